What follows belongs to an exercise in optimizing a design on an open flow for small area and a short achievable clock period; a production flow would make more cautious choices. RTL that was checked went through simulation tests only; none was proved equivalent to the original. Runs are listed by start time; runs that overlapped did not see each other's results, and the first one shown may already differ from the original design. The series may have gaps, and a smaller design here may also do less where the tests do not look. The RTL of runs 1, 3, 4 and 15 was laid out without a check of its function. No activity file was given, so power comes from the tool's default toggle rates.

File: config.mk
export PLATFORM = sky130hd
export DESIGN_NAME = branch_detect_top
export DESIGN_NICKNAME = branch_detect_top
export VERILOG_FILES = /design/flow/design.v
export SDC_FILE = /design/flow/constraint.sdc
export NUM_CORES = 4
export LEC_CHECK = 0
export CAP_MARGIN = 20
export CORE_AREA = 5 5 675 675
export DIE_AREA = 0 0 680 680
export SLEW_MARGIN = 20
File: constraint.sdc
create_clock -name core_clock -period 8.0 [get_ports {w_IssueFifoFire_1}]
set_input_delay 1.6000 -clock core_clock [delete_from_list [all_inputs] [get_ports {w_IssueFifoFire_1}]]
set_output_delay 1.6000 -clock core_clock [all_outputs]
set_load 0.01 [all_outputs]
File: design.v
package branch_pkg;
  localparam int slot_count = 8;
  localparam int slot_idx_w = 3;
  localparam int count_w    = 4;
  localparam int data_w     = 32;
  localparam int offset_w   = 16;
  localparam logic [2:0] op_nop   = 3'd0;
  localparam logic [2:0] op_alu   = 3'd1;
  localparam logic [2:0] op_load  = 3'd2;
  localparam logic [2:0] op_store = 3'd3;
  localparam logic [2:0] op_bjp   = 3'd4;
  localparam logic [1:0] cond_eq = 2'd0;
  localparam logic [1:0] cond_ne = 2'd1;
  localparam logic [1:0] cond_lt = 2'd2;
  localparam logic [1:0] cond_ge = 2'd3;
  localparam int inst_w   = 3 + 2 + data_w + offset_w + data_w + data_w;
  localparam int opr_lsb  = 0;
  localparam int opl_lsb  = data_w;
  localparam int off_lsb  = 2 * data_w;
  localparam int pc_lsb   = 2 * data_w + offset_w;
  localparam int cond_lsb = 3 * data_w + offset_w;
  localparam int op_lsb   = 3 * data_w + offset_w + 2;
  localparam int packet_w = slot_count * inst_w;
  localparam int decoded_w = packet_w + slot_count + count_w;
  localparam int resolved_w = packet_w + slot_count + 1 + slot_idx_w + count_w;
  localparam int issue_w = packet_w + count_w;
  function automatic logic [slot_idx_w-1:0] first_set_index(
    input logic [slot_count-1:0] mask
  );
    logic [slot_idx_w-1:0] idx;
    logic [3:0]            half;
    logic [1:0]            quarter;
    idx[2]  = ~(|mask[3:0]);
    half    = idx[2] ? mask[7:4] : mask[3:0];
    idx[1]  = ~(|half[1:0]);
    quarter = idx[1] ? half[3:2] : half[1:0];
    idx[0]  = ~quarter[0];
    first_set_index = idx;
  endfunction
endpackage
`timescale 1ns/1ns
module branch_decode (
  input  logic                               w_IssueFifoFire_1,
  input  logic                               rstn,
  input  logic                               i_pkt_valid,
  input  logic [branch_pkg::packet_w-1:0]    i_pkt,
  output logic                               o_dec_valid,
  output logic [branch_pkg::decoded_w-1:0]   o_dec
);
  logic [branch_pkg::slot_count-1:0] branch_mask;
  logic [branch_pkg::count_w-1:0]    branch_count;
  always_comb begin
    branch_count = '0;
    for (int i = 0; i < branch_pkg::slot_count; i++) begin
      branch_mask[i] = (i_pkt[branch_pkg::inst_w*i+branch_pkg::op_lsb +: 3] == branch_pkg::op_bjp);
      branch_count   = branch_count + {{(branch_pkg::count_w-1){1'b0}}, branch_mask[i]};
    end
  end
  always_ff @(posedge w_IssueFifoFire_1 or negedge rstn) begin
    if (!rstn) begin
      o_dec_valid <= 1'b0;
    end else begin
      o_dec_valid <= i_pkt_valid;
    end
  end
  always_ff @(posedge w_IssueFifoFire_1 or negedge rstn) begin
    if (!rstn) begin
      o_dec <= '0;
    end else if (i_pkt_valid) begin
      o_dec <= {i_pkt, branch_mask, branch_count};
    end
  end
endmodule
`timescale 1ns/1ns
module branch_execute (
  input  logic                               w_IssueFifoFire_1,
  input  logic                               rstn,
  input  logic                               i_dec_valid,
  input  logic [branch_pkg::decoded_w-1:0]   i_dec,
  output logic                               o_exe_valid,
  output logic [branch_pkg::resolved_w-1:0]  o_exe
);
  logic [branch_pkg::packet_w-1:0]   packet;
  logic [branch_pkg::slot_count-1:0] branch_mask;
  logic [branch_pkg::count_w-1:0]    branch_count;
  logic [branch_pkg::slot_count-1:0] cond_hit;
  logic [branch_pkg::slot_count-1:0] taken_mask;
  logic                  has_taken;
  logic [branch_pkg::slot_idx_w-1:0] taken_idx;
  logic [branch_pkg::count_w-1:0]    resolved_count;
  assign {packet, branch_mask, branch_count} = i_dec;
  always_comb begin
    for (int i = 0; i < branch_pkg::slot_count; i++) begin
      case (packet[branch_pkg::inst_w*i+branch_pkg::cond_lsb +: 2])
        branch_pkg::cond_eq:
          cond_hit[i] = (packet[branch_pkg::inst_w*i+branch_pkg::opl_lsb +: branch_pkg::data_w] ==
                         packet[branch_pkg::inst_w*i+branch_pkg::opr_lsb +: branch_pkg::data_w]);
        branch_pkg::cond_ne:
          cond_hit[i] = (packet[branch_pkg::inst_w*i+branch_pkg::opl_lsb +: branch_pkg::data_w] !=
                         packet[branch_pkg::inst_w*i+branch_pkg::opr_lsb +: branch_pkg::data_w]);
        branch_pkg::cond_lt:
          cond_hit[i] = ($signed(packet[branch_pkg::inst_w*i+branch_pkg::opl_lsb +: branch_pkg::data_w]) <
                         $signed(packet[branch_pkg::inst_w*i+branch_pkg::opr_lsb +: branch_pkg::data_w]));
        default:
          cond_hit[i] = ($signed(packet[branch_pkg::inst_w*i+branch_pkg::opl_lsb +: branch_pkg::data_w]) >=
                         $signed(packet[branch_pkg::inst_w*i+branch_pkg::opr_lsb +: branch_pkg::data_w]));
      endcase
    end
  end
  assign taken_mask = cond_hit & branch_mask;
  assign has_taken  = |taken_mask;
  assign taken_idx  = branch_pkg::first_set_index(taken_mask);
  always_comb begin
    resolved_count = branch_count;
    if (has_taken) begin
      resolved_count = '0;
      for (int i = 0; i < branch_pkg::slot_count; i++) begin
        if (i <= int'(taken_idx)) begin
          resolved_count = resolved_count + {{(branch_pkg::count_w-1){1'b0}}, branch_mask[i]};
        end
      end
    end
  end
  always_ff @(posedge w_IssueFifoFire_1 or negedge rstn) begin
    if (!rstn) begin
      o_exe_valid <= 1'b0;
    end else begin
      o_exe_valid <= i_dec_valid;
    end
  end
  always_ff @(posedge w_IssueFifoFire_1 or negedge rstn) begin
    if (!rstn) begin
      o_exe <= '0;
    end else if (i_dec_valid) begin
      o_exe <= {packet, taken_mask, has_taken, taken_idx, resolved_count};
    end
  end
endmodule
`timescale 1ns/1ns
module branch_result (
  input  logic                               w_IssueFifoFire_1,
  input  logic                               rstn,
  input  logic                               i_exe_valid,
  input  logic [branch_pkg::resolved_w-1:0]  i_exe,
  output logic                               o_issue_valid,
  output logic [branch_pkg::issue_w-1:0]     o_issue,
  output logic                               o_redirect_valid,
  output logic [branch_pkg::data_w-1:0]      o_redirect
);
  logic [branch_pkg::packet_w-1:0]   packet;
  logic [branch_pkg::slot_count-1:0] taken_mask;
  logic                  has_taken;
  logic [branch_pkg::slot_idx_w-1:0] taken_idx;
  logic [branch_pkg::count_w-1:0]    resolved_count;
  logic [branch_pkg::packet_w-1:0]   issue_pkt;
  logic [branch_pkg::slot_idx_w-1:0] redirect_idx;
  logic [branch_pkg::inst_w-1:0]     taken_inst;
  logic [branch_pkg::data_w-1:0]     target_pc;
  assign {packet, taken_mask, has_taken, taken_idx, resolved_count} = i_exe;
  always_comb begin
    for (int i = 0; i < branch_pkg::slot_count; i++) begin
      if (has_taken && (i > int'(taken_idx))) begin
        issue_pkt[branch_pkg::inst_w*i +: branch_pkg::inst_w] = '0;
      end else begin
        issue_pkt[branch_pkg::inst_w*i +: branch_pkg::inst_w] = packet[branch_pkg::inst_w*i +: branch_pkg::inst_w];
      end
    end
  end
  assign redirect_idx = branch_pkg::first_set_index(taken_mask);
  assign taken_inst   = packet[branch_pkg::inst_w*redirect_idx +: branch_pkg::inst_w];
  assign target_pc    = taken_inst[branch_pkg::pc_lsb +: branch_pkg::data_w] +
                        {{(branch_pkg::data_w-branch_pkg::offset_w){taken_inst[branch_pkg::off_lsb+branch_pkg::offset_w-1]}},
                         taken_inst[branch_pkg::off_lsb +: branch_pkg::offset_w]};
  always_ff @(posedge w_IssueFifoFire_1 or negedge rstn) begin
    if (!rstn) begin
      o_issue_valid    <= 1'b0;
      o_redirect_valid <= 1'b0;
    end else begin
      o_issue_valid    <= i_exe_valid;
      o_redirect_valid <= i_exe_valid && has_taken;
    end
  end
  always_ff @(posedge w_IssueFifoFire_1 or negedge rstn) begin
    if (!rstn) begin
      o_issue    <= '0;
      o_redirect <= '0;
    end else if (i_exe_valid) begin
      o_issue <= {issue_pkt, resolved_count};
      if (has_taken) begin
        o_redirect <= target_pc;
      end
    end
  end
endmodule
`timescale 1ns/1ns
module branch_detect_top (
  input  logic          w_IssueFifoFire_1,
  input  logic          rstn,
  input  logic          i_pkt_valid,
  input  logic [935:0]  i_pkt,
  output logic          o_issue_valid,
  output logic [939:0]  o_issue,
  output logic          o_redirect_valid,
  output logic [31:0]   o_redirect
);
  logic                                dec_valid;
  logic [branch_pkg::decoded_w-1:0]    dec;
  logic                                exe_valid;
  logic [branch_pkg::resolved_w-1:0]   exe;
  branch_decode u_decode (
    .w_IssueFifoFire_1 (w_IssueFifoFire_1),
    .rstn              (rstn),
    .i_pkt_valid       (i_pkt_valid),
    .i_pkt             (i_pkt),
    .o_dec_valid       (dec_valid),
    .o_dec             (dec)
  );
  branch_execute u_execute (
    .w_IssueFifoFire_1 (w_IssueFifoFire_1),
    .rstn              (rstn),
    .i_dec_valid       (dec_valid),
    .i_dec             (dec),
    .o_exe_valid       (exe_valid),
    .o_exe             (exe)
  );
  branch_result u_result (
    .w_IssueFifoFire_1 (w_IssueFifoFire_1),
    .rstn              (rstn),
    .i_exe_valid       (exe_valid),
    .i_exe             (exe),
    .o_issue_valid     (o_issue_valid),
    .o_issue           (o_issue),
    .o_redirect_valid  (o_redirect_valid),
    .o_redirect        (o_redirect)
  );
endmodule
File: run.sh
#!/bin/bash
# synth_recipe.tcl (not shown) runs the flow's synth.tcl, then flattens the netlist and writes it again
# the make line also repeats each setting of config.mk as NAME=value (left out here)
make -C /OpenROAD-flow-scripts/flow DESIGN_CONFIG=/design/flow/config.mk WORK_HOME=/design/flow/orfs CLKGATE_MAP_FILE= SYNTH_SCRIPT=/design/flow/synth_recipe.tcl finish
==> impl_summary.log, run 1 <==
[metrics] CP peak stage delay: 0.35 ns
[metrics] top cell type's share of synthesized area: 0.6066
[metrics] #FFs+latches synth: 2,875
[metrics] Most used DFF post-synth: dfrtp_1
[metrics] clock-pin slew of the registers on the worst-case setup and hold paths: 0.06 ns
[metrics] library cell with the largest summed area after synthesis: dfrtp_1
[metrics] area added between synthesis and finish: 31.90%
[metrics] share of synthesized area occupied by flip-flops and latches: 0.6066
[metrics] antenna violations before repair: 196
[metrics] standard-cell rows: 246
[metrics] number of detailed-route iterations in the first pass: 5
[metrics] highest attainable clock frequency: 133.1 MHz
[metrics] die boundary height: 680 um
[metrics] power per cell area: 294.0 nW/um^2
[metrics] total die area: 462,400 um^2
[metrics] headroom to the max-slew limit: 0.09072
[metrics] maximum clock insertion buffer count: 4
[metrics] count of max-cap constraint violations: 0
[metrics] deepest level of the CTS H-tree: 5
[metrics] async set-reset flop share out of synthesis: 1.000
[metrics] RSZ-0062 raised after global routing: false
[metrics] commonest non-fill, non-tap cell in the layout: dfrtp_1
[metrics] net count after synthesis: 11,013
[metrics] Leakage Power: 67.98 nW
[metrics] R2R setup slack: 0.49 ns
[metrics] ranking of synthesized cells by area: dfrtp_1 (61%), mux2_2 (17%), o21ai_0 (4.9%)
[metrics] setup TNS: 0 ns
[metrics] number of remaining DRC errors: 0
[metrics] number of nets in the final layout: 12,898
[metrics] average footprint of a synthesized cell: 12.14 um^2
[metrics] count of flip-flops with a built-in enable after synthesis: 0
[metrics] Worst Path Class, Setup: register to register
[metrics] DIE WIDTH: 680 um
[metrics] worst endpoint data arrival time: 8.31 ns
[metrics] violation count after the first detailed-route iteration: 6,688
[metrics] filler cell count in the final layout: 44,706
[metrics] Post-Route WL: 542.1 mm
[metrics] clock tree root buffer cell: clkbuf_16
[metrics] length in cells of the worst reg-to-reg path: 36
[metrics] clock latency of the later-clocked register in the worst-skew pair: 0.93 ns
[metrics] share of cells above drive strength 1: 0.2111
[metrics] number of nets still failing antenna checks after routing: 0
[metrics] Total GRT Usage: 0.2266
[metrics] number of global-route vias before repair: 85,010
[metrics] kind of path behind the tightest hold check: register to register
[metrics] timing endpoint of the critical path: u_execute.o_exe[1]
[metrics] floorplan core area: 448,200 um^2
[metrics] dominant cell type by count on the critical path: ha_1
[metrics] slew at the pin closest to its max-slew limit: 1.352 ns
[metrics] kind of end point of the critical path: register
[metrics] WL per Instance: 30.16 um
[metrics] Buffers on Ports: 1,912
[metrics] Reg2Reg Launch Point: u_decode.o_dec[26]
[metrics] pin count of the biggest net entering global routing: 194
[metrics] placed cell count: 17,268
[metrics] number of warnings issued by yosys: 3
[metrics] area taken by multi-input logic gates: 40,730 um^2
[metrics] distinct cell type count after synthesis: 83
[metrics] run status: finished clean
[metrics] area occupied by registers: 71,950 um^2
[metrics] global-route wire length before repair: 731.9 mm
[metrics] kind of start point of the critical path: register
[metrics] commonest non-fill, non-tap cells in the layout: dfrtp_1 (2,873), clkdlybuf4s50_1 (1,910), mux2_2 (1,756)
[metrics] total half-perimeter wirelength after legalization and detailed placement: 424.0 mm
[metrics] worst-path cell with the longest stage delay: mux2_1
[metrics] Critical path origin: u_decode.o_dec[26]
[metrics] vias per inst: 4.728
[metrics] mapped cell area: 118,600 um^2
[metrics] number of max-slew violations in the final report: 0
[metrics] number of sinks on the clock net: 2,875
[metrics] final worst-path cycle share: 0.9392
[metrics] largest driver fanout on the critical path: 3
[metrics] gate count after technology mapping: 9,766
[metrics] worst supply voltage drop on vdd: 0.1655 mV
[metrics] FF-to-FF End: u_execute.o_exe[1]
[metrics] final weighted congestion in routability-driven placement: 0.9653
[metrics] TritonCTS Buffers: 333
[metrics] endpoints failing hold: 0
[metrics] clock tree from TritonCTS: built
[metrics] boundary pin count: 1,913
[metrics] Initial Util: 0.2646
[metrics] sum of overflow across all layers after global routing: 0
[metrics] final instance count without filler cells: 17,974
[metrics] critical path required time: 8.80 ns
[metrics] Final Setup Violations: 0
[metrics] min Tclk post-route: 7.514 ns
[metrics] maximum clock skew at final layout: 0.06235 ns
[metrics] total via count in the routed design: 84,984
## kinds of logic (layout without fill, tap and decap cells)
kind of cell | count (synthesis) | in the layout | share of synthesized area
flip-flops | 2875 | 2875 | 0.6066
other | 0 | 105 | 0
buffers and inverters | 1608 | 3759 | 0.05094
multiplexers | 1825 | 1825 | 0.1778
adder cells (fa/ha/maj) | 308 | 308 | 0.03281
AO/OA/AOI/OAI | 1611 | 1611 | 0.07614
XOR/XNOR | 34 | 34 | 0.002638
AND/OR/NAND/NOR | 1505 | 1505 | 0.05302
## registers in the layout, summed over array words and instances, names as in the netlist
name and count:
u_decode.o_dec 948, u_decode.o_dec_valid 1, u_execute.o_exe 951, u_execute.o_exe_valid 1, u_result.o_issue 940, u_result.o_issue_valid 1, u_result.o_redirect 32, u_result.o_redirect_valid 1
## routing by layer
metal | share of wire | global-route usage | routed length [um]
met3 | 0.083 | 0.06740 | 45170
met4 | 0.058 | 0.1162 | 31470
met5 | 0.00092 | 0 | 498
met2 | 0.45 | 0.3484 | 243500
met1 | 0.41 | 0.2884 | 221500
## synthesized netlist by cell type (13+ instances only)
master and count:
mux2i_1 16, o221ai_1 33, xor2_1 13, nand3_1 41
nor2_1 64, xnor2_1 20, clkbuf_1 468, nand4_1 58
inv_1 1108, mux2_2 1756, mux4_2 48, nand2_1 1217
ha_1 303, nor3_1 20, a21o_1 58, o31ai_1 35
o21ai_1 13, o21ai_0 1158, nor2b_1 21, dfrtp_1 2875
a21oi_1 142, a221oi_1 68, a211oi_1 15, buf_1 30
## stage by stage
stage | setup slack [ns] | power [W] | instance area (um^2) | util | hold slack [ns]
after floorplan | 0.9850 | 0.02303 | 118600 | - | 0.3519
after global placement | 0.2780 | 0.03029 | 144800 | 0.3232 | 0.4532
after detailed placement | 0.3065 | 0.03039 | 144800 | 0.3232 | 0.4589
after CTS | 0.2992 | 0.04643 | 156100 | 0.3484 | 0.4567
after global routing | 0.008987 | 0.04790 | 156300 | 0.3488 | 0.4834
final | 0.4862 | 0.04599 | 156400 | 0.3490 | 0.4612
## worst min path at each step
stage	start	endpoint	slack [ns]	cells after the start
detailed placement	u_result.o_redirect[11]	u_result.o_redirect[11]	0.46	2
finish	u_execute.o_exe[413]	u_result.o_issue[401]	0.46	2
floorplan	u_decode.o_dec_valid	u_execute.o_exe_valid	0.35	0
CTS	u_execute.o_exe[413]	u_result.o_issue[401]	0.46	2
global route	u_execute.o_exe[129]	u_result.o_issue[117]	0.48	1
global placement	u_execute.o_exe[406]	u_result.o_issue[394]	0.45	2
## where the power goes
group | internal, W | total, W | switching (W)
Sequential | 0.0168 | 0.0187 | 0.00195
Combinational | 0.00487 | 0.0114 | 0.00655
Clock | 0.00924 | 0.0159 | 0.00662
Total | 0.0309 | 0.0460 | 0.0151
## repair_timing
item | CTS | global route
resized for setup | 0 | 1
hold buffers | 0 | 0
setup buffers | 0 | 0
setup endpoints to repair | 0 | 2
## area by class of cell
class,count,area share
Clock buffer,494,0.06266
Inverter,1108,0.02659
Tap cell,5952,0.04761
Timing Repair Buffer,2050,0.1315
Multi-Input combinational cell,5283,0.2604
Antenna cell,105,0.001680
Clock inverter,107,0.009623
Sequential cell,2875,0.4600
## critical path: cells and delay by family, from the launching register on
kind / cells / cell delay [ns]
AOI/OAI and AO/OA: 7 / 1.21
adders and majority gates: 8 / 2.20
buffers and inverters: 4 / 0.43
DFF: 1 / 0.34
muxes: 10 / 2.18
and+or+nand+nor: 7 / 1.03
==> run 2, diff against run 1 <==
==> design.v (replaced) <==
package branch_pkg;
  localparam int slot_count = 8;
  localparam int slot_idx_w = 3;
  localparam int count_w    = 4;
  localparam int data_w     = 32;
  localparam int offset_w   = 16;
  localparam logic [2:0] op_bjp   = 3'd4;
  localparam logic [1:0] cond_eq = 2'd0;
  localparam logic [1:0] cond_ne = 2'd1;
  localparam logic [1:0] cond_lt = 2'd2;
  localparam logic [1:0] cond_ge = 2'd3;
  localparam int inst_w   = 3 + 2 + data_w + offset_w + data_w + data_w;
  localparam int opr_lsb  = 0;
  localparam int opl_lsb  = data_w;
  localparam int off_lsb  = 2 * data_w;
  localparam int pc_lsb   = 2 * data_w + offset_w;
  localparam int cond_lsb = 3 * data_w + offset_w;
  localparam int op_lsb   = 3 * data_w + offset_w + 2;
  localparam int packet_w = slot_count * inst_w;
  localparam int issue_w = packet_w + count_w;
endpackage
`timescale 1ns/1ns
module branch_decode (
  input  logic                               w_IssueFifoFire_1,
  input  logic                               rstn,
  input  logic                               i_pkt_valid,
  input  logic [branch_pkg::packet_w-1:0]    i_pkt,
  output logic                               o_dec_valid,
  output logic [branch_pkg::packet_w-1:0]    o_dec
);
  always_ff @(posedge w_IssueFifoFire_1 or negedge rstn) begin
    if (!rstn) begin
      o_dec_valid <= 1'b0;
    end else begin
      o_dec_valid <= i_pkt_valid;
    end
  end
  always_ff @(posedge w_IssueFifoFire_1) begin
    o_dec <= i_pkt;
  end
endmodule
`timescale 1ns/1ns
module branch_execute (
  input  logic                               w_IssueFifoFire_1,
  input  logic                               rstn,
  input  logic                               i_dec_valid,
  input  logic [branch_pkg::packet_w-1:0]    i_dec,
  output logic                               o_exe_valid,
  output logic [branch_pkg::packet_w-1:0]    o_exe,
  output logic [branch_pkg::slot_count-1:0]  o_keep,      
  output logic [branch_pkg::slot_count-1:0]  o_first,     
  output logic                               o_taken
);
  localparam int W = branch_pkg::inst_w;
  localparam int N = branch_pkg::slot_count;
  logic [N-1:0] taken;
  logic [N-1:0] keep;
  always_comb begin
    for (int i = 0; i < N; i++) begin
      logic [31:0] l, r;
      logic        eq, lt;
      logic [1:0]  c;
      l  = i_dec[W*i+branch_pkg::opl_lsb +: 32];
      r  = i_dec[W*i+branch_pkg::opr_lsb +: 32];
      c  = i_dec[W*i+branch_pkg::cond_lsb +: 2];
      eq = (l == r);
      lt = ($signed(l) < $signed(r));
      taken[i] = (i_dec[W*i+branch_pkg::op_lsb +: 3] == branch_pkg::op_bjp) &&
                 (c[1] ? (lt ^ c[0]) : (eq ^ c[0]));
    end
    keep[0] = 1'b1;
    for (int i = 1; i < N; i++) keep[i] = keep[i-1] & ~taken[i-1];
  end
  always_ff @(posedge w_IssueFifoFire_1 or negedge rstn) begin
    if (!rstn) begin
      o_exe_valid <= 1'b0;
    end else begin
      o_exe_valid <= i_dec_valid;
    end
  end
  always_ff @(posedge w_IssueFifoFire_1) begin
    o_exe   <= i_dec;
    o_keep  <= keep;
    o_first <= taken & keep;
    o_taken <= |taken;
  end
endmodule
`timescale 1ns/1ns
module branch_result (
  input  logic                               w_IssueFifoFire_1,
  input  logic                               rstn,
  input  logic                               i_exe_valid,
  input  logic [branch_pkg::packet_w-1:0]    i_exe,
  input  logic [branch_pkg::slot_count-1:0]  i_keep,
  input  logic [branch_pkg::slot_count-1:0]  i_first,
  input  logic                               i_taken,
  output logic                               o_issue_valid,
  output logic [branch_pkg::issue_w-1:0]     o_issue,
  output logic                               o_redirect_valid,
  output logic [branch_pkg::data_w-1:0]      o_redirect
);
  localparam int W = branch_pkg::inst_w;
  localparam int N = branch_pkg::slot_count;
  logic [branch_pkg::packet_w-1:0] issue_pkt;
  logic [branch_pkg::count_w-1:0]  count;
  logic [31:0]                     pc_sel;
  logic [15:0]                     off_sel;
  always_comb begin
    count   = '0;
    pc_sel  = '0;
    off_sel = '0;
    for (int i = 0; i < N; i++) begin
      issue_pkt[W*i +: W] = i_exe[W*i +: W] & {W{i_keep[i]}};
      count   = count + {3'b0, i_keep[i] & (i_exe[W*i+branch_pkg::op_lsb +: 3] == branch_pkg::op_bjp)};
      pc_sel  = pc_sel  | (i_exe[W*i+branch_pkg::pc_lsb  +: 32] & {32{i_first[i]}});
      off_sel = off_sel | (i_exe[W*i+branch_pkg::off_lsb +: 16] & {16{i_first[i]}});
    end
  end
  always_ff @(posedge w_IssueFifoFire_1 or negedge rstn) begin
    if (!rstn) begin
      o_issue_valid    <= 1'b0;
      o_redirect_valid <= 1'b0;
    end else begin
      o_issue_valid    <= i_exe_valid;
      o_redirect_valid <= i_exe_valid & i_taken;
    end
  end
  always_ff @(posedge w_IssueFifoFire_1) begin
    o_issue    <= {issue_pkt, count};
    o_redirect <= pc_sel + {{16{off_sel[15]}}, off_sel};
  end
endmodule
`timescale 1ns/1ns
module branch_detect_top (
  input  logic          w_IssueFifoFire_1,
  input  logic          rstn,
  input  logic          i_pkt_valid,
  input  logic [935:0]  i_pkt,
  output logic          o_issue_valid,
  output logic [939:0]  o_issue,
  output logic          o_redirect_valid,
  output logic [31:0]   o_redirect
);
  logic                                dec_valid;
  logic [branch_pkg::packet_w-1:0]     dec;
  logic                                exe_valid;
  logic [branch_pkg::packet_w-1:0]     exe;
  logic [branch_pkg::slot_count-1:0]   keep;
  logic [branch_pkg::slot_count-1:0]   first;
  logic                                taken;
  branch_decode u_decode (
    .w_IssueFifoFire_1 (w_IssueFifoFire_1),
    .rstn              (rstn),
    .i_pkt_valid       (i_pkt_valid),
    .i_pkt             (i_pkt),
    .o_dec_valid       (dec_valid),
    .o_dec             (dec)
  );
  branch_execute u_execute (
    .w_IssueFifoFire_1 (w_IssueFifoFire_1),
    .rstn              (rstn),
    .i_dec_valid       (dec_valid),
    .i_dec             (dec),
    .o_exe_valid       (exe_valid),
    .o_exe             (exe),
    .o_keep            (keep),
    .o_first           (first),
    .o_taken           (taken)
  );
  branch_result u_result (
    .w_IssueFifoFire_1 (w_IssueFifoFire_1),
    .rstn              (rstn),
    .i_exe_valid       (exe_valid),
    .i_exe             (exe),
    .i_keep            (keep),
    .i_first           (first),
    .i_taken           (taken),
    .o_issue_valid     (o_issue_valid),
    .o_issue           (o_issue),
    .o_redirect_valid  (o_redirect_valid),
    .o_redirect        (o_redirect)
  );
endmodule
==> run 2 against run 1 <==
Highest routed layer unchanged. Synthesized cell count is 46% lower. Power is 23% lower. Combinational power is 66% lower. Register-to-register slack better by 2.3 ns. Still clean on timing, DRC and antenna.
==> impl_summary.log, run 2 <==
[metrics] FF-to-FF End: u_result.o_redirect[28]
[metrics] antenna violations before repair: 139 (-29%)
[metrics] floorplan core area: 448,200 um^2 (unchanged)
[metrics] net load switching power: 0.009320 W (-38%)
[metrics] kind of start point of the critical path: register
[metrics] endpoints failing hold: 0 (unchanged)
[metrics] deepest level of the CTS H-tree: 5 (unchanged)
[metrics] clock group share of total power: 0.440 (+0.095)
[metrics] maximum clock skew at final layout: 0.07056 ns (+0.008212 ns)
[metrics] share of synthesized area occupied by flip-flops and latches: 0.7822 (+0.1756)
[metrics] async set-reset flop share out of synthesis: 0.001397 (-0.9986)
[metrics] final worst-path cycle share: 0.6534 (-0.2859)
[metrics] Int Pwr: 0.02624 W (-15%)
[metrics] routed wire length on met3: 51.27 mm (+14%)
[metrics] number of global-route vias before repair: 48,459 (-43%)
[metrics] die boundary height: 680 um (unchanged)
[metrics] DIE WIDTH: 680 um (unchanged)
[metrics] ranking of synthesized cells by area: dfxtp_1 (78%), and2_1 (7.0%), ha_1 (4.9%)
[metrics] maximum clock insertion buffer count: 4 (unchanged)
[metrics] Post-CTS Hold Fix Bufs: 0 (unchanged)
[metrics] kind of end point of the critical path: register
[metrics] slew at the pin closest to its max-slew limit: 1.200 ns (-0.1521 ns)
[metrics] global-route wire length before repair: 555.7 mm (-24%)
[metrics] number of nets in the final layout: 8,619 (-33%)
[metrics] sum of overflow across all layers after global routing: 0 (unchanged)
[metrics] number of nets still failing antenna checks after routing: 0 (unchanged)
[metrics] number of sinks on the clock net: 2,864 (-0.38%)
[metrics] net count after synthesis: 6,494 (-41%)
[metrics] vias per inst: 3.561 (-25%)
[metrics] boundary pin count: 1,913 (unchanged)
[metrics] violation count after the first detailed-route iteration: 4,040 (-40%)
[metrics] Total GRT Usage: 0.1872 (-0.03934)
[metrics] RSZ-0062 raised after global routing: false
[metrics] count of flip-flops with a built-in enable after synthesis: 0 (unchanged)
[metrics] length in cells of the worst reg-to-reg path: 14 (-61%)
[metrics] setup TNS: 0 ns (unchanged)
[metrics] gate count after technology mapping: 5,260 (-46%)
[metrics] largest driver fanout on the critical path: 31 (+28)
[metrics] Switching Share: 0.2621 (-0.06678)
[metrics] critical path required time: 8.86 ns (+0.06 ns)
[metrics] highest metal layer used by the detailed router: met5
[metrics] Post-Route WL: 451.8 mm (-17%)
[metrics] met2 wirelength from detailed routing: 217.9 mm (-11%)
[metrics] kind of path behind the tightest hold check: register to register
[metrics] headroom to the max-slew limit: 0.1999 (+0.1091)
[metrics] worst supply voltage drop on vdd: 0.1670 mV (+0.89%)
[metrics] hold path start: u_decode.o_dec[227]
[metrics] dominant cell type by count on the critical path: a21oi_1
[metrics] commonest non-fill, non-tap cells in the layout: dfxtp_1 (2,845), clkdlybuf4s50_1 (1,907), and2_1 (821)
[metrics] critical-path cell list: buf_4 -> a22oi_1 -> nand4_1 -> ha_1 -> fa_1 -> a211oi_1 -> o21ai_0 -> a21boi_0 -> o21a_1 -> o21bai_1 -> a21oi_1 -> o311ai_0 -> a21oi_1 -> xnor2_1
[metrics] #FFs+latches synth: 2,864 (-0.38%)
[metrics] mapped cell area: 73,330 um^2 (-38%)
[metrics] worst-path cell with the longest stage delay: a21boi_0
[metrics] Initial Util: 0.1636 (-0.1010)
[metrics] fraction of power consumed by combinational cells: 0.109 (-0.139)
[metrics] Leakage Power: 44.85 nW (-34%)
[metrics] power per cell area: 320.2 nW/um^2 (+8.9%)
[metrics] total via count in the routed design: 48,600 (-43%)
[metrics] post-CTS setup buffer count: 0 (unchanged)
[metrics] pin count of the biggest net entering global routing: 74 (-62%)
[metrics] Worst Path Class, Setup: register to register
[metrics] sequential share of power: 0.450 (+0.043)
[metrics] min Tclk post-route: 5.227 ns (-2.287 ns)
[metrics] hold-critical path depth: 0 (-2)
[metrics] distinct cell type count after synthesis: 68 (-18%)
[metrics] WL per Instance: 33.11 um (+9.8%)
[metrics] end point of the worst hold path: u_execute.o_exe[227]
[metrics] clock-pin slew of the registers on the worst-case setup and hold paths: 0.06 ns (about the same)
[metrics] sum of routed wire segments on met1: 168.1 mm (-24%)
[metrics] top register by number of flip-flops: u_result.o_issue
[metrics] total half-perimeter wirelength after legalization and detailed placement: 379.6 mm (-10%)
[metrics] commonest non-fill, non-tap cell in the layout: dfxtp_1
[metrics] number of warnings issued by yosys: 3 (unchanged)
[metrics] run status: finished clean
[metrics] final instance area: 111,100 um^2 (-29%)
[metrics] Final Setup Violations: 0 (unchanged)
[metrics] number of resized instances in the post-cts repair step: 0 (unchanged)
[metrics] final weighted congestion in routability-driven placement: 0.9658 (about the same)
[metrics] clock tree from TritonCTS: built
[metrics] highest attainable clock frequency: 191.3 MHz (+44%)
[metrics] clock latency of the later-clocked register in the worst-skew pair: 0.93 ns (about the same)
[metrics] total die area: 462,400 um^2 (unchanged)
[metrics] biggest regs: u_result.o_issue (940), u_decode.o_dec (936), u_execute.o_exe (936)
[metrics] standard-cell rows: 246 (unchanged)
[metrics] Most used DFF post-synth: dfxtp_1
[metrics] CP peak stage delay: 0.69 ns (+0.34 ns)
[metrics] TritonCTS Buffers: 318 (-4.5%)
[metrics] filler cell count in the final layout: 46,920 (+5.0%)
[metrics] worst endpoint data arrival time: 6.09 ns (-2.22 ns)
[metrics] placed cell areas: 99,720 um^2 (-31%)
[metrics] area added between synthesis and finish: 51.47%
[metrics] share of cells above drive strength 1: 0.07828 (-0.1328)
[metrics] number of detailed-route iterations in the first pass: 7 (+2)
[metrics] Reg2Reg Launch Point: u_execute.o_first[0]
[metrics] count of max-cap constraint violations: 0 (unchanged)
[metrics] flip-flop count of the largest register after layout: 940 (-1.2%)
[metrics] Final Core Density: 0.2478 (-0.1012)
[metrics] clock tree root buffer cell: clkbuf_16
[metrics] library cell with the largest summed area after synthesis: dfxtp_1
[metrics] top cell type's share of synthesized area: 0.7808 (+0.1742)
[metrics] Buffers on Ports: 1,912 (unchanged)
[metrics] top-count cell post-synth: dfxtp_1
[metrics] number of remaining DRC errors: 0 (unchanged)
[metrics] R2R setup slack: 2.77 ns (+2.29 ns)
[metrics] number of max-slew violations in the final report: 0 (unchanged)
[metrics] commonest cells in the netlist: dfxtp_1 (2,860), and2_1 (821), ha_1 (290)
[metrics] average footprint of a synthesized cell: 13.94 um^2 (+15%)
[run 2: changes by cell type in the layout (fill, tap and decap cells not counted), moves of 818 or more]
cell,previous run,this run
o21ai_0,1158,40
dfrtp_1,2873,4
dfxtp_1,0,2845
inv_1,1108,283
nand2_1,1214,58
mux2_2,1756,0
and2_1,3,821
[run 2: power by group through the flow]
stage,clock network [W],registers (W),logic (W)
floorplan,0,0.0161,0.000824
global placement,0,0.0164,0.00396
detailed placement,0,0.0164,0.00396
CTS,0.0161,0.0161,0.00398
global route,0.0167,0.0161,0.00411
finish,0.0157,0.0160,0.00389
[run 2: final cells by class]
| cell class | count | area (um^2) | area share |
|---|---|---|---|
| Inverter | 283 | 1062 | 0.009564 |
| Sequential cell | 2864 | 57410 | 0.5169 |
| Tap cell | 5952 | 7447 | 0.06705 |
| Timing Repair Buffer | 1939 | 19350 | 0.1743 |
| Multi-Input combinational cell | 1979 | 14440 | 0.1300 |
| Antenna cell | 55 | 137.6 | 0.001239 |
| Clock buffer | 419 | 8991 | 0.08095 |
| Clock inverter | 155 | 2218 | 0.01997 |
[run 2: kinds of logic after synthesis]
family          after synthesis  synth area share
flops                      2864            0.7822
xor+xnor                     35          0.004181
buf+inv                     417           0.02135
compound gates              496           0.04628
fa+ha+maj                   295           0.05085
simple gates               1152           0.09501
mux                           1         0.0001365
[run 2: stage by stage]
stage                     cells  hold slack, ns  total power (W)  setup WS [ns]
after floorplan            5260          0.3096          0.01696          4.573
after global placement    13015          0.3098          0.02032          2.853
after detailed placement  13017          0.3121          0.02031          2.979
after CTS                 13591          0.2960          0.03614          2.884
after global routing      13619          0.3066          0.03687          2.493
final                     13646          0.3016          0.03556          2.773
[run 2: critical path: cells and delay by family (launching register included)]
family | cells | cell delay [ns]
compound gates | 9 | 2.89
simple gates | 1 | 0.27
buf+inv | 1 | 0.36
xor+xnor | 1 | 0.13
flops | 1 | 0.49
fa+ha+maj | 2 | 0.89
[run 2: worst max path at each step]
stage	startpoint	end	slack [ns]	cells past startpoint
finish	u_execute.o_first[0]	u_result.o_redirect[28]	2.77	14
global route	u_execute.o_first[0]	u_result.o_redirect[28]	2.49	14
CTS	u_execute.o_first[0]	u_result.o_redirect[28]	2.88	14
detailed placement	u_execute.o_first[0]	u_result.o_redirect[28]	2.98	14
global placement	u_execute.o_first[2]	u_result.o_redirect[31]	2.85	13
floorplan	u_execute.o_first[0]	u_result.o_redirect[28]	4.57	15
[run 2: routing by layer]
| metal | GRT usage | up-vias |
|---|---|---|
| li1 | - | 21529 |
| met1 | 0.2105 | 24005 |
| met2 | 0.3192 | 2460 |
| met3 | 0.08339 | 586 |
| met4 | 0.05300 | 20 |
| met5 | 0 | - |
==> run 3, diff against run 2 <==
--- a/design.v
+++ b/design.v
@@ -57,14 +57,25 @@
   logic [N-1:0] keep;
+  function automatic logic [1:0] cmp32(input logic [31:0] a, input logic [31:0] b);
+    logic [31:0] e, l;
+    e = ~(a ^ b);
+    l = ~a & b;
+    l[31] = a[31] & ~b[31];
+    for (int lv = 0; lv < 5; lv++) begin
+      for (int k = 0; k < 32; k++) begin
+        if (k % (2 << lv) == 0) begin
+          l[k] = l[k+(1<<lv)] | (e[k+(1<<lv)] & l[k]);
+          e[k] = e[k+(1<<lv)] & e[k];
+        end
+      end
+    end
+    cmp32 = {e[0], l[0]};
+  endfunction
   always_comb begin
     for (int i = 0; i < N; i++) begin
-      logic [31:0] l, r;
-      logic        eq, lt;
-      logic [1:0]  c;
-      l  = i_dec[W*i+branch_pkg::opl_lsb +: 32];
-      r  = i_dec[W*i+branch_pkg::opr_lsb +: 32];
+      logic [1:0] el;
+      logic [1:0] c;
+      el = cmp32(i_dec[W*i+branch_pkg::opl_lsb +: 32], i_dec[W*i+branch_pkg::opr_lsb +: 32]);
       c  = i_dec[W*i+branch_pkg::cond_lsb +: 2];
-      eq = (l == r);
-      lt = ($signed(l) < $signed(r));
       taken[i] = (i_dec[W*i+branch_pkg::op_lsb +: 3] == branch_pkg::op_bjp) &&
-                 (c[1] ? (lt ^ c[0]) : (eq ^ c[0]));
+                 (c[1] ? (el[0] ^ c[0]) : (el[1] ^ c[0]));
     end
@@ -118,2 +129,39 @@
   end
+  logic [31:0] target;
+  always_comb begin
+    logic [15:0] g, p, c;
+    logic [15:0] gg, pp;
+    logic [15:0] hi, hi_inc, hi_dec;
+    logic        c16;
+    logic        all1, all0;
+    g  = pc_sel[15:0] & off_sel;
+    p  = pc_sel[15:0] ^ off_sel;
+    gg = g;
+    pp = p;
+    for (int lv = 0; lv < 4; lv++) begin
+      for (int k = 15; k >= 0; k--) begin
+        if (k >= (1 << lv)) begin
+          gg[k] = gg[k] | (pp[k] & gg[k-(1<<lv)]);
+          pp[k] = pp[k] & pp[k-(1<<lv)];
+        end
+      end
+    end
+    c   = {gg[14:0], 1'b0};
+    c16 = gg[15];
+    target[15:0] = p ^ c;
+    hi     = pc_sel[31:16];
+    all1   = '1;
+    all0   = '1;
+    for (int k = 0; k < 16; k++) begin
+      hi_inc[k] = hi[k] ^ all1;
+      hi_dec[k] = hi[k] ^ all0;
+      all1 = all1 & hi[k];
+      all0 = all0 & ~hi[k];
+    end
+    case ({c16, off_sel[15]})
+      2'b10:   target[31:16] = hi_inc;
+      2'b01:   target[31:16] = hi_dec;
+      default: target[31:16] = hi;
+    endcase
+  end
   always_ff @(posedge w_IssueFifoFire_1 or negedge rstn) begin
@@ -129,3 +177,3 @@
     o_issue    <= {issue_pkt, count};
-    o_redirect <= pc_sel + {{16{off_sel[15]}}, off_sel};
+    o_redirect <= target;
   end
--- a/config.mk
+++ b/config.mk
@@ -7,2 +7,3 @@
 export LEC_CHECK = 0
+export ABC_CLOCK_PERIOD_IN_PS = 2500
 export CAP_MARGIN = 20
==> run 3 against run 2 <==
Still clean on timing, DRC and antenna. Worst setup slack got worse by 1.6 ns. Sequential power about the same. Final area decreased by 0.25%. Clock power about the same. Register-to-register slack got worse by 1.6 ns. Cell count about the same. Power decreased by 0.61%. Largest power group unchanged. Highest routed layer unchanged.
==> impl_summary.log, run 3 <==
[metrics] min Tclk post-route: 6.875 ns (+1.648 ns)
[metrics] area taken by multi-input logic gates: 14,080 um^2 (-2.5%)
[metrics] number of global-route vias before repair: 48,232 (-0.47%)
[metrics] final setup margin: 1.125 ns (-1.648 ns)
[metrics] commonest cells in the netlist: dfxtp_1 (2,860), and2_1 (828), inv_1 (283)
[metrics] final instance area: 110,800 um^2 (-0.25%)
[metrics] CP peak stage delay: 0.63 ns (-0.06 ns)
[metrics] commonest non-fill, non-tap cells in the layout: dfxtp_1 (2,844), clkdlybuf4s50_1 (1,906), and2_1 (828)
[metrics] worst-path cell with the longest stage delay: or4_1
[metrics] distinct cell type count after synthesis: 71 (+4.4%)
[metrics] global-route wire length before repair: 566.1 mm (+1.9%)
[metrics] #FFs+latches synth: 2,864 (unchanged)
[metrics] number of max-slew violations in the final report: 0 (unchanged)
[metrics] total via count in the routed design: 48,665 (+0.13%)
[metrics] ranking of synthesized cells by area: dfxtp_1 (78%), and2_1 (7.1%), ha_1 (4.7%)
[metrics] total die area: 462,400 um^2 (unchanged)
[metrics] pin count of the biggest net entering global routing: 76 (+2.7%)
[metrics] deepest level of the CTS H-tree: 5 (unchanged)
[metrics] Total GRT Usage: 0.1922 (+0.004932)
[metrics] setup TNS: 0 ns (unchanged)
[metrics] final weighted congestion in routability-driven placement: 0.9427 (-2.4%)
[metrics] TritonCTS Buffers: 324 (+1.9%)
[metrics] top register by number of flip-flops: u_result.o_issue
[metrics] Most used DFF post-synth: dfxtp_1
[metrics] filler cell count in the final layout: 46,985 (+0.14%)
[metrics] share of synthesized area occupied by flip-flops and latches: 0.7860 (+0.003823)
[metrics] antenna violations before repair: 225 (+62%)
[metrics] vias per inst: 3.566 (+0.12%)
[metrics] area occupied by registers: 57,410 um^2 (about the same)
[metrics] post-CTS setup buffer count: 0 (unchanged)
[metrics] sum of overflow across all layers after global routing: 0 (unchanged)
[metrics] highest attainable clock frequency: 145.5 MHz (-24%)
[metrics] RSZ-0062 raised after global routing: false
[metrics] count of max-cap constraint violations: 0 (unchanged)
[metrics] boundary pin count: 1,913 (unchanged)
[metrics] commonest non-fill, non-tap cell in the layout: dfxtp_1
[metrics] worst supply voltage drop on vdd: 0.1906 mV (+14%)
[metrics] gate count after technology mapping: 5,206 (-1.0%)
[metrics] maximum clock skew at final layout: 0.09469 ns (+0.02413 ns)
[metrics] violation count after the first detailed-route iteration: 4,273 (+5.8%)
[metrics] kind of path behind the tightest hold check: register to register
[metrics] Initial Util: 0.1628 (-0.0007957)
[metrics] number of remaining DRC errors: 0 (unchanged)
[metrics] standard-cell rows: 246 (unchanged)
[metrics] number of warnings issued by yosys: 3 (unchanged)
[metrics] Hold WS: 0.2926 ns (-0.008976 ns)
[metrics] largest driver fanout on the critical path: 26 (-16%)
[metrics] top cell type's share of synthesized area: 0.7846 (+0.003816)
[metrics] number of sinks on the clock net: 2,864 (unchanged)
[metrics] clock latency of the later-clocked register in the worst-skew pair: 0.95 ns (+0.02 ns)
[metrics] Levels on crit path: 21 (+7)
[metrics] top-count cell post-synth: dfxtp_1
[metrics] floorplan core area: 448,200 um^2 (unchanged)
[metrics] headroom to the max-slew limit: 0.2695 (+0.06966)
[metrics] count of flip-flops with a built-in enable after synthesis: 0 (unchanged)
[metrics] total chip power: 0.03535 W (-0.61%)
[metrics] critical-path cell list: a22oi_1 -> nand4_1 -> ha_1 -> fa_1 -> a21o_1 -> a21oi_1 -> o21ai_0 -> nand3_1 -> a31oi_1 -> a311o_1 -> a21o_1 -> a21oi_1 -> buf_4 -> ha_1 -> inv_1 -> or4_1 -> mux2i_1 -> o2111a_1 -> a21boi_2 -> o21ai_1 -> xnor2_1
[metrics] number of nets in the final layout: 8,572 (-0.55%)
[metrics] critical path required time: 8.80 ns (-0.06 ns)
[metrics] Post-Route WL: 464.1 mm (+2.7%)
[metrics] run status: finished clean
[metrics] number of resized instances in the post-cts repair step: 0 (unchanged)
[metrics] clock-pin slew of the registers on the worst-case setup and hold paths: 0.07 ns (about the same)
[metrics] share of cells above drive strength 1: 0.07999 (+0.001712)
[metrics] total half-perimeter wirelength after legalization and detailed placement: 394.1 mm (+3.8%)
[metrics] area added between synthesis and finish: 51.83%
[metrics] WL per Instance: 34.01 um (+2.7%)
[metrics] number of detailed-route iterations in the first pass: 7 (unchanged)
[metrics] Buffers on Ports: 1,912 (unchanged)
[metrics] placed cell areas: 99,430 um^2 (-0.29%)
[metrics] library cell with the largest summed area after synthesis: dfxtp_1
[metrics] Final Setup Violations: 0 (unchanged)
[metrics] flip-flop count of the largest register after layout: 940 (unchanged)
[metrics] number of nets still failing antenna checks after routing: 0 (unchanged)
[metrics] power per cell area: 319.0 nW/um^2 (-0.36%)
[metrics] clock tree root buffer cell: clkbuf_16
[metrics] length in cells of the worst reg-to-reg path: 21 (+7)
[metrics] Post-CTS Hold Fix Bufs: 0 (unchanged)
[metrics] Worst Path Class, Setup: register to register
[metrics] minimum setup slack after placement: 1.325 ns (-1.654 ns)
[metrics] final worst-path cycle share: 0.8594 (+0.2060)
[metrics] Leakage Power: 44.60 nW (-0.57%)
[metrics] biggest regs: u_result.o_issue (940), u_decode.o_dec (936), u_execute.o_exe (936)
[metrics] clock tree from TritonCTS: built
[metrics] kind of cell adding the most delay to the critical path: compound AO/OA/AOI/OAI gates
[metrics] mapped cell area: 72,970 um^2 (-0.49%)
[metrics] DIE WIDTH: 680 um (unchanged)
[metrics] die boundary height: 680 um (unchanged)
[metrics] worst endpoint data arrival time: 7.68 ns (+1.59 ns)
[metrics] hold-critical path depth: 0 (unchanged)
[metrics] async set-reset flop share out of synthesis: 0.001397 (unchanged)
[metrics] kind of end point of the critical path: register
[metrics] average footprint of a synthesized cell: 14.02 um^2 (+0.55%)
[metrics] kind of start point of the critical path: register
[metrics] CP bufs+invs: 2 (+1)
[metrics] slew at the pin closest to its max-slew limit: 1.092 ns (-0.1079 ns)
[metrics] maximum clock insertion buffer count: 4 (unchanged)
[metrics] net count after synthesis: 6,426 (-1.0%)
[metrics] endpoints failing hold: 0 (unchanged)
[run 3: cell count changes after synthesis, moves of 5 or more]
cell | before | now
nor4_1 | 14 | 5
nand2_1 | 58 | 53
o21bai_1 | 10 | 3
and2_1 | 821 | 828
a41oi_1 | 0 | 8
and4_1 | 5 | 14
a21o_1 | 50 | 35
and3_1 | 8 | 22
a21oi_1 | 117 | 94
o21ai_0 | 40 | 35
nand4_1 | 103 | 89
ha_1 | 290 | 276
[run 3: layer usage]
| metal | track usage | share of wire | vias to the layer above |
|---|---|---|---|
| li1 | - | - | 21389 |
| met1 | 0.2287 | 0.39 | 23772 |
| met2 | 0.2979 | 0.44 | 2729 |
| met3 | 0.08968 | 0.12 | 721 |
| met4 | 0.07809 | 0.047 | 54 |
| met5 | 0 | 0.00079 | - |
[run 3: kinds of logic (layout without fill, tap and decap cells)]
logic type	count (synthesis)	count (layout)	share of synthesized area
buffers and inverters	416	2823	0.02140
AND/OR/NAND/NOR	1160	1160	0.09664
AO/OA/AOI/OAI	443	443	0.04213
XOR/XNOR	38	38	0.004561
adder cells (fa/ha/maj)	281	281	0.04870
flip-flops	2864	2864	0.7860
multiplexers	4	4	0.0005487
other	0	83	0
[run 3: worst reg2reg max path: cells and delay by family, from the launching register on]
| family | cells | cell delay (ns) |
|---|---|---|
| buffers and inverters | 2 | 0.62 |
| and+or+nand+nor | 3 | 1.01 |
| adders and majority gates | 3 | 1.16 |
| AOI/OAI and AO/OA | 11 | 3.14 |
| muxes | 1 | 0.23 |
| xor gates and xnor gates | 1 | 0.14 |
| DFF | 1 | 0.47 |
[run 3: per-stage QoR]
stage	util	cells
2_1_floorplan	-	5206
5_1_grt	0.2469	13598
4_1_cts	0.2467	13564
3_3_place_gp	0.2219	12977
6_report	0.2472	13648
3_5_place_dp	0.2219	12977
[run 3: power breakdown]
part	switching (W)	total [W]	internal (W)
logic	0.00209	0.00376	0.00166
registers	0.000690	0.0160	0.0153
clock network	0.00648	0.0156	0.00912
total	0.00926	0.0353	0.0261
[run 3: worst paths after layout]
kind                                                  end                 start  slack (ns)
worst max-delay path              u_result.o_redirect[31]  u_execute.o_first[1]        1.13
worst min-delay path                 u_execute.o_exe[111]   u_decode.o_dec[111]        0.29
worst max register to register    u_result.o_redirect[31]  u_execute.o_first[1]        1.13
worst min register to register       u_execute.o_exe[111]   u_decode.o_dec[111]        0.29
max in group asynchronous          u_result.o_issue_valid                  rstn        6.90
min in group asynchronous       u_result.o_redirect_valid                  rstn        0.91
[run 3: cell type report]
type	count	area share
clock buffers	430	0.08122
repair buffers	1953	0.1754
clock inverters	157	0.01939
multi-input cells	1926	0.1271
well taps	5952	0.06722
flip-flops and latches	2864	0.5182
diodes	83	0.001875
inverters	283	0.009588
==> run 4, diff against run 3 <==
==> design.v (replaced) <==
package branch_pkg;
  localparam int slot_count = 8;
  localparam int slot_idx_w = 3;
  localparam int count_w    = 4;
  localparam int data_w     = 32;
  localparam int offset_w   = 16;
  localparam logic [2:0] op_bjp   = 3'd4;
  localparam logic [1:0] cond_eq = 2'd0;
  localparam logic [1:0] cond_ne = 2'd1;
  localparam logic [1:0] cond_lt = 2'd2;
  localparam logic [1:0] cond_ge = 2'd3;
  localparam int inst_w   = 3 + 2 + data_w + offset_w + data_w + data_w;
  localparam int opr_lsb  = 0;
  localparam int opl_lsb  = data_w;
  localparam int off_lsb  = 2 * data_w;
  localparam int pc_lsb   = 2 * data_w + offset_w;
  localparam int cond_lsb = 3 * data_w + offset_w;
  localparam int op_lsb   = 3 * data_w + offset_w + 2;
  localparam int packet_w = slot_count * inst_w;
  localparam int issue_w = packet_w + count_w;
endpackage
`timescale 1ns/1ns
module branch_decode (
  input  logic                               w_IssueFifoFire_1,
  input  logic                               rstn,
  input  logic                               i_pkt_valid,
  input  logic [branch_pkg::packet_w-1:0]    i_pkt,
  output logic                               o_dec_valid,
  output logic [branch_pkg::packet_w-1:0]    o_dec,
  output logic [branch_pkg::slot_count-1:0]  o_first      
);
  localparam int W = branch_pkg::inst_w;
  localparam int N = branch_pkg::slot_count;
  function automatic logic [1:0] cmp32(input logic [31:0] a, input logic [31:0] b);
    logic [31:0] e, l;
    e = ~(a ^ b);
    l = ~a & b;
    l[31] = a[31] & ~b[31];
    for (int lv = 0; lv < 5; lv++) begin
      for (int k = 0; k < 32; k++) begin
        if (k % (2 << lv) == 0) begin
          l[k] = l[k+(1<<lv)] | (e[k+(1<<lv)] & l[k]);
          e[k] = e[k+(1<<lv)] & e[k];
        end
      end
    end
    cmp32 = {e[0], l[0]};
  endfunction
  logic [N-1:0] taken;
  logic [N-1:0] first;
  always_comb begin
    for (int i = 0; i < N; i++) begin
      logic [1:0] el;
      logic [1:0] c;
      el = cmp32(i_pkt[W*i+branch_pkg::opl_lsb +: 32], i_pkt[W*i+branch_pkg::opr_lsb +: 32]);
      c  = i_pkt[W*i+branch_pkg::cond_lsb +: 2];
      taken[i] = (i_pkt[W*i+branch_pkg::op_lsb +: 3] == branch_pkg::op_bjp) &&
                 (c[1] ? (el[0] ^ c[0]) : (el[1] ^ c[0]));
    end
    first[0] = taken[0];
    for (int i = 1; i < N; i++) begin
      first[i] = taken[i];
      for (int j = 0; j < i; j++) first[i] = first[i] & ~taken[j];
    end
  end
  always_ff @(posedge w_IssueFifoFire_1 or negedge rstn) begin
    if (!rstn) begin
      o_dec_valid <= 1'b0;
    end else begin
      o_dec_valid <= i_pkt_valid;
    end
  end
  always_ff @(posedge w_IssueFifoFire_1) begin
    o_dec   <= i_pkt;
    o_first <= first;
  end
endmodule
`timescale 1ns/1ns
module branch_execute (
  input  logic                               w_IssueFifoFire_1,
  input  logic                               rstn,
  input  logic                               i_dec_valid,
  input  logic [branch_pkg::packet_w-1:0]    i_dec,
  input  logic [branch_pkg::slot_count-1:0]  i_first,
  output logic                               o_exe_valid,
  output logic                               o_exe_taken,
  output logic [branch_pkg::packet_w-1:0]    o_exe,       
  output logic [branch_pkg::data_w-1:0]      o_target
);
  localparam int W = branch_pkg::inst_w;
  localparam int N = branch_pkg::slot_count;
  logic [N-1:0]                    keep;
  logic [branch_pkg::packet_w-1:0] issue_pkt;
  logic [31:0]                     pc_sel;
  logic [15:0]                     off_sel;
  logic [31:0]                     target;
  always_comb begin
    keep[0] = 1'b1;
    for (int i = 1; i < N; i++) begin
      keep[i] = 1'b1;
      for (int j = 0; j < i; j++) keep[i] = keep[i] & ~i_first[j];
    end
    pc_sel  = '0;
    off_sel = '0;
    for (int i = 0; i < N; i++) begin
      issue_pkt[W*i +: W] = i_dec[W*i +: W] & {W{keep[i]}};
      pc_sel  = pc_sel  | (i_dec[W*i+branch_pkg::pc_lsb  +: 32] & {32{i_first[i]}});
      off_sel = off_sel | (i_dec[W*i+branch_pkg::off_lsb +: 16] & {16{i_first[i]}});
    end
  end
  always_comb begin
    logic [31:0] b, g, p, gg, pp;
    b  = {{16{off_sel[15]}}, off_sel};
    g  = pc_sel & b;
    p  = pc_sel ^ b;
    gg = g;
    pp = p;
    for (int lv = 0; lv < 5; lv++) begin
      for (int k = 31; k >= 0; k--) begin
        if (k >= (1 << lv)) begin
          gg[k] = gg[k] | (pp[k] & gg[k-(1<<lv)]);
          pp[k] = pp[k] & pp[k-(1<<lv)];
        end
      end
    end
    target = p ^ {gg[30:0], 1'b0};
  end
  always_ff @(posedge w_IssueFifoFire_1 or negedge rstn) begin
    if (!rstn) begin
      o_exe_valid <= 1'b0;
      o_exe_taken <= 1'b0;
    end else begin
      o_exe_valid <= i_dec_valid;
      o_exe_taken <= i_dec_valid & (|i_first);
    end
  end
  always_ff @(posedge w_IssueFifoFire_1) begin
    o_exe    <= issue_pkt;
    o_target <= target;
  end
endmodule
`timescale 1ns/1ns
module branch_result (
  input  logic                               w_IssueFifoFire_1,
  input  logic                               rstn,
  input  logic                               i_exe_valid,
  input  logic                               i_exe_taken,
  input  logic [branch_pkg::packet_w-1:0]    i_exe,
  input  logic [branch_pkg::data_w-1:0]      i_target,
  output logic                               o_issue_valid,
  output logic [branch_pkg::issue_w-1:0]     o_issue,
  output logic                               o_redirect_valid,
  output logic [branch_pkg::data_w-1:0]      o_redirect
);
  logic [branch_pkg::count_w-1:0] count;
  always_comb begin
    count = '0;
    for (int i = 0; i < branch_pkg::slot_count; i++) begin
      count = count + {3'b0, (i_exe[branch_pkg::inst_w*i+branch_pkg::op_lsb +: 3] == branch_pkg::op_bjp)};
    end
  end
  always_ff @(posedge w_IssueFifoFire_1 or negedge rstn) begin
    if (!rstn) begin
      o_issue_valid    <= 1'b0;
      o_redirect_valid <= 1'b0;
    end else begin
      o_issue_valid    <= i_exe_valid;
      o_redirect_valid <= i_exe_taken;
    end
  end
  always_ff @(posedge w_IssueFifoFire_1) begin
    o_issue    <= {i_exe, count};
    o_redirect <= i_target;
  end
endmodule
`timescale 1ns/1ns
module branch_detect_top (
  input  logic          w_IssueFifoFire_1,
  input  logic          rstn,
  input  logic          i_pkt_valid,
  input  logic [935:0]  i_pkt,
  output logic          o_issue_valid,
  output logic [939:0]  o_issue,
  output logic          o_redirect_valid,
  output logic [31:0]   o_redirect
);
  logic                                dec_valid;
  logic [branch_pkg::packet_w-1:0]     dec;
  logic [branch_pkg::slot_count-1:0]   first;
  logic                                exe_valid;
  logic                                exe_taken;
  logic [branch_pkg::packet_w-1:0]     exe;
  logic [branch_pkg::data_w-1:0]       target;
  branch_decode u_decode (
    .w_IssueFifoFire_1 (w_IssueFifoFire_1),
    .rstn              (rstn),
    .i_pkt_valid       (i_pkt_valid),
    .i_pkt             (i_pkt),
    .o_dec_valid       (dec_valid),
    .o_dec             (dec),
    .o_first           (first)
  );
  branch_execute u_execute (
    .w_IssueFifoFire_1 (w_IssueFifoFire_1),
    .rstn              (rstn),
    .i_dec_valid       (dec_valid),
    .i_dec             (dec),
    .i_first           (first),
    .o_exe_valid       (exe_valid),
    .o_exe_taken       (exe_taken),
    .o_exe             (exe),
    .o_target          (target)
  );
  branch_result u_result (
    .w_IssueFifoFire_1 (w_IssueFifoFire_1),
    .rstn              (rstn),
    .i_exe_valid       (exe_valid),
    .i_exe_taken       (exe_taken),
    .i_exe             (exe),
    .i_target          (target),
    .o_issue_valid     (o_issue_valid),
    .o_issue           (o_issue),
    .o_redirect_valid  (o_redirect_valid),
    .o_redirect        (o_redirect)
  );
endmodule
==> flow/run.sh (new file) <==
#!/bin/bash
# Standard ORFS layout with two placement options changed:
#  - every port still gets a buffer, but a small buf_1 instead of the
#    default pick (clkdlybuf4s50_1), which is larger and slower;
#  - pins may sit one routing track apart, which lets the die shrink.
set -uo pipefail
bash standard.sh \
  'BUFFER_PORTS_ARGS=-buffer_cell sky130_fd_sc_hd__buf_1' \
  'PLACE_PINS_ARGS=-min_distance 1 -min_distance_in_tracks' \
  finish > standard.log 2>&1
==> standard.sh (new file) <==
#!/bin/bash
# synth_recipe.tcl (not shown) runs the flow's synth.tcl, then flattens the netlist and writes it again
# the make line also repeats each setting of config.mk as NAME=value (left out here)
make -C /OpenROAD-flow-scripts/flow DESIGN_CONFIG=/design/flow/config.mk WORK_HOME=/design/flow/orfs CLKGATE_MAP_FILE= SYNTH_SCRIPT=/design/flow/synth_recipe.tcl "${@:-finish}"
--- a/config.mk
+++ b/config.mk
@@ -7,6 +7,5 @@
 export LEC_CHECK = 0
-export ABC_CLOCK_PERIOD_IN_PS = 2500
 export CAP_MARGIN = 20
-export CORE_AREA = 5 5 675 675
-export DIE_AREA = 0 0 680 680
+export CORE_AREA = 4 4 396 396
+export DIE_AREA = 0 0 400 400
 export SLEW_MARGIN = 20
removed: run.sh
==> run 4 against run 3 <==
The run now fails in global routing (5_1_grt). Synthesized cell count up 2.2%. Synthesized area grew 1.4%.
==> impl_summary.log, run 4 <==
[metrics] pin count of the biggest net entering global routing: 97
[metrics] Buffers on Ports: 1,912 (unchanged)
[metrics] post-CTS setup buffer count: 0 (unchanged)
[metrics] die boundary height: 400 um (-41%)
[metrics] mapped cell area: 73,990 um^2 (+1.4%)
[metrics] ranking of synthesized cells by area: dfxtp_1 (78%), and2_1 (6.0%), ha_1 (4.9%)
[metrics] share of synthesized area occupied by flip-flops and latches: 0.7820 (-0.004014)
[metrics] boundary pin count: 1,913 (unchanged)
[metrics] standard-cell rows: 143 (-42%)
[metrics] TritonCTS Buffers: 291 (-10%)
[metrics] number of sinks on the clock net: 2,889 (+0.87%)
[metrics] #FFs+latches synth: 2,889 (+0.87%)
[metrics] gate count after technology mapping: 5,319 (+2.2%)
[metrics] final weighted congestion in routability-driven placement: 1.005 (+6.6%)
[metrics] async set-reset flop share out of synthesis: 0.001731 (+0.0003341)
[metrics] deepest level of the CTS H-tree: 5 (unchanged)
[metrics] DIE WIDTH: 400 um (-41%)
[metrics] distinct cell type count after synthesis: 66 (-7.0%)
[metrics] count of flip-flops with a built-in enable after synthesis: 0 (unchanged)
[metrics] maximum clock insertion buffer count: 4 (unchanged)
[metrics] library cell with the largest summed area after synthesis: dfxtp_1
[metrics] Log Error: [ERROR GRT-0116] Global routing finished with congestion. Check the congestion regions in the DRC Viewer.
[metrics] net count after synthesis: 6,553 (+2.0%)
[metrics] number of global-route vias before repair: 49,030
[metrics] Stop stage: global routing (5_1_grt)
[metrics] commonest cells in the netlist: dfxtp_1 (2,884), and2_1 (704), inv_1 (299)
[metrics] Total GRT Usage: 0.3283
[metrics] number of resized instances in the post-cts repair step: 0 (unchanged)
[metrics] sum of overflow across all layers after global routing: 11
[metrics] Post-CTS Hold Fix Bufs: 0 (unchanged)
[metrics] global-route wire length before repair: 359.6 mm
[metrics] top-count cell post-synth: dfxtp_1
[metrics] Most used DFF post-synth: dfxtp_1
[metrics] clock tree root buffer cell: clkbuf_16
[metrics] Initial Util: 0.4859 (+0.3231)
[metrics] total half-perimeter wirelength after legalization and detailed placement: 202.6 mm (-49%)
[metrics] run status: did not finish
[metrics] average footprint of a synthesized cell: 13.91 um^2 (-0.75%)
[metrics] top cell type's share of synthesized area: 0.7803 (-0.004334)
[metrics] placed cell count: 9,145 (-30%)
[metrics] number of warnings issued by yosys: 3 (unchanged)
## run 4: cells by family after synthesis
kind of cell / count (synthesis) / share of synthesized area
buf+inv: 432 / 0.02202
xor+xnor: 25 / 0.002959
mux: 6 / 0.0008624
compound gates: 515 / 0.04743
fa+ha+maj: 295 / 0.05039
simple gates: 1157 / 0.09433
flops: 2889 / 0.7820
## run 4: metrics by stage
stage,utilization,total power (W),worst slack [ns],area [um^2]
2_1_floorplan,-,0.01739,3.875,73990
3_5_place_dp,0.5477,0.01894,3.136,83390
4_1_cts,0.6093,0.03211,3.102,92770
3_3_place_gp,0.5477,0.01890,3.120,83390
## run 4: power groups by stage
stage | clock network, W | logic [W] | registers, W
CTS | 0.0135 | 0.00250 | 0.0162
detailed placement | 0 | 0.00249 | 0.0165
global placement | 0 | 0.00247 | 0.0164
floorplan | 0 | 0.000847 | 0.0165
## run 4: how the worst max path moves through the flow
| stage | to | cells past startpoint |
|---|---|---|
| 4_1_cts | u_execute.o_target[30] | 14 |
| 3_5_place_dp | u_decode.o_first[7] | 12 |
| 3_3_place_gp | u_decode.o_first[7] | 12 |
| 2_1_floorplan | u_execute.o_target[30] | 18 |
## run 4: metal layers
| metal | GRT overflow | global-route usage |
|---|---|---|
| met5 | 0 | 0.01078 |
| met4 | 5 | 0.3315 |
| met3 | 0 | 0.1677 |
| met2 | 6 | 0.4737 |
| met1 | 0 | 0.3339 |
==> run 5, diff against run 4 <==
--- a/design.v
+++ b/design.v
@@ -29,3 +29,3 @@
   output logic [branch_pkg::packet_w-1:0]    o_dec,
-  output logic [branch_pkg::slot_count-1:0]  o_first      
+  output logic [branch_pkg::slot_count-1:0]  o_taken      
 );
@@ -49,3 +49,2 @@
   logic [N-1:0] taken;
-  logic [N-1:0] first;
   always_comb begin
@@ -59,7 +58,2 @@
     end
-    first[0] = taken[0];
-    for (int i = 1; i < N; i++) begin
-      first[i] = taken[i];
-      for (int j = 0; j < i; j++) first[i] = first[i] & ~taken[j];
-    end
   end
@@ -74,3 +68,3 @@
     o_dec   <= i_pkt;
-    o_first <= first;
+    o_taken <= taken;
   end
@@ -83,3 +77,3 @@
   input  logic [branch_pkg::packet_w-1:0]    i_dec,
-  input  logic [branch_pkg::slot_count-1:0]  i_first,
+  input  logic [branch_pkg::slot_count-1:0]  i_taken,
   output logic                               o_exe_valid,
@@ -87,3 +81,4 @@
   output logic [branch_pkg::packet_w-1:0]    o_exe,       
-  output logic [branch_pkg::data_w-1:0]      o_target
+  output logic [branch_pkg::data_w-1:0]      o_pc,
+  output logic [branch_pkg::offset_w-1:0]    o_off
 );
@@ -92,2 +87,3 @@
   logic [N-1:0]                    keep;
+  logic [N-1:0]                    first;
   logic [branch_pkg::packet_w-1:0] issue_pkt;
@@ -95,3 +91,2 @@
   logic [15:0]                     off_sel;
-  logic [31:0]                     target;
   always_comb begin
@@ -100,4 +95,5 @@
       keep[i] = 1'b1;
-      for (int j = 0; j < i; j++) keep[i] = keep[i] & ~i_first[j];
-    end
+      for (int j = 0; j < i; j++) keep[i] = keep[i] & ~i_taken[j];
+    end
+    first = i_taken & keep;
     pc_sel  = '0;
@@ -106,22 +102,5 @@
       issue_pkt[W*i +: W] = i_dec[W*i +: W] & {W{keep[i]}};
-      pc_sel  = pc_sel  | (i_dec[W*i+branch_pkg::pc_lsb  +: 32] & {32{i_first[i]}});
-      off_sel = off_sel | (i_dec[W*i+branch_pkg::off_lsb +: 16] & {16{i_first[i]}});
-    end
-  end
-  always_comb begin
-    logic [31:0] b, g, p, gg, pp;
-    b  = {{16{off_sel[15]}}, off_sel};
-    g  = pc_sel & b;
-    p  = pc_sel ^ b;
-    gg = g;
-    pp = p;
-    for (int lv = 0; lv < 5; lv++) begin
-      for (int k = 31; k >= 0; k--) begin
-        if (k >= (1 << lv)) begin
-          gg[k] = gg[k] | (pp[k] & gg[k-(1<<lv)]);
-          pp[k] = pp[k] & pp[k-(1<<lv)];
-        end
-      end
-    end
-    target = p ^ {gg[30:0], 1'b0};
+      pc_sel  = pc_sel  | (i_dec[W*i+branch_pkg::pc_lsb  +: 32] & {32{first[i]}});
+      off_sel = off_sel | (i_dec[W*i+branch_pkg::off_lsb +: 16] & {16{first[i]}});
+    end
   end
@@ -133,3 +112,3 @@
       o_exe_valid <= i_dec_valid;
-      o_exe_taken <= i_dec_valid & (|i_first);
+      o_exe_taken <= i_dec_valid & (|i_taken);
     end
@@ -138,3 +117,4 @@
     o_exe    <= issue_pkt;
-    o_target <= target;
+    o_pc     <= pc_sel;
+    o_off    <= off_sel;
   end
@@ -148,3 +128,4 @@
   input  logic [branch_pkg::packet_w-1:0]    i_exe,
-  input  logic [branch_pkg::data_w-1:0]      i_target,
+  input  logic [branch_pkg::data_w-1:0]      i_pc,
+  input  logic [branch_pkg::offset_w-1:0]    i_off,
   output logic                               o_issue_valid,
@@ -156,6 +137,21 @@
   always_comb begin
-    count = '0;
+    logic [7:0] b;
+    logic       s0, c0, s1, c1, s2, c2, s3, c3, x1, x2;
     for (int i = 0; i < branch_pkg::slot_count; i++) begin
-      count = count + {3'b0, (i_exe[branch_pkg::inst_w*i+branch_pkg::op_lsb +: 3] == branch_pkg::op_bjp)};
-    end
+      b[i] = (i_exe[branch_pkg::inst_w*i+branch_pkg::op_lsb +: 3] == branch_pkg::op_bjp);
+    end
+    s0 = b[0] ^ b[1] ^ b[2];
+    c0 = (b[0] & b[1]) | (b[0] & b[2]) | (b[1] & b[2]);
+    s1 = b[3] ^ b[4] ^ b[5];
+    c1 = (b[3] & b[4]) | (b[3] & b[5]) | (b[4] & b[5]);
+    s2 = b[6] ^ b[7];
+    c2 = b[6] & b[7];
+    s3 = s0 ^ s1 ^ s2;
+    c3 = (s0 & s1) | (s0 & s2) | (s1 & s2);
+    x1 = c0 ^ c1 ^ c2;
+    x2 = (c0 & c1) | (c0 & c2) | (c1 & c2);
+    count[0] = s3;
+    count[1] = x1 ^ c3;
+    count[2] = x2 ^ (x1 & c3);
+    count[3] = x2 & x1 & c3;
   end
@@ -172,3 +168,3 @@
     o_issue    <= {i_exe, count};
-    o_redirect <= i_target;
+    o_redirect <= i_pc + {{16{i_off[15]}}, i_off};
   end
@@ -188,3 +184,3 @@
   logic [branch_pkg::packet_w-1:0]     dec;
-  logic [branch_pkg::slot_count-1:0]   first;
+  logic [branch_pkg::slot_count-1:0]   taken;
   logic                                exe_valid;
@@ -192,3 +188,4 @@
   logic [branch_pkg::packet_w-1:0]     exe;
-  logic [branch_pkg::data_w-1:0]       target;
+  logic [branch_pkg::data_w-1:0]       pc;
+  logic [branch_pkg::offset_w-1:0]     off;
   branch_decode u_decode (
@@ -200,3 +197,3 @@
     .o_dec             (dec),
-    .o_first           (first)
+    .o_taken           (taken)
   );
@@ -207,3 +204,3 @@
     .i_dec             (dec),
-    .i_first           (first),
+    .i_taken           (taken),
     .o_exe_valid       (exe_valid),
@@ -211,3 +208,4 @@
     .o_exe             (exe),
-    .o_target          (target)
+    .o_pc              (pc),
+    .o_off             (off)
   );
@@ -219,3 +217,4 @@
     .i_exe             (exe),
-    .i_target          (target),
+    .i_pc              (pc),
+    .i_off             (off),
     .o_issue_valid     (o_issue_valid),
--- a/config.mk
+++ b/config.mk
@@ -8,4 +8,4 @@
 export CAP_MARGIN = 20
-export CORE_AREA = 4 4 396 396
-export DIE_AREA = 0 0 400 400
+export CORE_AREA = 4 4 436 436
+export DIE_AREA = 0 0 440 440
 export SLEW_MARGIN = 20
==> run 5 against run 4 <==
The flow again stops in global routing (5_1_grt). Synthesized cell count up 7.8%. Synthesized area up 2.5%.
==> impl_summary.log, run 5 <==
[metrics] Most used DFF post-synth: dfxtp_1
[metrics] Initial Util: 0.4092 (-0.07676)
[metrics] number of warnings issued by yosys: 3 (unchanged)
[metrics] die boundary height: 440 um (+10%)
[metrics] pin count of the biggest net entering global routing: 101
[metrics] maximum clock insertion buffer count: 4 (unchanged)
[metrics] deepest level of the CTS H-tree: 5 (unchanged)
[metrics] async set-reset flop share out of synthesis: 0.001721 (-0.000009532)
[metrics] DIE WIDTH: 440 um (+10%)
[metrics] Post-CTS Hold Fix Bufs: 0 (unchanged)
[metrics] #FFs+latches synth: 2,905 (+0.55%)
[metrics] sum of overflow across all layers after global routing: 9
[metrics] clock tree root buffer cell: clkbuf_16
[metrics] Buffers on Ports: 1,912 (unchanged)
[metrics] Stop stage: global routing (5_1_grt)
[metrics] gate count after technology mapping: 5,733 (+7.8%)
[metrics] commonest cells in the netlist: dfxtp_1 (2,900), and2_1 (709), nand2_1 (295)
[metrics] net count after synthesis: 6,966 (+6.3%)
[metrics] number of global-route vias before repair: 51,412
[metrics] boundary pin count: 1,913 (unchanged)
[metrics] distinct cell type count after synthesis: 62 (-6.1%)
[metrics] mapped cell area: 75,880 um^2 (+2.5%)
[metrics] number of sinks on the clock net: 2,905 (+0.55%)
[metrics] post-CTS setup buffer count: 0 (unchanged)
[metrics] count of flip-flops with a built-in enable after synthesis: 0 (unchanged)
[metrics] library cell with the largest summed area after synthesis: dfxtp_1
[metrics] top-count cell post-synth: dfxtp_1
[metrics] average footprint of a synthesized cell: 13.23 um^2 (-4.9%)
[metrics] run status: did not finish
[metrics] placed cell count: 9,979 (+9.1%)
[metrics] top cell type's share of synthesized area: 0.7651 (-0.01517)
[metrics] Total GRT Usage: 0.2906
[metrics] total half-perimeter wirelength after legalization and detailed placement: 224.1 mm (+11%)
[metrics] ranking of synthesized cells by area: dfxtp_1 (77%), and2_1 (5.8%), ha_1 (4.8%)
[metrics] share of synthesized area occupied by flip-flops and latches: 0.7668 (-0.01521)
[metrics] number of resized instances in the post-cts repair step: 0 (unchanged)
[metrics] TritonCTS Buffers: 301 (+3.4%)
[metrics] global-route wire length before repair: 386.2 mm
[metrics] final weighted congestion in routability-driven placement: 1.030 (+2.6%)
[metrics] Log Error: [ERROR GRT-0116] Global routing finished with congestion. Check the congestion regions in the DRC Viewer.
[metrics] standard-cell rows: 158 (+10%)
## run 5: cell types whose count changed after synthesis, sizes merged, moves of 50 or more
cell,delta
a22oi,-194
nand3b,+51
nand4,-62
nand2,+233
o21ai,+50
a21oi,+168
## run 5: power groups by stage
stage | Clock (W) | Combinational [W] | Sequential [W]
floorplan | 0 | 0.000858 | 0.0165
CTS | 0.0140 | 0.00247 | 0.0161
global placement | 0 | 0.00245 | 0.0164
detailed placement | 0 | 0.00245 | 0.0164
## run 5: per-stage QoR
stage / setup slack, ns / cell area, um^2 / hold WS, ns
after CTS: 4.550 / 95450 / 0.2734
after detailed placement: 4.222 / 85690 / 0.3121
after global placement: 4.291 / 85690 / 0.3096
after floorplan: 4.828 / 75880 / 0.3096
## run 5: worst max-delay path by stage
stage,from,end
floorplan,i_pkt[647],u_decode.o_taken[5]
global placement,i_pkt[616],u_decode.o_taken[5]
detailed placement,i_pkt[616],u_decode.o_taken[5]
CTS,u_decode.o_taken[1],u_execute.o_exe[525]
## run 5: logic make-up after synthesis
group                    Yosys count  share of synthesized area
AND/OR/NAND/NOR                 1441                     0.1064
XOR/XNOR                          29                   0.003347
buffers and inverters            450                    0.02299
adder cells (fa/ha/maj)          294                    0.04898
flip-flops                      2905                     0.7668
AO/OA/AOI/OAI                    559                    0.04424
multiplexers                      55                   0.007256
## run 5: routing by layer
layer  GRT overflow  track usage
met3              0       0.1377
met1              0       0.3040
met2              5       0.4133
met4              4       0.2992
met5              0      0.02772
==> run 6, diff against run 5 <==
--- a/config.mk
+++ b/config.mk
@@ -9,2 +9,3 @@
 export CORE_AREA = 4 4 436 436
+export CTS_BUF_LIST = sky130_fd_sc_hd__clkbuf_4 sky130_fd_sc_hd__clkbuf_8
 export DIE_AREA = 0 0 440 440
==> run 6 against run 5 <==
The run again fails in global routing (5_1_grt). Synthesized cell count stayed put. Synthesized area stayed put.
==> impl_summary.log, run 6 <==
[metrics] number of warnings issued by yosys: 3 (unchanged)
[metrics] DIE WIDTH: 440 um (unchanged)
[metrics] boundary pin count: 1,913 (unchanged)
[metrics] adder and majority cell fraction of the synthesized area: 0.04898 (unchanged)
[metrics] gate count after technology mapping: 5,733 (unchanged)
[metrics] number of sinks on the clock net: 2,905 (unchanged)
[metrics] pin count of the biggest net entering global routing: 101
[metrics] net count after synthesis: 6,966 (unchanged)
[metrics] xor and xnor fraction of the mapped netlist area: 0.003348 (unchanged)
[metrics] average footprint of a synthesized cell: 13.23 um^2 (unchanged)
[metrics] async set-reset flop share out of synthesis: 0.001721 (unchanged)
[metrics] maximum clock insertion buffer count: 4 (unchanged)
[metrics] fraction of synthesized area in multiplexers: 0.007256 (unchanged)
[metrics] commonest cells in the netlist: dfxtp_1 (2,900), and2_1 (709), nand2_1 (295)
[metrics] global-route wire length before repair: 387.0 mm
[metrics] deepest level of the CTS H-tree: 5 (unchanged)
[metrics] top-count cell post-synth: dfxtp_1
[metrics] Buffers on Ports: 1,912 (unchanged)
[metrics] share of synthesized cell area in and, or, nand and nor gates: 0.1064 (unchanged)
[metrics] standard-cell rows: 158 (unchanged)
[metrics] largest family of logic cells by synthesized area: simple AND/OR/NAND/NOR gates
[metrics] die boundary height: 440 um (unchanged)
[metrics] number of resized instances in the post-cts repair step: 0 (unchanged)
[metrics] number of global-route vias before repair: 52,529
[metrics] Post-CTS Hold Fix Bufs: 0 (unchanged)
[metrics] Initial Util: 0.4092 (unchanged)
[metrics] sum of overflow across all layers after global routing: 11
[metrics] library cell with the largest summed area after synthesis: dfxtp_1
[metrics] ranking of synthesized cells by area: dfxtp_1 (77%), and2_1 (5.8%), ha_1 (4.8%)
[metrics] distinct cell type count after synthesis: 62 (unchanged)
[metrics] top cell type's share of synthesized area: 0.7651 (unchanged)
[metrics] Total GRT Usage: 0.2905
[metrics] share of synthesized area occupied by flip-flops and latches: 0.7668 (unchanged)
[metrics] mapped cell area: 75,880 um^2 (unchanged)
[metrics] Stop stage: global routing (5_1_grt)
[metrics] #FFs+latches synth: 2,905 (unchanged)
[metrics] run status: did not finish
[metrics] Log Error: [ERROR GRT-0116] Global routing finished with congestion. Check the congestion regions in the DRC Viewer.
[metrics] total half-perimeter wirelength after legalization and detailed placement: 224.1 mm (unchanged)
[metrics] count of flip-flops with a built-in enable after synthesis: 0 (unchanged)
[metrics] final weighted congestion in routability-driven placement: 1.030 (unchanged)
[metrics] TritonCTS Buffers: 452 (+50%)
[metrics] clock tree root buffer cell: clkbuf_8
[metrics] Most used DFF post-synth: dfxtp_1
[metrics] area fraction in compound gates after synthesis: 0.04424 (unchanged)
[metrics] post-CTS setup buffer count: 0 (unchanged)
run 6: cell counts after synthesis:
No cell type changed its count.
run 6: through the flow:
stage / total power [W] / area [um^2] / std cells / worst slack, ns / util
after floorplan: 0.01738 / 75880 / 5733 / 4.828 / -
after detailed placement: 0.01889 / 85690 / 9979 / 4.222 / 0.4621
after global placement: 0.01886 / 85690 / 9979 / 4.291 / 0.4621
after CTS: 0.03169 / 95220 / 10756 / 4.433 / 0.5135
run 6: power by group through the flow:
stage                     Combinational (W)  Clock (W)  Sequential, W
after floorplan                    0.000858          0         0.0165
after CTS                           0.00247     0.0131         0.0161
after global placement              0.00245          0         0.0164
after detailed placement            0.00245          0         0.0164
run 6: logic make-up after synthesis:
kind of cell,after synthesis
muxes,55
xor gates and xnor gates,29
adders and majority gates,294
and+or+nand+nor,1441
DFF,2905
AOI/OAI and AO/OA,559
buffers and inverters,450
run 6: how the worst min path moves through the flow:
stage,cells past startpoint,endpoint,from,slack (ns)
4_1_cts,1,u_result.o_issue_valid,rstn,0.23
3_5_place_dp,0,u_result.o_issue[534],u_execute.o_exe[530],0.31
3_3_place_gp,0,u_result.o_issue[182],u_execute.o_exe[178],0.31
2_1_floorplan,0,u_execute.o_exe[0],u_decode.o_dec[0],0.31
run 6: layer usage:
metal | GRT usage | GRT overflow
met1 | 0.3027 | 0
met2 | 0.4144 | 8
met3 | 0.1362 | 0
met4 | 0.3048 | 3
met5 | 0.01310 | 0
==> run 7, diff against run 6 <==
--- a/config.mk
+++ b/config.mk
@@ -8,5 +8,4 @@
 export CAP_MARGIN = 20
-export CORE_AREA = 4 4 436 436
-export CTS_BUF_LIST = sky130_fd_sc_hd__clkbuf_4 sky130_fd_sc_hd__clkbuf_8
-export DIE_AREA = 0 0 440 440
+export CORE_AREA = 4 4 496 496
+export DIE_AREA = 0 0 500 500
 export SLEW_MARGIN = 20
==> run 7 against run 6 <==
The flow again stops in global routing (5_1_grt). Synthesized cell count unchanged. Synthesized area unchanged.
==> impl_summary.log, run 7 <==
[metrics] boundary pin count: 1,913 (unchanged)
[metrics] Total GRT Usage: 0.2406
[metrics] TritonCTS Buffers: 313 (-31%)
[metrics] total half-perimeter wirelength after legalization and detailed placement: 240.4 mm (+7.3%)
[metrics] number of sinks on the clock net: 2,905 (unchanged)
[metrics] Most used DFF post-synth: dfxtp_1
[metrics] library cell with the largest summed area after synthesis: dfxtp_1
[metrics] die boundary height: 500 um (+14%)
[metrics] pin count of the biggest net entering global routing: 137
[metrics] async set-reset flop share out of synthesis: 0.001721 (unchanged)
[metrics] share of synthesized area occupied by flip-flops and latches: 0.7668 (unchanged)
[metrics] deepest level of the CTS H-tree: 5 (unchanged)
[metrics] number of global-route vias before repair: 52,853
[metrics] #FFs+latches synth: 2,905 (unchanged)
[metrics] mapped cell area: 75,880 um^2 (unchanged)
[metrics] count of flip-flops with a built-in enable after synthesis: 0 (unchanged)
[metrics] sum of overflow across all layers after global routing: 10
[metrics] final weighted congestion in routability-driven placement: 1.037 (+0.61%)
[metrics] Stop stage: global routing (5_1_grt)
[metrics] run status: did not finish
[metrics] maximum clock insertion buffer count: 4 (unchanged)
[metrics] top cell type's share of synthesized area: 0.7651 (unchanged)
[metrics] placed cell count: 10,683 (+7.1%)
[metrics] post-CTS setup buffer count: 0 (unchanged)
[metrics] average footprint of a synthesized cell: 13.23 um^2 (unchanged)
[metrics] Post-CTS Hold Fix Bufs: 0 (unchanged)
[metrics] Initial Util: 0.3152 (-0.09402)
[metrics] gate count after technology mapping: 5,733 (unchanged)
[metrics] clock tree root buffer cell: clkbuf_16
[metrics] top-count cell post-synth: dfxtp_1
[metrics] number of resized instances in the post-cts repair step: 0 (unchanged)
[metrics] DIE WIDTH: 500 um (+14%)
[metrics] standard-cell rows: 180 (+14%)
[metrics] distinct cell type count after synthesis: 62 (unchanged)
[metrics] global-route wire length before repair: 411.2 mm
[metrics] placed cell areas: 86,580 um^2 (+1.0%)
[metrics] number of warnings issued by yosys: 3 (unchanged)
[metrics] Buffers on Ports: 1,912 (unchanged)
[metrics] net count after synthesis: 6,966 (unchanged)
[metrics] ranking of synthesized cells by area: dfxtp_1 (77%), and2_1 (5.8%), ha_1 (4.8%)
[metrics] Log Error: [ERROR GRT-0116] Global routing finished with congestion. Check the congestion regions in the DRC Viewer.
[metrics] commonest cells in the netlist: dfxtp_1 (2,900), and2_1 (709), nand2_1 (295)
[run 7: cell counts after synthesis]
Identical to the previous run, type by type.
[run 7: worst max-delay path by stage]
stage | start | endpoint | cells after the start
after detailed placement | i_pkt[47] | u_decode.o_taken[0] | 9
after global placement | i_pkt[47] | u_decode.o_taken[0] | 9
after floorplan | i_pkt[647] | u_decode.o_taken[5] | 8
after CTS | u_decode.o_taken[1] | u_execute.o_exe[928] | 5
[run 7: kinds of logic after synthesis]
kind of cell               share of synthesized area
DFF                                           0.7668
and+or+nand+nor                               0.1064
xor gates and xnor gates                    0.003347
buffers and inverters                        0.02299
AOI/OAI and AO/OA                            0.04424
muxes                                       0.007256
adders and majority gates                    0.04898
[run 7: power groups by stage]
stage / registers [W] / clock network [W] / logic [W]
floorplan: 0.0165 / 0 / 0.000858
global placement: 0.0165 / 0 / 0.00245
detailed placement: 0.0165 / 0 / 0.00246
CTS: 0.0162 / 0.0151 / 0.00247
[run 7: through the flow]
step	utilization	setup WS, ns	hold WS, ns
global placement	0.3596	3.606	0.3097
CTS	0.4037	4.403	0.2599
floorplan	-	4.828	0.3096
detailed placement	0.3596	3.571	0.3121
[run 7: per-layer routing]
metal	track usage	overflow
met1	0.2539	0
met2	0.3450	6
met4	0.2236	4
met5	0.01216	0
met3	0.1235	0
==> run 8, diff against run 7 <==
==> flow/run.sh (replaced) <==
#!/bin/bash
# Standard ORFS layout, except that every port gets a small buf_1 as its
# buffer instead of the default pick (clkdlybuf4s50_1), which is larger
# and slower.
set -uo pipefail
bash standard.sh \
  'BUFFER_PORTS_ARGS=-buffer_cell sky130_fd_sc_hd__buf_1' \
  finish > standard.log 2>&1
--- a/config.mk
+++ b/config.mk
@@ -8,4 +8,5 @@
 export CAP_MARGIN = 20
-export CORE_AREA = 4 4 496 496
-export DIE_AREA = 0 0 500 500
+export CORE_AREA = 4 4 566 566
+export CTS_BUF_LIST = sky130_fd_sc_hd__clkbuf_4 sky130_fd_sc_hd__clkbuf_8
+export DIE_AREA = 0 0 570 570
 export SLEW_MARGIN = 20
==> run 8 against run 7 <==
Now clean on timing, DRC and antenna. Synthesized area unchanged. Synthesized cell count unchanged.
==> impl_summary.log, run 8 <==
[metrics] run status: finished clean
[metrics] area taken by multi-input logic gates: 15,980 um^2
[metrics] Final Setup Violations: 0
[metrics] RSZ-0062 raised after global routing: false
[metrics] vias per inst: 4.016
[metrics] number of remaining DRC errors: 0
[metrics] commonest non-fill, non-tap cells in the layout: dfxtp_1 (2,892), buf_1 (1,911), and2_1 (709)
[metrics] Worst Path Class, Setup: register to register
[metrics] mapped cell area: 75,880 um^2 (unchanged)
[metrics] slew at the pin closest to its max-slew limit: 1.133 ns
[metrics] number of nets in the final layout: 9,220
[metrics] routed wire length on met3: 36.38 mm
[metrics] Hold WS: 0.2859 ns
[metrics] commonest cells in the netlist: dfxtp_1 (2,900), and2_1 (709), nand2_1 (295)
[metrics] library cell with the largest summed area after synthesis: dfxtp_1
[metrics] sum of overflow across all layers after global routing: 0
[metrics] top-count cell post-synth: dfxtp_1
[metrics] violation count after the first detailed-route iteration: 3,909
[metrics] clock group share of total power: 0.426
[metrics] critical-path cell list: or3_4 -> nor4_4 -> buf_4 -> and2b_4 -> buf_4 -> a21boi_0
[metrics] clock tree root buffer cell: clkbuf_8
[metrics] final instance area: 98,710 um^2
[metrics] Total GRT Usage: 0.2158
[metrics] kind of path behind the tightest hold check: register to register
[metrics] async set-reset flop share out of synthesis: 0.001721 (unchanged)
[metrics] post-CTS setup buffer count: 0 (unchanged)
[metrics] final worst-path cycle share: 0.4957
[metrics] maximum clock insertion buffer count: 4 (unchanged)
[metrics] flip-flop count of the largest register after layout: 940
[metrics] total half-perimeter wirelength after legalization and detailed placement: 305.5 mm (+27%)
[metrics] total via count in the routed design: 50,510
[metrics] largest driver fanout on the critical path: 65
[metrics] kind of start point of the critical path: register
[metrics] kind of cell adding the most delay to the critical path: simple AND/OR/NAND/NOR gates
[metrics] count of flip-flops with a built-in enable after synthesis: 0 (unchanged)
[metrics] placed cell areas: 88,060 um^2 (+1.7%)
[metrics] share of cells above drive strength 1: 0.1085
[metrics] net load switching power: 0.008623 W
[metrics] number of nets still failing antenna checks after routing: 0
[metrics] headroom to the max-slew limit: 0.2391
[metrics] sum of routed wire segments on met1: 141.5 mm
[metrics] area occupied by registers: 58,210 um^2
[metrics] CP peak stage delay: 0.77 ns
[metrics] Most used DFF post-synth: dfxtp_1
[metrics] pin count of the biggest net entering global routing: 90
[metrics] Post-Route WL: 368.6 mm
[metrics] top register by number of flip-flops: u_result.o_issue
[metrics] CP bufs+invs: 2
[metrics] area added between synthesis and finish: 30.10%
[metrics] gate count after technology mapping: 5,733 (unchanged)
[metrics] count of max-cap constraint violations: 0
[metrics] fraction of power consumed by combinational cells: 0.080
[metrics] worst endpoint data arrival time: 4.85 ns
[metrics] clock tree from TritonCTS: built
[metrics] Initial Util: 0.2411 (-0.07406)
[metrics] final weighted congestion in routability-driven placement: 1.007 (-2.9%)
[metrics] met2 wirelength from detailed routing: 168.7 mm
[metrics] Buffers on Ports: 1,912 (unchanged)
[metrics] sequential share of power: 0.494
[metrics] filler cell count in the final layout: 32,137
[metrics] average footprint of a synthesized cell: 13.23 um^2 (unchanged)
[metrics] clock-pin slew of the registers on the worst-case setup and hold paths: 0.07 ns
[metrics] number of sinks on the clock net: 2,905 (unchanged)
[metrics] setup TNS: 0 ns
[metrics] power per cell area: 335.2 nW/um^2
[metrics] #FFs+latches synth: 2,905 (unchanged)
[metrics] WL per Instance: 29.31 um
[metrics] deepest level of the CTS H-tree: 5 (unchanged)
[metrics] biggest regs: u_result.o_issue (940), u_decode.o_dec (936), u_execute.o_exe (936)
[metrics] highest attainable clock frequency: 252.2 MHz
[metrics] worst-path cell with the longest stage delay: and2b_4
[metrics] highest metal layer used by the detailed router: met5
[metrics] number of max-slew violations in the final report: 0
[metrics] share of synthesized area occupied by flip-flops and latches: 0.7668 (unchanged)
[metrics] clock latency of the later-clocked register in the worst-skew pair: 1.06 ns
[metrics] die boundary height: 570 um (+14%)
[metrics] antenna violations before repair: 131
[metrics] boundary pin count: 1,913 (unchanged)
[metrics] Final Core Density: 0.3137
[metrics] Switching Share: 0.2606
[metrics] number of detailed-route iterations in the first pass: 5
[metrics] worst supply voltage drop on vdd: 0.2058 mV
[metrics] floorplan core area: 314,700 um^2
[metrics] DIE WIDTH: 570 um (+14%)
[metrics] Int Pwr: 0.02446 W
[metrics] min Tclk post-route: 3.966 ns
[metrics] number of resized instances in the post-cts repair step: 0 (unchanged)
[metrics] TritonCTS Buffers: 457 (+46%)
[metrics] critical path required time: 8.88 ns
[metrics] dominant cell type by count on the critical path: buf_4
[metrics] commonest non-fill, non-tap cell in the layout: dfxtp_1
[metrics] Leakage Power: 40.66 nW
[metrics] kind of end point of the critical path: register
[metrics] number of global-route vias before repair: 49,551
[metrics] endpoints failing hold: 0
[metrics] total chip power: 0.03309 W
[metrics] net count after synthesis: 6,966 (unchanged)
[metrics] ranking of synthesized cells by area: dfxtp_1 (77%), and2_1 (5.8%), ha_1 (4.8%)
[metrics] distinct cell type count after synthesis: 62 (unchanged)
[metrics] number of warnings issued by yosys: 3 (unchanged)
[metrics] top cell type's share of synthesized area: 0.7651 (unchanged)
[metrics] total die area: 324,900 um^2
[metrics] standard-cell rows: 206 (+14%)
[metrics] global-route wire length before repair: 464.2 mm
[metrics] Post-CTS Hold Fix Bufs: 0 (unchanged)
[metrics] maximum clock skew at final layout: 0.06026 ns
==> run 8: final timing paths <==
path / cells after the start / slack (ns) / start / endpoint
max: 6 / 4.03 / u_decode.o_taken[0] / u_execute.o_exe_taken
min in group asynchronous: 1 / 0.42 / rstn / u_execute.o_exe_taken
max reg2reg: 6 / 4.03 / u_decode.o_taken[0] / u_execute.o_exe_taken
min: 0 / 0.29 / u_execute.o_exe[744] / u_result.o_issue[748]
min reg2reg: 0 / 0.29 / u_execute.o_exe[744] / u_result.o_issue[748]
max in group asynchronous: 1 / 7.35 / rstn / u_decode.o_dec_valid
==> run 8: final cells by class <==
cell class / instances / area share
flip-flops and latches: 2905 / 0.5897
multi-input cells: 2378 / 0.1619
clock buffers: 703 / 0.09047
repair buffers: 1963 / 0.07698
well taps: 4160 / 0.05273
clock inverters: 129 / 0.01606
inverters: 282 / 0.01072
diodes: 56 / 0.001420
==> run 8: layer usage <==
layer  global-route usage  up-vias
met2               0.3478     2485
met5                    0        -
met4               0.1167       52
met1               0.2480    24104
li1                     -    23190
met3              0.08028      679
==> run 8: cell families (layout without fill, tap and decap cells) <==
kind of cell    count (synthesis)  count (layout)  synth area share
simple gates                 1441            1441            0.1064
flops                        2905            2905            0.7668
buf+inv                       450            3077           0.02299
xor+xnor                       29              29          0.003347
fa+ha+maj                     294             294           0.04898
compound gates                559             559           0.04424
mux                            55              55          0.007256
other cells                     0              56                 0
==> run 8: per-stage QoR <==
step                worst slack (ns)  std cells
global placement               3.877      11687
global route                   3.942      12541
CTS                            3.968      12520
finish                         4.034      12576
detailed placement             3.915      11688
floorplan                      4.828       5733
==> run 8: power groups by stage <==
stage	registers [W]	logic, W	clock network [W]
after floorplan	0.0165	0.000858	0
after detailed placement	0.0166	0.00270	0
after CTS	0.0164	0.00271	0.0144
after global routing	0.0164	0.00284	0.0150
final	0.0164	0.00264	0.0141
after global placement	0.0166	0.00269	0
==> run 9, diff against run 8 <==
--- a/config.mk
+++ b/config.mk
@@ -8,5 +8,7 @@
 export CAP_MARGIN = 20
-export CORE_AREA = 4 4 566 566
-export CTS_BUF_LIST = sky130_fd_sc_hd__clkbuf_4 sky130_fd_sc_hd__clkbuf_8
-export DIE_AREA = 0 0 570 570
+export CORE_AREA = 4 4 556 556
+export CTS_CLUSTER_DIAMETER = 60
+export CTS_CLUSTER_SIZE = 30
+export DIE_AREA = 0 0 560 560
+export SETUP_SLACK_MARGIN = 5
 export SLEW_MARGIN = 20
==> run 9 against run 8 <==
Sequential share of layout area shrank 2.5 points. Combinational power up 31%. Synthesized cell count stayed put. Largest power group unchanged.
==> impl_summary.log, run 9 <==
[metrics] run status: finished clean
[metrics] setup TNS: 0 ns (unchanged)
[metrics] flip-flop count of the largest register after layout: 940 (unchanged)
[metrics] filler cell count in the final layout: 29,923 (-6.9%)
[metrics] sum of routed wire segments on met1: 155.6 mm (+10%)
[metrics] worst supply voltage drop on vdd: 0.2297 mV (+12%)
[metrics] CP bufs+invs: 1 (-1)
[metrics] number of remaining DRC errors: 0 (unchanged)
[metrics] kind of cell adding the most delay to the critical path: flip-flops
[metrics] maximum clock skew at final layout: 0.1108 ns (+0.05054 ns)
[metrics] antenna violations before repair: 171 (+31%)
[metrics] final instance count without filler cells: 11,983 (-4.7%)
[metrics] WL per Instance: 33.73 um (+15%)
[metrics] critical-path cell list: buf_6
[metrics] average footprint of a synthesized cell: 13.23 um^2 (unchanged)
[metrics] number of nets still failing antenna checks after routing: 0 (unchanged)
[metrics] Most used DFF post-synth: dfxtp_1
[metrics] boundary pin count: 1,913 (unchanged)
[metrics] number of sinks on the clock net: 2,905 (unchanged)
[metrics] standard-cell rows: 202 (-1.9%)
[metrics] number of global-route vias before repair: 51,021 (+3.0%)
[metrics] die boundary height: 560 um (-1.8%)
[metrics] number of max-slew violations in the final report: 0 (unchanged)
[metrics] top register by number of flip-flops: u_result.o_issue
[metrics] #FFs+latches synth: 2,905 (unchanged)
[metrics] maximum clock insertion buffer count: 4 (unchanged)
[metrics] power per cell area: 312.7 nW/um^2 (-6.7%)
[metrics] Total GRT Usage: 0.2478 (+0.03201)
[metrics] total die area: 313,600 um^2 (-3.5%)
[metrics] clock-pin slew of the registers on the worst-case setup and hold paths: 0.10 ns (+0.03 ns)
[metrics] net count after synthesis: 6,966 (unchanged)
[metrics] TritonCTS Buffers: 229 (-50%)
[metrics] deepest level of the CTS H-tree: 4 (-1)
[metrics] met2 wirelength from detailed routing: 198.3 mm (+18%)
[metrics] number of warnings issued by yosys: 3 (unchanged)
[metrics] count of flip-flops with a built-in enable after synthesis: 0 (unchanged)
[metrics] kind of end point of the critical path: output port
[metrics] endpoints failing hold: 0 (unchanged)
[metrics] clock tree from TritonCTS: built
[metrics] distinct cell type count after synthesis: 62 (unchanged)
[metrics] total half-perimeter wirelength after legalization and detailed placement: 338.5 mm (+11%)
[metrics] total via count in the routed design: 50,170 (-0.67%)
[metrics] share of cells above drive strength 1: 0.3009 (+0.1924)
[metrics] routed wire length on met3: 26.23 mm (-28%)
[metrics] min Tclk post-route: 3.094 ns (-0.8713 ns)
[metrics] slew at the pin closest to its max-slew limit: 0.9081 ns (-0.2245 ns)
[metrics] headroom to the max-slew limit: 0.3946 (+0.1555)
[metrics] clock tree root buffer cell: clkbuf_16
[metrics] pin count of the biggest net entering global routing: 90 (unchanged)
[metrics] placed cell count: 11,502 (-1.6%)
[metrics] biggest regs: u_result.o_issue (940), u_decode.o_dec (936), u_execute.o_exe (936)
[metrics] sum of overflow across all layers after global routing: 0 (unchanged)
[metrics] Buffers on Ports: 1,912 (unchanged)
[metrics] commonest cells in the netlist: dfxtp_1 (2,900), and2_1 (709), nand2_1 (295)
[metrics] Leakage Power: 44.18 nW (+8.7%)
[metrics] Initial Util: 0.2504 (+0.009286)
[metrics] final weighted congestion in routability-driven placement: 0.9945 (-1.2%)
[metrics] worst endpoint data arrival time: 1.49 ns (-3.36 ns)
[metrics] commonest non-fill, non-tap cells in the layout: dfxtp_1 (2,030), buf_1 (938), buf_6 (795)
[metrics] final worst-path cycle share: 0.3868 (-0.1089)
[metrics] mapped cell area: 75,880 um^2 (unchanged)
[metrics] count of max-cap constraint violations: 0 (unchanged)
[metrics] Final Setup Violations: 0 (unchanged)
[metrics] critical path required time: 6.40 ns (-2.48 ns)
[metrics] DIE WIDTH: 560 um (-1.8%)
[metrics] final instance area: 105,700 um^2 (+7.1%)
[metrics] gate count after technology mapping: 5,733 (unchanged)
[metrics] largest driver fanout on the critical path: 1 (-98%)
[metrics] floorplan core area: 303,000 um^2 (-3.7%)
[metrics] violation count after the first detailed-route iteration: 4,048 (+3.6%)
[metrics] number of detailed-route iterations in the first pass: 5 (unchanged)
[metrics] async set-reset flop share out of synthesis: 0.001721 (unchanged)
[metrics] area added between synthesis and finish: 39.36%
[metrics] number of nets in the final layout: 8,992 (-2.5%)
[metrics] commonest non-fill, non-tap cell in the layout: dfxtp_1
[metrics] highest attainable clock frequency: 323.2 MHz (+28%)
[metrics] Post-Route WL: 404.2 mm (+9.7%)
[metrics] Final Core Density: 0.3489 (+0.03526)
[metrics] worst-path cell with the longest stage delay: dfxtp_4
[metrics] global-route wire length before repair: 514.0 mm (+11%)
[metrics] library cell with the largest summed area after synthesis: dfxtp_1
[metrics] clock latency of the later-clocked register in the worst-skew pair: 0.93 ns (-0.13 ns)
[metrics] vias per inst: 4.187 (+4.2%)
[metrics] kind of start point of the critical path: register
[metrics] kind of path behind the tightest hold check: register to register
[metrics] top-count cell post-synth: dfxtp_1
[metrics] highest metal layer used by the detailed router: met5
[metrics] Worst Path Class, Setup: register to output port
[metrics] share of synthesized area occupied by flip-flops and latches: 0.7668 (unchanged)
[metrics] placed cell areas: 88,180 um^2 (+0.14%)
[metrics] top cell type's share of synthesized area: 0.7651 (unchanged)
[metrics] CP peak stage delay: 0.44 ns (-0.33 ns)
[metrics] ranking of synthesized cells by area: dfxtp_1 (77%), and2_1 (5.8%), ha_1 (4.8%)
[metrics] Post-CTS Hold Fix Bufs: 0 (unchanged)
[metrics] RSZ-0062 raised after global routing: true
run 9: cell counts after synthesis:
No cell type changed its count.
run 9: logic make-up after synthesis:
kind of cell,synth area share
mux,0.007256
flops,0.7668
buf+inv,0.02299
compound gates,0.04424
xor+xnor,0.003347
fa+ha+maj,0.04898
simple gates,0.1064
run 9: power by group:
part	switching, W	internal [W]
logic	0.00196	0.00151
clock network	0.00658	0.00629
registers	0.000921	0.0158
total	0.00947	0.0236
run 9: repair_timing:
item,4_1_cts,5_1_grt
setup endpoints to repair,1190,968
cloned,2,0
setup buffers,1,1
pin swaps,2,2
resized for setup,3369,140
run 9: routing by layer:
metal / up-vias / track usage
li1: 22644 / -
met4: 36 / 0.1229
met5: - / 0
met2: 2286 / 0.4298
met1: 24527 / 0.2863
met3: 677 / 0.05680
run 9: worst reg2reg max path: stages (launching register included):
cell	delay, ns
dfxtp_4	0.49
or3_4	0.61
nor4_4	0.23
buf_8	0.34
buf_6	0.60
and2_1	0.52
run 9: worst paths after layout:
kind                                             from                     to  slack [ns]  depth (start not counted)
worst max-delay path            u_result.o_issue[443]           o_issue[443]        4.91                          1
worst min-delay path             u_execute.o_exe[865]  u_result.o_issue[869]        0.27                          0
worst max register to register    u_decode.o_taken[0]   u_execute.o_exe[726]        5.10                          5
worst min register to register   u_execute.o_exe[865]  u_result.o_issue[869]        0.27                          0
max in group asynchronous                        rstn  u_execute.o_exe_taken        6.89                          1
min in group asynchronous                        rstn   u_decode.o_dec_valid        0.67                          1
run 9: area by class of cell:
cell class / count / area, um^2 / area share
clock inverters: 182 / 2798 / 0.02646
repair buffers: 1961 / 14660 / 0.1386
multi-input cells: 2380 / 16500 / 0.1560
inverters: 282 / 1059 / 0.01001
clock buffers: 246 / 5949 / 0.05627
diodes: 49 / 122.6 / 0.001160
flip-flops and latches: 2905 / 59680 / 0.5644
well taps: 3978 / 4977 / 0.04707
run 9: per-stage QoR:
stage	hold WS, ns	setup WS, ns	total power, W
after floorplan	0.3096	4.997	0.01740
after global placement	0.3095	3.754	0.01964
after detailed placement	0.3121	3.677	0.01964
after CTS	0.2661	4.770	0.03341
after global routing	0.2823	4.799	0.03417
final	0.2696	4.906	0.03307
==> run 10, diff against run 9 <==
--- a/config.mk
+++ b/config.mk
@@ -12,3 +12,2 @@
 export DIE_AREA = 0 0 560 560
-export SETUP_SLACK_MARGIN = 5
 export SLEW_MARGIN = 20
==> run 10 against run 9 <==
Worst hold slack better by 0.021 ns. Combinational power decreased by 22%. Clock power shrank 4%.
==> impl_summary.log, run 10 <==
[metrics] number of resized instances in the post-cts repair step: 0 (-100%)
[metrics] gate count after technology mapping: 5,733 (unchanged)
[metrics] Worst Path Class, Setup: register to output port
[metrics] endpoints failing hold: 0 (unchanged)
[metrics] net load switching power: 0.009086 W (-4.0%)
[metrics] Final Core Density: 0.3175 (-0.03143)
[metrics] adder and majority cell fraction of the synthesized area: 0.04898 (unchanged)
[metrics] CP bufs+invs: 1 (unchanged)
[metrics] headroom to the max-slew limit: 0.2703 (-0.1243)
[metrics] filler cell count in the final layout: 31,045 (+3.7%)
[metrics] min Tclk post-route: 3.668 ns (+0.5738 ns)
[metrics] deepest level of the CTS H-tree: 4 (unchanged)
[metrics] clock tree root buffer cell: clkbuf_16
[metrics] DIE WIDTH: 560 um (unchanged)
[metrics] CP peak stage delay: 0.80 ns (+0.36 ns)
[metrics] xor and xnor fraction of the mapped netlist area: 0.003348 (unchanged)
[metrics] Buffers on Ports: 1,912 (unchanged)
[metrics] global-route wire length before repair: 470.7 mm (-8.4%)
[metrics] antenna violations before repair: 134 (-22%)
[metrics] share of synthesized area occupied by flip-flops and latches: 0.7668 (unchanged)
[metrics] final worst-path cycle share: 0.4585 (+0.07172)
[metrics] kind of end point of the critical path: output port
[metrics] Most used DFF post-synth: dfxtp_1
[metrics] kind of path behind the tightest hold check: register to register
[metrics] RSZ-0062 raised after global routing: false
[metrics] number of sinks on the clock net: 2,905 (unchanged)
[metrics] flip-flop count of the largest register after layout: 940 (unchanged)
[metrics] top cell type's share of synthesized area: 0.7651 (unchanged)
[metrics] TritonCTS Buffers: 212 (-7.4%)
[metrics] area taken by multi-input logic gates: 15,980 um^2 (-3.1%)
[metrics] area occupied by registers: 58,210 um^2 (-2.5%)
[metrics] maximum clock skew at final layout: 0.1117 ns (+0.0008540 ns)
[metrics] Final Setup Violations: 0 (unchanged)
[metrics] top-count cell post-synth: dfxtp_1
[metrics] commonest cells in the netlist: dfxtp_1 (2,900), and2_1 (709), nand2_1 (295)
[metrics] Switching Share: 0.2888 (+0.002485)
[metrics] kind of start point of the critical path: register
[metrics] count of max-cap constraint violations: 0 (unchanged)
[metrics] Total GRT Usage: 0.2282 (-0.01969)
[metrics] #FFs+latches synth: 2,905 (unchanged)
[metrics] standard-cell rows: 202 (unchanged)
[metrics] sequential share of power: 0.519 (+0.013)
[metrics] biggest regs: u_result.o_issue (940), u_decode.o_dec (936), u_execute.o_exe (936)
[metrics] largest family of logic cells by synthesized area: simple AND/OR/NAND/NOR gates
[metrics] slew at the pin closest to its max-slew limit: 1.099 ns (+0.1909 ns)
[metrics] total chip power: 0.03146 W (-4.9%)
[metrics] async set-reset flop share out of synthesis: 0.001721 (unchanged)
[metrics] final instance count without filler cells: 11,920 (-0.53%)
[metrics] clock group share of total power: 0.395 (+0.006)
[metrics] boundary pin count: 1,913 (unchanged)
[metrics] net count after synthesis: 6,966 (unchanged)
[metrics] pin count of the biggest net entering global routing: 90 (unchanged)
[metrics] power per cell area: 327.0 nW/um^2 (+4.6%)
[metrics] setup TNS: 0 ns (unchanged)
[metrics] top register by number of flip-flops: u_result.o_issue
[metrics] number of warnings issued by yosys: 3 (unchanged)
[metrics] area added between synthesis and finish: 26.80%
[metrics] run status: finished clean
[metrics] fraction of power consumed by combinational cells: 0.086 (-0.019)
[metrics] highest attainable clock frequency: 272.6 MHz (-16%)
[metrics] minimum setup slack after placement: 3.880 ns (+0.2027 ns)
[metrics] vias per inst: 4.053 (-3.2%)
[metrics] critical path required time: 6.40 ns (about the same)
[metrics] kind of cell adding the most delay to the critical path: buffers and inverters
[metrics] area fraction in compound gates after synthesis: 0.04424 (unchanged)
[metrics] Leakage Power: 39.03 nW (-12%)
[metrics] number of nets still failing antenna checks after routing: 0 (unchanged)
[metrics] total half-perimeter wirelength after legalization and detailed placement: 315.1 mm (-6.9%)
[metrics] Int Pwr: 0.02237 W (-5.2%)
[metrics] worst-path cell with the longest stage delay: buf_1
[metrics] clock-pin slew of the registers on the worst-case setup and hold paths: 0.11 ns (about the same)
[metrics] number of global-route vias before repair: 46,709 (-8.5%)
[metrics] ranking of synthesized cells by area: dfxtp_1 (77%), and2_1 (5.8%), ha_1 (4.8%)
[metrics] count of flip-flops with a built-in enable after synthesis: 0 (unchanged)
[metrics] Post-Route WL: 374.1 mm (-7.5%)
[metrics] critical-path cell list: buf_1
[metrics] share of synthesized cell area in and, or, nand and nor gates: 0.1064 (unchanged)
[metrics] violation count after the first detailed-route iteration: 4,089 (+1.0%)
[metrics] number of max-slew violations in the final report: 0 (unchanged)
[metrics] clock latency of the later-clocked register in the worst-skew pair: 0.94 ns (about the same)
[metrics] distinct cell type count after synthesis: 62 (unchanged)
[metrics] average footprint of a synthesized cell: 13.23 um^2 (unchanged)
[metrics] Post-CTS Hold Fix Bufs: 0 (unchanged)
[metrics] number of remaining DRC errors: 0 (unchanged)
[metrics] fraction of synthesized area in multiplexers: 0.007256 (unchanged)
[metrics] number of nets in the final layout: 8,957 (-0.39%)
[metrics] post-CTS setup buffer count: 0 (-1)
[metrics] maximum clock insertion buffer count: 4 (unchanged)
[metrics] number of detailed-route iterations in the first pass: 6 (+1)
[metrics] placed cell count: 11,488 (-0.12%)
[metrics] final weighted congestion in routability-driven placement: 0.9993 (+0.48%)
[metrics] sum of overflow across all layers after global routing: 0 (unchanged)
[metrics] library cell with the largest summed area after synthesis: dfxtp_1
[metrics] total via count in the routed design: 48,310 (-3.7%)
[metrics] worst supply voltage drop on vdd: 0.2234 mV (-2.7%)
[metrics] WL per Instance: 31.38 um (-7.0%)
[metrics] die boundary height: 560 um (unchanged)
[metrics] Initial Util: 0.2504 (unchanged)
[metrics] commonest non-fill, non-tap cell in the layout: dfxtp_1
[metrics] clock tree from TritonCTS: built
[metrics] final setup margin: 4.332 ns (-0.5738 ns)
[metrics] share of cells above drive strength 1: 0.05774 (-0.2432)
[metrics] commonest non-fill, non-tap cells in the layout: dfxtp_1 (2,892), buf_1 (1,896), and2_1 (709)
[metrics] mapped cell area: 75,880 um^2 (unchanged)
[metrics] worst endpoint data arrival time: 2.07 ns (+0.58 ns)
[metrics] largest driver fanout on the critical path: 1 (unchanged)
[metrics] total die area: 313,600 um^2 (unchanged)
[metrics] floorplan core area: 303,000 um^2 (unchanged)
-- run 10: logic make-up after synthesis --
logic type               after synthesis
AO/OA/AOI/OAI                        559
AND/OR/NAND/NOR                     1441
buffers and inverters                450
multiplexers                          55
flip-flops                          2905
adder cells (fa/ha/maj)              294
XOR/XNOR                              29
-- run 10: metrics by stage --
step / area, um^2 / hold WS (ns)
2_1_floorplan: 75880 / 0.3096
3_3_place_gp: 87720 / 0.3098
3_5_place_dp: 87720 / 0.3121
4_1_cts: 96100 / 0.3025
5_1_grt: 96150 / 0.3071
6_report: 96210 / 0.2906
-- run 10: metal layers --
metal | global-route usage | wire length (um) | vias to the layer above
li1 | - | - | 22506
met4 | 0.1078 | 20620 | 46
met2 | 0.3889 | 179900 | 2058
met5 | 0 | 267 | -
met1 | 0.2635 | 144800 | 23149
met3 | 0.06459 | 28420 | 551
-- run 10: layout make-up --
type / count / area share
flip-flops and latches: 2905 / 0.6050
multi-input cells: 2378 / 0.1661
repair buffers: 1945 / 0.07779
clock buffers: 221 / 0.05623
well taps: 3978 / 0.05173
clock inverters: 166 / 0.03092
inverters: 282 / 0.01100
diodes: 45 / 0.001170
-- run 10: power by group through the flow --
stage | clock network [W] | registers, W | logic [W]
global placement | 0 | 0.0167 | 0.00276
finish | 0.0124 | 0.0163 | 0.00270
floorplan | 0 | 0.0165 | 0.000858
detailed placement | 0 | 0.0167 | 0.00277
global route | 0.0132 | 0.0164 | 0.00288
CTS | 0.0127 | 0.0163 | 0.00278
-- run 10: path summary, 6_finish.rpt --
path | startpoint | to | slack (ns) | cells past startpoint
worst min register to register | u_execute.o_exe[795] | u_result.o_issue[799] | 0.29 | 0
worst min-delay path | u_execute.o_exe[795] | u_result.o_issue[799] | 0.29 | 0
worst max register to register | u_execute.o_pc[0] | u_result.o_redirect[10] | 4.49 | 9
worst max-delay path | u_result.o_issue[909] | o_issue[909] | 4.33 | 1
min in group asynchronous | rstn | u_decode.o_dec_valid | 0.61 | 1
max in group asynchronous | rstn | u_result.o_issue_valid | 7.16 | 1
==> run 11, diff against run 10 <==
==> flow/run.sh (replaced) <==
#!/bin/bash
# Standard ORFS layout with two changes to how it is placed:
#  - every port still gets a buffer, but a small buf_1 instead of the
#    default pick (clkdlybuf4s50_1), which is larger and slower;
#  - the pin placer keeps each packet input bit next to the output bit it
#    becomes (i_pkt[j] beside o_issue[j+4]), so that bit's three pipeline
#    registers can sit in a short chain between its two pins.
set -uo pipefail
groups=""
for ((j = 0; j < 936; j++)); do
  groups+=" -group_pins {i_pkt[$j] o_issue[$((j + 4))]}"
done
bash standard.sh \
  'BUFFER_PORTS_ARGS=-buffer_cell sky130_fd_sc_hd__buf_1' \
  "PLACE_PINS_ARGS=$groups" \
  finish > standard.log 2>&1
--- a/config.mk
+++ b/config.mk
@@ -12,2 +12,3 @@
 export DIE_AREA = 0 0 560 560
+export SETUP_SLACK_MARGIN = 5
 export SLEW_MARGIN = 20
==> run 11 against run 10 <==
Still clean. Final area rose by 5.2%. Critical path depth is the same. Sequential share of layout area fell by 2.3 points. Via count is 1.4% lower. Power fell by 4.7%. Clock power fell by 15%. Count of clock-buffer cells in the layout fell by 34. Global-route usage down 5.2 points. Worst setup slack better by 0.62 ns. Critical endpoint is now o_issue_valid.
==> impl_summary.log, run 11 <==
[metrics] final weighted congestion in routability-driven placement: 0.9716 (-2.8%)
[metrics] boundary pin count: 1,913 (unchanged)
[metrics] endpoints failing hold: 0 (unchanged)
[metrics] Buffers on Ports: 1,912 (unchanged)
[metrics] slew at the pin closest to its max-slew limit: 1.053 ns (-0.04550 ns)
[metrics] top cell type's share of synthesized area: 0.7651 (unchanged)
[metrics] Leakage Power: 42.46 nW (+8.8%)
[metrics] CP bufs+invs: 1 (unchanged)
[metrics] biggest regs: u_result.o_issue (940), u_decode.o_dec (936), u_execute.o_exe (936)
[metrics] deepest level of the CTS H-tree: 4 (unchanged)
[metrics] sum of overflow across all layers after global routing: 0 (unchanged)
[metrics] kind of start point of the critical path: register
[metrics] standard-cell rows: 202 (unchanged)
[metrics] violation count after the first detailed-route iteration: 3,308 (-19%)
[metrics] mapped cell area: 75,880 um^2 (unchanged)
[metrics] number of warnings issued by yosys: 3 (unchanged)
[metrics] top-count cell post-synth: dfxtp_1
[metrics] commonest non-fill, non-tap cell in the layout: dfxtp_1
[metrics] kind of cell adding the most delay to the critical path: flip-flops
[metrics] min Tclk post-route: 3.050 ns (-0.6181 ns)
[metrics] worst supply voltage drop on vdd: 0.2006 mV (-10%)
[metrics] async set-reset flop share out of synthesis: 0.001721 (unchanged)
[metrics] maximum clock insertion buffer count: 4 (unchanged)
[metrics] share of synthesized area occupied by flip-flops and latches: 0.7668 (unchanged)
[metrics] library cell with the largest summed area after synthesis: dfxtp_1
[metrics] net count after synthesis: 6,966 (unchanged)
[metrics] critical path required time: 6.40 ns (about the same)
[metrics] global-route wire length before repair: 389.9 mm (-17%)
[metrics] commonest non-fill, non-tap cells in the layout: dfxtp_1 (2,334), buf_1 (954), and2_1 (709)
[metrics] Most used DFF post-synth: dfxtp_1
[metrics] share of cells above drive strength 1: 0.2532 (+0.1954)
[metrics] worst-path cell with the longest stage delay: dfrtp_2
[metrics] vias per inst: 4.012 (-1.0%)
[metrics] number of global-route vias before repair: 49,353 (+5.7%)
[metrics] count of max-cap constraint violations: 0 (unchanged)
[metrics] critical-path cell list: buf_6
[metrics] Hold WS: 0.2895 ns (-0.001084 ns)
[metrics] clock tree root buffer cell: clkbuf_16
[metrics] die boundary height: 560 um (unchanged)
[metrics] DIE WIDTH: 560 um (unchanged)
[metrics] number of nets in the final layout: 8,931 (-0.29%)
[metrics] gate count after technology mapping: 5,733 (unchanged)
[metrics] number of remaining DRC errors: 0 (unchanged)
[metrics] headroom to the max-slew limit: 0.2977 (+0.02736)
[metrics] final worst-path cycle share: 0.3813 (-0.07726)
[metrics] kind of path behind the tightest hold check: register to register
[metrics] maximum clock skew at final layout: 0.07192 ns (-0.03973 ns)
[metrics] total via count in the routed design: 47,632 (-1.4%)
[metrics] antenna violations before repair: 58 (-57%)
[metrics] number of detailed-route iterations in the first pass: 8 (+2)
[metrics] Total GRT Usage: 0.1762 (-0.05201)
[metrics] run status: finished clean
[metrics] average footprint of a synthesized cell: 13.23 um^2 (unchanged)
[metrics] clock tree from TritonCTS: built
[metrics] distinct cell type count after synthesis: 62 (unchanged)
[metrics] filler cell count in the final layout: 29,928 (-3.6%)
[metrics] WL per Instance: 24.39 um (-22%)
[metrics] Final Setup Violations: 0 (unchanged)
[metrics] number of max-slew violations in the final report: 0 (unchanged)
[metrics] number of nets still failing antenna checks after routing: 0 (unchanged)
[metrics] top register by number of flip-flops: u_result.o_issue
[metrics] Initial Util: 0.2504 (unchanged)
[metrics] TritonCTS Buffers: 174 (-18%)
[metrics] CP peak stage delay: 0.47 ns (-0.33 ns)
[metrics] Post-Route WL: 289.5 mm (-23%)
[metrics] worst endpoint data arrival time: 1.45 ns (-0.62 ns)
[metrics] kind of end point of the critical path: output port
[metrics] floorplan core area: 303,000 um^2 (unchanged)
[metrics] setup TNS: 0 ns (unchanged)
[metrics] pin count of the biggest net entering global routing: 89 (-1.1%)
[metrics] total half-perimeter wirelength after legalization and detailed placement: 231.3 mm (-27%)
[metrics] number of sinks on the clock net: 2,905 (unchanged)
[metrics] count of flip-flops with a built-in enable after synthesis: 0 (unchanged)
[metrics] RSZ-0062 raised after global routing: true
[metrics] ranking of synthesized cells by area: dfxtp_1 (77%), and2_1 (5.8%), ha_1 (4.8%)
[metrics] highest attainable clock frequency: 327.9 MHz (+20%)
[metrics] #FFs+latches synth: 2,905 (unchanged)
[metrics] total die area: 313,600 um^2 (unchanged)
[metrics] flip-flop count of the largest register after layout: 940 (unchanged)
[metrics] largest driver fanout on the critical path: 1 (unchanged)
[metrics] area added between synthesis and finish: 33.36%
[metrics] commonest cells in the netlist: dfxtp_1 (2,900), and2_1 (709), nand2_1 (295)
[metrics] clock-pin slew of the registers on the worst-case setup and hold paths: 0.10 ns (about the same)
[metrics] clock latency of the later-clocked register in the worst-skew pair: 0.87 ns (-0.07 ns)
[metrics] Worst Path Class, Setup: register to output port
[metrics] power per cell area: 296.1 nW/um^2 (-9.4%)
-- run 11: final cells by class --
class | instances | area (um^2) | share of cell area
repair buffers | 1955 | 12540 | 0.1239
inverters | 282 | 1059 | 0.01046
multi-input cells | 2380 | 16750 | 0.1656
clock inverters | 128 | 2286 | 0.02259
flip-flops and latches | 2905 | 58940 | 0.5825
clock buffers | 187 | 4496 | 0.04443
diodes | 56 | 140.1 | 0.001385
well taps | 3978 | 4977 | 0.04919
-- run 11: metal layers --
metal | routed length, um | GRT usage
met1 | 106200 | 0.1917
met2 | 149800 | 0.3253
met3 | 21000 | 0.04567
met4 | 12350 | 0.06692
met5 | 119 | 0
-- run 11: kinds of logic after synthesis --
| group | after synthesis | synth area share |
|---|---|---|
| adder cells (fa/ha/maj) | 294 | 0.04898 |
| XOR/XNOR | 29 | 0.003347 |
| flip-flops | 2905 | 0.7668 |
| AND/OR/NAND/NOR | 1441 | 0.1064 |
| multiplexers | 55 | 0.007256 |
| buffers and inverters | 450 | 0.02299 |
| AO/OA/AOI/OAI | 559 | 0.04424 |
-- run 11: path summary, 6_finish.rpt --
path	start	to	slack [ns]	cells after the start
worst min-delay path	u_execute.o_exe[697]	u_result.o_issue[701]	0.29	0
worst max register to register	u_execute.o_pc[0]	u_result.o_redirect[28]	5.11	9
max in group asynchronous	rstn	u_result.o_redirect_valid	6.97	1
worst min register to register	u_execute.o_exe[697]	u_result.o_issue[701]	0.29	0
worst max-delay path	u_result.o_issue_valid	o_issue_valid	4.95	1
min in group asynchronous	rstn	u_execute.o_exe_valid	0.68	1
-- run 11: per-stage QoR --
step	worst slack [ns]	std cells	area [um^2]	util	total power (W)
2_1_floorplan	4.997	5733	76240	-	0.01740
5_1_grt	4.868	11851	101100	0.3337	0.03105
4_1_cts	4.839	11815	100400	0.3313	0.03017
3_5_place_dp	3.664	11491	88160	0.2909	0.01903
6_report	4.950	11871	101200	0.3339	0.02997
3_3_place_gp	3.238	11487	88100	0.2907	0.01898
-- run 11: what timing repair did --
| action | CTS | global route |
|---|---|---|
| pin swaps | 4 | 0 |
| gates resized for setup | 2288 | 200 |
| setup buffers | 7 | 0 |
| cloned | 2 | 0 |
| hold buffers | 0 | 0 |
| setup endpoints to repair | 1064 | 379 |
-- run 11: power breakdown --
part	switching (W)	total (W)	internal (W)	leakage (nW)
clock network	0.00583	0.0106	0.00479	3.20
registers	0.000582	0.0163	0.0158	24.6
logic	0.00168	0.00301	0.00133	14.7
==> run 12, diff against run 11 <==
==> flow/run.sh (replaced) <==
#!/bin/bash
set -uo pipefail
groups=""
for ((j = 0; j < 936; j++)); do
  groups+=" -group_pins {i_pkt[$j] o_issue[$((j + 4))]}"
done
bash standard.sh \
  'BUFFER_PORTS_ARGS=-buffer_cell sky130_fd_sc_hd__buf_1' \
  "PLACE_PINS_ARGS=$groups" \
  SETUP_SLACK_MARGIN=5.6 \
  finish > standard.log 2>&1
--- a/config.mk
+++ b/config.mk
@@ -8,6 +8,6 @@
 export CAP_MARGIN = 20
-export CORE_AREA = 4 4 556 556
-export CTS_CLUSTER_DIAMETER = 60
-export CTS_CLUSTER_SIZE = 30
-export DIE_AREA = 0 0 560 560
+export CORE_AREA = 4 4 996 216
+export CTS_CLUSTER_DIAMETER = 50
+export CTS_CLUSTER_SIZE = 25
+export DIE_AREA = 0 0 1000 220
 export SETUP_SLACK_MARGIN = 5
==> run 12 against run 11 <==
Clock power shrank 25%. Sequential power is essentially flat. Count of clock-buffer cells in the layout shrank 36. Power shrank 7.0%. Sequential share of layout area shrank 0.71 points. Synthesized cell count is the same. Clock skew shrank 0.013 ns. Critical path type unchanged. Critical endpoint is now o_redirect[31]. Highest routed layer unchanged.
==> impl_summary.log, run 12 <==
[metrics] run status: finished clean
[metrics] floorplan core area: 207,700 um^2 (-31%)
[metrics] final weighted congestion in routability-driven placement: 0.9760 (+0.45%)
[metrics] number of nets in the final layout: 8,958 (+0.30%)
[metrics] CP peak stage delay: 0.49 ns (+0.02 ns)
[metrics] WL per Instance: 26.50 um (+8.6%)
[metrics] Hold WS: 0.3026 ns (+0.01303 ns)
[metrics] ranking of synthesized cells by area: dfxtp_1 (77%), and2_1 (5.8%), ha_1 (4.8%)
[metrics] critical path required time: 6.40 ns (about the same)
[metrics] headroom to the max-slew limit: 0.2247 (-0.07304)
[metrics] sum of overflow across all layers after global routing: 0 (unchanged)
[metrics] placed cell count: 10,307 (-10%)
[metrics] violation count after the first detailed-route iteration: 3,568 (+7.9%)
[metrics] net count after synthesis: 6,966 (unchanged)
[metrics] top register by number of flip-flops: u_result.o_issue
[metrics] count of max-cap constraint violations: 0 (unchanged)
[metrics] number of global-route vias before repair: 47,821 (-3.1%)
[metrics] worst supply voltage drop on vdd: 0.1819 mV (-9.3%)
[metrics] antenna violations before repair: 78 (+34%)
[metrics] flip-flop count of the largest register after layout: 940 (unchanged)
[metrics] commonest non-fill, non-tap cells in the layout: dfxtp_1 (2,046), buf_6 (904), dfxtp_2 (838)
[metrics] Most used DFF post-synth: dfxtp_1
[metrics] endpoints failing hold: 0 (unchanged)
[metrics] slew at the pin closest to its max-slew limit: 1.155 ns (+0.1013 ns)
[metrics] DIE WIDTH: 1.000 mm (+79%)
[metrics] mapped cell area: 75,880 um^2 (unchanged)
[metrics] kind of end point of the critical path: output port
[metrics] TritonCTS Buffers: 143 (-18%)
[metrics] Switching Share: 0.2545 (-0.01545)
[metrics] library cell with the largest summed area after synthesis: dfxtp_1
[metrics] final worst-path cycle share: 0.3920 (+0.01075)
[metrics] power per cell area: 270.4 nW/um^2 (-8.7%)
[metrics] biggest regs: u_result.o_issue (940), u_decode.o_dec (936), u_execute.o_exe (936)
[metrics] pin count of the biggest net entering global routing: 118 (+33%)
[metrics] highest attainable clock frequency: 318.9 MHz (-2.7%)
[metrics] commonest non-fill, non-tap cell in the layout: dfxtp_1
[metrics] filler cell count in the final layout: 18,256 (-39%)
[metrics] clock group share of total power: 0.284 (-0.070)
[metrics] Worst Path Class, Setup: register to output port
[metrics] largest driver fanout on the critical path: 1 (unchanged)
[metrics] top cell type's share of synthesized area: 0.7651 (unchanged)
[metrics] kind of start point of the critical path: register
[metrics] Initial Util: 0.3653 (+0.1149)
[metrics] RSZ-0062 raised after global routing: true
[metrics] number of nets still failing antenna checks after routing: 0 (unchanged)
[metrics] deepest level of the CTS H-tree: 4 (unchanged)
[metrics] final instance count without filler cells: 10,578 (-11%)
[metrics] clock tree root buffer cell: clkbuf_16
[metrics] top-count cell post-synth: dfxtp_1
[metrics] fraction of power consumed by combinational cells: 0.130 (+0.030)
[metrics] Final Core Density: 0.4961 (+0.1622)
[metrics] kind of path behind the tightest hold check: register to register
[metrics] Leakage Power: 42.85 nW (+0.94%)
[metrics] number of max-slew violations in the final report: 0 (unchanged)
[metrics] total via count in the routed design: 48,120 (+1.0%)
[metrics] maximum clock skew at final layout: 0.05887 ns (-0.01305 ns)
[metrics] Int Pwr: 0.02077 W (-5.1%)
[metrics] hold-critical path depth: 0 (unchanged)
[metrics] Post-Route WL: 280.3 mm (-3.2%)
[metrics] area added between synthesis and finish: 35.81%
[metrics] clock latency of the later-clocked register in the worst-skew pair: 0.87 ns (about the same)
[metrics] critical-path cell list: buf_12
[metrics] total half-perimeter wirelength after legalization and detailed placement: 215.4 mm (-6.9%)
[metrics] worst-path cell with the longest stage delay: dfxtp_4
[metrics] share of cells above drive strength 1: 0.3601 (+0.1070)
[metrics] #FFs+latches synth: 2,905 (unchanged)
[metrics] worst endpoint data arrival time: 1.54 ns (+0.09 ns)
[metrics] gate count after technology mapping: 5,733 (unchanged)
[metrics] CP bufs+invs: 1 (unchanged)
[metrics] number of remaining DRC errors: 0 (unchanged)
[metrics] net load switching power: 0.007093 W (-12%)
[metrics] number of sinks on the clock net: 2,905 (unchanged)
[metrics] global-route wire length before repair: 371.0 mm (-4.8%)
[metrics] setup TNS: 0 ns (unchanged)
[metrics] number of detailed-route iterations in the first pass: 6 (-2)
[metrics] maximum clock insertion buffer count: 4 (unchanged)
[metrics] boundary pin count: 1,913 (unchanged)
[metrics] clock tree from TritonCTS: built
[metrics] Levels on crit path: 1 (unchanged)
[metrics] vias per inst: 4.549 (+13%)
[metrics] number of warnings issued by yosys: 3 (unchanged)
[metrics] die boundary height: 220 um (-61%)
[metrics] async set-reset flop share out of synthesis: 0.001721 (unchanged)
[metrics] clock-pin slew of the registers on the worst-case setup and hold paths: 0.10 ns (about the same)
[metrics] Buffers on Ports: 1,912 (unchanged)
[metrics] Total GRT Usage: 0.2415 (+0.06535)
[metrics] Post-CTS Hold Fix Bufs: 0 (unchanged)
[metrics] total die area: 220,000 um^2 (-30%)
[metrics] sequential share of power: 0.586 (+0.041)
[metrics] average footprint of a synthesized cell: 13.23 um^2 (unchanged)
[metrics] standard-cell rows: 77 (-62%)
[metrics] share of synthesized area occupied by flip-flops and latches: 0.7668 (unchanged)
[metrics] length in cells of the worst reg-to-reg path: 11 (+2)
[metrics] min Tclk post-route: 3.136 ns (+0.08598 ns)
[metrics] distinct cell type count after synthesis: 62 (unchanged)
[metrics] Final Setup Violations: 0 (unchanged)
[metrics] kind of cell adding the most delay to the critical path: flip-flops
[metrics] commonest cells in the netlist: dfxtp_1 (2,900), and2_1 (709), nand2_1 (295)
[metrics] count of flip-flops with a built-in enable after synthesis: 0 (unchanged)
## run 12: stage by stage
stage,worst slack (ns),total power (W),instance area [um^2]
global placement,3.341,0.01900,87460
global route,4.797,0.02887,103000
floorplan,5.031,0.01743,77200
finish,4.864,0.02786,103000
CTS,4.809,0.02777,100600
detailed placement,3.701,0.01904,87470
## run 12: cell families (layout without fill, tap and decap cells)
family | after synthesis | after routing | synth area share
DFF | 2905 | 2905 | 0.7668
and+or+nand+nor | 1441 | 1442 | 0.1064
AOI/OAI and AO/OA | 559 | 559 | 0.04424
buffers and inverters | 450 | 2458 | 0.02299
adders and majority gates | 294 | 294 | 0.04898
muxes | 55 | 55 | 0.007256
xor gates and xnor gates | 29 | 29 | 0.003347
other | 0 | 32 | 0
## run 12: path summary, 6_finish.rpt
path	start	to	slack, ns
max reg2reg	u_execute.o_off[0]	u_result.o_redirect[18]	5.31
min in group asynchronous	rstn	u_execute.o_exe_taken	0.56
min reg2reg	u_execute.o_exe[234]	u_result.o_issue[238]	0.30
max	u_result.o_redirect[31]	o_redirect[31]	4.86
max in group asynchronous	rstn	u_execute.o_exe_valid	7.24
min	u_execute.o_exe[234]	u_result.o_issue[238]	0.30
## run 12: per-layer routing
| layer | track usage | vias up | share of wire |
|---|---|---|---|
| li1 | - | 22316 | - |
| met1 | 0.3128 | 24152 | 0.42 |
| met2 | 0.4181 | 1296 | 0.50 |
| met3 | 0.04969 | 354 | 0.064 |
| met4 | 0.05587 | 2 | 0.024 |
| met5 | 0 | - | 0.000036 |
## run 12: cell type report
class	count	area (um^2)	area share
Antenna cell	32	80.08	0.0007771
Timing Repair Buffer	2014	15630	0.1516
Tap cell	2804	3508	0.03405
Sequential cell	2905	59290	0.5754
Multi-Input combinational cell	2379	19530	0.1895
Inverter	282	1251	0.01214
Clock buffer	151	3630	0.03522
Clock inverter	11	131.4	0.001275
## run 12: what timing repair did
| item | in CTS | in global routing |
|---|---|---|
| setup endpoints to repair | 1623 | 1205 |
| resized for setup | 3443 | 609 |
| hold endpoints to repair | 0 | 0 |
| gates cloned | 5 | 2 |
| setup buffers | 46 | 24 |
| pin swaps | 105 | 153 |
## run 12: power by group through the flow
stage / Clock [W] / Combinational (W) / Sequential [W]
3_5_place_dp: 0 / 0.00258 / 0.0165
6_report: 0.00792 / 0.00362 / 0.0163
5_1_grt: 0.00864 / 0.00381 / 0.0164
2_1_floorplan: 0 / 0.000906 / 0.0165
4_1_cts: 0.00803 / 0.00344 / 0.0163
3_3_place_gp: 0 / 0.00257 / 0.0164
==> run 13, diff against run 12 <==
--- a/flow/run.sh
+++ b/flow/run.sh
@@ -1,2 +1,8 @@
 #!/bin/bash
+# Standard ORFS layout with two changes to how it is placed:
+#  - every port still gets a buffer, but a small buf_1 instead of the
+#    default pick (clkdlybuf4s50_1), which is larger and slower;
+#  - the pin placer keeps each packet input bit next to the output bit it
+#    becomes (i_pkt[j] beside o_issue[j+4]), so that bit's three pipeline
+#    registers can sit in a short chain between its two pins.
 set -uo pipefail
@@ -9,3 +15,2 @@
   "PLACE_PINS_ARGS=$groups" \
-  SETUP_SLACK_MARGIN=5.6 \
   finish > standard.log 2>&1
==> run 13 against run 12 <==
Still clean. Final area decreased by 10%. Critical path depth up 6. Utilization decreased by 5.0 points. Die area unchanged. Worst setup slack improved by 0.039 ns. Non-clock buffer count down 68. Global-route usage down 1.6 points. Critical path type is now register to register. Largest cell class unchanged.
==> impl_summary.log, run 13 <==
[metrics] final weighted congestion in routability-driven placement: 0.9521 (-2.4%)
[metrics] count of flip-flops with a built-in enable after synthesis: 0 (unchanged)
[metrics] biggest regs: u_result.o_issue (940), u_decode.o_dec (936), u_execute.o_exe (936)
[metrics] area taken by multi-input logic gates: 16,760 um^2 (-14%)
[metrics] clock latency of the later-clocked register in the worst-skew pair: 0.85 ns (-0.02 ns)
[metrics] FF-to-FF End: u_execute.o_pc[30]
[metrics] Leakage Power: 39.75 nW (-7.3%)
[metrics] minimum setup slack after placement: 3.653 ns (-0.04763 ns)
[metrics] average footprint of a synthesized cell: 13.23 um^2 (unchanged)
[metrics] area added between synthesis and finish: 22.20%
[metrics] flip-flop count of the largest register after layout: 940 (unchanged)
[metrics] count of max-cap constraint violations: 0 (unchanged)
[metrics] number of nets in the final layout: 8,892 (-0.74%)
[metrics] global-route wire length before repair: 348.7 mm (-6.0%)
[metrics] maximum clock insertion buffer count: 4 (unchanged)
[metrics] Critical path origin: u_decode.o_taken[6]
[metrics] endpoints failing hold: 0 (unchanged)
[metrics] run status: finished clean
[metrics] final setup margin: 4.903 ns (+0.03936 ns)
[metrics] number of global-route vias before repair: 46,215 (-3.4%)
[metrics] Post-CTS Hold Fix Bufs: 0 (unchanged)
[metrics] highest attainable clock frequency: 322.9 MHz (+1.3%)
[metrics] length in cells of the worst reg-to-reg path: 7 (-4)
[metrics] top-count cell post-synth: dfxtp_1
[metrics] Total GRT Usage: 0.2259 (-0.01559)
[metrics] #FFs+latches synth: 2,905 (unchanged)
[metrics] boundary pin count: 1,913 (unchanged)
[metrics] clock-pin slew of the registers on the worst-case setup and hold paths: 0.10 ns (about the same)
[metrics] share of cells above drive strength 1: 0.1638 (-0.1963)
[metrics] number of warnings issued by yosys: 3 (unchanged)
[metrics] worst-path cell with the longest stage delay: nand3b_1
[metrics] top cell type's share of synthesized area: 0.7651 (unchanged)
[metrics] net count after synthesis: 6,966 (unchanged)
[metrics] DIE WIDTH: 1.000 mm (unchanged)
[metrics] RSZ-0062 raised after global routing: true
[metrics] clock group share of total power: 0.298 (+0.014)
[metrics] Switching Share: 0.2516 (-0.002930)
[metrics] library cell with the largest summed area after synthesis: dfxtp_1
[metrics] Buffers on Ports: 1,912 (unchanged)
[metrics] Hold WS: 0.3057 ns (+0.003133 ns)
[metrics] kind of path behind the tightest hold check: register to register
[metrics] mapped cell area: 75,880 um^2 (unchanged)
[metrics] die boundary height: 220 um (unchanged)
[metrics] slew at the pin closest to its max-slew limit: 0.9918 ns (-0.1629 ns)
[metrics] Int Pwr: 0.02012 W (-3.1%)
[metrics] floorplan core area: 207,700 um^2 (unchanged)
[metrics] total half-perimeter wirelength after legalization and detailed placement: 207.8 mm (-3.6%)
[metrics] worst supply voltage drop on vdd: 0.1605 mV (-12%)
[metrics] largest driver fanout on the critical path: 68 (+67)
[metrics] sequential share of power: 0.599 (+0.013)
[metrics] timing endpoint of the critical path: u_execute.o_pc[30]
[metrics] number of detailed-route iterations in the first pass: 5 (-1)
[metrics] headroom to the max-slew limit: 0.3388 (+0.1142)
[metrics] number of sinks on the clock net: 2,905 (unchanged)
[metrics] final worst-path cycle share: 0.3871 (-0.004920)
[metrics] filler cell count in the final layout: 19,382 (+6.2%)
[metrics] standard-cell rows: 77 (unchanged)
[metrics] kind of end point of the critical path: register
[metrics] commonest cells in the netlist: dfxtp_1 (2,900), and2_1 (709), nand2_1 (295)
[metrics] maximum clock skew at final layout: 0.03813 ns (-0.02075 ns)
[metrics] CP peak stage delay: 0.63 ns (+0.14 ns)
[metrics] hold-critical path depth: 0 (unchanged)
[metrics] total via count in the routed design: 47,376 (-1.5%)
[metrics] number of nets still failing antenna checks after routing: 0 (unchanged)
[metrics] fraction of power consumed by combinational cells: 0.103 (-0.027)
[metrics] share of synthesized area occupied by flip-flops and latches: 0.7668 (unchanged)
[metrics] vias per inst: 4.502 (-1.0%)
[metrics] deepest level of the CTS H-tree: 4 (unchanged)
[metrics] number of remaining DRC errors: 0 (unchanged)
[metrics] Final Setup Violations: 0 (unchanged)
[metrics] Post-Route WL: 263.3 mm (-6.0%)
[metrics] Most used DFF post-synth: dfxtp_1
[metrics] violation count after the first detailed-route iteration: 3,820 (+7.1%)
[metrics] TritonCTS Buffers: 143 (unchanged)
[metrics] R2R setup slack: 4.90 ns (-0.41 ns)
[metrics] WL per Instance: 25.02 um (-5.6%)
[metrics] commonest non-fill, non-tap cells in the layout: dfxtp_1 (2,789), buf_1 (1,068), and2_1 (709)
[metrics] power per cell area: 290.0 nW/um^2 (+7.3%)
[metrics] total die area: 220,000 um^2 (unchanged)
[metrics] clock tree from TritonCTS: built
[metrics] pin count of the biggest net entering global routing: 142 (+20%)
[metrics] number of max-slew violations in the final report: 0 (unchanged)
[metrics] sum of overflow across all layers after global routing: 0 (unchanged)
[metrics] Final Core Density: 0.4464 (-0.04973)
[metrics] worst endpoint data arrival time: 3.81 ns (+2.27 ns)
[metrics] min Tclk post-route: 3.097 ns (-0.03936 ns)
[metrics] commonest non-fill, non-tap cell in the layout: dfxtp_1
[metrics] net load switching power: 0.006766 W (-4.6%)
[metrics] distinct cell type count after synthesis: 62 (unchanged)
[metrics] gate count after technology mapping: 5,733 (unchanged)
[metrics] kind of start point of the critical path: register
[metrics] async set-reset flop share out of synthesis: 0.001721 (unchanged)
[metrics] setup TNS: 0 ns (unchanged)
[metrics] critical path required time: 8.72 ns (+2.32 ns)
[metrics] Worst Path Class, Setup: register to register
[metrics] antenna violations before repair: 56 (-28%)
[metrics] area occupied by registers: 58,330 um^2 (-1.6%)
[metrics] Initial Util: 0.3653 (unchanged)
[metrics] clock tree root buffer cell: clkbuf_16
[metrics] top register by number of flip-flops: u_result.o_issue
[metrics] total chip power: 0.02689 W (-3.5%)
[metrics] critical-path cell list: buf_8 -> nand3b_1 -> a21oi_1 -> a21oi_1 -> o21ai_1 -> mux2i_1 -> o221ai_1
[metrics] dominant cell type by count on the critical path: a21oi_1
[metrics] Reg2Reg Launch Point: u_decode.o_taken[6]
[metrics] ranking of synthesized cells by area: dfxtp_1 (77%), and2_1 (5.8%), ha_1 (4.8%)
==> run 13: how the worst min path moves through the flow <==
| stage | from | endpoint | slack, ns |
|---|---|---|---|
| floorplan | u_decode.o_dec[0] | u_execute.o_exe[0] | 0.31 |
| global placement | u_execute.o_exe[867] | u_result.o_issue[871] | 0.31 |
| detailed placement | u_execute.o_exe[605] | u_result.o_issue[609] | 0.31 |
| CTS | u_execute.o_exe[786] | u_result.o_issue[790] | 0.31 |
| global route | u_execute.o_exe[472] | u_result.o_issue[476] | 0.31 |
| finish | u_execute.o_exe[751] | u_result.o_issue[755] | 0.31 |
==> run 13: cell families after synthesis <==
kind of cell | Yosys count | share of synthesized area
buffers and inverters | 450 | 0.02299
muxes | 55 | 0.007256
DFF | 2905 | 0.7668
AOI/OAI and AO/OA | 559 | 0.04424
and+or+nand+nor | 1441 | 0.1064
adders and majority gates | 294 | 0.04898
xor gates and xnor gates | 29 | 0.003347
==> run 13: worst max-delay path, delay by kind of cell (launching register included) <==
family	cells	cell delay (ns)
multiplexers	1	0.13
AND/OR/NAND/NOR	1	0.63
buffers and inverters	1	0.34
flip-flops	1	0.49
AO/OA/AOI/OAI	4	1.21
==> run 13: power groups by stage <==
stage	registers (W)	logic (W)	clock network, W
2_1_floorplan	0.0165	0.000874	0
3_3_place_gp	0.0164	0.00250	0
3_5_place_dp	0.0164	0.00251	0
4_1_cts	0.0161	0.00274	0.00818
5_1_grt	0.0162	0.00295	0.00875
6_report	0.0161	0.00277	0.00801
==> run 13: through the flow <==
stage	instances	area, um^2
4_1_cts	10478	92000
5_1_grt	10510	92680
6_report	10523	92720
3_3_place_gp	10308	86500
3_5_place_dp	10308	86520
2_1_floorplan	5733	76240
==> run 13: layout make-up <==
class                      instances  share of cell area
tap                             2804             0.03784
clock buffer                     154             0.03950
clock inverter                    13            0.002119
sequential                      2905              0.6292
timing repair buffer            1946             0.09819
antenna                           38            0.001026
multi-input combinational       2381              0.1807
inverter                         282             0.01142
==> run 13: timing repair <==
item | in CTS | in global routing
setup buffers | 1 | 6
gates resized for setup | 985 | 231
pin swaps | 2 | 14
gates cloned | 2 | 1
endpoints found under the setup margin | 1249 | 485
==> run 13: routing by layer <==
layer | up-vias | wire [um] | track usage
met2 | 1312 | 131700 | 0.3941
met3 | 368 | 17980 | 0.05678
met5 | - | 46 | 0
met4 | 6 | 7347 | 0.06176
li1 | 22188 | - | -
met1 | 23502 | 106200 | 0.2800
==> run 14, diff against run 13 <==
==> flow/run.sh (replaced) <==
#!/bin/bash
# Standard ORFS layout, except that every port gets a small buf_1 as its
# buffer instead of the default pick (clkdlybuf4s50_1), which is larger
# and slower.
set -uo pipefail
bash standard.sh \
  'BUFFER_PORTS_ARGS=-buffer_cell sky130_fd_sc_hd__buf_1' \
  finish > standard.log 2>&1
==> run 14 against run 13 <==
Via count up 3.0%. Critical path depth shrank 6. Count of clock-buffer cells in the layout fell by 2. Highest routed layer unchanged. Final area increased by 1.5%.
==> impl_summary.log, run 14 <==
[metrics] run status: finished clean
[metrics] kind of cell adding the most delay to the critical path: flip-flops
[metrics] Final Core Density: 0.4529 (+0.006518)
[metrics] antenna violations before repair: 134 (+140%)
[metrics] kind of end point of the critical path: output port
[metrics] Reg2Reg Launch Point: u_execute.o_off[3]
[metrics] deepest level of the CTS H-tree: 4 (unchanged)
[metrics] sum of overflow across all layers after global routing: 0 (unchanged)
[metrics] min Tclk post-route: 3.071 ns (-0.02576 ns)
[metrics] DIE WIDTH: 1.000 mm (unchanged)
[metrics] largest driver fanout on the critical path: 1 (-99%)
[metrics] minimum setup slack after placement: 3.542 ns (-0.1115 ns)
[metrics] highest attainable clock frequency: 325.6 MHz (+0.84%)
[metrics] top-count cell post-synth: dfxtp_1
[metrics] distinct cell type count after synthesis: 62 (unchanged)
[metrics] worst supply voltage drop on vdd: 0.1510 mV (-5.9%)
[metrics] commonest non-fill, non-tap cells in the layout: dfxtp_1 (2,634), buf_1 (1,001), and2_1 (703)
[metrics] share of cells above drive strength 1: 0.1885 (+0.02470)
[metrics] total via count in the routed design: 48,806 (+3.0%)
[metrics] area added between synthesis and finish: 23.98%
[metrics] violation count after the first detailed-route iteration: 4,716 (+23%)
[metrics] Leakage Power: 40.27 nW (+1.3%)
[metrics] hold path start: u_execute.o_exe[487]
[metrics] commonest cells in the netlist: dfxtp_1 (2,900), and2_1 (709), nand2_1 (295)
[metrics] async set-reset flop share out of synthesis: 0.001721 (unchanged)
[metrics] slew at the pin closest to its max-slew limit: 0.9993 ns (+0.007527 ns)
[metrics] end point of the worst hold path: u_result.o_issue[491]
[metrics] standard-cell rows: 77 (unchanged)
[metrics] total half-perimeter wirelength after legalization and detailed placement: 273.5 mm (+32%)
[metrics] clock tree root buffer cell: clkbuf_16
[metrics] maximum clock skew at final layout: 0.05634 ns (+0.01822 ns)
[metrics] worst-path cell with the longest stage delay: dfxtp_4
[metrics] pin count of the biggest net entering global routing: 118 (-17%)
[metrics] number of nets in the final layout: 8,886 (-0.067%)
[metrics] die boundary height: 220 um (unchanged)
[metrics] headroom to the max-slew limit: 0.3338 (-0.005018)
[metrics] Post-CTS Hold Fix Bufs: 0 (unchanged)
[metrics] FF-to-FF End: u_result.o_redirect[31]
[metrics] number of warnings issued by yosys: 3 (unchanged)
[metrics] number of nets still failing antenna checks after routing: 0 (unchanged)
[metrics] total die area: 220,000 um^2 (unchanged)
[metrics] RSZ-0062 raised after global routing: true
[metrics] boundary pin count: 1,913 (unchanged)
[metrics] power per cell area: 291.8 nW/um^2 (+0.61%)
[metrics] floorplan core area: 207,700 um^2 (unchanged)
[metrics] CP peak stage delay: 0.49 ns (-0.14 ns)
[metrics] mapped cell area: 75,880 um^2 (unchanged)
[metrics] gate count after technology mapping: 5,733 (unchanged)
[metrics] Worst Path Class, Setup: register to output port
[metrics] Most used DFF post-synth: dfxtp_1
[metrics] #FFs+latches synth: 2,905 (unchanged)
[metrics] flip-flop count of the largest register after layout: 940 (unchanged)
[metrics] number of global-route vias before repair: 46,177 (-0.082%)
[metrics] number of sinks on the clock net: 2,905 (unchanged)
[metrics] count of max-cap constraint violations: 0 (unchanged)
[metrics] top cell type's share of synthesized area: 0.7651 (unchanged)
[metrics] net count after synthesis: 6,966 (unchanged)
[metrics] top register by number of flip-flops: u_result.o_issue
[metrics] hold-critical path depth: 0 (unchanged)
[metrics] final weighted congestion in routability-driven placement: 1.166 (+22%)
[metrics] CP bufs+invs: 1 (unchanged)
[metrics] clock-pin slew of the registers on the worst-case setup and hold paths: 0.12 ns (+0.02 ns)
[metrics] endpoints failing hold: 0 (unchanged)
[metrics] biggest regs: u_result.o_issue (940), u_decode.o_dec (936), u_execute.o_exe (936)
[metrics] Post-Route WL: 329.8 mm (+25%)
[metrics] vias per inst: 4.631 (+2.9%)
[metrics] kind of start point of the critical path: register
[metrics] number of max-slew violations in the final report: 0 (unchanged)
[metrics] share of synthesized area occupied by flip-flops and latches: 0.7668 (unchanged)
[metrics] commonest non-fill, non-tap cell in the layout: dfxtp_1
[metrics] length in cells of the worst reg-to-reg path: 8 (+1)
[metrics] critical path required time: 6.40 ns (-2.32 ns)
[metrics] maximum clock insertion buffer count: 4 (unchanged)
[metrics] setup TNS: 0 ns (unchanged)
[metrics] WL per Instance: 31.29 um (+25%)
[metrics] Final Setup Violations: 0 (unchanged)
[metrics] clock tree from TritonCTS: built
[metrics] critical-path cell list: buf_6
[metrics] final setup margin: 4.929 ns (+0.02576 ns)
[metrics] ranking of synthesized cells by area: dfxtp_1 (77%), and2_1 (5.8%), ha_1 (4.8%)
[metrics] R2R setup slack: 4.98 ns (+0.08 ns)
[metrics] count of flip-flops with a built-in enable after synthesis: 0 (unchanged)
[metrics] library cell with the largest summed area after synthesis: dfxtp_1
[metrics] global-route wire length before repair: 418.4 mm (+20%)
[metrics] number of detailed-route iterations in the first pass: 5 (unchanged)
[metrics] final worst-path cycle share: 0.3839 (-0.003220)
[metrics] TritonCTS Buffers: 143 (unchanged)
[metrics] kind of path behind the tightest hold check: register to register
[metrics] Initial Util: 0.3653 (unchanged)
[metrics] Total GRT Usage: 0.2862 (+0.06031)
[metrics] Buffers on Ports: 1,912 (unchanged)
[metrics] average footprint of a synthesized cell: 13.23 um^2 (unchanged)
[metrics] worst endpoint data arrival time: 1.47 ns (-2.34 ns)
[metrics] clock latency of the later-clocked register in the worst-skew pair: 0.86 ns (about the same)
[metrics] number of remaining DRC errors: 0 (unchanged)
run 14: cell counts after synthesis:
Identical to the previous run, type by type.
run 14: stage by stage:
stage | instances | area (um^2) | hold slack [ns] | power (W)
after global routing | 10498 | 93970 | 0.3098 | 0.02841
after floorplan | 5733 | 76240 | 0.3096 | 0.01740
final | 10539 | 94070 | 0.3028 | 0.02745
after detailed placement | 10307 | 86540 | 0.3121 | 0.01933
after global placement | 10306 | 86510 | 0.3100 | 0.01932
after CTS | 10473 | 93080 | 0.3005 | 0.02745
run 14: how the worst max path moves through the flow:
| stage | endpoint | start | slack [ns] | cells past startpoint |
|---|---|---|---|---|
| after floorplan | u_decode.o_taken[5] | i_pkt[639] | 5.00 | 8 |
| after global placement | u_decode.o_taken[0] | i_pkt[45] | 3.55 | 8 |
| after detailed placement | u_decode.o_taken[0] | i_pkt[45] | 3.54 | 9 |
| after CTS | o_issue[820] | u_result.o_issue[820] | 4.86 | 1 |
| after global routing | o_issue[821] | u_result.o_issue[821] | 4.84 | 1 |
| final | o_issue[820] | u_result.o_issue[820] | 4.93 | 1 |
run 14: metal layers:
metal | GRT usage | vias up | share of wire
li1 | - | 22190 | -
met1 | 0.3955 | 24342 | 0.44
met2 | 0.4320 | 1786 | 0.44
met3 | 0.09905 | 444 | 0.092
met4 | 0.06687 | 44 | 0.024
met5 | 0 | - | 0.0019
run 14: cell type report:
| cell class | count | area [um^2] |
|---|---|---|
| fillers | 19506 | 113600 |
| inverters | 282 | 1059 |
| flip-flops and latches | 2905 | 58680 |
| well taps | 2804 | 3508 |
| clock inverters | 12 | 111.4 |
| multi-input cells | 2379 | 16540 |
| clock buffers | 152 | 3655 |
| repair buffers | 1942 | 10360 |
| diodes | 63 | 157.7 |
run 14: repair_timing:
item / CTS / global route
setup endpoints to repair: 992 / 474
gates resized for setup: 1459 / 365
gates cloned: 0 / 1
setup buffers: 2 / 2
pin swaps: 3 / 4
run 14: logic make-up after synthesis:
kind of cell    synth area share
flops                     0.7668
simple gates              0.1064
compound gates           0.04424
buf+inv                  0.02299
fa+ha+maj                0.04898
mux                     0.007256
xor+xnor                0.003347
run 14: report_power, final:
part           switching (W)  internal (W)  leakage (nW)
clock network        0.00468       0.00331          1.85
registers           0.000727        0.0157          24.5
logic                0.00190       0.00112          13.9
==> run 15, diff against run 14 <==
--- a/design.v
+++ b/design.v
@@ -34,6 +34,6 @@
   function automatic logic [1:0] cmp32(input logic [31:0] a, input logic [31:0] b);
-    logic [31:0] e, l;
-    e = ~(a ^ b);
-    l = ~a & b;
-    l[31] = a[31] & ~b[31];
+    logic [31:0] d, l;
+    d = a ^ b;
+    l = b;
+    l[31] = a[31];
     for (int lv = 0; lv < 5; lv++) begin
@@ -41,4 +41,4 @@
         if (k % (2 << lv) == 0) begin
-          l[k] = l[k+(1<<lv)] | (e[k+(1<<lv)] & l[k]);
-          e[k] = e[k+(1<<lv)] & e[k];
+          l[k] = d[k+(1<<lv)] ? l[k+(1<<lv)] : l[k];
+          d[k] = d[k+(1<<lv)] | d[k];
         end
@@ -46,3 +46,3 @@
     end
-    cmp32 = {e[0], l[0]};
+    cmp32 = {~d[0], d[0] & l[0]};
   endfunction
==> run 15 against run 14 <==
Power is 0.14% higher. Global-route usage is 2.9 points higher. Utilization is 0.37 points lower. Via count is 1.6% higher. Largest power group unchanged. The layout now fails its checks (antenna violations).
==> impl_summary.log, run 15 <==
[metrics] top-count cell post-synth: dfxtp_1
[metrics] die boundary height: 220 um (unchanged)
[metrics] commonest non-fill, non-tap cell in the layout: dfxtp_1
[metrics] kind of end point of the critical path: register
[metrics] TritonCTS Buffers: 138 (-3.5%)
[metrics] DIE WIDTH: 1.000 mm (unchanged)
[metrics] endpoints failing hold: 0 (unchanged)
[metrics] number of max-slew violations in the final report: 0 (unchanged)
[metrics] clock tree root buffer cell: clkbuf_16
[metrics] kind of start point of the critical path: primary input
[metrics] antenna violations before repair: 136 (+1.5%)
[metrics] area taken by multi-input logic gates: 16,160 um^2 (-2.3%)
[metrics] largest driver fanout on the critical path: 3 (+2)
[metrics] number of nets still failing antenna checks after routing: 3 (+3)
[metrics] area occupied by registers: 58,680 um^2 (about the same)
[metrics] Most used DFF post-synth: dfxtp_1
[metrics] RSZ-0062 raised after global routing: true
[metrics] Hold WS: 0.2722 ns (-0.03064 ns)
[metrics] top register by number of flip-flops: u_result.o_issue
[metrics] total via count in the routed design: 49,563 (+1.6%)
[metrics] WL per Instance: 34.42 um (+10%)
[metrics] commonest non-fill, non-tap cells in the layout: dfxtp_1 (2,662), buf_1 (1,081), and2_1 (695)
[metrics] kind of path behind the tightest hold check: register to register
[metrics] share of cells above drive strength 1: 0.1922 (+0.003673)
[metrics] Final Setup Violations: 0 (unchanged)
[metrics] Post-Route WL: 364.1 mm (+10%)
[metrics] highest attainable clock frequency: 303.9 MHz (-6.7%)
[metrics] distinct cell type count after synthesis: 66 (+6.5%)
[metrics] count of max-cap constraint violations: 0 (unchanged)
[metrics] share of synthesized area occupied by flip-flops and latches: 0.7757 (+0.008929)
[metrics] floorplan core area: 207,700 um^2 (unchanged)
[metrics] worst endpoint data arrival time: 4.10 ns (+2.63 ns)
[metrics] clock tree from TritonCTS: built
[metrics] placed cell areas: 85,490 um^2 (-1.2%)
[metrics] SO Viols: antenna violations
[metrics] area added between synthesis and finish: 24.41%
[metrics] standard-cell rows: 77 (unchanged)
[metrics] number of warnings issued by yosys: 3 (unchanged)
[metrics] total half-perimeter wirelength after legalization and detailed placement: 301.4 mm (+10%)
[metrics] Total GRT Usage: 0.3157 (+0.02945)
[metrics] flip-flop count of the largest register after layout: 940 (unchanged)
[metrics] average footprint of a synthesized cell: 13.25 um^2 (+0.14%)
[metrics] Final Core Density: 0.4492 (-0.003675)
[metrics] R2R setup slack: 4.99 ns (about the same)
[metrics] power per cell area: 294.6 nW/um^2 (+0.96%)
[metrics] library cell with the largest summed area after synthesis: dfxtp_1
[metrics] net count after synthesis: 6,636 (-4.7%)
[metrics] maximum clock skew at final layout: 0.09246 ns (+0.03611 ns)
[metrics] violation count after the first detailed-route iteration: 6,146 (+30%)
[metrics] Initial Util: 0.3611 (-0.004205)
[metrics] Worst Path Class, Setup: primary input to register
[metrics] final worst-path cycle share: 0.4113 (+0.02742)
[metrics] vias per inst: 4.686 (+1.2%)
[metrics] critical path required time: 8.81 ns (+2.41 ns)
[metrics] clock latency of the later-clocked register in the worst-skew pair: 0.87 ns (about the same)
[metrics] Post-CTS Hold Fix Bufs: 0 (unchanged)
[metrics] clock-pin slew of the registers on the worst-case setup and hold paths: 0.10 ns (-0.02 ns)
[metrics] final setup margin: 4.710 ns (-0.2194 ns)
[metrics] number of nets in the final layout: 8,554 (-3.7%)
[metrics] async set-reset flop share out of synthesis: 0.001721 (unchanged)
[metrics] gate count after technology mapping: 5,659 (-1.3%)
[metrics] slew at the pin closest to its max-slew limit: 1.054 ns (+0.05463 ns)
[metrics] number of sinks on the clock net: 2,905 (unchanged)
[metrics] final instance area: 93,310 um^2 (-0.81%)
[metrics] mapped cell area: 75,000 um^2 (-1.2%)
[metrics] top cell type's share of synthesized area: 0.7741 (+0.008910)
[metrics] maximum clock insertion buffer count: 4 (unchanged)
[metrics] headroom to the max-slew limit: 0.2974 (-0.03642)
[metrics] setup TNS: 0 ns (unchanged)
[metrics] sum of overflow across all layers after global routing: 0 (unchanged)
[metrics] run status: complete, but fails checks
[metrics] number of remaining DRC errors: 0 (unchanged)
[metrics] final weighted congestion in routability-driven placement: 1.081 (-7.3%)
[metrics] ranking of synthesized cells by area: dfxtp_1 (77%), and2_1 (5.9%), xor2_1 (2.3%)
[metrics] #FFs+latches synth: 2,905 (unchanged)
[metrics] worst supply voltage drop on vdd: 0.1501 mV (-0.64%)
[metrics] number of detailed-route iterations in the first pass: 5 (unchanged)
[metrics] total die area: 220,000 um^2 (unchanged)
[metrics] min Tclk post-route: 3.290 ns (+0.2194 ns)
[metrics] biggest regs: u_result.o_issue (940), u_decode.o_dec (936), u_execute.o_exe (936)
[metrics] number of global-route vias before repair: 44,716 (-3.2%)
[metrics] global-route wire length before repair: 450.4 mm (+7.6%)
[metrics] deepest level of the CTS H-tree: 4 (unchanged)
[metrics] Buffers on Ports: 1,912 (unchanged)
[metrics] Leakage Power: 38.75 nW (-3.8%)
[metrics] count of flip-flops with a built-in enable after synthesis: 0 (unchanged)
[metrics] hold-critical path depth: 0 (unchanged)
[metrics] commonest cells in the netlist: dfxtp_1 (2,900), and2_1 (703), nand2_1 (254)
[metrics] filler cell count in the final layout: 19,442 (-0.33%)
[metrics] minimum setup slack after placement: 3.061 ns (-0.4804 ns)
[metrics] length in cells of the worst reg-to-reg path: 6 (-2)
[metrics] pin count of the biggest net entering global routing: 152 (+29%)
[metrics] boundary pin count: 1,913 (unchanged)
## run 15: cell types whose count changed after synthesis, sizes merged, moves of 39 or more
cell / delta
inv: -90
nor2: +86
xor2: +184
nand2: -41
maj3: +152
nand3b: -52
o221ai: -46
ha: -256
xnor2: +66
nor4: +39
mux2i: -52
a21oi: -71
o22ai: +52
## run 15: worst paths after layout
path | startpoint | to
hold / removal | u_execute.o_exe[465] | u_result.o_issue[469]
setup reg to reg | u_decode.o_taken[1] | u_execute.o_exe[897]
max in group asynchronous | rstn | u_result.o_issue_valid
setup / recovery | i_pkt[52] | u_decode.o_taken[0]
min in group asynchronous | rstn | u_decode.o_dec_valid
hold reg to reg | u_execute.o_exe[465] | u_result.o_issue[469]
## run 15: cell families after synthesis
logic type,share of synthesized area
flip-flops,0.7757
AND/OR/NAND/NOR,0.1073
AO/OA/AOI/OAI,0.03837
buffers and inverters,0.01803
XOR/XNOR,0.03258
adder cells (fa/ha/maj),0.02733
multiplexers,0.0007006
## run 15: power by group
group	switching (W)	internal [W]	total, W
sequential	0.000869	0.0157	0.0166
clock	0.00477	0.00326	0.00803
combinational	0.00183	0.00106	0.00289
total	0.00747	0.0200	0.0275
## run 15: cell type report
type	count	area share
repair buffers	1945	0.1079
multi-input cells	2395	0.1732
diodes	179	0.004801
clock buffers	149	0.03859
flip-flops and latches	2905	0.6289
inverters	192	0.008019
well taps	2804	0.03760
clock inverters	7	0.001019
## run 15: critical path, cell delays in order
cell and delay, ns:
buf_1 0.13, nor2b_1 0.16, maj3_1 0.36, maj3_1 0.41, nor2_1 0.12, a21oi_1 0.05, o31a_1 0.30, o21ai_4 0.41
xor2_4 0.28, and3_4 0.26
## run 15: routing by layer
metal | vias up | share of wire | GRT usage
met1 | 25100 | 0.49 | 0.4917
met4 | 28 | 0.020 | 0.05407
li1 | 21891 | - | -
met2 | 2096 | 0.41 | 0.4438
met3 | 448 | 0.085 | 0.07437
met5 | - | 0.00047 | 0
## run 15: timing repair
item,CTS,global route
hold endpoints to repair,0,0
gates resized for setup,1267,455
setup endpoints to repair,1031,424
pin swaps,34,41
setup buffers,8,3
gates cloned,2,0
## run 15: through the flow
| step | instances | power (W) |
|---|---|---|
| after floorplan | 5659 | 0.01734 |
| after global placement | 10228 | 0.01932 |
| after detailed placement | 10228 | 0.01932 |
| after CTS | 10394 | 0.02738 |
| after global routing | 10426 | 0.02834 |
| final | 10576 | 0.02749 |
==> run 16, diff against run 15 <==
--- a/design.v
+++ b/design.v
@@ -34,6 +34,6 @@
   function automatic logic [1:0] cmp32(input logic [31:0] a, input logic [31:0] b);
-    logic [31:0] d, l;
-    d = a ^ b;
-    l = b;
-    l[31] = a[31];
+    logic [31:0] e, l;
+    e = ~(a ^ b);
+    l = ~a & b;
+    l[31] = a[31] & ~b[31];
     for (int lv = 0; lv < 5; lv++) begin
@@ -41,4 +41,4 @@
         if (k % (2 << lv) == 0) begin
-          l[k] = d[k+(1<<lv)] ? l[k+(1<<lv)] : l[k];
-          d[k] = d[k+(1<<lv)] | d[k];
+          l[k] = l[k+(1<<lv)] | (e[k+(1<<lv)] & l[k]);
+          e[k] = e[k+(1<<lv)] & e[k];
         end
@@ -46,3 +46,3 @@
     end
-    cmp32 = {~d[0], d[0] & l[0]};
+    cmp32 = {e[0], l[0]};
   endfunction
--- a/config.mk
+++ b/config.mk
@@ -8,6 +8,6 @@
 export CAP_MARGIN = 20
-export CORE_AREA = 4 4 996 216
+export CORE_AREA = 4 4 1196 180
 export CTS_CLUSTER_DIAMETER = 50
 export CTS_CLUSTER_SIZE = 25
-export DIE_AREA = 0 0 1000 220
+export DIE_AREA = 0 0 1200 184
 export SETUP_SLACK_MARGIN = 5
==> run 16 against run 15 <==
Now clean on timing, DRC and antenna. Global-route usage fell by 8.9 points. Non-clock buffer count fell by 3. Flip-flop and latch count unchanged. Clock power fell by 0.6%. Via count down 4.7%. Critical path depth fell by 9. Count of clock-buffer cells in the layout rose by 2. Final area is 0.93% lower. Power shrank 2.2%. Largest power group unchanged.
==> impl_summary.log, run 16 <==
[metrics] run status: finished clean
[metrics] deepest level of the CTS H-tree: 4 (unchanged)
[metrics] area added between synthesis and finish: 21.84%
[metrics] Post-CTS Hold Fix Bufs: 0 (unchanged)
[metrics] WL per Instance: 24.97 um (-27%)
[metrics] slew at the pin closest to its max-slew limit: 1.110 ns (+0.05616 ns)
[metrics] Total GRT Usage: 0.2264 (-0.08924)
[metrics] net count after synthesis: 6,966 (+5.0%)
[metrics] floorplan core area: 207,500 um^2 (-0.11%)
[metrics] number of sinks on the clock net: 2,905 (unchanged)
[metrics] top register by number of flip-flops: u_result.o_issue
[metrics] number of global-route vias before repair: 46,098 (+3.1%)
[metrics] area taken by multi-input logic gates: 16,460 um^2 (+1.9%)
[metrics] RSZ-0062 raised after global routing: true
[metrics] worst endpoint data arrival time: 1.48 ns (-2.62 ns)
[metrics] library cell with the largest summed area after synthesis: dfxtp_1
[metrics] share of cells above drive strength 1: 0.1481 (-0.04404)
[metrics] min Tclk post-route: 3.079 ns (-0.2117 ns)
[metrics] antenna violations before repair: 69 (-49%)
[metrics] total die area: 220,800 um^2 (+0.36%)
[metrics] headroom to the max-slew limit: 0.2599 (-0.03744)
[metrics] kind of path behind the tightest hold check: register to register
[metrics] sum of overflow across all layers after global routing: 0 (unchanged)
[metrics] maximum clock insertion buffer count: 4 (unchanged)
[metrics] async set-reset flop share out of synthesis: 0.001721 (unchanged)
[metrics] Initial Util: 0.3657 (+0.004619)
[metrics] violation count after the first detailed-route iteration: 3,830 (-38%)
[metrics] endpoints failing hold: 0 (unchanged)
[metrics] TritonCTS Buffers: 139 (+0.72%)
[metrics] commonest non-fill, non-tap cells in the layout: dfxtp_1 (2,786), buf_1 (1,148), and2_1 (709)
[metrics] count of max-cap constraint violations: 0 (unchanged)
[metrics] top cell type's share of synthesized area: 0.7651 (-0.008910)
[metrics] total half-perimeter wirelength after legalization and detailed placement: 210.9 mm (-30%)
[metrics] standard-cell rows: 64 (-17%)
[metrics] Leakage Power: 39.43 nW (+1.8%)
[metrics] distinct cell type count after synthesis: 62 (-6.1%)
[metrics] worst-path cell with the longest stage delay: dfxtp_4
[metrics] critical path required time: 6.40 ns (-2.41 ns)
[metrics] power per cell area: 290.8 nW/um^2 (-1.3%)
[metrics] ranking of synthesized cells by area: dfxtp_1 (77%), and2_1 (5.8%), ha_1 (4.8%)
[metrics] top-count cell post-synth: dfxtp_1
[metrics] clock tree from TritonCTS: built
[metrics] setup TNS: 0 ns (unchanged)
[metrics] clock-pin slew of the registers on the worst-case setup and hold paths: 0.10 ns (about the same)
[metrics] mapped cell area: 75,880 um^2 (+1.2%)
[metrics] Final Core Density: 0.4456 (-0.003651)
[metrics] die boundary height: 184 um (-16%)
[metrics] Buffers on Ports: 1,912 (unchanged)
[metrics] number of detailed-route iterations in the first pass: 5 (unchanged)
[metrics] Most used DFF post-synth: dfxtp_1
[metrics] boundary pin count: 1,913 (unchanged)
[metrics] pin count of the biggest net entering global routing: 156 (+2.6%)
[metrics] share of synthesized area occupied by flip-flops and latches: 0.7668 (-0.008929)
[metrics] DIE WIDTH: 1.200 mm (+20%)
[metrics] total chip power: 0.02688 W (-2.2%)
[metrics] gate count after technology mapping: 5,733 (+1.3%)
[metrics] maximum clock skew at final layout: 0.05241 ns (-0.04004 ns)
[metrics] critical-path cell list: buf_6
[metrics] clock tree root buffer cell: clkbuf_16
[metrics] vias per inst: 4.477 (-4.5%)
[metrics] largest driver fanout on the critical path: 1 (-2)
[metrics] highest attainable clock frequency: 324.8 MHz (+6.9%)
[metrics] commonest cells in the netlist: dfxtp_1 (2,900), and2_1 (709), nand2_1 (295)
[metrics] final worst-path cycle share: 0.3848 (-0.02646)
[metrics] number of nets still failing antenna checks after routing: 0 (-3)
[metrics] final weighted congestion in routability-driven placement: 1.012 (-6.4%)
[metrics] worst supply voltage drop on vdd: 0.1511 mV (+0.68%)
[metrics] number of nets in the final layout: 8,881 (+3.8%)
[metrics] filler cell count in the final layout: 19,315 (-0.65%)
[metrics] count of flip-flops with a built-in enable after synthesis: 0 (unchanged)
[metrics] kind of cell adding the most delay to the critical path: flip-flops
[metrics] kind of end point of the critical path: output port
[metrics] #FFs+latches synth: 2,905 (unchanged)
[metrics] commonest non-fill, non-tap cell in the layout: dfxtp_1
[metrics] number of warnings issued by yosys: 3 (unchanged)
[metrics] number of max-slew violations in the final report: 0 (unchanged)
[metrics] CP bufs+invs: 1 (unchanged)
[metrics] biggest regs: u_result.o_issue (940), u_decode.o_dec (936), u_execute.o_exe (936)
[metrics] clock latency of the later-clocked register in the worst-skew pair: 0.86 ns (about the same)
[metrics] Post-Route WL: 263.4 mm (-28%)
[metrics] global-route wire length before repair: 351.1 mm (-22%)
[metrics] area occupied by registers: 58,450 um^2 (-0.40%)
[metrics] total via count in the routed design: 47,222 (-4.7%)
[metrics] average footprint of a synthesized cell: 13.23 um^2 (-0.14%)
[metrics] CP peak stage delay: 0.47 ns (+0.06 ns)
[metrics] flip-flop count of the largest register after layout: 940 (unchanged)
[metrics] kind of start point of the critical path: register
[metrics] Final Setup Violations: 0 (unchanged)
[metrics] Worst Path Class, Setup: register to output port
[metrics] number of remaining DRC errors: 0 (unchanged)
run 16: cell types whose count changed after synthesis, moves of 66 or more:
cell,before,now
ha_1,33,289
xor2_1,197,13
maj3_1,140,0
inv_1,192,282
nor2_1,185,100
a21oi_1,200,271
xnor2_1,82,16
run 16: layout make-up:
cell class,count,area share
diodes,39,0.001056
flip-flops and latches,2905,0.6323
well taps,2838,0.03841
repair buffers,1942,0.09796
inverters,282,0.01145
multi-input cells,2378,0.1781
clock buffers,151,0.03891
clock inverters,12,0.001814
run 16: worst paths after layout:
kind                                       start                        end  slack [ns]  cells after the start
max                        u_result.o_issue[748]               o_issue[748]        4.92                      1
min                         u_execute.o_exe[236]      u_result.o_issue[240]        0.30                      0
max reg2reg                   u_execute.o_off[0]    u_result.o_redirect[10]        5.00                      9
min reg2reg                 u_execute.o_exe[236]      u_result.o_issue[240]        0.30                      0
max in group asynchronous                   rstn  u_result.o_redirect_valid        7.16                      1
min in group asynchronous                   rstn       u_decode.o_dec_valid        0.62                      1
run 16: cells by family after synthesis:
logic type / after synthesis / synth area share
compound gates: 559 / 0.04424
xor+xnor: 29 / 0.003347
fa+ha+maj: 294 / 0.04898
buf+inv: 450 / 0.02299
flops: 2905 / 0.7668
mux: 55 / 0.007256
simple gates: 1441 / 0.1064
run 16: per-layer routing:
layer / part of all wire / track usage / routed length, um / vias up
met4: 0.027 / 0.06026 / 7161 / 4
li1: - / - / - / 22146
met2: 0.47 / 0.3759 / 124500 / 1425
met1: 0.44 / 0.3060 / 115000 / 23301
met3: 0.064 / 0.04282 / 16780 / 346
met5: 0.000087 / 0 / 23 / -
run 16: what timing repair did:
action                     in CTS  in global routing
setup buffers                   4                  0
pin swaps                       4                  2
resized for setup             785                363
setup endpoints to repair     715                381
gates cloned                    0                  0
run 16: metrics by stage:
step / setup slack [ns] / hold slack (ns) / area [um^2] / cells
after floorplan: 4.997 / 0.3096 / 76240 / 5733
after global placement: 3.431 / 0.3098 / 86560 / 10341
after detailed placement: 3.813 / 0.3121 / 86560 / 10341
after CTS: 4.736 / 0.3088 / 91650 / 10508
after global routing: 4.875 / 0.3048 / 92420 / 10537
final: 4.921 / 0.3014 / 92440 / 10547
run 16: power by group:
| group | switching, W | internal (W) | total (W) |
|---|---|---|---|
| combinational | 0.00168 | 0.000984 | 0.00267 |
| clock | 0.00470 | 0.00327 | 0.00798 |
| sequential | 0.000533 | 0.0157 | 0.0162 |
==> run 17, diff against run 16 <==
==> flow/run.sh (replaced) <==
#!/bin/bash
set -uo pipefail
bash standard.sh \
  'BUFFER_PORTS_ARGS=-buffer_cell sky130_fd_sc_hd__buf_1' \
  SETUP_SLACK_MARGIN=5.3 \
  finish > standard.log 2>&1
--- a/config.mk
+++ b/config.mk
@@ -8,6 +8,6 @@
 export CAP_MARGIN = 20
-export CORE_AREA = 4 4 1196 180
+export CORE_AREA = 4 4 996 216
 export CTS_CLUSTER_DIAMETER = 50
 export CTS_CLUSTER_SIZE = 25
-export DIE_AREA = 0 0 1200 184
+export DIE_AREA = 0 0 1000 220
 export SETUP_SLACK_MARGIN = 5
==> run 17 against run 16 <==
Largest power group unchanged. First-iteration DRC count grew 18%. Count of clock-buffer cells in the layout grew 4. Synthesized cell count unchanged. Largest cell class unchanged.
==> impl_summary.log, run 17 <==
[metrics] power per cell area: 279.7 nW/um^2 (-3.8%)
[metrics] number of warnings issued by yosys: 3 (unchanged)
[metrics] average footprint of a synthesized cell: 13.23 um^2 (unchanged)
[metrics] vias per inst: 4.612 (+3.0%)
[metrics] pin count of the biggest net entering global routing: 110 (-29%)
[metrics] number of global-route vias before repair: 47,134 (+2.2%)
[metrics] share of cells above drive strength 1: 0.3039 (+0.1558)
[metrics] clock tree from TritonCTS: built
[metrics] standard-cell rows: 77 (+20%)
[metrics] total half-perimeter wirelength after legalization and detailed placement: 268.0 mm (+27%)
[metrics] boundary pin count: 1,913 (unchanged)
[metrics] Post-CTS Hold Fix Bufs: 0 (unchanged)
[metrics] area added between synthesis and finish: 32.16%
[metrics] top cell type's share of synthesized area: 0.7651 (unchanged)
[metrics] commonest non-fill, non-tap cell in the layout: dfxtp_1
[metrics] gate count after technology mapping: 5,733 (unchanged)
[metrics] clock latency of the later-clocked register in the worst-skew pair: 0.85 ns (about the same)
[metrics] TritonCTS Buffers: 142 (+2.2%)
[metrics] kind of start point of the critical path: register
[metrics] die boundary height: 220 um (+20%)
[metrics] clock tree root buffer cell: clkbuf_16
[metrics] sum of overflow across all layers after global routing: 0 (unchanged)
[metrics] Buffers on Ports: 1,912 (unchanged)
[metrics] final instance area: 100,300 um^2 (+8.5%)
[metrics] total die area: 220,000 um^2 (-0.36%)
[metrics] CP bufs+invs: 1 (unchanged)
[metrics] number of detailed-route iterations in the first pass: 6 (+1)
[metrics] final worst-path cycle share: 0.3797 (-0.005101)
[metrics] violation count after the first detailed-route iteration: 4,528 (+18%)
[metrics] maximum clock skew at final layout: 0.04012 ns (-0.01229 ns)
[metrics] library cell with the largest summed area after synthesis: dfxtp_1
[metrics] Leakage Power: 41.88 nW (+6.2%)
[metrics] net count after synthesis: 6,966 (unchanged)
[metrics] DIE WIDTH: 1.000 mm (-17%)
[metrics] antenna violations before repair: 142 (+110%)
[metrics] count of max-cap constraint violations: 0 (unchanged)
[metrics] ranking of synthesized cells by area: dfxtp_1 (77%), and2_1 (5.8%), ha_1 (4.8%)
[metrics] filler cell count in the final layout: 18,685 (-3.3%)
[metrics] distinct cell type count after synthesis: 62 (unchanged)
[metrics] critical-path cell list: buf_6
[metrics] number of sinks on the clock net: 2,905 (unchanged)
[metrics] min Tclk post-route: 3.038 ns (-0.04081 ns)
[metrics] worst-path cell with the longest stage delay: dfxtp_4
[metrics] total via count in the routed design: 48,691 (+3.1%)
[metrics] Most used DFF post-synth: dfxtp_1
[metrics] Total GRT Usage: 0.2849 (+0.05843)
[metrics] kind of path behind the tightest hold check: register to register
[metrics] setup TNS: 0 ns (unchanged)
[metrics] number of nets in the final layout: 8,906 (+0.28%)
[metrics] commonest non-fill, non-tap cells in the layout: dfxtp_1 (2,035), buf_1 (895), buf_6 (852)
[metrics] Worst Path Class, Setup: register to output port
[metrics] Initial Util: 0.3653 (-0.0004141)
[metrics] headroom to the max-slew limit: 0.1998 (-0.06013)
[metrics] run status: finished clean
[metrics] number of remaining DRC errors: 0 (unchanged)
[metrics] WL per Instance: 31.22 um (+25%)
[metrics] worst endpoint data arrival time: 1.44 ns (-0.04 ns)
[metrics] biggest regs: u_result.o_issue (940), u_decode.o_dec (936), u_execute.o_exe (936)
[metrics] flip-flop count of the largest register after layout: 940 (unchanged)
[metrics] async set-reset flop share out of synthesis: 0.001721 (unchanged)
[metrics] floorplan core area: 207,700 um^2 (+0.11%)
[metrics] kind of end point of the critical path: output port
[metrics] number of nets still failing antenna checks after routing: 0 (unchanged)
[metrics] critical path required time: 6.40 ns (about the same)
[metrics] mapped cell area: 75,880 um^2 (unchanged)
[metrics] clock-pin slew of the registers on the worst-case setup and hold paths: 0.10 ns (about the same)
[metrics] maximum clock insertion buffer count: 4 (unchanged)
[metrics] number of max-slew violations in the final report: 0 (unchanged)
[metrics] commonest cells in the netlist: dfxtp_1 (2,900), and2_1 (709), nand2_1 (295)
[metrics] slew at the pin closest to its max-slew limit: 1.200 ns (+0.09019 ns)
[metrics] CP peak stage delay: 0.46 ns (about the same)
[metrics] top-count cell post-synth: dfxtp_1
[metrics] final weighted congestion in routability-driven placement: 1.115 (+10%)
[metrics] highest attainable clock frequency: 329.2 MHz (+1.3%)
[metrics] global-route wire length before repair: 419.8 mm (+20%)
[metrics] largest driver fanout on the critical path: 1 (unchanged)
[metrics] placed cell areas: 87,480 um^2 (+1.1%)
[metrics] #FFs+latches synth: 2,905 (unchanged)
[metrics] top register by number of flip-flops: u_result.o_issue
[metrics] Post-Route WL: 329.6 mm (+25%)
[metrics] deepest level of the CTS H-tree: 4 (unchanged)
[metrics] Final Setup Violations: 0 (unchanged)
[metrics] RSZ-0062 raised after global routing: true
[metrics] count of flip-flops with a built-in enable after synthesis: 0 (unchanged)
[metrics] worst supply voltage drop on vdd: 0.1844 mV (+22%)
[metrics] share of synthesized area occupied by flip-flops and latches: 0.7668 (unchanged)
[metrics] endpoints failing hold: 0 (unchanged)
[metrics] kind of cell adding the most delay to the critical path: flip-flops
## run 17: cell count changes in the layout (fill, tap and decap cells not counted), sizes merged
cell      delta
diode       +24
buf        +219
clkinv       -1
bufbuf       +2
inv          -3
clkinvlp     -1
clkbuf     -197
and2b        +2
## run 17: metrics by stage
| stage | setup slack, ns | power (W) | util | hold slack, ns | instances |
|---|---|---|---|---|---|
| after floorplan | 5.031 | 0.01743 | - | 0.3096 | 5733 |
| after global placement | 3.815 | 0.01930 | 0.4210 | 0.3098 | 10303 |
| after detailed placement | 3.813 | 0.01931 | 0.4212 | 0.3121 | 10304 |
| after CTS | 4.923 | 0.02802 | 0.4777 | 0.3050 | 10485 |
| after global routing | 4.888 | 0.02896 | 0.4824 | 0.3115 | 10524 |
| final | 4.962 | 0.02805 | 0.4828 | 0.3046 | 10558 |
## run 17: cells by family after synthesis
kind of cell / after synthesis / synth area share
AND/OR/NAND/NOR: 1441 / 0.1064
buffers and inverters: 450 / 0.02299
XOR/XNOR: 29 / 0.003347
adder cells (fa/ha/maj): 294 / 0.04898
multiplexers: 55 / 0.007256
flip-flops: 2905 / 0.7668
AO/OA/AOI/OAI: 559 / 0.04424
## run 17: worst paths after layout
check / slack (ns) / depth (start not counted) / from / to
min: 0.30 / 0 / u_execute.o_exe[355] / u_result.o_issue[359]
min in group asynchronous: 0.59 / 1 / rstn / u_decode.o_dec_valid
max: 4.96 / 1 / u_result.o_issue[733] / o_issue[733]
min reg2reg: 0.30 / 0 / u_execute.o_exe[355] / u_result.o_issue[359]
max reg2reg: 5.26 / 7 / u_execute.o_pc[4] / u_result.o_redirect[25]
max in group asynchronous: 7.18 / 1 / rstn / u_execute.o_exe_taken
## run 17: repair_timing
item | in CTS | in global routing
pin swaps | 14 | 30
setup buffers | 14 | 9
endpoints found under the setup margin | 1376 | 1229
hold endpoints to repair | 0 | 0
cloned | 5 | 1
gates resized for setup | 3269 | 234
## run 17: where the power goes
| group | internal, W | total, W | switching (W) |
|---|---|---|---|
| clock | 0.00334 | 0.00802 | 0.00468 |
| combinational | 0.00156 | 0.00344 | 0.00188 |
| sequential | 0.0158 | 0.0166 | 0.000807 |
| total | 0.0207 | 0.0280 | 0.00737 |
## run 17: routing by layer
layer	routed length, um	track usage	share of wire
met5	266	0	0.00081
met4	6733	0.06035	0.020
met3	26240	0.08383	0.080
met2	147900	0.4403	0.45
met1	148500	0.3971	0.45
## run 17: final cells by class
class / count / area (um^2) / area share
multi-input combinational: 2380 / 17650 / 0.1760
tap: 2804 / 3508 / 0.03499
sequential: 2905 / 59420 / 0.5925
clock inverter: 7 / 53.80 / 0.0005365
antenna: 63 / 157.7 / 0.001572
inverter: 282 / 1189 / 0.01185
clock buffer: 155 / 3709 / 0.03698
timing repair buffer: 1962 / 14590 / 0.1455
==> run 18, diff against run 17 <==
==> flow/run.sh (replaced) <==
#!/bin/bash
# Standard ORFS layout, except that every port gets a small buf_1 as its
# buffer instead of the default pick (clkdlybuf4s50_1), which is larger
# and slower.
set -uo pipefail
bash standard.sh \
  'BUFFER_PORTS_ARGS=-buffer_cell sky130_fd_sc_hd__buf_1' \
  finish > standard.log 2>&1
--- a/config.mk
+++ b/config.mk
@@ -12,2 +12,3 @@
 export DIE_AREA = 0 0 1000 220
+export PLACE_DENSITY = 0.45
 export SETUP_SLACK_MARGIN = 5
==> run 18 against run 17 <==
Count of clock-buffer cells in the layout is 6 lower. Combinational power is 28% lower. Power is 5.8% lower. Register-to-register slack worse by 0.26 ns. Largest cell class unchanged. Highest routed layer unchanged.
==> impl_summary.log, run 18 <==
[metrics] Total GRT Usage: 0.2161 (-0.06872)
[metrics] die boundary height: 220 um (unchanged)
[metrics] final instance count without filler cells: 10,490 (-0.64%)
[metrics] headroom to the max-slew limit: 0.3601 (+0.1602)
[metrics] vias per inst: 4.284 (-7.1%)
[metrics] violation count after the first detailed-route iteration: 2,355 (-48%)
[metrics] boundary pin count: 1,913 (unchanged)
[metrics] clock tree root buffer cell: clkbuf_16
[metrics] pin count of the biggest net entering global routing: 93 (-15%)
[metrics] flip-flop count of the largest register after layout: 940 (unchanged)
[metrics] Initial Util: 0.3653 (unchanged)
[metrics] placed cell count: 10,306 (+0.019%)
[metrics] number of remaining DRC errors: 0 (unchanged)
[metrics] number of global-route vias before repair: 44,162 (-6.3%)
[metrics] top cell type's share of synthesized area: 0.7651 (unchanged)
[metrics] total half-perimeter wirelength after legalization and detailed placement: 198.6 mm (-26%)
[metrics] clock latency of the later-clocked register in the worst-skew pair: 0.83 ns (-0.02 ns)
[metrics] Critical path origin: u_result.o_issue[817]
[metrics] standard-cell rows: 77 (unchanged)
[metrics] net count after synthesis: 6,966 (unchanged)
[metrics] kind of cell adding the most delay to the critical path: flip-flops
[metrics] Int Pwr: 0.01988 W (-3.9%)
[metrics] net load switching power: 0.006549 W (-11%)
[metrics] top register by number of flip-flops: u_result.o_issue
[metrics] number of sinks on the clock net: 2,905 (unchanged)
[metrics] Reg2Reg Launch Point: u_execute.o_off[4]
[metrics] final weighted congestion in routability-driven placement: 0.8877 (-20%)
[metrics] worst endpoint data arrival time: 1.45 ns (about the same)
[metrics] biggest regs: u_result.o_issue (940), u_decode.o_dec (936), u_execute.o_exe (936)
[metrics] worst supply voltage drop on vdd: 0.1359 mV (-26%)
[metrics] commonest non-fill, non-tap cells in the layout: dfxtp_1 (2,833), buf_1 (1,154), and2_1 (709)
[metrics] #FFs+latches synth: 2,905 (unchanged)
[metrics] timing endpoint of the critical path: o_issue[817]
[metrics] final setup margin: 4.955 ns (-0.007280 ns)
[metrics] number of warnings issued by yosys: 3 (unchanged)
[metrics] Post-Route WL: 249.7 mm (-24%)
[metrics] final worst-path cycle share: 0.3806 (+0.0009100)
[metrics] run status: finished clean
[metrics] final instance area: 91,690 um^2 (-8.6%)
[metrics] total via count in the routed design: 44,940 (-7.7%)
[metrics] commonest non-fill, non-tap cell in the layout: dfxtp_1
[metrics] library cell with the largest summed area after synthesis: dfxtp_1
[metrics] Leakage Power: 39.25 nW (-6.3%)
[metrics] Worst Path Class, Setup: register to output port
[metrics] Post-CTS Hold Fix Bufs: 0 (unchanged)
[metrics] top-count cell post-synth: dfxtp_1
[metrics] length in cells of the worst reg-to-reg path: 7 (unchanged)
[metrics] critical-path cell list: buf_6
[metrics] worst-path cell with the longest stage delay: dfxtp_4
[metrics] CP bufs+invs: 1 (unchanged)
[metrics] floorplan core area: 207,700 um^2 (unchanged)
[metrics] RSZ-0062 raised after global routing: true
[metrics] Switching Share: 0.2478 (-0.01487)
[metrics] clock tree from TritonCTS: built
[metrics] async set-reset flop share out of synthesis: 0.001721 (unchanged)
[metrics] Levels on crit path: 1 (unchanged)
[metrics] number of nets still failing antenna checks after routing: 0 (unchanged)
[metrics] WL per Instance: 23.80 um (-24%)
[metrics] kind of start point of the critical path: register
[metrics] Final Setup Violations: 0 (unchanged)
[metrics] largest driver fanout on the critical path: 1 (unchanged)
[metrics] maximum clock insertion buffer count: 4 (unchanged)
[metrics] share of cells above drive strength 1: 0.1393 (-0.1645)
[metrics] average footprint of a synthesized cell: 13.23 um^2 (unchanged)
[metrics] highest attainable clock frequency: 328.4 MHz (-0.24%)
[metrics] gate count after technology mapping: 5,733 (unchanged)
[metrics] sequential share of power: 0.610 (+0.019)
[metrics] deepest level of the CTS H-tree: 4 (unchanged)
[metrics] clock-pin slew of the registers on the worst-case setup and hold paths: 0.11 ns (about the same)
[metrics] min Tclk post-route: 3.045 ns (+0.007280 ns)
[metrics] mapped cell area: 75,880 um^2 (unchanged)
[metrics] FF-to-FF End: u_result.o_redirect[30]
[metrics] global-route wire length before repair: 337.3 mm (-20%)
[metrics] count of flip-flops with a built-in enable after synthesis: 0 (unchanged)
[metrics] count of max-cap constraint violations: 0 (unchanged)
[metrics] share of synthesized area occupied by flip-flops and latches: 0.7668 (unchanged)
[metrics] R2R setup slack: 5.00 ns (-0.26 ns)
[metrics] number of max-slew violations in the final report: 0 (unchanged)
[metrics] number of detailed-route iterations in the first pass: 6 (unchanged)
[metrics] DIE WIDTH: 1.000 mm (unchanged)
[metrics] distinct cell type count after synthesis: 62 (unchanged)
[metrics] Buffers on Ports: 1,912 (unchanged)
[metrics] sum of overflow across all layers after global routing: 0 (unchanged)
[metrics] maximum clock skew at final layout: 0.04544 ns (+0.005321 ns)
[metrics] fraction of power consumed by combinational cells: 0.094 (-0.029)
[metrics] ranking of synthesized cells by area: dfxtp_1 (77%), and2_1 (5.8%), ha_1 (4.8%)
[metrics] area added between synthesis and finish: 20.85%
[metrics] kind of end point of the critical path: output port
[metrics] Most used DFF post-synth: dfxtp_1
[metrics] placed cell areas: 86,470 um^2 (-1.2%)
[metrics] slew at the pin closest to its max-slew limit: 0.9599 ns (-0.2404 ns)
[metrics] critical path required time: 6.40 ns (about the same)
[metrics] TritonCTS Buffers: 138 (-2.8%)
[metrics] antenna violations before repair: 37 (-74%)
[metrics] CP peak stage delay: 0.47 ns (about the same)
[metrics] kind of path behind the tightest hold check: register to register
[metrics] total die area: 220,000 um^2 (unchanged)
[metrics] minimum setup slack after placement: 4.178 ns (+0.3648 ns)
[metrics] setup TNS: 0 ns (unchanged)
[metrics] clock group share of total power: 0.297 (+0.011)
[metrics] number of nets in the final layout: 8,881 (-0.28%)
[metrics] commonest cells in the netlist: dfxtp_1 (2,900), and2_1 (709), nand2_1 (295)
[metrics] power per cell area: 288.3 nW/um^2 (+3.1%)
[metrics] endpoints failing hold: 0 (unchanged)
==> run 18: cell families after synthesis <==
group | Yosys count | share of synthesized area
and+or+nand+nor | 1441 | 0.1064
buffers and inverters | 450 | 0.02299
xor gates and xnor gates | 29 | 0.003347
DFF | 2905 | 0.7668
muxes | 55 | 0.007256
AOI/OAI and AO/OA | 559 | 0.04424
adders and majority gates | 294 | 0.04898
==> run 18: worst min-delay path by stage <==
stage | from | cells past startpoint | slack [ns] | endpoint
final | u_execute.o_exe[282] | 0 | 0.31 | u_result.o_issue[286]
after global placement | u_execute.o_exe[49] | 0 | 0.31 | u_result.o_issue[53]
after global routing | u_execute.o_exe[293] | 0 | 0.32 | u_result.o_issue[297]
after detailed placement | u_decode.o_dec[112] | 0 | 0.31 | u_execute.o_exe[112]
after CTS | u_execute.o_exe[293] | 0 | 0.31 | u_result.o_issue[297]
after floorplan | u_decode.o_dec[0] | 0 | 0.31 | u_execute.o_exe[0]
==> run 18: power groups by stage <==
stage	Sequential (W)	Clock [W]	Combinational (W)
after floorplan	0.0165	0	0.000874
after global placement	0.0164	0	0.00236
after detailed placement	0.0165	0	0.00236
after CTS	0.0161	0.00813	0.00249
after global routing	0.0162	0.00874	0.00269
final	0.0161	0.00784	0.00248
==> run 18: cell type report <==
type,instances,area [um^2]
antenna,21,52.55
inverter,282,1059
fill,19752,116000
tap,2804,3508
timing repair buffer,1942,8696
sequential,2905,58310
clock inverter,8,81.33
clock buffer,149,3601
multi-input combinational,2379,16390
==> run 18: stage by stage <==
stage | hold slack (ns) | utilization | power [W]
2_1_floorplan | 0.3096 | - | 0.01740
3_3_place_gp | 0.3095 | 0.4163 | 0.01881
3_5_place_dp | 0.3121 | 0.4163 | 0.01882
4_1_cts | 0.3110 | 0.4391 | 0.02674
5_1_grt | 0.3232 | 0.4413 | 0.02766
6_report | 0.3051 | 0.4414 | 0.02643
==> run 18: what timing repair did <==
item                                    4_1_cts  5_1_grt
pin swaps                                     0        2
gates cloned                                  0        1
setup buffers                                 0        5
endpoints found under the setup margin      811      328
resized for setup                           730      219
endpoints found under the hold margin         0        0
==> run 18: metal layers <==
layer / vias up / track usage / routed length, um
met3: 272 / 0.03988 / 9574
met4: 14 / 0.03699 / 4155
li1: 22139 / - / -
met2: 680 / 0.4177 / 135900
met1: 21835 / 0.2529 / 99720
met5: - / 0 / 311
==> run 19, diff against run 18 <==
--- a/config.mk
+++ b/config.mk
@@ -8,6 +8,6 @@
 export CAP_MARGIN = 20
-export CORE_AREA = 4 4 996 216
+export CORE_AREA = 4 4 1196 180
 export CTS_CLUSTER_DIAMETER = 50
 export CTS_CLUSTER_SIZE = 25
-export DIE_AREA = 0 0 1000 220
+export DIE_AREA = 0 0 1200 184
 export PLACE_DENSITY = 0.45
==> run 19 against run 18 <==
Fmax down 5.1%. First-iteration DRC count up 5.6%. Synthesized cell count did not move. Utilization grew 1.2 points. Flip-flop and latch count unchanged.
==> impl_summary.log, run 19 <==
[metrics] FF-to-FF End: u_execute.o_off[3]
[metrics] async set-reset flop share out of synthesis: 0.001721 (unchanged)
[metrics] number of max-slew violations in the final report: 0 (unchanged)
[metrics] maximum clock insertion buffer count: 4 (unchanged)
[metrics] gate count after technology mapping: 5,733 (unchanged)
[metrics] total die area: 220,800 um^2 (+0.36%)
[metrics] Levels on crit path: 9 (+8)
[metrics] number of nets still failing antenna checks after routing: 0 (unchanged)
[metrics] slew at the pin closest to its max-slew limit: 1.034 ns (+0.07393 ns)
[metrics] number of global-route vias before repair: 44,365 (+0.46%)
[metrics] sum of overflow across all layers after global routing: 0 (unchanged)
[metrics] count of flip-flops with a built-in enable after synthesis: 0 (unchanged)
[metrics] commonest non-fill, non-tap cells in the layout: dfxtp_1 (2,616), buf_1 (955), and2_1 (709)
[metrics] WL per Instance: 21.97 um (-7.7%)
[metrics] floorplan core area: 207,500 um^2 (-0.11%)
[metrics] commonest cells in the netlist: dfxtp_1 (2,900), and2_1 (709), nand2_1 (295)
[metrics] worst endpoint data arrival time: 3.94 ns (+2.49 ns)
[metrics] average footprint of a synthesized cell: 13.23 um^2 (unchanged)
[metrics] TritonCTS Buffers: 138 (unchanged)
[metrics] clock-pin slew of the registers on the worst-case setup and hold paths: 0.10 ns (about the same)
[metrics] kind of start point of the critical path: primary input
[metrics] endpoints failing hold: 0 (unchanged)
[metrics] DIE WIDTH: 1.200 mm (+20%)
[metrics] net count after synthesis: 6,966 (unchanged)
[metrics] count of max-cap constraint violations: 0 (unchanged)
[metrics] global-route wire length before repair: 318.5 mm (-5.6%)
[metrics] Final Setup Violations: 0 (unchanged)
[metrics] flip-flop count of the largest register after layout: 940 (unchanged)
[metrics] biggest regs: u_result.o_issue (940), u_decode.o_dec (936), u_execute.o_exe (936)
[metrics] RSZ-0062 raised after global routing: true
[metrics] library cell with the largest summed area after synthesis: dfxtp_1
[metrics] number of nets in the final layout: 8,891 (+0.11%)
[metrics] length in cells of the worst reg-to-reg path: 7 (unchanged)
[metrics] share of cells above drive strength 1: 0.1978 (+0.05848)
[metrics] number of detailed-route iterations in the first pass: 5 (-1)
[metrics] number of sinks on the clock net: 2,905 (unchanged)
[metrics] ranking of synthesized cells by area: dfxtp_1 (77%), and2_1 (5.8%), ha_1 (4.8%)
[metrics] clock latency of the later-clocked register in the worst-skew pair: 0.84 ns (about the same)
[metrics] Total GRT Usage: 0.2007 (-0.01541)
[metrics] total via count in the routed design: 44,604 (-0.75%)
[metrics] area added between synthesis and finish: 24.09%
[metrics] share of synthesized area occupied by flip-flops and latches: 0.7668 (unchanged)
[metrics] commonest non-fill, non-tap cell in the layout: dfxtp_1
[metrics] pin count of the biggest net entering global routing: 87 (-6.5%)
[metrics] Reg2Reg Launch Point: u_decode.o_taken[7]
[metrics] hold path start: u_execute.o_exe[799]
[metrics] maximum clock skew at final layout: 0.02776 ns (-0.01768 ns)
[metrics] total half-perimeter wirelength after legalization and detailed placement: 179.5 mm (-9.6%)
[metrics] worst-path cell with the longest stage delay: a31oi_4
[metrics] worst supply voltage drop on vdd: 0.2082 mV (+53%)
[metrics] Buffers on Ports: 1,912 (unchanged)
[metrics] kind of path behind the tightest hold check: register to register
[metrics] deepest level of the CTS H-tree: 4 (unchanged)
[metrics] vias per inst: 4.229 (-1.3%)
[metrics] Worst Path Class, Setup: primary input to register
[metrics] antenna violations before repair: 40 (+8.1%)
[metrics] headroom to the max-slew limit: 0.3093 (-0.05078)
[metrics] largest driver fanout on the critical path: 3 (+2)
[metrics] Post-Route WL: 231.7 mm (-7.2%)
[metrics] Post-CTS Hold Fix Bufs: 0 (unchanged)
[metrics] top register by number of flip-flops: u_result.o_issue
[metrics] final worst-path cycle share: 0.4011 (+0.02044)
[metrics] clock tree root buffer cell: clkbuf_16
[metrics] end point of the worst hold path: u_result.o_issue[803]
[metrics] critical path required time: 8.73 ns (+2.33 ns)
[metrics] setup TNS: 0 ns (unchanged)
[metrics] number of warnings issued by yosys: 3 (unchanged)
[metrics] kind of end point of the critical path: register
[metrics] mapped cell area: 75,880 um^2 (unchanged)
[metrics] CP peak stage delay: 0.69 ns (+0.22 ns)
[metrics] boundary pin count: 1,913 (unchanged)
[metrics] final weighted congestion in routability-driven placement: 0.8531 (-3.9%)
[metrics] violation count after the first detailed-route iteration: 2,488 (+5.6%)
[metrics] Leakage Power: 40.39 nW (+2.9%)
[metrics] critical-path cell list: buf_2 -> inv_1 -> ha_4 -> nand4_1 -> buf_4 -> a211oi_4 -> o31ai_4 -> a31oi_4 -> mux2i_2
[metrics] power per cell area: 282.7 nW/um^2 (-1.9%)
[metrics] kind of cell adding the most delay to the critical path: compound AO/OA/AOI/OAI gates
[metrics] placed cell count: 10,346 (+0.39%)
[metrics] distinct cell type count after synthesis: 62 (unchanged)
[metrics] highest attainable clock frequency: 311.7 MHz (-5.1%)
[metrics] CP bufs+invs: 3 (+2)
[metrics] R2R setup slack: 5.05 ns (+0.05 ns)
[metrics] hold-critical path depth: 0 (unchanged)
[metrics] min Tclk post-route: 3.209 ns (+0.1635 ns)
[metrics] number of remaining DRC errors: 0 (unchanged)
[metrics] final instance count without filler cells: 10,547 (+0.54%)
[metrics] run status: finished clean
[metrics] top cell type's share of synthesized area: 0.7651 (unchanged)
[metrics] Initial Util: 0.3657 (+0.0004141)
[metrics] die boundary height: 184 um (-16%)
[metrics] standard-cell rows: 64 (-17%)
[metrics] Most used DFF post-synth: dfxtp_1
[metrics] clock tree from TritonCTS: built
[metrics] #FFs+latches synth: 2,905 (unchanged)
[metrics] top-count cell post-synth: dfxtp_1
## run 19: final cells by class
cell class / instances / area, um^2
clock inverters: 7 / 83.83
clock buffers: 149 / 3568
flip-flops and latches: 2905 / 58560
inverters: 282 / 1059
repair buffers: 1952 / 10620
multi-input cells: 2379 / 16620
fillers: 19500 / 113300
well taps: 2838 / 3551
diodes: 35 / 87.58
## run 19: stage by stage
step	setup slack, ns	utilization	hold slack (ns)	total power (W)	area, um^2
after floorplan	4.997	-	0.3096	0.01740	76240
after global placement	3.235	0.4173	0.3096	0.01870	86570
after detailed placement	3.244	0.4173	0.3121	0.01872	86580
after CTS	4.895	0.4437	0.3056	0.02680	92050
after global routing	4.910	0.4538	0.3142	0.02790	94140
final	4.791	0.4538	0.3099	0.02662	94160
## run 19: cells by family (layout without fill, tap and decap cells)
kind of cell,count (synthesis),count (layout),synth area share
buffers and inverters,450,2390,0.02299
flip-flops,2905,2905,0.7668
AND/OR/NAND/NOR,1441,1442,0.1064
other,0,35,0
multiplexers,55,55,0.007256
AO/OA/AOI/OAI,559,559,0.04424
XOR/XNOR,29,29,0.003347
adder cells (fa/ha/maj),294,294,0.04898
## run 19: timing repair
item | 4_1_cts | 5_1_grt
setup buffers | 6 | 3
pin swaps | 10 | 15
resized for setup | 1051 | 841
endpoints found under the setup margin | 1011 | 801
cloned | 1 | 0
## run 19: worst max-delay path by stage
stage / end / from
floorplan: u_decode.o_taken[5] / i_pkt[639]
global placement: u_decode.o_taken[2] / i_pkt[278]
detailed placement: u_decode.o_taken[2] / i_pkt[278]
CTS: u_decode.o_taken[2] / i_pkt[290]
global route: u_decode.o_taken[0] / i_pkt[61]
finish: u_decode.o_taken[0] / i_pkt[46]
## run 19: where the power goes
| group | switching [W] | internal (W) |
|---|---|---|
| Clock | 0.00465 | 0.00323 |
| Sequential | 0.000363 | 0.0157 |
| Combinational | 0.00153 | 0.00114 |
## run 19: metal layers
layer	vias to the layer above	share of wire	track usage
li1	22171	-	-
met1	21582	0.42	0.2472
met2	596	0.52	0.3635
met3	249	0.040	0.04132
met4	6	0.019	0.04783
met5	-	0.00015	0
==> run 20, diff against run 19 <==
--- a/config.mk
+++ b/config.mk
@@ -8,7 +8,7 @@
 export CAP_MARGIN = 20
-export CORE_AREA = 4 4 1196 180
+export CORE_AREA = 4 4 1396 156
 export CTS_CLUSTER_DIAMETER = 50
 export CTS_CLUSTER_SIZE = 25
-export DIE_AREA = 0 0 1200 184
-export PLACE_DENSITY = 0.45
+export DIE_AREA = 0 0 1400 160
+export PLACE_DENSITY = 0.4
 export SETUP_SLACK_MARGIN = 5
==> run 20 against run 19 <==
Sequential power is essentially flat. Utilization grew 1.9 points. Clock skew grew 0.0081 ns. Largest cell class unchanged. Non-clock buffer count grew 1. Synthesized cell count is the same. Still clean on timing, DRC and antenna.
==> impl_summary.log, run 20 <==
[metrics] run status: finished clean
[metrics] floorplan core area: 208,200 um^2 (+0.33%)
[metrics] setup TNS: 0 ns (unchanged)
[metrics] clock tree root buffer cell: clkbuf_16
[metrics] hold path start: u_execute.o_exe[390]
[metrics] maximum clock skew at final layout: 0.03584 ns (+0.008079 ns)
[metrics] DIE WIDTH: 1.400 mm (+17%)
[metrics] biggest regs: u_result.o_issue (940), u_decode.o_dec (936), u_execute.o_exe (936)
[metrics] mapped cell area: 75,880 um^2 (unchanged)
[metrics] number of max-slew violations in the final report: 0 (unchanged)
[metrics] kind of end point of the critical path: register
[metrics] commonest cells in the netlist: dfxtp_1 (2,900), and2_1 (709), nand2_1 (295)
[metrics] fraction of synthesized area in multiplexers: 0.007256 (unchanged)
[metrics] gate count after technology mapping: 5,733 (unchanged)
[metrics] average footprint of a synthesized cell: 13.23 um^2 (unchanged)
[metrics] number of sinks on the clock net: 2,905 (unchanged)
[metrics] adder and majority cell fraction of the synthesized area: 0.04898 (unchanged)
[metrics] distinct cell type count after synthesis: 62 (unchanged)
[metrics] number of remaining DRC errors: 0 (unchanged)
[metrics] number of warnings issued by yosys: 3 (unchanged)
[metrics] Total GRT Usage: 0.2025 (+0.001789)
[metrics] critical-path cell list: buf_4 -> a21oi_1 -> a21oi_1 -> o21ai_0 -> mux2i_1 -> o221ai_1
[metrics] final instance area: 98,490 um^2 (+4.6%)
[metrics] Worst Path Class, Setup: register to register
[metrics] boundary pin count: 1,913 (unchanged)
[metrics] end point of the worst hold path: u_result.o_issue[394]
[metrics] hold-critical path depth: 0 (unchanged)
[metrics] sequential share of power: 0.595 (-0.009)
[metrics] async set-reset flop share out of synthesis: 0.001721 (unchanged)
[metrics] worst supply voltage drop on vdd: 0.1879 mV (-9.7%)
[metrics] share of synthesized cell area in and, or, nand and nor gates: 0.1064 (unchanged)
[metrics] maximum clock insertion buffer count: 4 (unchanged)
[metrics] RSZ-0062 raised after global routing: true
[metrics] commonest non-fill, non-tap cell in the layout: dfxtp_1
[metrics] #FFs+latches synth: 2,905 (unchanged)
[metrics] Int Pwr: 0.02047 W (+2.0%)
[metrics] antenna violations before repair: 31 (-23%)
[metrics] WL per Instance: 22.29 um (+1.4%)
[metrics] final weighted congestion in routability-driven placement: 0.8655 (+1.5%)
[metrics] R2R setup slack: 4.91 ns (-0.14 ns)
[metrics] kind of path behind the tightest hold check: register to register
[metrics] global-route wire length before repair: 331.1 mm (+4.0%)
[metrics] count of max-cap constraint violations: 0 (unchanged)
[metrics] vias per inst: 4.264 (+0.83%)
[metrics] Initial Util: 0.3645 (-0.001211)
[metrics] top register by number of flip-flops: u_result.o_issue
[metrics] largest family of logic cells by synthesized area: simple AND/OR/NAND/NOR gates
[metrics] area fraction in compound gates after synthesis: 0.04424 (unchanged)
[metrics] number of detailed-route iterations in the first pass: 5 (unchanged)
[metrics] clock-pin slew of the registers on the worst-case setup and hold paths: 0.11 ns (about the same)
[metrics] Post-Route WL: 234.9 mm (+1.4%)
[metrics] slew at the pin closest to its max-slew limit: 1.156 ns (+0.1219 ns)
[metrics] ranking of synthesized cells by area: dfxtp_1 (77%), and2_1 (5.8%), ha_1 (4.8%)
[metrics] worst-path cell with the longest stage delay: mux2i_1
[metrics] dominant cell type by count on the critical path: a21oi_1
[metrics] placed cell areas: 86,620 um^2 (about the same)
[metrics] library cell with the largest summed area after synthesis: dfxtp_1
[metrics] kind of start point of the critical path: register
[metrics] headroom to the max-slew limit: 0.2075 (-0.1018)
[metrics] Switching Share: 0.2494 (+0.003543)
[metrics] total via count in the routed design: 44,953 (+0.78%)
[metrics] fraction of power consumed by combinational cells: 0.110 (+0.010)
[metrics] sum of overflow across all layers after global routing: 0 (unchanged)
[metrics] min Tclk post-route: 3.090 ns (-0.1186 ns)
[metrics] count of flip-flops with a built-in enable after synthesis: 0 (unchanged)
[metrics] net count after synthesis: 6,966 (unchanged)
[metrics] Leakage Power: 41.59 nW (+3.0%)
[metrics] top cell type's share of synthesized area: 0.7651 (unchanged)
[metrics] FF-to-FF End: u_execute.o_pc[24]
[metrics] filler cell count in the final layout: 19,194 (-1.6%)
[metrics] pin count of the biggest net entering global routing: 92 (+5.7%)
[metrics] area added between synthesis and finish: 29.81%
[metrics] area taken by multi-input logic gates: 16,810 um^2 (+1.1%)
[metrics] final worst-path cycle share: 0.3863 (-0.01483)
[metrics] CP peak stage delay: 0.91 ns (+0.22 ns)
[metrics] die boundary height: 160 um (-13%)
[metrics] worst endpoint data arrival time: 3.80 ns (-0.14 ns)
[metrics] share of cells above drive strength 1: 0.2792 (+0.08143)
[metrics] Reg2Reg Launch Point: u_decode.o_taken[5]
[metrics] violation count after the first detailed-route iteration: 2,649 (+6.5%)
[metrics] number of nets in the final layout: 8,893 (+0.022%)
[metrics] standard-cell rows: 55 (-14%)
[metrics] clock group share of total power: 0.296 (about the same)
[metrics] Most used DFF post-synth: dfxtp_1
[metrics] flip-flop count of the largest register after layout: 940 (unchanged)
[metrics] top-count cell post-synth: dfxtp_1
[metrics] length in cells of the worst reg-to-reg path: 6 (-1)
[metrics] endpoints failing hold: 0 (unchanged)
[metrics] Buffers on Ports: 1,912 (unchanged)
[metrics] share of synthesized area occupied by flip-flops and latches: 0.7668 (unchanged)
[metrics] total half-perimeter wirelength after legalization and detailed placement: 179.8 mm (+0.18%)
[metrics] clock latency of the later-clocked register in the worst-skew pair: 0.88 ns (+0.04 ns)
[metrics] highest attainable clock frequency: 323.6 MHz (+3.8%)
[metrics] critical path required time: 8.71 ns (-0.02 ns)
[metrics] commonest non-fill, non-tap cells in the layout: dfxtp_1 (2,064), buf_1 (908), buf_6 (838)
[metrics] Final Setup Violations: 0 (unchanged)
[metrics] clock tree from TritonCTS: built
[metrics] number of global-route vias before repair: 46,248 (+4.2%)
[metrics] largest driver fanout on the critical path: 42 (+39)
[metrics] power per cell area: 276.8 nW/um^2 (-2.1%)
[metrics] area occupied by registers: 59,240 um^2 (+1.2%)
[metrics] total die area: 224,000 um^2 (+1.4%)
[metrics] xor and xnor fraction of the mapped netlist area: 0.003348 (unchanged)
[metrics] deepest level of the CTS H-tree: 4 (unchanged)
[metrics] net load switching power: 0.006802 W (+3.9%)
[metrics] number of nets still failing antenna checks after routing: 0 (unchanged)
[metrics] TritonCTS Buffers: 138 (unchanged)
## run 20: cell types whose count changed in the layout (fill, tap and decap cells not counted), moves of 11 or more
cell,before,now
buf_6,231,838
dfxtp_2,274,829
dfxtp_1,2616,2064
buf_2,366,147
buf_4,208,27
clkbuf_2,185,23
buf_1,955,908
diode_2,35,14
o21ai_0,102,83
o21ai_1,7,26
mux2i_1,53,41
ha_1,259,248
ha_4,30,41
## run 20: power by group through the flow
stage / clock network, W / registers [W] / logic (W)
after floorplan: 0 / 0.0165 / 0.000874
after CTS: 0.00842 / 0.0162 / 0.00296
final: 0.00806 / 0.0162 / 0.00299
after global placement: 0 / 0.0164 / 0.00235
after global routing: 0.00905 / 0.0163 / 0.00321
after detailed placement: 0 / 0.0164 / 0.00236
## run 20: cells by family after synthesis
logic type      count (synthesis)
flops                        2905
fa+ha+maj                     294
simple gates                 1441
buf+inv                       450
xor+xnor                       29
compound gates                559
mux                            55
## run 20: worst max path at each step
stage | startpoint | endpoint | slack [ns] | cells past startpoint
2_1_floorplan | i_pkt[639] | u_decode.o_taken[5] | 5.00 | 8
3_3_place_gp | i_pkt[179] | u_decode.o_taken[1] | 2.08 | 9
3_5_place_dp | i_pkt[179] | u_decode.o_taken[1] | 3.47 | 10
4_1_cts | u_result.o_issue[637] | o_issue[637] | 4.93 | 1
5_1_grt | u_result.o_issue[637] | o_issue[637] | 4.92 | 1
6_report | u_decode.o_taken[5] | u_execute.o_pc[24] | 4.91 | 6
## run 20: cell type report
class                      instances  share of cell area
antenna                           14           0.0003557
clock buffer                     151             0.03642
clock inverter                     7           0.0009654
inverter                         282             0.01080
multi-input combinational       2380              0.1706
sequential                      2905              0.6015
tap                             2850             0.03620
timing repair buffer            1953              0.1431
## run 20: layer usage
| layer | track usage | share of wire | up-vias |
|---|---|---|---|
| li1 | - | - | 22146 |
| met2 | 0.3418 | 0.48 | 574 |
| met5 | 0 | 0.00016 | - |
| met4 | 0.02367 | 0.0090 | 4 |
| met3 | 0.04623 | 0.046 | 171 |
| met1 | 0.2744 | 0.46 | 22058 |
## run 20: metrics by stage
stage                     hold slack [ns]  power, W  instances  setup WS, ns  utilization
after floorplan                    0.3096   0.01740       5733         4.997            -
after global placement             0.3096   0.01873      10357         2.084       0.4159
after detailed placement           0.3121   0.01875      10358         3.471       0.4161
after CTS                          0.3049   0.02758      10521         4.928       0.4659
after global routing               0.3061   0.02861      10537         4.925       0.4731
final                              0.3012   0.02727      10542         4.910       0.4731
## run 20: critical path, delay by kind of cell (launching register included)
| kind | cells | cell delay [ns] |
|---|---|---|
| buffers and inverters | 1 | 0.54 |
| muxes | 1 | 0.91 |
| AOI/OAI and AO/OA | 4 | 0.80 |
| DFF | 1 | 0.57 |
## run 20: repair_timing
| action | 4_1_cts | 5_1_grt |
|---|---|---|
| setup buffers | 4 | 6 |
| pin swaps | 13 | 21 |
| endpoints found under the setup margin | 1451 | 1290 |
| hold buffers | 0 | 0 |
| resized for setup | 2814 | 412 |
| cloned | 1 | 1 |
==> run 21, diff against run 20 <==
--- a/config.mk
+++ b/config.mk
@@ -8,7 +8,7 @@
 export CAP_MARGIN = 20
-export CORE_AREA = 4 4 1396 156
+export CORE_AREA = 4 4 996 216
 export CTS_CLUSTER_DIAMETER = 50
 export CTS_CLUSTER_SIZE = 25
-export DIE_AREA = 0 0 1400 160
-export PLACE_DENSITY = 0.4
+export DIE_AREA = 0 0 1000 220
+export PLACE_DENSITY = 0.5
 export SETUP_SLACK_MARGIN = 5
==> run 21 against run 20 <==
Still clean. First-iteration DRC count rose by 18%. Sequential share of layout area rose by 3.1 points. Clock skew rose by 0.0039 ns. Synthesized area did not move. Clock power fell by 2%. Utilization fell by 2.8 points. Cell count fell by 0.26%. Worst setup slack improved by 0.045 ns. Global-route usage rose by 3.2 points. Flip-flop and latch count did not move. Routed wire length rose by 16%. Worst hold slack got worse by 0.00088 ns. Largest power group unchanged.
==> impl_summary.log, run 21 <==
[metrics] Final Setup Violations: 0 (unchanged)
[metrics] distinct cell type count after synthesis: 62 (unchanged)
[metrics] Leakage Power: 39.63 nW (-4.7%)
[metrics] floorplan core area: 207,700 um^2 (-0.22%)
[metrics] TritonCTS Buffers: 142 (+2.9%)
[metrics] Most used DFF post-synth: dfxtp_1
[metrics] maximum clock insertion buffer count: 4 (unchanged)
[metrics] standard-cell rows: 77 (+40%)
[metrics] placed cell count: 10,302 (-0.54%)
[metrics] violation count after the first detailed-route iteration: 3,128 (+18%)
[metrics] Int Pwr: 0.02000 W (-2.3%)
[metrics] flip-flop count of the largest register after layout: 940 (unchanged)
[metrics] RSZ-0062 raised after global routing: true
[metrics] top cell type's share of synthesized area: 0.7651 (unchanged)
[metrics] clock tree from TritonCTS: built
[metrics] library cell with the largest summed area after synthesis: dfxtp_1
[metrics] CP peak stage delay: 0.46 ns (-0.45 ns)
[metrics] sum of overflow across all layers after global routing: 0 (unchanged)
[metrics] critical path required time: 6.40 ns (-2.31 ns)
[metrics] Buffers on Ports: 1,912 (unchanged)
[metrics] net count after synthesis: 6,966 (unchanged)
[metrics] antenna violations before repair: 61 (+97%)
[metrics] async set-reset flop share out of synthesis: 0.001721 (unchanged)
[metrics] sequential share of power: 0.605 (+0.010)
[metrics] die boundary height: 220 um (+38%)
[metrics] mapped cell area: 75,880 um^2 (unchanged)
[metrics] total via count in the routed design: 46,171 (+2.7%)
[metrics] commonest non-fill, non-tap cell in the layout: dfxtp_1
[metrics] CP bufs+invs: 1 (unchanged)
[metrics] total half-perimeter wirelength after legalization and detailed placement: 219.4 mm (+22%)
[metrics] number of max-slew violations in the final report: 0 (unchanged)
[metrics] min Tclk post-route: 3.045 ns (-0.04544 ns)
[metrics] critical-path cell list: buf_6
[metrics] count of max-cap constraint violations: 0 (unchanged)
[metrics] Initial Util: 0.3653 (+0.0007970)
[metrics] Reg2Reg Launch Point: u_decode.o_taken[2]
[metrics] worst supply voltage drop on vdd: 0.1556 mV (-17%)
[metrics] boundary pin count: 1,913 (unchanged)
[metrics] setup TNS: 0 ns (unchanged)
[metrics] R2R setup slack: 5.02 ns (+0.11 ns)
[metrics] top register by number of flip-flops: u_result.o_issue
[metrics] area added between synthesis and finish: 21.86%
[metrics] number of remaining DRC errors: 0 (unchanged)
[metrics] final weighted congestion in routability-driven placement: 0.9523 (+10%)
[metrics] number of nets still failing antenna checks after routing: 0 (unchanged)
[metrics] vias per inst: 4.391 (+3.0%)
[metrics] count of flip-flops with a built-in enable after synthesis: 0 (unchanged)
[metrics] share of synthesized area occupied by flip-flops and latches: 0.7668 (unchanged)
[metrics] clock-pin slew of the registers on the worst-case setup and hold paths: 0.10 ns (about the same)
[metrics] fraction of power consumed by combinational cells: 0.100 (-0.010)
[metrics] worst-path cell with the longest stage delay: dfxtp_4
[metrics] FF-to-FF End: u_execute.o_exe[763]
[metrics] headroom to the max-slew limit: 0.2608 (+0.05329)
[metrics] commonest non-fill, non-tap cells in the layout: dfxtp_1 (2,759), buf_1 (1,077), and2_1 (705)
[metrics] Post-Route WL: 273.0 mm (+16%)
[metrics] hold path start: u_execute.o_exe[37]
[metrics] top-count cell post-synth: dfxtp_1
[metrics] largest driver fanout on the critical path: 1 (-98%)
[metrics] number of detailed-route iterations in the first pass: 5 (unchanged)
[metrics] clock group share of total power: 0.295 (about the same)
[metrics] number of sinks on the clock net: 2,905 (unchanged)
[metrics] total die area: 220,000 um^2 (-1.8%)
[metrics] final worst-path cycle share: 0.3806 (-0.005680)
[metrics] final instance count without filler cells: 10,515 (-0.26%)
[metrics] endpoints failing hold: 0 (unchanged)
[metrics] Total GRT Usage: 0.2350 (+0.03244)
[metrics] biggest regs: u_result.o_issue (940), u_decode.o_dec (936), u_execute.o_exe (936)
[metrics] slew at the pin closest to its max-slew limit: 1.109 ns (-0.04687 ns)
[metrics] Levels on crit path: 1 (-5)
[metrics] number of warnings issued by yosys: 3 (unchanged)
[metrics] power per cell area: 289.3 nW/um^2 (+4.5%)
[metrics] kind of end point of the critical path: output port
[metrics] kind of path behind the tightest hold check: register to register
[metrics] run status: finished clean
[metrics] commonest cells in the netlist: dfxtp_1 (2,900), and2_1 (709), nand2_1 (295)
[metrics] number of global-route vias before repair: 44,903 (-2.9%)
[metrics] #FFs+latches synth: 2,905 (unchanged)
[metrics] DIE WIDTH: 1.000 mm (-29%)
[metrics] WL per Instance: 25.96 um (+17%)
[metrics] average footprint of a synthesized cell: 13.23 um^2 (unchanged)
[metrics] pin count of the biggest net entering global routing: 156 (+70%)
[metrics] length in cells of the worst reg-to-reg path: 5 (-1)
[metrics] Worst Path Class, Setup: register to output port
[metrics] Switching Share: 0.2523 (+0.002891)
[metrics] Post-CTS Hold Fix Bufs: 0 (unchanged)
[metrics] ranking of synthesized cells by area: dfxtp_1 (77%), and2_1 (5.8%), ha_1 (4.8%)
[metrics] maximum clock skew at final layout: 0.03970 ns (+0.003866 ns)
[metrics] global-route wire length before repair: 356.5 mm (+7.7%)
[metrics] gate count after technology mapping: 5,733 (unchanged)
[metrics] clock latency of the later-clocked register in the worst-skew pair: 0.85 ns (-0.03 ns)
[metrics] number of nets in the final layout: 8,879 (-0.16%)
[metrics] share of cells above drive strength 1: 0.1598 (-0.1195)
[metrics] deepest level of the CTS H-tree: 4 (unchanged)
[metrics] kind of start point of the critical path: register
[metrics] timing endpoint of the critical path: o_issue[765]
[metrics] worst endpoint data arrival time: 1.44 ns (-2.36 ns)
[metrics] Critical path origin: u_result.o_issue[765]
[metrics] clock tree root buffer cell: clkbuf_16
[metrics] net load switching power: 0.006750 W (-0.76%)
[metrics] highest attainable clock frequency: 328.5 MHz (+1.5%)
[metrics] kind of cell adding the most delay to the critical path: flip-flops
[metrics] filler cell count in the final layout: 19,525 (+1.7%)
[run 21: cell counts after synthesis]
Identical to the previous run, type by type.
[run 21: power by group through the flow]
| stage | clock network [W] | registers [W] | logic (W) |
|---|---|---|---|
| after floorplan | 0 | 0.0165 | 0.000874 |
| after global placement | 0 | 0.0165 | 0.00247 |
| after detailed placement | 0 | 0.0165 | 0.00247 |
| after CTS | 0.00813 | 0.0162 | 0.00264 |
| after global routing | 0.00870 | 0.0163 | 0.00284 |
| final | 0.00790 | 0.0162 | 0.00266 |
[run 21: layout make-up]
| class | instances | area, um^2 | area share |
|---|---|---|---|
| Inverter | 282 | 1059 | 0.01145 |
| Multi-Input combinational cell | 2379 | 16440 | 0.1778 |
| Clock buffer | 154 | 3682 | 0.03982 |
| Sequential cell | 2905 | 58440 | 0.6321 |
| Timing Repair Buffer | 1936 | 9160 | 0.09907 |
| Antenna cell | 50 | 125.1 | 0.001353 |
| Tap cell | 2804 | 3508 | 0.03794 |
| Clock inverter | 5 | 46.29 | 0.0005007 |
[run 21: kinds of logic after synthesis]
| logic type | count (synthesis) | share of synthesized area |
|---|---|---|
| muxes | 55 | 0.007256 |
| AOI/OAI and AO/OA | 559 | 0.04424 |
| buffers and inverters | 450 | 0.02299 |
| DFF | 2905 | 0.7668 |
| and+or+nand+nor | 1441 | 0.1064 |
| adders and majority gates | 294 | 0.04898 |
| xor gates and xnor gates | 29 | 0.003347 |
[run 21: worst min-delay path by stage]
| stage | end | slack (ns) | cells past startpoint |
|---|---|---|---|
| finish | u_result.o_issue[41] | 0.30 | 0 |
| global route | u_result.o_issue[41] | 0.31 | 0 |
| CTS | u_result.o_issue[41] | 0.31 | 0 |
| detailed placement | u_execute.o_exe[42] | 0.31 | 0 |
| global placement | u_result.o_issue[67] | 0.31 | 0 |
| floorplan | u_execute.o_exe[0] | 0.31 | 0 |
[run 21: through the flow]
stage                     total power (W)  setup WS (ns)  utilization  hold WS, ns  instance area [um^2]
after floorplan                   0.01740          4.997            -       0.3096                 76240
after global placement            0.01896          3.562       0.4163       0.3096                 86480
after detailed placement          0.01897          3.778       0.4164       0.3121                 86490
after CTS                         0.02695          4.878       0.4420       0.3103                 91820
after global routing              0.02783          4.884       0.4448       0.3070                 92380
final                             0.02675          4.955       0.4451       0.3003                 92460
[run 21: layer usage]
| layer | track usage | vias to the layer above | wire length [um] |
|---|---|---|---|
| met5 | 0 | - | 83 |
| met4 | 0.04672 | 14 | 5640 |
| met3 | 0.04248 | 303 | 14270 |
| met2 | 0.4264 | 1025 | 140700 |
| met1 | 0.2951 | 22663 | 112300 |
| li1 | - | 22166 | - |
[run 21: what timing repair did]
item	CTS	global route
cloned	0	1
setup endpoints to repair	893	499
pin swaps	0	4
resized for setup	997	247
setup buffers	0	3
==> run 22, diff against run 21 <==
--- a/config.mk
+++ b/config.mk
@@ -8,7 +8,7 @@
 export CAP_MARGIN = 20
-export CORE_AREA = 4 4 996 216
+export CORE_AREA = 4 4 1096 196
 export CTS_CLUSTER_DIAMETER = 50
 export CTS_CLUSTER_SIZE = 25
-export DIE_AREA = 0 0 1000 220
-export PLACE_DENSITY = 0.5
+export DIE_AREA = 0 0 1100 200
+export PLACE_DENSITY = 0.45
 export SETUP_SLACK_MARGIN = 5
==> run 22 against run 21 <==
Still clean. Global-route usage decreased by 3.9 points. First-iteration DRC count decreased by 36%. Worst setup slack better by 0.034 ns. Register-to-register slack gained 0.07 ns. Critical endpoint is now o_issue[585].
==> impl_summary.log, run 22 <==
[metrics] run status: finished clean
[metrics] biggest regs: u_result.o_issue (940), u_decode.o_dec (936), u_execute.o_exe (936)
[metrics] R2R setup slack: 5.09 ns (+0.07 ns)
[metrics] highest attainable clock frequency: 332.1 MHz (+1.1%)
[metrics] number of remaining DRC errors: 0 (unchanged)
[metrics] final weighted congestion in routability-driven placement: 0.8730 (-8.3%)
[metrics] worst-path cell with the longest stage delay: dfxtp_4
[metrics] total via count in the routed design: 44,415 (-3.8%)
[metrics] violation count after the first detailed-route iteration: 2,008 (-36%)
[metrics] number of sinks on the clock net: 2,905 (unchanged)
[metrics] gate count after technology mapping: 5,733 (unchanged)
[metrics] pin count of the biggest net entering global routing: 108 (-31%)
[metrics] hold-critical path depth: 0 (unchanged)
[metrics] Post-CTS Hold Fix Bufs: 0 (unchanged)
[metrics] #FFs+latches synth: 2,905 (unchanged)
[metrics] Leakage Power: 39.80 nW (+0.41%)
[metrics] sum of overflow across all layers after global routing: 0 (unchanged)
[metrics] Final Core Density: 0.4455 (about the same)
[metrics] Initial Util: 0.3651 (about the same)
[metrics] headroom to the max-slew limit: 0.3585 (+0.09778)
[metrics] distinct cell type count after synthesis: 62 (unchanged)
[metrics] endpoints failing hold: 0 (unchanged)
[metrics] min Tclk post-route: 3.011 ns (-0.03379 ns)
[metrics] power per cell area: 285.6 nW/um^2 (-1.3%)
[metrics] antenna violations before repair: 34 (-44%)
[metrics] top cell type's share of synthesized area: 0.7651 (unchanged)
[metrics] global-route wire length before repair: 312.4 mm (-12%)
[metrics] commonest non-fill, non-tap cell in the layout: dfxtp_1
[metrics] DIE WIDTH: 1.100 mm (+10%)
[metrics] vias per inst: 4.220 (-3.9%)
[metrics] top register by number of flip-flops: u_result.o_issue
[metrics] clock latency of the later-clocked register in the worst-skew pair: 0.84 ns (about the same)
[metrics] share of synthesized area occupied by flip-flops and latches: 0.7668 (unchanged)
[metrics] critical path required time: 6.40 ns (about the same)
[metrics] number of detailed-route iterations in the first pass: 7 (+2)
[metrics] boundary pin count: 1,913 (unchanged)
[metrics] maximum clock skew at final layout: 0.03752 ns (-0.002184 ns)
[metrics] standard-cell rows: 70 (-9.1%)
[metrics] WL per Instance: 21.69 um (-16%)
[metrics] average footprint of a synthesized cell: 13.23 um^2 (unchanged)
[metrics] largest driver fanout on the critical path: 1 (unchanged)
[metrics] end point of the worst hold path: u_result.o_issue[843]
[metrics] number of global-route vias before repair: 43,628 (-2.8%)
[metrics] async set-reset flop share out of synthesis: 0.001721 (unchanged)
[metrics] TritonCTS Buffers: 138 (-2.8%)
[metrics] kind of path behind the tightest hold check: register to register
[metrics] minimum setup slack after placement: 4.033 ns (+0.2550 ns)
[metrics] net count after synthesis: 6,966 (unchanged)
[metrics] share of cells above drive strength 1: 0.1687 (+0.008963)
[metrics] clock tree from TritonCTS: built
[metrics] length in cells of the worst reg-to-reg path: 7 (+2)
[metrics] commonest cells in the netlist: dfxtp_1 (2,900), and2_1 (709), nand2_1 (295)
[metrics] library cell with the largest summed area after synthesis: dfxtp_1
[metrics] top-count cell post-synth: dfxtp_1
[metrics] slew at the pin closest to its max-slew limit: 0.9622 ns (-0.1467 ns)
[metrics] number of max-slew violations in the final report: 0 (unchanged)
[metrics] Total GRT Usage: 0.1963 (-0.03865)
[metrics] Most used DFF post-synth: dfxtp_1
[metrics] number of nets in the final layout: 8,880 (+0.011%)
[metrics] kind of end point of the critical path: output port
[metrics] critical-path cell list: buf_6
[metrics] Reg2Reg Launch Point: u_execute.o_off[2]
[metrics] final worst-path cycle share: 0.3763 (-0.004224)
[metrics] hold path start: u_execute.o_exe[839]
[metrics] maximum clock insertion buffer count: 4 (unchanged)
[metrics] die boundary height: 200 um (-9.1%)
[metrics] worst endpoint data arrival time: 1.41 ns (-0.03 ns)
[metrics] Levels on crit path: 1 (unchanged)
[metrics] Buffers on Ports: 1,912 (unchanged)
[metrics] CP peak stage delay: 0.45 ns (about the same)
[metrics] mapped cell area: 75,880 um^2 (unchanged)
[metrics] RSZ-0062 raised after global routing: true
[metrics] number of warnings issued by yosys: 3 (unchanged)
[metrics] kind of cell adding the most delay to the critical path: flip-flops
[metrics] Final Setup Violations: 0 (unchanged)
[metrics] deepest level of the CTS H-tree: 4 (unchanged)
[metrics] final setup margin: 4.989 ns (+0.03379 ns)
[metrics] setup TNS: 0 ns (unchanged)
[metrics] count of flip-flops with a built-in enable after synthesis: 0 (unchanged)
[metrics] floorplan core area: 207,800 um^2 (about the same)
[metrics] total half-perimeter wirelength after legalization and detailed placement: 178.0 mm (-19%)
[metrics] count of max-cap constraint violations: 0 (unchanged)
[metrics] ranking of synthesized cells by area: dfxtp_1 (77%), and2_1 (5.8%), ha_1 (4.8%)
[metrics] commonest non-fill, non-tap cells in the layout: dfxtp_1 (2,740), buf_1 (1,025), and2_1 (709)
[metrics] Worst Path Class, Setup: register to output port
[metrics] flip-flop count of the largest register after layout: 940 (unchanged)
[metrics] total die area: 220,000 um^2 (unchanged)
[metrics] area added between synthesis and finish: 22.04%
[metrics] worst supply voltage drop on vdd: 0.1448 mV (-6.9%)
[metrics] CP bufs+invs: 1 (unchanged)
[metrics] Post-Route WL: 228.4 mm (-16%)
[metrics] clock tree root buffer cell: clkbuf_16
[metrics] number of nets still failing antenna checks after routing: 0 (unchanged)
[metrics] FF-to-FF End: u_result.o_redirect[31]
[metrics] kind of start point of the critical path: register
[metrics] clock-pin slew of the registers on the worst-case setup and hold paths: 0.12 ns (+0.02 ns)
[run 22: cell count changes in the layout (fill, tap and decap cells not counted), sizes merged]
cell | previous run | this run
clkbuf | 264 | 310
and2b | 2 | 3
buf | 1826 | 1778
inv | 286 | 288
clkinv | 1 | 2
diode | 50 | 19
[run 22: how the worst max path moves through the flow]
stage / from / to
2_1_floorplan: i_pkt[639] / u_decode.o_taken[5]
3_3_place_gp: i_pkt[529] / u_decode.o_taken[4]
3_5_place_dp: i_pkt[529] / u_decode.o_taken[4]
4_1_cts: u_result.o_issue[585] / o_issue[585]
5_1_grt: u_result.o_issue[585] / o_issue[585]
6_report: u_result.o_issue[585] / o_issue[585]
[run 22: report_power, final]
group          switching [W]  internal [W]
Combinational        0.00151       0.00103
Clock                0.00462       0.00323
Sequential          0.000363        0.0157
[run 22: through the flow]
step	instances	power, W	instance area, um^2	hold slack (ns)
after global routing	10522	0.02769	92590	0.3015
after CTS	10506	0.02673	91480	0.3030
after floorplan	5733	0.01740	76240	0.3096
final	10526	0.02645	92600	0.3040
after detailed placement	10348	0.01871	86570	0.3121
after global placement	10348	0.01869	86570	0.3097
[run 22: repair_timing]
item	CTS	global route
gates resized for setup	855	499
gates cloned	2	0
setup buffers	0	1
endpoints found under the setup margin	864	534
[run 22: per-layer routing]
layer	part of all wire	wire length, um	up-vias	global-route usage
met4	0.016	3643	4	0.03578
met1	0.40	91850	21479	0.2322
met3	0.040	9218	226	0.03868
met5	0.00010	23	-	0
met2	0.54	123600	574	0.3763
li1	-	-	22132	-
[run 22: cell type report]
cell class | instances | area (um^2)
fill | 19774 | 115200
multi-input combinational | 2380 | 16450
sequential | 2905 | 58400
clock buffer | 148 | 3576
timing repair buffer | 1940 | 9440
clock inverter | 8 | 76.32
inverter | 282 | 1059
tap | 2844 | 3558
antenna | 19 | 47.55
[run 22: logic make-up after synthesis]
group | share of synthesized area
DFF | 0.7668
and+or+nand+nor | 0.1064
AOI/OAI and AO/OA | 0.04424
buffers and inverters | 0.02299
adders and majority gates | 0.04898
muxes | 0.007256
xor gates and xnor gates | 0.003347

[port drivers added, routing unchanged]
How much do the figures lean on ideal ports? The routed layouts below were timed once more, with nothing changed but the port constraints. Step 1, drivers: a clkbuf_16 drives w_IssueFifoFire_1 and a buf_2 each remaining input, both assumed. Step 2, shift: input delay + t, output delay - t, t = (earliest + latest rising clock arrival at the registers) / 2. This alone moves slack from input paths to output paths. Slacks: no drivers / after step 1 / after step 2; pairs: no drivers / after step 1.
run	t (ns)	setup WS [ns]	hold WS [ns]
run 1	1.013	0.486 / 0.486 / 0.486	0.461 / 0.461 / 0.461
run 2	1.006	2.773 / 2.773 / 2.773	0.302 / 0.302 / 0.302
run 3	1.013	1.125 / 1.125 / 1.125	0.293 / 0.293 / 0.293
run 8	1.133	4.034 / 4.034 / 3.699	0.286 / 0.286 / 0.286
run 9	0.973	4.906 / 4.815 / 4.110	0.270 / 0.270 / 0.270
run 10	0.980	4.332 / 4.234 / 3.688	0.291 / 0.291 / 0.291
run 11	0.929	4.950 / 4.853 / 4.088	0.290 / 0.290 / 0.290
run 12	0.931	4.864 / 4.768 / 4.263	0.303 / 0.303 / 0.303
run 13	0.937	4.903 / 4.903 / 4.028	0.306 / 0.306 / 0.306
run 14	0.953	4.929 / 4.815 / 4.054	0.303 / 0.303 / 0.303
run 15	0.930	4.710 / 4.646 / 3.845	0.272 / 0.272 / 0.272
run 16	0.945	4.921 / 4.805 / 4.142	0.301 / 0.301 / 0.301
run 17	0.950	4.962 / 4.850 / 4.310	0.305 / 0.305 / 0.305
run 18	0.924	4.955 / 4.839 / 4.227	0.305 / 0.305 / 0.305
run 19	0.949	4.791 / 4.893 / 3.944	0.310 / 0.310 / 0.310
run 20	1.007	4.910 / 4.893 / 4.005	0.301 / 0.301 / 0.301
run 21	0.934	4.955 / 4.845 / 4.222	0.300 / 0.300 / 0.300
run 22	0.946	4.989 / 4.869 / 4.188	0.304 / 0.304 / 0.304
The setup slack of run 20, which loses most, moves by -0.017 ns with the drivers and by -0.905 ns with both steps.
